What follows belongs to an exercise in optimizing a design on an open flow for small area and a short achievable clock period; a production flow would make more cautious choices.
RTL that was checked went through simulation tests only; none was proved equivalent to the original.
Order is by start time. A run may have started before the one above it ended, and the first run may already hold edits.
The series may have gaps, and a smaller design here may also do less where the tests do not look.
Only the layout flow was run in runs 2 to 6 and 14; the RTL was not checked for function there.
Power and IR drop assume default switching activity.

$ cat flow/design.v
module committed_store_buffer #(
  parameter  int COMMIT_WIDTH = 4,
  parameter  int DEPTH        = 8,
  localparam int CNT_W        = $clog2(DEPTH) + 1
) (
  input  logic                         clk,
  input  logic                         rst,
  input  logic [COMMIT_WIDTH-1:0]      in_valid,
  input  logic [COMMIT_WIDTH*32-1:0]  in_addr,
  input  logic [COMMIT_WIDTH*32-1:0]  in_data,
  input  logic [COMMIT_WIDTH*4-1:0]   in_be,
  output logic [CNT_W-1:0]             free_slots,
  output logic                         empty,
  output logic                         overflow,
  output logic                         mem_req_valid,
  output logic [31:0]                  mem_req_addr,
  output logic [31:0]                  mem_req_data,
  output logic [3:0]                   mem_req_be,
  input  logic                         mem_req_ready,
  input  logic [31:0]                  ld_addr,
  output logic [3:0]                   fwd_mask,
  output logic [31:0]                  fwd_data
);
  localparam int PTR_W = $clog2(DEPTH);
  logic [PTR_W-1:0] head_q, head_d, tail_q, tail_d;
  logic [CNT_W-1:0] cnt_q, cnt_d, free_q, free_d;
  logic             empty_q, empty_d, overflow_q, overflow_d;
  logic [DEPTH-1:0][31:0] addr_q;
  logic [DEPTH-1:0][31:0] addr_d;
  logic [DEPTH-1:0][31:0] data_q;
  logic [DEPTH-1:0][31:0] data_d;
  logic [DEPTH-1:0][3:0] be_q;
  logic [DEPTH-1:0][3:0] be_d;
  logic [PTR_W-1:0] lane_off [COMMIT_WIDTH];
  logic [PTR_W-1:0] lane_idx [COMMIT_WIDTH];
  logic [PTR_W-1:0] off_acc;
  logic [CNT_W-1:0] push_cnt;
  logic             accept;
  logic             fire;
  always_comb begin
    off_acc  = '0;
    push_cnt = '0;
    for (int l = 0; l < COMMIT_WIDTH; l++) begin
      lane_off[l] = off_acc;
      off_acc     = off_acc + PTR_W'(in_valid[l]);
      push_cnt    = push_cnt + CNT_W'(in_valid[l]);
    end
  end
  for (genvar gi = 0; gi < COMMIT_WIDTH; gi++) begin : g_lane_idx
    assign lane_idx[gi] = tail_q + lane_off[gi];
  end
  assign accept = (push_cnt <= free_q);
  assign fire   = !empty_q && mem_req_ready;
  always_comb begin
    head_d     = head_q;
    tail_d     = tail_q;
    overflow_d = overflow_q;
    addr_d     = addr_q;
    data_d     = data_q;
    be_d       = be_q;
    if (accept) begin
      for (int l = 0; l < COMMIT_WIDTH; l++) begin
        if (in_valid[l]) begin
          addr_d[lane_idx[l]] = in_addr[32*l +: 32];
          data_d[lane_idx[l]] = in_data[32*l +: 32];
          be_d[lane_idx[l]]   = in_be[4*l +: 4];
        end
      end
      tail_d = tail_q + PTR_W'(push_cnt);
    end else begin
      overflow_d = 1'b1;
    end
    if (fire) begin
      head_d = head_q + PTR_W'(1);
    end
    cnt_d   = cnt_q + (accept ? push_cnt : '0) - CNT_W'(fire);
    free_d  = CNT_W'(DEPTH) - cnt_d;
    empty_d = (cnt_d == '0);
  end
  always_ff @(posedge clk) begin
    if (rst) begin
      head_q     <= '0;
      tail_q     <= '0;
      cnt_q      <= '0;
      free_q     <= CNT_W'(DEPTH);
      empty_q    <= 1'b1;
      overflow_q <= 1'b0;
    end else begin
      head_q     <= head_d;
      tail_q     <= tail_d;
      cnt_q      <= cnt_d;
      free_q     <= free_d;
      empty_q    <= empty_d;
      overflow_q <= overflow_d;
    end
  end
  always_ff @(posedge clk) begin
    addr_q <= addr_d;
    data_q <= data_d;
    be_q   <= be_d;
  end
  assign free_slots = free_q;
  assign empty      = empty_q;
  assign overflow   = overflow_q;
  assign mem_req_valid = !empty_q;
  assign mem_req_addr  = empty_q ? '0 : addr_q[head_q];
  assign mem_req_data  = empty_q ? '0 : data_q[head_q];
  assign mem_req_be    = empty_q ? '0 : be_q[head_q];
  logic [PTR_W-1:0] fwd_idx;
  logic             unused_ld_lo;
  assign unused_ld_lo = ^ld_addr[1:0];
  always_comb begin
    fwd_mask = '0;
    fwd_data = '0;
    fwd_idx  = '0;
    for (int k = 0; k < DEPTH; k++) begin
      fwd_idx = head_q + PTR_W'(k);
      if ((CNT_W'(k) < cnt_q) && (addr_q[fwd_idx][31:2] == ld_addr[31:2])) begin
        for (int b = 0; b < 4; b++) begin
          if (be_q[fwd_idx][b]) begin
            fwd_mask[b]        = 1'b1;
            fwd_data[8*b +: 8] = data_q[fwd_idx][8*b +: 8];
          end
        end
      end
    end
  end
endmodule
$ cat flow/run.sh
#!/bin/bash
# synth_recipe.tcl (not shown) runs the flow's synth.tcl, then flattens the netlist and writes it again
# the make line also repeats each setting of config.mk as NAME=value (left out here)
make -C /OpenROAD-flow-scripts/flow DESIGN_CONFIG=/design/flow/config.mk WORK_HOME=/design/flow/orfs CLKGATE_MAP_FILE= SYNTH_SCRIPT=/design/flow/synth_recipe.tcl finish
$ cat flow/config.mk
export PLATFORM = sky130hd
export DESIGN_NAME = committed_store_buffer
export DESIGN_NICKNAME = committed_store_buffer
export VERILOG_FILES = /design/flow/design.v
export SDC_FILE = /design/flow/constraint.sdc
export NUM_CORES = 8
export LEC_CHECK = 0
export CAP_MARGIN = 20
export CORE_MARGIN = 2
export CORE_UTILIZATION = 40
export SLEW_MARGIN = 20
$ cat flow/constraint.sdc
create_clock -name core_clock -period 10.0 [get_ports {clk}]
set_input_delay 2.0000 -clock core_clock [delete_from_list [all_inputs] [get_ports {clk}]]
set_output_delay 2.0000 -clock core_clock [all_outputs]
set_load 0.01 [all_outputs]
==> results of run 1 <==
[registers in the layout (all words and copies together), names as in the netlist]
signal,cells
tail_q,3
overflow_q,1
free_q,4
be_q,32
empty_q,1
cnt_q,3
data_q,256
addr_q,256
head_q,3
[worst reg2reg max path: stages (launching register included)]
cell and delay (ns):
sky130_fd_sc_hd__dfxtp_4 0.84, sky130_fd_sc_hd__inv_1 0.35, sky130_fd_sc_hd__fa_1 0.51, sky130_fd_sc_hd__fa_1 0.53, sky130_fd_sc_hd__ha_1 0.22, sky130_fd_sc_hd__ha_1 0.36
sky130_fd_sc_hd__nor3b_1 0.72, sky130_fd_sc_hd__and3b_4 0.98, sky130_fd_sc_hd__buf_4 0.78, sky130_fd_sc_hd__o22ai_1 0.27
[final cells by class]
cell class	instances	share of cell area, %
timing repair buffer	616	8.56
antenna	23	0.0815
multi-input combinational	5286	60.5
inverter	53	0.289
clock buffer	90	2.74
sequential	559	23.6
clock inverter	45	0.619
tap	2058	3.65
[worst min path at each step]
stage                from    endpoint  slack [ns]
5_1_grt        overflow_q  overflow_q        0.49
3_5_place_dp   overflow_q  overflow_q        0.45
2_1_floorplan  overflow_q  overflow_q        0.47
4_1_cts        overflow_q  overflow_q        0.46
3_3_place_gp   overflow_q  overflow_q        0.45
6_report       overflow_q  overflow_q        0.46
[metrics by stage]
stage	hold slack [ns]	TNS (ns)
floorplan	0.468	-1578.35
global placement	0.447	0
detailed placement	0.450	0
CTS	0.459	0
global route	0.490	0
finish	0.456	0
[layer usage]
layer / up-vias / wire (µm)
met5: - / 416
met4: 32 / 33600
met3: 2487 / 67600
met2: 8274 / 144000
met1: 34879 / 127000
li1: 27098 / -
[placed cells by master, fill, tap and decap left out, types with 32 or more instances in the layout]
cell	synthesis	layout
sky130_fd_sc_hd__nand2b_1	75	75
sky130_fd_sc_hd__and3_1	83	75
sky130_fd_sc_hd__a22oi_1	1127	1127
sky130_fd_sc_hd__mux2i_1	255	255
sky130_fd_sc_hd__xnor2_1	201	197
sky130_fd_sc_hd__edfxtp_1	544	544
sky130_fd_sc_hd__o22ai_1	1026	1026
sky130_fd_sc_hd__o21ai_0	272	272
sky130_fd_sc_hd__a31oi_1	35	35
sky130_fd_sc_hd__clkdlybuf4s50_1	0	419
sky130_fd_sc_hd__buf_4	20	170
sky130_fd_sc_hd__a221o_1	67	67
sky130_fd_sc_hd__mux4_2	444	444
sky130_fd_sc_hd__nor2_1	292	273
sky130_fd_sc_hd__nor2b_1	156	152
sky130_fd_sc_hd__clkbuf_16	0	74
sky130_fd_sc_hd__mux2_2	41	41
sky130_fd_sc_hd__inv_1	47	41
sky130_fd_sc_hd__a2111oi_0	35	35
sky130_fd_sc_hd__o21ai_1	35	34
sky130_fd_sc_hd__a21oi_1	116	115
sky130_fd_sc_hd__xor2_1	60	59
sky130_fd_sc_hd__nand2_1	654	638
sky130_fd_sc_hd__a21boi_0	32	32
[cell families after synthesis]
group | Yosys count
flops | 559
compound gates | 2800
simple gates | 1432
buf+inv | 990
xor+xnor | 262
mux | 751
fa+ha+maj | 41
[power by group through the flow]
stage	Clock [mW]	Combinational [mW]	Sequential, mW
6_report	2.85	20.5	6.46
5_1_grt	2.88	21.0	6.53
4_1_cts	2.79	19.2	6.30
3_5_place_dp	0	19.1	6.32
3_3_place_gp	0	18.9	6.23
2_1_floorplan	0	13.0	5.74
==> results.py, run 1 <==
metrics = {
    "route": {
        "via_count": 72770,
        "route.final.wire_length_mm": 372,
        "routedWlPerCell_um": 42.7,
        "remaining_drc_errors": 0,
        "drt_pre_antenna_iters": 13,
        "route.antenna.remaining_nets": 0,
        "initial_drc_count": 15887,
        "viasPerCell": 8.34,
    },
    "yosys": {
        "yosysUniqueCellTypes": 79,
        "synth.mux.area_fraction_pct": 21.2,
        "synthAdderAreaFrac_pct": 0.890,
        "synth.yosys.warnings": 3,
        "synth_compound_gate_area_share_pct": 30.3,
        "yosys-top-cells-count": "sky130_fd_sc_hd__a22oi_1, sky130_fd_sc_hd__o22ai_1, sky130_fd_sc_hd__nand2_1, sky130_fd_sc_hd__clkbuf_1, sky130_fd_sc_hd__edfxtp_1",
        "synth.net_count": 7187,
        "post_synth_instance_area_mm2": 0.0627,
        "yosys-top-cells-area": "sky130_fd_sc_hd__edfxtp_1, sky130_fd_sc_hd__mux4_2, sky130_fd_sc_hd__a22oi_1, sky130_fd_sc_hd__o22ai_1, sky130_fd_sc_hd__mux2i_1",
        "netlist.area_leader.share_pct": 26.1,
        "synth_area_per_cell_um2": 9.17,
        "synth_edf_count": 544,
        "dominant_combinational_cell_family_by_area_after_synthesis": "compound AO/OA/AOI/OAI gates",
        "syn_inst": 6835,
        "seq_area_frac_synth_pct": 26.5,
        "yosys.area_share.xor_xnor_pct": 3.67,
        "synth-async-reset-ratio_pct": 0,
        "yosys.cell_count.top_type": "sky130_fd_sc_hd__a22oi_1",
        "synth_top_cell_by_area": "sky130_fd_sc_hd__edfxtp_1",
        "ys.flop_type": "sky130_fd_sc_hd__edfxtp_1",
        "synth-simple-area-share_pct": 10.8,
        "ys_ff_latch": 559,
    },
    "setup_path": {
        "worst_path_buffer_plus_inverter_count": 3,
        "reg2reg_setup_slack_ns": 4.13,
        "timing.critical_path.fanout_max": 45,
        "cpPeakStageDelay_ns": 1.04,
        "critPathArrivalTime_ns": 7.45,
        "crit_family": "simple AND/OR/NAND/NOR gates",
        "timing_worst_setup_path_type": "flop to output port",
        "worst-r2r-cell-count": 9,
        "cp_cell_sequence": "inv_2 > ha_4 > buf_12 > mux4_2 > a21oi_1 > o32ai_1 > or4_1 > nor3_1 > and3_1 > o21ai_0 > a221o_1 > a221o_1 > clkdlybuf4s50_1",
        "endpoint_kind": "output port",
        "worst_setup_ep": "fwd_data[15]",
        "cp_slowest_cell": "sky130_fd_sc_hd__or4_1",
        "cp_common_cell": "sky130_fd_sc_hd__a221o_1",
        "crit_required_ns": 8.00,
        "regToRegStartpoint": "tail_q[0]",
        "worstSetupStartpointType": "flop",
        "cp.depth": 13,
        "crit_start": "head_q[0]",
        "regToRegEndpoint": "data_q[251]",
    },
    "pwr": {
        "power_switching_mw": 16.4,
        "total_power_mw": 29.8,
        "p_leak_nw": 24.1,
        "pwr-share-clk_pct": 9.6,
        "vdd_drop_max_uv": 331,
        "sw_frac_of_total_pct": 54.8,
        "pwr-share-seq_pct": 21.7,
        "power_per_cell_area_mw_per_mm2": 423,
        "comb_power_share_pct": 68.8,
        "cellInternalPower_mw": 13.5,
    },
    "clock_network": {
        "cts-root-buf": "sky130_fd_sc_hd__clkbuf_16",
        "post-cts-setup-buffers": 0,
        "clkLatencyLatePin_ns": 0.74,
        "tritoncts.num_buffers": 74,
        "htreeDepth": 3,
        "cts-root-to-sink-buffers": 3,
        "cts_hold_buffers": 0,
        "cts.sink_count": 559,
        "tritoncts": "done",
        "cts-resized-gates": 0,
        "cts.clk_slew.worst_paths_ns": 0.06,
    },
    "sta": {
        "slew_viol_final": 0,
        "report.final.setup_viol": 0,
        "layout_setup_ws_ns": 0.551,
        "timing.final.crit_share_pct": 94.5,
        "worst-slew-pin-transition_ns": 1.32,
        "period_needed_ns": 9.45,
        "max_slew_margin_pct": 12.2,
        "fin_skew_ns": 0.0482,
        "rsz0062_at_grt": "false",
        "report.final.hold_viol_count": 0,
        "fmax_mhz": 106,
    },
    "placed_design": {
        "dpl-instance-area_mm2": 0.0680,
        "place_worst_setup_slack_ns": 1.06,
        "placement.io_buffers": 419,
        "hpwl_mm": 228,
        "gp_congestion": 1.09,
        "placedCellCount": 8566,
    },
    "grt": {
        "grt_pass1_wl_mm": 513,
        "global_route.overflow_total": 0,
        "global_route.usage.met3_pct": 22.9,
        "global_route.peak_usage_layer": "met2",
        "grt_usage_pct": 44.7,
        "grt_antenna_before_repair": 30,
        "grt_pass1_vias": 67402,
        "grt_max_degree": 146,
        "global_route_track_usage_on_met2_pct": 60.2,
        "grt_util_met1_pct": 55.2,
    },
    "die": {
        "fp-row-count": 145,
        "fp.dieH_um": 400,
        "horizontal_die_dimension_um": 400,
        "initial_utilization_pct": 40.2,
        "die-area_mm2": 0.160,
        "top_level_pins": 422,
        "fp.coreArea_mm2": 0.156,
    },
    "final_layout": {
        "multiInputGateArea_mm2": 0.0427,
        "areaGrowthSynthToFinish_pct": 12.6,
        "fin_nets": 6942,
        "final-instance-count-excl-fill": 8730,
        "design_area_mm2": 0.0706,
        "utilization_pct": 45.2,
        "drive_above_1_share_pct": 13.9,
        "seqCellArea_mm2": 0.0167,
        "fillCellCount": 15055,
    },
    "flow_run": {
        "max_cap_violations": 0,
    },
    "hold_path": {
        "min_path_type": "flop to flop",
        "worst_hold_path.num_cells": 2,
    },
    "outcome": {
        "run_status": "complete, no violations",
    },
}
==> run 2: changes to the inputs <==
==> flow/design.v (replaced) <==
module committed_store_buffer #(
  parameter  int COMMIT_WIDTH = 4,
  parameter  int DEPTH        = 8,
  localparam int CNT_W        = $clog2(DEPTH) + 1
) (
  input  logic                         clk,
  input  logic                         rst,
  input  logic [COMMIT_WIDTH-1:0]      in_valid,
  input  logic [COMMIT_WIDTH*32-1:0]  in_addr,
  input  logic [COMMIT_WIDTH*32-1:0]  in_data,
  input  logic [COMMIT_WIDTH*4-1:0]   in_be,
  output logic [CNT_W-1:0]             free_slots,
  output logic                         empty,
  output logic                         overflow,
  output logic                         mem_req_valid,
  output logic [31:0]                  mem_req_addr,
  output logic [31:0]                  mem_req_data,
  output logic [3:0]                   mem_req_be,
  input  logic                         mem_req_ready,
  input  logic [31:0]                  ld_addr,
  output logic [3:0]                   fwd_mask,
  output logic [31:0]                  fwd_data
);
  logic [2:0] tail_q;
  logic [3:0] free_q;
  logic       ovf_q;
  logic [2:0] head;
  logic       empty_w;
  assign head    = tail_q + free_q[2:0];
  assign empty_w = free_q[3];
  logic [2:0] off1, off2, off3, pc;
  assign off1 = {2'b0, in_valid[0]};
  assign off2 = off1 + {2'b0, in_valid[1]};
  assign off3 = off2 + {2'b0, in_valid[2]};
  assign pc   = off3 + {2'b0, in_valid[3]};
  logic accept, fire;
  assign accept = ({1'b0, pc} <= free_q);
  assign fire   = !empty_w && mem_req_ready;
  always_ff @(posedge clk) begin
    if (rst) begin
      tail_q <= 3'd0;
      free_q <= 4'd8;
      ovf_q  <= 1'b0;
    end else begin
      if (accept) tail_q <= tail_q + pc;
      free_q <= free_q - (accept ? {1'b0, pc} : 4'd0) + {3'd0, fire};
      if (!accept) ovf_q <= 1'b1;
    end
  end
  logic [2:0] dst0, dst1, dst2, dst3;
  assign dst0 = tail_q;
  assign dst1 = tail_q + off1;
  assign dst2 = tail_q + off2;
  assign dst3 = tail_q + off3;
  logic [67:0] wp [4];
  for (genvar j = 0; j < 4; j++) begin : g_wp
    logic s0, s1, s2, s3;
    assign s0 = in_valid[0] && (dst0[1:0] == 2'(j));
    assign s1 = in_valid[1] && (dst1[1:0] == 2'(j));
    assign s2 = in_valid[2] && (dst2[1:0] == 2'(j));
    assign s3 = in_valid[3] && (dst3[1:0] == 2'(j));
    assign wp[j] = ({68{s0}} & {in_be[3:0],   in_data[31:0],   in_addr[31:0]})
                 | ({68{s1}} & {in_be[7:4],   in_data[63:32],  in_addr[63:32]})
                 | ({68{s2}} & {in_be[11:8],  in_data[95:64],  in_addr[95:64]})
                 | ({68{s3}} & {in_be[15:12], in_data[127:96], in_addr[127:96]});
  end
  logic [67:0] ent [8];
  for (genvar i = 0; i < 8; i++) begin : g_ent
    logic we;
    assign we = accept && ((in_valid[0] && dst0 == 3'(i)) ||
                           (in_valid[1] && dst1 == 3'(i)) ||
                           (in_valid[2] && dst2 == 3'(i)) ||
                           (in_valid[3] && dst3 == 3'(i)));
    always_ff @(posedge clk)
      if (we) ent[i] <= wp[i % 4];
  end
  logic [67:0] hd [9];
  assign hd[0] = '0;
  for (genvar i = 0; i < 8; i++) begin : g_head
    logic hs;
    assign hs = !empty_w && (head == 3'(i));
    assign hd[i+1] = hd[i] | ({68{hs}} & ent[i]);
  end
  assign mem_req_addr  = hd[8][31:0];
  assign mem_req_data  = hd[8][63:32];
  assign mem_req_be    = hd[8][67:64];
  assign free_slots    = free_q;
  assign empty         = empty_w;
  assign overflow      = ovf_q;
  assign mem_req_valid = !empty_w;
  logic [2:0] rel [8];
  logic [7:0] match;
  logic [3:0] v [8];
  for (genvar i = 0; i < 8; i++) begin : g_match
    logic vld;
    assign rel[i]   = 3'(i) - tail_q;
    assign vld      = ({1'b0, rel[i]} >= free_q);
    assign match[i] = vld && (ent[i][31:2] == ld_addr[31:2]);
    assign v[i]     = {4{match[i]}} & ent[i][67:64];
  end
  for (genvar b = 0; b < 4; b++) begin : g_byte
    logic [7:0] vb;
    logic [7:0] acc [9];
    for (genvar i = 0; i < 8; i++) begin : g_vb
      assign vb[i] = v[i][b];
    end
    assign acc[0] = '0;
    for (genvar i = 0; i < 8; i++) begin : g_sel
      logic [7:0] yng;
      logic       sel;
      for (genvar j = 0; j < 8; j++) begin : g_y
        assign yng[j] = (rel[j] > rel[i]);
      end
      assign sel      = vb[i] && !(|(vb & yng));
      assign acc[i+1] = acc[i] | ({8{sel}} & ent[i][32 + 8*b +: 8]);
    end
    assign fwd_mask[b]        = |vb;
    assign fwd_data[8*b +: 8] = acc[8];
  end
  logic unused_ld_lo;
  assign unused_ld_lo = ^ld_addr[1:0];
endmodule
==> run 2 against run 1 <==
Net effect: sequential power decreased by 23%; wire length decreased by 52%; die area decreased by 42%; hold slack improved by 0.029 ns; sequential cell count decreased by 7; worst setup slack improved by 0.25 ns; clock skew decreased by 0.0080 ns; combinational power decreased by 62%; highest routed layer unchanged; total power decreased by 50%; count of clock-buffer cells in the layout decreased by 26; clock power decreased by 18%; synthesized cell count decreased by 51%; still clean; critical path type is now input pin to output port.
==> results.py, run 2 <==
metrics = {
    "outcome": {
        "run_status": "complete, no violations",
    },
    "placed_design": {
        "gp_congestion": 1.05,
        "place_worst_setup_slack_ns": 1.03,
        "placedCellCount": 4800,
        "hpwl_mm": 122,
        "placement.io_buffers": 419,
    },
    "final_layout": {
        "mostFrequentLayoutCell": "sky130_fd_sc_hd__edfxtp_1",
        "drive_above_1_share_pct": 8.78,
        "layout_common_cells": "sky130_fd_sc_hd__edfxtp_1, sky130_fd_sc_hd__a22oi_1, sky130_fd_sc_hd__clkdlybuf4s50_1",
        "areaGrowthSynthToFinish_pct": 21.9,
        "biggestRegsByFlops": "ent x544, free_q x4, tail_q x3",
        "number_of_flip_flops_under_the_largest_register_name": 544,
        "fin_nets": 4079,
        "final-instance-count-excl-fill": 4919,
        "max_flop_register": "ent",
    },
    "setup_path": {
        "timing_worst_setup_path_type": "input pin to output port",
        "worstSetupStartpointType": "input pin",
        "crit_required_ns": 8.00,
        "endpoint_kind": "output port",
        "regToRegEndpoint": "ent[0][41]",
        "regToRegStartpoint": "tail_q[1]",
        "critPathArrivalTime_ns": 7.20,
        "worst_setup_ep": "fwd_data[4]",
        "crit_start": "ld_addr[4]",
        "worst-r2r-cell-count": 8,
        "timing.critical_path.fanout_max": 9,
        "reg2reg_setup_slack_ns": 5.93,
    },
    "clock_network": {
        "clkLatencyLatePin_ns": 0.68,
        "cts.clk_slew.worst_paths_ns": 0.07,
        "cts-root-to-sink-buffers": 3,
        "cts-root-buf": "sky130_fd_sc_hd__clkbuf_16",
        "cts-resized-gates": 0,
        "htreeDepth": 2,
        "post-cts-setup-buffers": 0,
        "cts.sink_count": 552,
        "tritoncts": "done",
        "cts_hold_buffers": 0,
        "tritoncts.num_buffers": 59,
    },
    "yosys": {
        "yosysUniqueCellTypes": 83,
        "netlist.area_leader.share_pct": 45.4,
        "ys.flop_type": "sky130_fd_sc_hd__edfxtp_1",
        "ys_ff_latch": 552,
        "yosys-top-cells-area": "sky130_fd_sc_hd__edfxtp_1, sky130_fd_sc_hd__a22oi_1, sky130_fd_sc_hd__xor2_1, sky130_fd_sc_hd__a221o_1, sky130_fd_sc_hd__a22o_1",
        "synth.yosys.warnings": 10,
        "yosys-top-cells-count": "sky130_fd_sc_hd__edfxtp_1, sky130_fd_sc_hd__a22oi_1, sky130_fd_sc_hd__nand2_1, sky130_fd_sc_hd__clkbuf_1, sky130_fd_sc_hd__xor2_1",
        "synth-async-reset-ratio_pct": 0,
        "synth_area_per_cell_um2": 10.7,
        "synth_edf_count": 544,
        "post_synth_instance_area_mm2": 0.0359,
        "seq_area_frac_synth_pct": 45.9,
        "synth_top_cell_by_area": "sky130_fd_sc_hd__edfxtp_1",
        "synth.net_count": 3738,
        "syn_inst": 3355,
        "yosys.cell_count.top_type": "sky130_fd_sc_hd__edfxtp_1",
    },
    "sta": {
        "report.final.hold_viol_count": 0,
        "rsz0062_at_grt": "false",
        "timing.final.crit_share_pct": 92.0,
        "hold-worst-slack_ns": 0.485,
        "slew_viol_final": 0,
        "fin_skew_ns": 0.0402,
        "max_slew_margin_pct": 19.0,
        "layout_setup_ws_ns": 0.804,
        "final_sum_of_negative_setup_slack_ns": 0,
        "worst-slew-pin-transition_ns": 1.22,
        "period_needed_ns": 9.20,
        "report.final.setup_viol": 0,
        "fmax_mhz": 109,
    },
    "route": {
        "via_count": 35755,
        "viasPerCell": 7.27,
        "drt_pre_antenna_iters": 9,
        "remaining_drc_errors": 0,
        "route.antenna.remaining_nets": 0,
        "route.final.wire_length_mm": 179,
        "routedWlPerCell_um": 36.3,
        "initial_drc_count": 6012,
    },
    "grt": {
        "grt_antenna_before_repair": 14,
        "global_route.overflow_total": 0,
        "grt_pass1_wl_mm": 250,
        "grt_usage_pct": 37.2,
        "grt_max_degree": 62,
        "grt_pass1_vias": 33436,
    },
    "flow_run": {
        "max_cap_violations": 0,
    },
    "die": {
        "fp.coreArea_mm2": 0.0888,
        "horizontal_die_dimension_um": 304,
        "top_level_pins": 422,
        "fp-row-count": 109,
        "initial_utilization_pct": 40.5,
        "fp.dieH_um": 304,
        "die-area_mm2": 0.0923,
    },
    "pwr": {
        "vdd_drop_max_uv": 266,
        "total_power_mw": 15.0,
        "p_leak_nw": 15.1,
        "power_per_cell_area_mw_per_mm2": 342,
    },
    "hold_path": {
        "min_path_type": "flop to flop",
        "hold_start": "ovf_q",
    },
}
==> run 2: cell types whose count changed after synthesis, moves of 121 or more <==
| cell | before | now |
|---|---|---|
| sky130_fd_sc_hd__buf_1 | 171 | 16 |
| sky130_fd_sc_hd__mux2i_1 | 255 | 16 |
| sky130_fd_sc_hd__o22ai_1 | 1026 | 12 |
| sky130_fd_sc_hd__nor2_1 | 292 | 47 |
| sky130_fd_sc_hd__a22o_1 | 3 | 148 |
| sky130_fd_sc_hd__o21ai_0 | 272 | 9 |
| sky130_fd_sc_hd__mux4_2 | 444 | 0 |
| sky130_fd_sc_hd__xor2_1 | 60 | 181 |
| sky130_fd_sc_hd__clkbuf_1 | 648 | 208 |
| sky130_fd_sc_hd__xnor2_1 | 201 | 57 |
| sky130_fd_sc_hd__nor2b_1 | 156 | 11 |
| sky130_fd_sc_hd__nand2_1 | 654 | 321 |
| sky130_fd_sc_hd__a22oi_1 | 1127 | 475 |
==> run 2: worst min-delay path by stage <==
stage / endpoint / cells past startpoint
after floorplan: ovf_q / 2
after global placement: ovf_q / 2
after detailed placement: ovf_q / 2
after CTS: ovf_q / 2
after global routing: ovf_q / 2
final: ovf_q / 2
==> run 2: area by class of cell <==
cell class / instances / area, µm²
Multi-Input combinational cell: 2443 / 18300
Antenna cell: 8 / 20.0
Clock inverter: 47 / 566
Tap cell: 1165 / 1460
Clock buffer: 64 / 1500
Sequential cell: 552 / 16500
Timing Repair Buffer: 546 / 5170
Inverter: 94 / 353
Fill cell: 8145 / 45000
==> run 2: worst max-delay path, stage by stage <==
cell                              delay [ns]
sky130_fd_sc_hd__clkdlybuf4s50_1        0.89
sky130_fd_sc_hd__xor2_1                 0.21
sky130_fd_sc_hd__nor4_1                 0.48
sky130_fd_sc_hd__nand4_1                0.56
sky130_fd_sc_hd__nor4_2                 0.97
sky130_fd_sc_hd__a22o_1                 0.52
sky130_fd_sc_hd__nor4_1                 0.11
sky130_fd_sc_hd__a2111oi_0              0.53
sky130_fd_sc_hd__o2111ai_1              0.32
sky130_fd_sc_hd__clkdlybuf4s50_1        0.58
==> run 2: metrics by stage <==
| stage | cell area (µm²) | utilization (%) |
|---|---|---|
| floorplan | 35900 | - |
| global placement | 41700 | 47.0 |
| detailed placement | 41700 | 47.0 |
| CTS | 43800 | 49.3 |
| global route | 43800 | 49.4 |
| finish | 43800 | 49.4 |
==> run 2: logic make-up (layout without fill, tap and decap cells) <==
family                   count (synthesis)  count (layout)  synth area share, %
AO/OA/AOI/OAI                         1169            1169                 26.2
other                                    0               8                    0
multiplexers                            16              16                0.446
AND/OR/NAND/NOR                        948             948                 14.9
adder cells (fa/ha/maj)                 72              72                 2.65
XOR/XNOR                               238             238                 5.80
buffers and inverters                  360             751                 4.20
flip-flops                             552             552                 45.9
==> run 2: layer usage <==
layer / routed length, µm / track usage, % / up-vias
met1: 68100 / 50.4 / 17516
met2: 75800 / 54.8 / 3175
met4: 8920 / 16.0 / 10
li1: - / - / 14520
met5: 61 / 0 / -
met3: 25700 / 11.5 / 534
==> run 2: where the power goes <==
part	switching, mW	internal, mW
Sequential	0.749	4.22
Clock	1.00	1.33
Combinational	5.46	2.23
Total	7.21	7.78
==> run 3: changes to the inputs <==
--- a/flow/design.v
+++ b/flow/design.v
@@ -89,13 +89,28 @@
   assign overflow      = ovf_q;
   assign mem_req_valid = !empty_w;
-  logic [2:0] rel [8];
+  logic [7:0] tl1h;
+  logic [7:0] live;
   logic [7:0] match;
-  logic [3:0] v [8];
   for (genvar i = 0; i < 8; i++) begin : g_match
-    logic vld;
-    assign rel[i]   = 3'(i) - tail_q;
-    assign vld      = ({1'b0, rel[i]} >= free_q);
-    assign match[i] = vld && (ent[i][31:2] == ld_addr[31:2]);
-    assign v[i]     = {4{match[i]}} & ent[i][67:64];
+    logic [2:0] rel;
+    assign tl1h[i]  = (tail_q == 3'(i));
+    assign rel      = 3'(i) - tail_q;
+    assign live[i]  = ({1'b0, rel} >= free_q);
+    assign match[i] = live[i] && (ent[i][31:2] == ld_addr[31:2]);
+  end
+  logic [7:0] yng [8];
+  for (genvar i = 0; i < 8; i++) begin : g_yng
+    for (genvar j = 0; j < 8; j++) begin : g_j
+      if (j == i) begin : g_self
+        assign yng[i][j] = 1'b0;
+      end else begin : g_other
+        localparam int D = (j - i + 8) % 8;
+        logic [7:0] rng;
+        for (genvar e = 0; e < 8; e++) begin : g_e
+          assign rng[e] = (e >= 1 && e <= D) ? tl1h[(i + e) % 8] : 1'b0;
+        end
+        assign yng[i][j] = ~|rng;
+      end
+    end
   end
   for (genvar b = 0; b < 4; b++) begin : g_byte
@@ -103,14 +118,10 @@
     logic [7:0] acc [9];
     for (genvar i = 0; i < 8; i++) begin : g_vb
-      assign vb[i] = v[i][b];
+      assign vb[i] = match[i] & ent[i][64 + b];
     end
     assign acc[0] = '0;
     for (genvar i = 0; i < 8; i++) begin : g_sel
-      logic [7:0] yng;
-      logic       sel;
-      for (genvar j = 0; j < 8; j++) begin : g_y
-        assign yng[j] = (rel[j] > rel[i]);
-      end
-      assign sel      = vb[i] && !(|(vb & yng));
+      logic sel;
+      assign sel      = vb[i] && !(|(vb & yng[i]));
       assign acc[i+1] = acc[i] | ({8{sel}} & ent[i][32 + 8*b +: 8]);
     end
--- a/flow/config.mk
+++ b/flow/config.mk
@@ -9,3 +9,4 @@
 export CORE_MARGIN = 2
 export CORE_UTILIZATION = 40
+export SETUP_SLACK_MARGIN = 3
 export SLEW_MARGIN = 20
==> run 3 against run 2 <==
Net effect: wire length fell by 0.76%; clock skew decreased by 0.0099 ns; count of clock-buffer cells in the layout rose by 5; core utilization grew 3.4 points; maximum frequency rose by 29%; sequential share of layout area fell by 0.17 points; sequential power grew 0.8%; die area decreased by 6.5%; first-iteration DRC count grew 4.7%; clock power fell by 4%; via count shrank 4.2%; largest power group unchanged.
==> results.py, run 3 <==
metrics = {
    "yosys": {
        "seq_area_frac_synth_pct": 49.1,
        "yosysUniqueCellTypes": 94,
        "ys_ff_latch": 552,
        "yosys.cell_count.top_type": "sky130_fd_sc_hd__a22oi_1",
        "ys.flop_type": "sky130_fd_sc_hd__edfxtp_1",
        "netlist.area_leader.share_pct": 48.6,
        "post_synth_instance_area_mm2": 0.0336,
        "synth.yosys.warnings": 9,
        "synth.net_count": 3411,
        "yosys-top-cells-count": "sky130_fd_sc_hd__a22oi_1, sky130_fd_sc_hd__edfxtp_1, sky130_fd_sc_hd__nand2_1, sky130_fd_sc_hd__clkbuf_1, sky130_fd_sc_hd__xor2_1",
        "syn_inst": 3046,
        "synth_area_per_cell_um2": 11.0,
        "synth_edf_count": 544,
        "synth_top_cell_by_area": "sky130_fd_sc_hd__edfxtp_1",
        "yosys-top-cells-area": "sky130_fd_sc_hd__edfxtp_1, sky130_fd_sc_hd__a22oi_1, sky130_fd_sc_hd__xor2_1, sky130_fd_sc_hd__nand2_1, sky130_fd_sc_hd__xnor2_1",
        "synth-async-reset-ratio_pct": 0,
    },
    "setup_path": {
        "worstSetupStartpointType": "input pin",
        "endpoint_kind": "output port",
        "timing.critical_path.fanout_max": 8,
        "worst-r2r-cell-count": 10,
        "regToRegStartpoint": "tail_q[0]",
        "reg2reg_setup_slack_ns": 5.45,
        "regToRegEndpoint": "ent[2][37]",
        "crit_required_ns": 8.00,
        "critPathArrivalTime_ns": 5.14,
        "timing_worst_setup_path_type": "input pin to output port",
    },
    "grt": {
        "grt_pass1_wl_mm": 244,
        "grt_pass1_vias": 33144,
        "grt_usage_pct": 39.5,
        "global_route.overflow_total": 0,
        "grt_antenna_before_repair": 9,
        "grt_max_degree": 69,
    },
    "sta": {
        "final_sum_of_negative_setup_slack_ns": 0,
        "period_needed_ns": 7.14,
        "worst-slew-pin-transition_ns": 1.17,
        "rsz0062_at_grt": "true",
        "fin_skew_ns": 0.0303,
        "slew_viol_final": 0,
        "report.final.hold_viol_count": 0,
        "fmax_mhz": 140,
        "max_slew_margin_pct": 21.4,
        "report.final.setup_viol": 0,
        "timing.final.crit_share_pct": 71.4,
    },
    "clock_network": {
        "tritoncts.num_buffers": 60,
        "cts-root-buf": "sky130_fd_sc_hd__clkbuf_16",
        "cts.clk_slew.worst_paths_ns": 0.06,
        "cts_hold_buffers": 0,
        "tritoncts": "done",
        "clkLatencyLatePin_ns": 0.66,
        "htreeDepth": 2,
        "cts-root-to-sink-buffers": 3,
        "cts.sink_count": 552,
    },
    "pwr": {
        "power_per_cell_area_mw_per_mm2": 327,
        "p_leak_nw": 15.6,
        "vdd_drop_max_uv": 469,
        "total_power_mw": 14.4,
    },
    "final_layout": {
        "layout_common_cells": "sky130_fd_sc_hd__a22oi_1, sky130_fd_sc_hd__edfxtp_1, sky130_fd_sc_hd__clkdlybuf4s50_1",
        "number_of_flip_flops_under_the_largest_register_name": 544,
        "areaGrowthSynthToFinish_pct": 31.1,
        "max_flop_register": "ent",
        "fillCellCount": 7152,
        "utilization_pct": 52.8,
        "fin_nets": 3859,
        "drive_above_1_share_pct": 18.7,
        "mostFrequentLayoutCell": "sky130_fd_sc_hd__a22oi_1",
        "biggestRegsByFlops": "ent x544, free_q x4, tail_q x3",
    },
    "die": {
        "fp-row-count": 106,
        "fp.coreArea_mm2": 0.0834,
        "horizontal_die_dimension_um": 294,
        "die-area_mm2": 0.0863,
        "top_level_pins": 422,
        "initial_utilization_pct": 40.3,
        "fp.dieH_um": 294,
    },
    "hold_path": {
        "hold_start": "ovf_q",
        "worst_hold_path.num_cells": 2,
        "whs_endpoint": "ovf_q",
        "min_path_type": "flop to flop",
    },
    "route": {
        "viasPerCell": 7.41,
        "routedWlPerCell_um": 38.3,
        "route.final.wire_length_mm": 177,
        "drt_pre_antenna_iters": 7,
        "remaining_drc_errors": 0,
        "route.antenna.remaining_nets": 0,
        "initial_drc_count": 6297,
        "via_count": 34266,
    },
    "placed_design": {
        "placement.io_buffers": 419,
        "gp_congestion": 1.04,
        "hpwl_mm": 115,
    },
    "flow_run": {
        "max_cap_violations": 0,
    },
    "outcome": {
        "run_status": "complete, no violations",
    },
}
## run 3: area by class of cell
type                    instances  area (µm²)  share of cell area [%]
diodes                          4        10.0                  0.0227
clock buffers                  69        1560                    3.53
clock inverters                40         405                   0.920
inverters                      68         263                   0.597
multi-input cells            2185       18000                    40.9
flip-flops and latches        552       16500                    37.5
well taps                    1080        1350                    3.07
repair buffers                627        5930                    13.5
## run 3: cell families after synthesis
family          share of synthesized area, %
mux                                    0.536
fa+ha+maj                               2.17
simple gates                            12.5
xor+xnor                                6.49
compound gates                          25.5
flops                                   49.1
buf+inv                                 3.70
## run 3: report_power, final
part           internal [mW]  switching, mW
logic                   2.11           5.04
registers               4.22          0.782
clock network           1.29          0.953
total                   7.62           6.78
## run 3: metal layers
metal / vias to the layer above / GRT usage (%) / share of wire (%) / routed length (µm)
li1: 13346 / - / - / -
met3: 652 / 12.3 / 14 / 24900
met1: 17030 / 52.4 / 37 / 66300
met4: 4 / 18.5 / 5.3 / 9350
met2: 3234 / 58.7 / 43 / 76600
met5: - / 0 / 0.015 / 27
## run 3: worst max path at each step
| stage | endpoint | cells after the start | slack [ns] | start |
|---|---|---|---|---|
| 6_report | fwd_data[5] | 12 | 2.86 | ld_addr[16] |
| 5_1_grt | fwd_data[9] | 13 | 2.86 | ld_addr[27] |
| 4_1_cts | fwd_data[9] | 13 | 2.90 | ld_addr[13] |
| 3_5_place_dp | fwd_data[16] | 13 | 1.02 | ld_addr[18] |
| 3_3_place_gp | fwd_data[16] | 13 | 1.02 | ld_addr[18] |
| 2_1_floorplan | ent[7][0] | 9 | 1.95 | in_valid[0] |
## run 3: critical path, cell delays in order
cell,delay [ns]
sky130_fd_sc_hd__buf_4,0.17
sky130_fd_sc_hd__xnor2_1,0.19
sky130_fd_sc_hd__nand4_1,0.24
sky130_fd_sc_hd__nor4_2,0.40
sky130_fd_sc_hd__buf_4,0.19
sky130_fd_sc_hd__and2_1,0.16
sky130_fd_sc_hd__and3_1,0.34
sky130_fd_sc_hd__a32oi_1,0.16
sky130_fd_sc_hd__and4_4,0.35
sky130_fd_sc_hd__a222oi_1,0.42
sky130_fd_sc_hd__o2111ai_2,0.28
sky130_fd_sc_hd__buf_2,0.21
## run 3: what timing repair did
action / 4_1_cts / 5_1_grt
resized for setup: 517 / 139
setup buffers: 71 / 33
endpoints found under the setup margin: 103 / 42
pin swaps: 104 / 72
cloned: 2 / 1
endpoints found under the hold margin: 0 / 0
## run 3: metrics by stage
stage / setup WS, ns / area, µm² / hold WS [ns] / std cells
CTS: 2.90 / 43100 / 0.493 / 4587
global route: 2.86 / 44000 / 0.512 / 4621
detailed placement: 1.02 / 39200 / 0.480 / 4405
finish: 2.86 / 44000 / 0.483 / 4625
global placement: 1.02 / 39200 / 0.455 / 4405
floorplan: 1.95 / 33600 / 0.503 / 3046
==> run 4: changes to the inputs <==
--- a/flow/config.mk
+++ b/flow/config.mk
@@ -9,4 +9,4 @@
 export CORE_MARGIN = 2
 export CORE_UTILIZATION = 40
-export SETUP_SLACK_MARGIN = 3
+export SETUP_SLACK_MARGIN = 4
 export SLEW_MARGIN = 20
==> run 4 against run 3 <==
Net effect: core utilization up 2.5 points; wire length up 2.2%; non-clock buffer count up 87; first-iteration DRC count down 2.5%; sequential share of layout area down 1.7 points; total power up 2.9%; final cell count up 1.9%; global-route usage up 0.88 points; critical path type unchanged; largest cell class unchanged; highest routed layer unchanged.
==> results.py, run 4 <==
metrics = {
    "yosys": {
        "netlist.area_leader.share_pct": 48.6,
        "synth_top_cell_by_area": "sky130_fd_sc_hd__edfxtp_1",
        "synth-async-reset-ratio_pct": 0,
        "syn_inst": 3046,
        "yosys-top-cells-count": "sky130_fd_sc_hd__a22oi_1, sky130_fd_sc_hd__edfxtp_1, sky130_fd_sc_hd__nand2_1, sky130_fd_sc_hd__clkbuf_1, sky130_fd_sc_hd__xor2_1",
        "yosysUniqueCellTypes": 94,
        "yosys.cell_count.top_type": "sky130_fd_sc_hd__a22oi_1",
        "ys.flop_type": "sky130_fd_sc_hd__edfxtp_1",
        "post_synth_instance_area_mm2": 0.0336,
        "synth_area_per_cell_um2": 11.0,
        "seq_area_frac_synth_pct": 49.1,
        "yosys-top-cells-area": "sky130_fd_sc_hd__edfxtp_1, sky130_fd_sc_hd__a22oi_1, sky130_fd_sc_hd__xor2_1, sky130_fd_sc_hd__nand2_1, sky130_fd_sc_hd__xnor2_1",
        "synth_edf_count": 544,
        "synth.yosys.warnings": 9,
        "synth.net_count": 3411,
        "ys_ff_latch": 552,
    },
    "clock_network": {
        "tritoncts": "done",
        "cts-root-to-sink-buffers": 3,
        "tritoncts.num_buffers": 59,
        "clkLatencyLatePin_ns": 0.66,
        "cts-root-buf": "sky130_fd_sc_hd__clkbuf_16",
        "htreeDepth": 2,
        "cts.sink_count": 552,
        "cts.clk_slew.worst_paths_ns": 0.06,
        "cts_hold_buffers": 0,
    },
    "sta": {
        "max_slew_margin_pct": 21.7,
        "hold-worst-slack_ns": 0.492,
        "timing.final.crit_share_pct": 70.6,
        "fin_skew_ns": 0.0328,
        "fmax_mhz": 142,
        "final_sum_of_negative_setup_slack_ns": 0,
        "worst-slew-pin-transition_ns": 1.17,
        "report.final.setup_viol": 0,
        "slew_viol_final": 0,
        "rsz0062_at_grt": "true",
        "period_needed_ns": 7.06,
        "report.final.hold_viol_count": 0,
    },
    "setup_path": {
        "worstSetupStartpointType": "input pin",
        "crit_required_ns": 8.00,
        "cp_cell_sequence": "buf_12 > xor2_4 > nor4_4 > nand4_4 > or2_4 > or4_4 > o2111a_2 > and3_1 > a211oi_2 > nand4_1 > buf_2",
        "cp_slowest_cell": "sky130_fd_sc_hd__or4_4",
        "cpPeakStageDelay_ns": 0.60,
        "endpoint_kind": "output port",
        "timing_worst_setup_path_type": "input pin to output port",
        "crit_family": "simple AND/OR/NAND/NOR gates",
        "timing.critical_path.fanout_max": 8,
        "worst_path_buffer_plus_inverter_count": 2,
        "critPathArrivalTime_ns": 5.06,
    },
    "grt": {
        "global_route.overflow_total": 0,
        "grt_pass1_vias": 33060,
        "global_route_track_usage_on_met2_pct": 59.9,
        "grt_usage_pct": 40.4,
        "grt_util_met1_pct": 55.6,
        "grt_antenna_before_repair": 9,
        "grt_pass1_wl_mm": 248,
        "global_route.peak_usage_layer": "met2",
        "global_route.usage.met3_pct": 11.6,
        "grt_max_degree": 69,
    },
    "route": {
        "routedWlPerCell_um": 38.4,
        "drt_pre_antenna_iters": 9,
        "route.final.wire_length_mm": 181,
        "route.antenna.remaining_nets": 0,
        "viasPerCell": 7.31,
        "remaining_drc_errors": 0,
        "initial_drc_count": 6137,
        "via_count": 34457,
    },
    "die": {
        "fp.coreArea_mm2": 0.0834,
        "top_level_pins": 422,
        "fp-row-count": 106,
        "initial_utilization_pct": 40.3,
        "horizontal_die_dimension_um": 294,
        "die-area_mm2": 0.0863,
        "fp.dieH_um": 294,
    },
    "hold_path": {
        "min_path_type": "flop to flop",
    },
    "final_layout": {
        "areaGrowthSynthToFinish_pct": 37.3,
        "layout_common_cells": "sky130_fd_sc_hd__a22oi_1, sky130_fd_sc_hd__edfxtp_1, sky130_fd_sc_hd__clkdlybuf4s50_1",
        "max_flop_register": "ent",
        "fin_nets": 3945,
        "mostFrequentLayoutCell": "sky130_fd_sc_hd__a22oi_1",
        "biggestRegsByFlops": "ent x544, free_q x4, tail_q x3",
        "drive_above_1_share_pct": 23.1,
        "number_of_flip_flops_under_the_largest_register_name": 544,
    },
    "pwr": {
        "power_per_cell_area_mw_per_mm2": 321,
        "p_leak_nw": 16.5,
        "vdd_drop_max_uv": 451,
    },
    "flow_run": {
        "max_cap_violations": 0,
    },
    "outcome": {
        "run_status": "complete, no violations",
    },
    "placed_design": {
        "placement.io_buffers": 419,
        "hpwl_mm": 118,
        "gp_congestion": 1.04,
    },
}
## run 4: changes by cell type in the layout (fill, tap and decap cells not counted), sizes merged
| cell | previous run | this run |
|---|---|---|
| buf | 263 | 354 |
| clkdlybuf4s50 | 357 | 350 |
| clkbuf | 76 | 71 |
| clkinvlp | 3 | 8 |
| bufinv | 7 | 10 |
| dlymetal6s2s | 0 | 3 |
| dlygate4sd2 | 0 | 2 |
| inv | 67 | 65 |
| clkinv | 31 | 30 |
| diode | 4 | 5 |
## run 4: stage by stage
step / instance area (µm²) / cells / total power, mW / util, % / setup slack, ns
floorplan: 34000 / 3046 / 7.92 / - / 3.38
global placement: 39400 / 4401 / 11.3 / 47.3 / 1.05
detailed placement: 39500 / 4402 / 11.4 / 47.3 / 1.05
CTS: 44700 / 4665 / 14.3 / 53.6 / 2.93
global route: 46100 / 4711 / 15.1 / 55.3 / 2.93
finish: 46100 / 4715 / 14.8 / 55.3 / 2.94
## run 4: worst paths after layout
kind                                   from          end  slack (ns)  cells past startpoint
worst max register to register    tail_q[1]   ent[0][39]        6.00                      8
worst min register to register        ovf_q        ovf_q        0.49                      2
worst min-delay path                  ovf_q        ovf_q        0.49                      2
worst max-delay path            ld_addr[28]  fwd_data[9]        2.94                     11
## run 4: layout make-up
class	instances	area [µm²]
Clock inverter	45	529
Tap cell	1080	1350
Inverter	68	270
Timing Repair Buffer	714	7070
Clock buffer	66	1520
Sequential cell	552	16500
Antenna cell	5	12.5
Multi-Input combinational cell	2185	18800
Fill cell	6891	37300
## run 4: cells by family after synthesis
kind of cell	after synthesis	share of synthesized area, %
buf+inv	311	3.70
flops	552	49.1
compound gates	1078	25.5
mux	18	0.536
simple gates	784	12.5
fa+ha+maj	54	2.17
xor+xnor	249	6.49
## run 4: layer usage
layer,part of all wire (%),up-vias
met5,0.020,-
met4,4.6,6
met3,14,646
met2,43,3176
met1,38,17116
li1,-,13513
## run 4: report_power, final
group | internal (mW) | leakage (nW) | total [mW] | switching, mW
combinational | 2.31 | 10.3 | 7.41 | 5.10
sequential | 4.23 | 5.22 | 5.06 | 0.839
clock | 1.36 | 0.991 | 2.34 | 0.983
## run 4: what timing repair did
item                                    CTS  global route
hold endpoints to repair                  0             0
endpoints found under the setup margin  107            91
pin swaps                               133           106
setup buffers                           150            45
resized for setup                       631           191
cloned                                    2             0
## run 4: worst min-delay path: stages, from the launching register on
cell,delay [ns]
sky130_fd_sc_hd__dfxtp_1,0.33
sky130_fd_sc_hd__nor2_1,0.05
sky130_fd_sc_hd__nor2_1,0.07
==> run 5: changes to the inputs <==
--- a/flow/config.mk
+++ b/flow/config.mk
@@ -9,4 +9,5 @@
 export CORE_MARGIN = 2
 export CORE_UTILIZATION = 40
-export SETUP_SLACK_MARGIN = 4
+export CTS_BUF_LIST = sky130_fd_sc_hd__clkbuf_8
+export SETUP_SLACK_MARGIN = 3
 export SLEW_MARGIN = 20
==> run 5 against run 4 <==
Net effect: synthesized cell count unchanged; sequential power shrank 1%; core utilization decreased by 2.4 points; cell area down 4.4%; clock skew up 0.0092 ns; register-to-register slack worse by 0.53 ns; critical path depth increased by 3; worst setup slack worse by 0.11 ns; count of clock-buffer cells in the layout up 29; non-clock buffer count fell by 68; critical path type unchanged; highest routed layer unchanged.
==> results.py, run 5 <==
metrics = {
    "grt": {
        "grt_pass1_vias": 33488,
        "grt_usage_pct": 39.6,
        "grt_max_degree": 69,
        "grt_antenna_before_repair": 11,
        "global_route.overflow_total": 0,
        "grt_pass1_wl_mm": 244,
    },
    "final_layout": {
        "fin_nets": 3913,
        "max_flop_register": "ent",
        "areaGrowthSynthToFinish_pct": 31.2,
        "fillCellCount": 7174,
        "final-instance-count-excl-fill": 4708,
        "mostFrequentLayoutCell": "sky130_fd_sc_hd__a22oi_1",
        "drive_above_1_share_pct": 19.7,
        "multiInputGateArea_mm2": 0.0181,
        "number_of_flip_flops_under_the_largest_register_name": 544,
        "seqCellArea_mm2": 0.0165,
        "layout_common_cells": "sky130_fd_sc_hd__a22oi_1, sky130_fd_sc_hd__edfxtp_1, sky130_fd_sc_hd__clkdlybuf4s50_1",
        "biggestRegsByFlops": "ent x544, free_q x4, tail_q x3",
    },
    "clock_network": {
        "htreeDepth": 3,
        "cts-root-buf": "sky130_fd_sc_hd__clkbuf_8",
        "cts.sink_count": 552,
        "cts-root-to-sink-buffers": 3,
        "cts_hold_buffers": 0,
        "clkLatencyLatePin_ns": 0.72,
        "tritoncts.num_buffers": 95,
        "tritoncts": "done",
        "cts.clk_slew.worst_paths_ns": 0.06,
    },
    "yosys": {
        "netlist.area_leader.share_pct": 48.6,
        "ys_ff_latch": 552,
        "yosys-top-cells-area": "sky130_fd_sc_hd__edfxtp_1, sky130_fd_sc_hd__a22oi_1, sky130_fd_sc_hd__xor2_1, sky130_fd_sc_hd__nand2_1, sky130_fd_sc_hd__xnor2_1",
        "post_synth_instance_area_mm2": 0.0336,
        "yosys-top-cells-count": "sky130_fd_sc_hd__a22oi_1, sky130_fd_sc_hd__edfxtp_1, sky130_fd_sc_hd__nand2_1, sky130_fd_sc_hd__clkbuf_1, sky130_fd_sc_hd__xor2_1",
        "synth_top_cell_by_area": "sky130_fd_sc_hd__edfxtp_1",
        "ys.flop_type": "sky130_fd_sc_hd__edfxtp_1",
        "synth.net_count": 3411,
        "yosysUniqueCellTypes": 94,
        "syn_inst": 3046,
        "seq_area_frac_synth_pct": 49.1,
        "yosys.cell_count.top_type": "sky130_fd_sc_hd__a22oi_1",
        "synth_area_per_cell_um2": 11.0,
        "synth.yosys.warnings": 9,
        "synth-async-reset-ratio_pct": 0,
        "synth_edf_count": 544,
    },
    "setup_path": {
        "timing_worst_setup_path_type": "input pin to output port",
        "cp_slowest_cell": "sky130_fd_sc_hd__or4_4",
        "crit_required_ns": 8.00,
        "cpPeakStageDelay_ns": 0.59,
        "crit_family": "simple AND/OR/NAND/NOR gates",
        "timing.critical_path.fanout_max": 7,
        "critPathArrivalTime_ns": 5.17,
        "cp_cell_sequence": "buf_16 > xor2_4 > nor4_4 > nand4_1 > buf_6 > buf_6 > or4_4 > o21bai_4 > a2111oi_4 > buf_4 > a22o_1 > a211oi_1 > nand4_1 > clkdlybuf4s15_2",
        "worst_path_buffer_plus_inverter_count": 5,
        "worstSetupStartpointType": "input pin",
        "endpoint_kind": "output port",
    },
    "sta": {
        "layout_setup_ws_ns": 2.83,
        "fmax_mhz": 140,
        "period_needed_ns": 7.17,
        "final_sum_of_negative_setup_slack_ns": 0,
        "slew_viol_final": 0,
        "rsz0062_at_grt": "true",
        "max_slew_margin_pct": 24.9,
        "report.final.setup_viol": 0,
        "worst-slew-pin-transition_ns": 1.12,
        "report.final.hold_viol_count": 0,
        "timing.final.crit_share_pct": 71.7,
        "fin_skew_ns": 0.0419,
    },
    "die": {
        "fp-row-count": 106,
        "top_level_pins": 422,
        "fp.coreArea_mm2": 0.0834,
        "initial_utilization_pct": 40.3,
        "die-area_mm2": 0.0863,
        "horizontal_die_dimension_um": 294,
        "fp.dieH_um": 294,
    },
    "placed_design": {
        "gp_congestion": 1.04,
        "placement.io_buffers": 419,
        "place_worst_setup_slack_ns": 1.02,
        "placedCellCount": 4405,
        "hpwl_mm": 115,
    },
    "route": {
        "via_count": 34293,
        "drt_pre_antenna_iters": 9,
        "routedWlPerCell_um": 37.7,
        "route.final.wire_length_mm": 177,
        "remaining_drc_errors": 0,
        "viasPerCell": 7.28,
        "route.antenna.remaining_nets": 0,
        "initial_drc_count": 6287,
    },
    "hold_path": {
        "min_path_type": "flop to flop",
    },
    "pwr": {
        "p_leak_nw": 15.8,
        "total_power_mw": 14.2,
        "power_per_cell_area_mw_per_mm2": 321,
        "vdd_drop_max_uv": 429,
    },
    "outcome": {
        "run_status": "complete, no violations",
    },
    "flow_run": {
        "max_cap_violations": 0,
    },
}
run 5: cell count changes in the layout (fill, tap and decap cells not counted), moves of 10 or more:
cell                        before  now
sky130_fd_sc_hd__nor4_4         29   19
sky130_fd_sc_hd__clkbuf_8        0   95
sky130_fd_sc_hd__and3_1         27   38
sky130_fd_sc_hd__xor2_1         99  111
sky130_fd_sc_hd__and3_4         12    2
sky130_fd_sc_hd__clkbuf_16      60    0
sky130_fd_sc_hd__clkinv_1       14   27
sky130_fd_sc_hd__buf_4         203  185
sky130_fd_sc_hd__buf_6          69   41
sky130_fd_sc_hd__buf_12         44   19
sky130_fd_sc_hd__inv_1          64   98
run 5: path summary, 6_finish.rpt:
kind	start	end	slack, ns	depth (start not counted)
max reg2reg	tail_q[0]	ent[2][54]	5.47	9
max	ld_addr[27]	fwd_data[10]	2.83	14
min	ovf_q	ovf_q	0.48	2
min reg2reg	ovf_q	ovf_q	0.48	2
run 5: layout make-up:
class	instances	area share, %
Clock inverter	79	1.07
Timing Repair Buffer	646	13.9
Multi-Input combinational cell	2185	41.0
Inverter	68	0.605
Sequential cell	552	37.4
Clock buffer	95	2.97
Antenna cell	3	0.0170
Tap cell	1080	3.07
run 5: logic make-up after synthesis:
group / Yosys count / share of synthesized area [%]
compound gates: 1078 / 25.5
simple gates: 784 / 12.5
flops: 552 / 49.1
buf+inv: 311 / 3.70
xor+xnor: 249 / 6.49
fa+ha+maj: 54 / 2.17
mux: 18 / 0.536
run 5: worst min-delay path, delay by kind of cell (launching register included):
family / cells / cell delay [ns]
flip-flops: 1 / 0.34
AND/OR/NAND/NOR: 2 / 0.12
run 5: through the flow:
stage | cell area [µm²] | util, % | hold slack (ns)
floorplan | 33600 | - | 0.503
CTS | 43100 | 51.7 | 0.495
global route | 44100 | 52.8 | 0.515
detailed placement | 39200 | 47.0 | 0.480
finish | 44100 | 52.8 | 0.483
global placement | 39200 | 47.0 | 0.455
run 5: what timing repair did:
item	4_1_cts	5_1_grt
hold endpoints to repair	0	0
gates resized for setup	533	127
gates cloned	2	2
pin swaps	115	86
setup endpoints to repair	103	63
setup buffers	88	33
run 5: per-layer routing:
layer  global-route usage, %  part of all wire (%)  up-vias
li1                        -                     -    13454
met1                    52.5                    37    16815
met4                    19.4                   5.5        6
met3                    12.3                    14      682
met5                       0                 0.023        -
met2                    58.4                    43     3336
run 5: where the power goes:
part	switching, mW	internal [mW]	leakage (nW)	total [mW]
sequential	0.784	4.22	5.22	5.01
combinational	5.03	2.15	9.57	7.18
clock	0.975	0.997	1.03	1.97
==> run 6: changes to the inputs <==
--- a/flow/config.mk
+++ b/flow/config.mk
@@ -9,5 +9,5 @@
 export CORE_MARGIN = 2
 export CORE_UTILIZATION = 40
-export CTS_BUF_LIST = sky130_fd_sc_hd__clkbuf_8
+export CTS_BUF_LIST = sky130_fd_sc_hd__clkbuf_4
 export SETUP_SLACK_MARGIN = 3
 export SLEW_MARGIN = 20
==> run 6 against run 5 <==
Net effect: total power up 0.62%; first-iteration DRC count down 2.0%; sequential power about the same; hold slack about the same; non-clock buffer count up 8; worst setup slack better by 0.011 ns; clock skew up 0.040 ns; largest cell class unchanged; largest power group unchanged; highest routed layer unchanged.
==> results.py, run 6 <==
metrics = {
    "route": {
        "initial_drc_count": 6159,
        "viasPerCell": 7.24,
        "route.antenna.remaining_nets": 0,
        "remaining_drc_errors": 0,
        "routedWlPerCell_um": 37.3,
        "route.final.wire_length_mm": 179,
        "via_count": 34746,
        "drt_pre_antenna_iters": 7,
    },
    "sta": {
        "period_needed_ns": 7.16,
        "hold-worst-slack_ns": 0.484,
        "fin_skew_ns": 0.0821,
        "worst-slew-pin-transition_ns": 1.32,
        "rsz0062_at_grt": "true",
        "report.final.hold_viol_count": 0,
        "report.final.setup_viol": 0,
        "max_slew_margin_pct": 11.8,
        "layout_setup_ws_ns": 2.84,
        "timing.final.crit_share_pct": 71.6,
        "fmax_mhz": 140,
        "final_sum_of_negative_setup_slack_ns": 0,
        "slew_viol_final": 0,
    },
    "clock_network": {
        "cts_hold_buffers": 0,
        "cts.sink_count": 552,
        "cts-root-to-sink-buffers": 3,
        "clkLatencyLatePin_ns": 1.00,
        "cts-root-buf": "sky130_fd_sc_hd__clkbuf_4",
        "tritoncts": "done",
        "htreeDepth": 4,
        "cts.clk_slew.worst_paths_ns": 0.06,
        "tritoncts.num_buffers": 149,
    },
    "setup_path": {
        "cp_slowest_cell": "sky130_fd_sc_hd__a222oi_1",
        "cp_cell_sequence": "buf_4 > xnor2_4 > nand4_1 > nor4_2 > buf_4 > nor3b_4 > buf_4 > buf_4 > and3_1 > a2111oi_2 > buf_4 > a222oi_1 > o2111ai_2 > buf_2",
        "cpPeakStageDelay_ns": 0.35,
        "cp_common_cell": "sky130_fd_sc_hd__buf_4",
        "critPathArrivalTime_ns": 5.16,
        "timing_worst_setup_path_type": "input pin to output port",
        "crit_required_ns": 8.00,
        "timing.critical_path.fanout_max": 9,
        "worst-r2r-cell-count": 9,
        "endpoint_kind": "output port",
        "worstSetupStartpointType": "input pin",
    },
    "flow_run": {
        "max_cap_violations": 0,
    },
    "yosys": {
        "post_synth_instance_area_mm2": 0.0336,
        "synth_edf_count": 544,
        "synth_top_cell_by_area": "sky130_fd_sc_hd__edfxtp_1",
        "yosys-top-cells-count": "sky130_fd_sc_hd__a22oi_1, sky130_fd_sc_hd__edfxtp_1, sky130_fd_sc_hd__nand2_1, sky130_fd_sc_hd__clkbuf_1, sky130_fd_sc_hd__xor2_1",
        "yosys.cell_count.top_type": "sky130_fd_sc_hd__a22oi_1",
        "synth.yosys.warnings": 9,
        "synth.net_count": 3411,
        "yosys-top-cells-area": "sky130_fd_sc_hd__edfxtp_1, sky130_fd_sc_hd__a22oi_1, sky130_fd_sc_hd__xor2_1, sky130_fd_sc_hd__nand2_1, sky130_fd_sc_hd__xnor2_1",
        "ys_ff_latch": 552,
        "synth_area_per_cell_um2": 11.0,
        "syn_inst": 3046,
        "seq_area_frac_synth_pct": 49.1,
        "yosysUniqueCellTypes": 94,
        "synth-async-reset-ratio_pct": 0,
        "netlist.area_leader.share_pct": 48.6,
        "ys.flop_type": "sky130_fd_sc_hd__edfxtp_1",
    },
    "pwr": {
        "p_leak_nw": 15.8,
        "power_switching_mw": 6.84,
        "pwr-share-seq_pct": 35.0,
        "cellInternalPower_mw": 7.41,
        "vdd_drop_max_uv": 327,
        "comb_power_share_pct": 51.2,
        "sw_frac_of_total_pct": 48.0,
        "power_per_cell_area_mw_per_mm2": 324,
        "pwr-share-clk_pct": 13.8,
        "total_power_mw": 14.2,
    },
    "die": {
        "top_level_pins": 422,
        "horizontal_die_dimension_um": 294,
        "fp-row-count": 106,
        "die-area_mm2": 0.0863,
        "fp.coreArea_mm2": 0.0834,
        "fp.dieH_um": 294,
        "initial_utilization_pct": 40.3,
    },
    "grt": {
        "grt_pass1_vias": 34148,
        "global_route_track_usage_on_met2_pct": 58.8,
        "grt_max_degree": 69,
        "grt_util_met1_pct": 52.0,
        "global_route.peak_usage_layer": "met2",
        "grt_usage_pct": 40.1,
        "grt_antenna_before_repair": 11,
        "grt_pass1_wl_mm": 246,
        "global_route.overflow_total": 0,
        "global_route.usage.met3_pct": 13.9,
    },
    "final_layout": {
        "drive_above_1_share_pct": 21.8,
        "number_of_flip_flops_under_the_largest_register_name": 544,
        "final-instance-count-excl-fill": 4796,
        "mostFrequentLayoutCell": "sky130_fd_sc_hd__a22oi_1",
        "layout_common_cells": "sky130_fd_sc_hd__a22oi_1, sky130_fd_sc_hd__edfxtp_1, sky130_fd_sc_hd__clkdlybuf4s50_1",
        "fillCellCount": 7291,
        "biggestRegsByFlops": "ent x544, free_q x4, tail_q x3",
        "max_flop_register": "ent",
        "areaGrowthSynthToFinish_pct": 30.8,
        "fin_nets": 3976,
    },
    "hold_path": {
        "worst_hold_path.num_cells": 2,
        "min_path_type": "flop to flop",
    },
    "placed_design": {
        "gp_congestion": 1.04,
        "placedCellCount": 4405,
        "place_worst_setup_slack_ns": 1.02,
        "placement.io_buffers": 419,
        "hpwl_mm": 115,
    },
    "outcome": {
        "run_status": "complete, no violations",
    },
}
-- run 6: cell counts after synthesis --
Identical to the previous run, type by type.
-- run 6: cell type report --
cell class              instances  area [µm²]  share of cell area [%]
diodes                          4        10.0                  0.0228
repair buffers                654        6160                    14.0
inverters                      68         270                   0.615
clock buffers                 202        1520                    3.45
well taps                    1080        1350                    3.08
flip-flops and latches        552       16500                    37.6
multi-input cells            2186       17800                    40.6
clock inverters                50         278                   0.632
-- run 6: power by group through the flow --
| stage | clock [mW] | combinational [mW] | sequential, mW |
|---|---|---|---|
| 6_report | 1.97 | 7.29 | 4.99 |
| 2_1_floorplan | 0 | 3.14 | 4.80 |
| 5_1_grt | 2.10 | 7.38 | 5.07 |
| 3_5_place_dp | 0 | 6.45 | 4.93 |
| 3_3_place_gp | 0 | 6.38 | 4.89 |
| 4_1_cts | 1.98 | 6.86 | 4.94 |
-- run 6: worst max-delay path, delay by kind of cell --
| family | cells | cell delay [ns] |
|---|---|---|
| buf+inv | 6 | 1.17 |
| simple gates | 4 | 0.96 |
| compound gates | 3 | 0.69 |
| xor+xnor | 1 | 0.30 |
-- run 6: kinds of logic after synthesis --
logic type	synth area share [%]
buffers and inverters	3.70
adder cells (fa/ha/maj)	2.17
multiplexers	0.536
XOR/XNOR	6.49
flip-flops	49.1
AO/OA/AOI/OAI	25.5
AND/OR/NAND/NOR	12.5
-- run 6: timing repair --
action                     in CTS  in global routing
setup endpoints to repair     103                 37
pin swaps                     110                 61
cloned                          3                  1
gates resized for setup       534                 87
setup buffers                  95                 36
-- run 6: metal layers --
layer | routed length [µm] | part of all wire (%)
met4 | 10100 | 5.6
met2 | 76700 | 43
met3 | 26600 | 15
met1 | 65400 | 37
met5 | 113 | 0.063
-- run 6: path summary, 6_finish.rpt --
path	start	end	slack, ns
min	ovf_q	ovf_q	0.48
max	ld_addr[3]	fwd_data[5]	2.84
min reg2reg	ovf_q	ovf_q	0.48
max reg2reg	tail_q[0]	ent[2][59]	5.29
-- run 6: metrics by stage --
step                      area (µm²)  util (%)
after CTS                      43200      51.7
after floorplan                33600         -
final                          43900      52.7
after global placement         39200      47.0
after global routing           43900      52.6
after detailed placement       39200      47.0
==> run 7: changes to the inputs <==
--- a/flow/design.v
+++ b/flow/design.v
@@ -60,8 +60,12 @@
     assign s2 = in_valid[2] && (dst2[1:0] == 2'(j));
     assign s3 = in_valid[3] && (dst3[1:0] == 2'(j));
-    assign wp[j] = ({68{s0}} & {in_be[3:0],   in_data[31:0],   in_addr[31:0]})
-                 | ({68{s1}} & {in_be[7:4],   in_data[63:32],  in_addr[63:32]})
-                 | ({68{s2}} & {in_be[11:8],  in_data[95:64],  in_addr[95:64]})
-                 | ({68{s3}} & {in_be[15:12], in_data[127:96], in_addr[127:96]});
+    for (genvar k = 0; k < 68; k++) begin : g_bit
+      logic [3:0] x;
+      assign x[0] = k < 32 ? in_addr[k]      : k < 64 ? in_data[k - 32]      : in_be[k - 64];
+      assign x[1] = k < 32 ? in_addr[32 + k] : k < 64 ? in_data[32 + k - 32] : in_be[4 + k - 64];
+      assign x[2] = k < 32 ? in_addr[64 + k] : k < 64 ? in_data[64 + k - 32] : in_be[8 + k - 64];
+      assign x[3] = k < 32 ? in_addr[96 + k] : k < 64 ? in_data[96 + k - 32] : in_be[12 + k - 64];
+      csb_ao4 u_ao (.s({s3, s2, s1, s0}), .x(x), .y(wp[j][k]));
+    end
   end
   logic [67:0] ent [8];
@@ -76,9 +80,11 @@
   end
   logic [67:0] hd [9];
-  assign hd[0] = '0;
+  logic [7:0]  hs;
   for (genvar i = 0; i < 8; i++) begin : g_head
-    logic hs;
-    assign hs = !empty_w && (head == 3'(i));
-    assign hd[i+1] = hd[i] | ({68{hs}} & ent[i]);
+    assign hs[i] = !empty_w && (head == 3'(i));
+  end
+  for (genvar k = 0; k < 68; k++) begin : g_hbit
+    csb_ao8 u_ao (.s(hs), .x({ent[7][k], ent[6][k], ent[5][k], ent[4][k],
+                              ent[3][k], ent[2][k], ent[1][k], ent[0][k]}), .y(hd[8][k]));
   end
   assign mem_req_addr  = hd[8][31:0];
@@ -91,11 +97,11 @@
   logic [7:0] tl1h;
   logic [7:0] live;
-  logic [7:0] match;
+  logic [7:0] eq;
   for (genvar i = 0; i < 8; i++) begin : g_match
     logic [2:0] rel;
-    assign tl1h[i]  = (tail_q == 3'(i));
-    assign rel      = 3'(i) - tail_q;
-    assign live[i]  = ({1'b0, rel} >= free_q);
-    assign match[i] = live[i] && (ent[i][31:2] == ld_addr[31:2]);
+    assign tl1h[i] = (tail_q == 3'(i));
+    assign rel     = 3'(i) - tail_q;
+    assign live[i] = ({1'b0, rel} >= free_q);
+    csb_eq30 u_eq (.a(ent[i][31:2]), .b(ld_addr[31:2]), .eq(eq[i]));
   end
   logic [7:0] yng [8];
@@ -115,19 +121,65 @@
   end
   for (genvar b = 0; b < 4; b++) begin : g_byte
-    logic [7:0] vb;
-    logic [7:0] acc [9];
-    for (genvar i = 0; i < 8; i++) begin : g_vb
-      assign vb[i] = match[i] & ent[i][64 + b];
+    logic [7:0] kb, sel;
+    for (genvar i = 0; i < 8; i++) begin : g_k
+      assign kb[i] = live[i] & ent[i][64 + b];
     end
-    assign acc[0] = '0;
     for (genvar i = 0; i < 8; i++) begin : g_sel
-      logic sel;
-      assign sel      = vb[i] && !(|(vb & yng[i]));
-      assign acc[i+1] = acc[i] | ({8{sel}} & ent[i][32 + 8*b +: 8]);
+      logic [6:0] eo, ko, yo;
+      for (genvar e = 1; e < 8; e++) begin : g_o
+        assign eo[e-1] = eq[(i + e) % 8];
+        assign ko[e-1] = kb[(i + e) % 8];
+        assign yo[e-1] = yng[i][(i + e) % 8];
+      end
+      csb_sel u_sel (.eqi(eq[i]), .ki(kb[i]), .eo(eo), .ko(ko), .yo(yo), .sel(sel[i]));
     end
-    assign fwd_mask[b]        = |vb;
-    assign fwd_data[8*b +: 8] = acc[8];
+    csb_or8 u_mask (.s(eq), .x(kb), .y(fwd_mask[b]));
+    for (genvar k = 0; k < 8; k++) begin : g_dbit
+      csb_ao8 u_ao (.s(sel), .x({ent[7][32 + 8*b + k], ent[6][32 + 8*b + k],
+                                 ent[5][32 + 8*b + k], ent[4][32 + 8*b + k],
+                                 ent[3][32 + 8*b + k], ent[2][32 + 8*b + k],
+                                 ent[1][32 + 8*b + k], ent[0][32 + 8*b + k]}),
+                    .y(fwd_data[8*b + k]));
+    end
   end
   logic unused_ld_lo;
   assign unused_ld_lo = ^ld_addr[1:0];
 endmodule
+module csb_ao4 (
+  input  logic [3:0] s,
+  input  logic [3:0] x,
+  output logic       y
+);
+  assign y = |(s & x);
+endmodule
+module csb_ao8 (
+  input  logic [7:0] s,
+  input  logic [7:0] x,
+  output logic       y
+);
+  assign y = |(s & x);
+endmodule
+module csb_or8 (
+  input  logic [7:0] s,
+  input  logic [7:0] x,
+  output logic       y
+);
+  assign y = |(s & x);
+endmodule
+module csb_eq30 (
+  input  logic [29:0] a,
+  input  logic [29:0] b,
+  output logic        eq
+);
+  assign eq = (a == b);
+endmodule
+module csb_sel (
+  input  logic       eqi,
+  input  logic       ki,
+  input  logic [6:0] eo,
+  input  logic [6:0] ko,
+  input  logic [6:0] yo,
+  output logic       sel
+);
+  assign sel = eqi & ki & ~|(eo & ko & yo);
+endmodule
--- a/flow/config.mk
+++ b/flow/config.mk
@@ -9,5 +9,7 @@
 export CORE_MARGIN = 2
 export CORE_UTILIZATION = 40
-export CTS_BUF_LIST = sky130_fd_sc_hd__clkbuf_4
+export CTS_CLUSTER_DIAMETER = 100
+export CTS_CLUSTER_SIZE = 20
 export SETUP_SLACK_MARGIN = 3
 export SLEW_MARGIN = 20
+export SYNTH_HIERARCHICAL = 1
==> run 7 against run 6 <==
Net effect: total power down 12%; combinational power down 15%; critical path depth unchanged; synthesized area down 4.9%; still clean; critical path type unchanged; highest routed layer unchanged.
==> results.py, run 7 <==
metrics = {
    "outcome": {
        "run_status": "complete, no violations",
    },
    "sta": {
        "final_sum_of_negative_setup_slack_ns": 0,
        "fmax_mhz": 142,
        "period_needed_ns": 7.02,
        "max_slew_margin_pct": 23.4,
        "slew_viol_final": 0,
        "timing.final.crit_share_pct": 70.2,
        "rsz0062_at_grt": "true",
        "hold-worst-slack_ns": 0.549,
        "report.final.setup_viol": 0,
        "worst-slew-pin-transition_ns": 1.14,
        "report.final.hold_viol_count": 0,
        "fin_skew_ns": 0.0222,
    },
    "yosys": {
        "synth_area_per_cell_um2": 11.2,
        "synth.mux.area_fraction_pct": 0.0627,
        "synth_top_cell_by_area": "sky130_fd_sc_hd__edfxtp_1",
        "yosys.cell_count.top_type": "sky130_fd_sc_hd__a22oi_1",
        "synthAdderAreaFrac_pct": 2.30,
        "yosys-top-cells-count": "sky130_fd_sc_hd__a22oi_1, sky130_fd_sc_hd__edfxtp_1, sky130_fd_sc_hd__nand2_1, sky130_fd_sc_hd__xor2_1, sky130_fd_sc_hd__nand4_1",
        "dominant_combinational_cell_family_by_area_after_synthesis": "compound AO/OA/AOI/OAI gates",
        "synth_compound_gate_area_share_pct": 24.8,
        "netlist.area_leader.share_pct": 51.2,
        "post_synth_instance_area_mm2": 0.0319,
        "synth.net_count": 3207,
        "yosys-top-cells-area": "sky130_fd_sc_hd__edfxtp_1, sky130_fd_sc_hd__a22oi_1, sky130_fd_sc_hd__xor2_1, sky130_fd_sc_hd__nand2_1, sky130_fd_sc_hd__nand4_1",
        "synth-async-reset-ratio_pct": 0,
        "synth-simple-area-share_pct": 13.5,
        "syn_inst": 2842,
        "yosysUniqueCellTypes": 43,
        "ys.flop_type": "sky130_fd_sc_hd__edfxtp_1",
        "seq_area_frac_synth_pct": 51.7,
        "synth.yosys.warnings": 13,
        "yosys.area_share.xor_xnor_pct": 6.97,
        "synth_edf_count": 544,
        "ys_ff_latch": 552,
    },
    "setup_path": {
        "crit_start": "ld_addr[23]",
        "timing_worst_setup_path_type": "input pin to output port",
        "cp_slowest_cell": "sky130_fd_sc_hd__nor4_2",
        "regToRegStartpoint": "tail_q[0]",
        "crit_required_ns": 8.00,
        "endpoint_kind": "output port",
        "worstSetupStartpointType": "input pin",
        "critPathArrivalTime_ns": 5.02,
        "cpPeakStageDelay_ns": 0.45,
        "timing.critical_path.fanout_max": 18,
        "cp_common_cell": "sky130_fd_sc_hd__nand4_1",
        "cp_cell_sequence": "buf_2 > xor2_1 > nor4_2 > nand4_1 > nor4_4 > buf_6 > buf_12 > and3_1 > a31oi_1 > nand4_1 > nor2_4 > a22oi_1 > nand4_1 > buf_2",
    },
    "grt": {
        "grt_pass1_vias": 31488,
        "grt_usage_pct": 34.5,
        "grt_antenna_before_repair": 10,
        "grt_pass1_wl_mm": 210,
        "grt_max_degree": 69,
        "global_route.overflow_total": 0,
    },
    "final_layout": {
        "biggestRegsByFlops": "ent x544, free_q x4, tail_q x3",
        "max_flop_register": "ent",
        "number_of_flip_flops_under_the_largest_register_name": 544,
        "mostFrequentLayoutCell": "sky130_fd_sc_hd__a22oi_1",
        "drive_above_1_share_pct": 10.2,
        "areaGrowthSynthToFinish_pct": 26.7,
        "layout_common_cells": "sky130_fd_sc_hd__a22oi_1, sky130_fd_sc_hd__edfxtp_1, sky130_fd_sc_hd__clkdlybuf4s50_1",
        "final-instance-count-excl-fill": 4477,
        "fin_nets": 3776,
    },
    "die": {
        "fp.dieH_um": 287,
        "horizontal_die_dimension_um": 287,
        "die-area_mm2": 0.0821,
        "fp.coreArea_mm2": 0.0790,
        "initial_utilization_pct": 40.4,
        "top_level_pins": 422,
        "fp-row-count": 103,
    },
    "clock_network": {
        "cts.sink_count": 552,
        "tritoncts": "done",
        "cts-root-to-sink-buffers": 3,
        "tritoncts.num_buffers": 35,
        "htreeDepth": 2,
        "clkLatencyLatePin_ns": 0.59,
        "cts.clk_slew.worst_paths_ns": 0.07,
        "cts-root-buf": "sky130_fd_sc_hd__clkbuf_16",
    },
    "route": {
        "initial_drc_count": 4923,
        "remaining_drc_errors": 0,
        "viasPerCell": 7.06,
        "via_count": 31611,
        "routedWlPerCell_um": 32.9,
        "route.final.wire_length_mm": 147,
        "drt_pre_antenna_iters": 9,
        "route.antenna.remaining_nets": 0,
    },
    "placed_design": {
        "hpwl_mm": 94.8,
        "placement.io_buffers": 419,
        "gp_congestion": 0.947,
        "placedCellCount": 4388,
    },
    "flow_run": {
        "max_cap_violations": 0,
    },
    "pwr": {
        "power_per_cell_area_mw_per_mm2": 309,
        "p_leak_nw": 14.1,
        "vdd_drop_max_uv": 295,
    },
    "hold_path": {
        "min_path_type": "flop to flop",
        "hold_start": "ovf_q",
    },
}
==> run 7: cell count changes after synthesis, moves of 35 or more <==
cell and delta:
sky130_fd_sc_hd__a22o_1 -78, sky130_fd_sc_hd__nand4_1 +46, sky130_fd_sc_hd__a221o_1 -70, sky130_fd_sc_hd__a221oi_1 -35, sky130_fd_sc_hd__a22oi_1 +331, sky130_fd_sc_hd__clkbuf_1 -172, sky130_fd_sc_hd__nand3_1 +74, sky130_fd_sc_hd__a31oi_1 +58
==> run 7: repair_timing <==
item | 4_1_cts | 5_1_grt
hold buffers | 0 | 0
setup buffers | 21 | 10
resized for setup | 273 | 79
pin swaps | 41 | 52
gates cloned | 4 | 1
setup endpoints to repair | 88 | 42
==> run 7: critical path: cells and delay by family <==
family	cells	cell delay, ns
and+or+nand+nor	7	1.81
buffers and inverters	4	0.76
AOI/OAI and AO/OA	2	0.23
xor gates and xnor gates	1	0.19
==> run 7: worst paths after layout <==
path                            depth (start not counted)           to  slack (ns)
worst min-delay path                                    1        ovf_q        0.55
worst max register to register                          8    ent[3][6]        5.95
worst max-delay path                                   14  fwd_data[8]        2.98
worst min register to register                          1        ovf_q        0.55
==> run 7: through the flow <==
stage / utilization, % / setup WS (ns) / area [µm²] / power (mW)
after floorplan: - / 2.75 / 32100 / 7.72
after global placement: 48.7 / 1.11 / 38500 / 10.6
after detailed placement: 48.7 / 1.11 / 38500 / 10.8
after CTS: 50.9 / 3.00 / 40200 / 12.3
after global routing: 51.2 / 2.93 / 40500 / 13.0
final: 51.2 / 2.98 / 40500 / 12.5
==> run 7: cells by family after synthesis <==
kind of cell / count (synthesis)
buffers and inverters: 59
AOI/OAI and AO/OA: 1071
adders and majority gates: 54
and+or+nand+nor: 850
xor gates and xnor gates: 254
DFF: 552
muxes: 2
==> run 7: report_power, final <==
| group | internal, mW | switching, mW |
|---|---|---|
| logic | 1.86 | 4.35 |
| registers | 4.24 | 0.589 |
| clock network | 0.668 | 0.793 |
| total | 6.77 | 5.73 |
==> run 7: final cells by class <==
| type | count | area [µm²] |
|---|---|---|
| well taps | 1050 | 1310 |
| clock inverters | 7 | 83.8 |
| inverters | 45 | 169 |
| repair buffers | 546 | 5280 |
| multi-input cells | 2231 | 16200 |
| fillers | 6972 | 38500 |
| diodes | 6 | 15.0 |
| flip-flops and latches | 552 | 16500 |
| clock buffers | 40 | 916 |
==> run 7: modules after synthesis (local to each module, per instance) <==
module	flip-flops and latches	area, µm²	times used	cells inside
committed_store_buffer	552	18700	1	866
csb_ao4	0	18.8	272	3
csb_ao8	0	36.3	100	5
csb_eq30	0	330	8	40
csb_or8	0	36.3	4	5
csb_sel	0	55.1	32	10
==> run 7: layer usage <==
layer / vias to the layer above / part of all wire (%) / track usage [%]
met5: - / 0.014 / 0
met4: 4 / 4.2 / 14.7
met3: 460 / 11 / 5.96
met2: 2484 / 46 / 54.6
met1: 15625 / 39 / 46.8
li1: 13038 / - / -
==> run 8: changes to the inputs <==
==> flow/flow/run.sh (new file) <==
#!/bin/bash
# The standard layout (standard.sh, unchanged synthesis and steps), with
# the port buffers that global placement inserts made sky130_fd_sc_hd__buf_1
# instead of the default pick. Every port still gets its own buffer.
set -euo pipefail
export BUFFER_PORTS_ARGS="-buffer_cell sky130_fd_sc_hd__buf_1"
bash standard.sh > standard_make.log 2>&1
==> flow/standard.sh (new file) <==
#!/bin/bash
# synth_recipe.tcl (not shown) runs the flow's synth.tcl, then flattens the netlist and writes it again
# the make line also repeats each setting of config.mk as NAME=value (left out here)
make -C /OpenROAD-flow-scripts/flow DESIGN_CONFIG=/design/flow/config.mk WORK_HOME=/design/flow/orfs CLKGATE_MAP_FILE= SYNTH_SCRIPT=/design/flow/synth_recipe.tcl "${@:-finish}"
removed: flow/run.sh
==> run 8 against run 7 <==
Net effect: still clean; critical path depth decreased by 3; total power decreased by 4.2%; clock power about the same; highest routed layer unchanged; worst setup slack worse by 0.0013 ns; count of clock-buffer cells in the layout did not move; critical path type unchanged; final cell count is 0.47% lower; cell area is 7.4% lower; synthesized cell count unchanged.
==> results.py, run 8 <==
metrics = {
    "yosys": {
        "synth.yosys.warnings": 13,
        "yosys.cell_count.top_type": "sky130_fd_sc_hd__a22oi_1",
        "synth_top_cell_by_area": "sky130_fd_sc_hd__edfxtp_1",
        "synth_area_per_cell_um2": 11.2,
        "yosys-top-cells-count": "sky130_fd_sc_hd__a22oi_1, sky130_fd_sc_hd__edfxtp_1, sky130_fd_sc_hd__nand2_1, sky130_fd_sc_hd__xor2_1, sky130_fd_sc_hd__nand4_1",
        "syn_inst": 2842,
        "synth_edf_count": 544,
        "ys_ff_latch": 552,
        "synth.net_count": 3207,
        "yosysUniqueCellTypes": 43,
        "netlist.area_leader.share_pct": 51.2,
        "ys.flop_type": "sky130_fd_sc_hd__edfxtp_1",
        "yosys-top-cells-area": "sky130_fd_sc_hd__edfxtp_1, sky130_fd_sc_hd__a22oi_1, sky130_fd_sc_hd__xor2_1, sky130_fd_sc_hd__nand2_1, sky130_fd_sc_hd__nand4_1",
        "seq_area_frac_synth_pct": 51.7,
        "post_synth_instance_area_mm2": 0.0319,
        "synth-async-reset-ratio_pct": 0,
    },
    "clock_network": {
        "clkLatencyLatePin_ns": 0.58,
        "cts-root-buf": "sky130_fd_sc_hd__clkbuf_16",
        "cts_hold_buffers": 0,
        "cts.clk_slew.worst_paths_ns": 0.09,
        "htreeDepth": 2,
        "cts.sink_count": 552,
        "tritoncts.num_buffers": 34,
        "tritoncts": "done",
        "cts-root-to-sink-buffers": 3,
    },
    "setup_path": {
        "endpoint_kind": "output port",
        "cp_common_cell": "sky130_fd_sc_hd__nand4_1",
        "timing_worst_setup_path_type": "input pin to output port",
        "cp_cell_sequence": "buf_2 > xor2_1 > nor4_4 > nand4_1 > nor4_4 > buf_6 > nand4_1 > nor2_2 > a22oi_1 > nand4_1 > buf_1",
        "cpPeakStageDelay_ns": 0.64,
        "worst-r2r-cell-count": 9,
        "crit_required_ns": 8.00,
        "regToRegEndpoint": "ent[6][15]",
        "reg2reg_setup_slack_ns": 5.28,
        "regToRegStartpoint": "tail_q[0]",
        "critPathArrivalTime_ns": 5.02,
        "worstSetupStartpointType": "input pin",
        "cp_slowest_cell": "sky130_fd_sc_hd__nor2_2",
        "timing.critical_path.fanout_max": 8,
    },
    "final_layout": {
        "layout_common_cells": "sky130_fd_sc_hd__a22oi_1, sky130_fd_sc_hd__edfxtp_1, sky130_fd_sc_hd__buf_1",
        "seqCellArea_mm2": 0.0165,
        "final-instance-count-excl-fill": 4456,
        "biggestRegsByFlops": "ent x544, free_q x4, tail_q x3",
        "fillCellCount": 7334,
        "areaGrowthSynthToFinish_pct": 17.2,
        "fin_nets": 3745,
        "max_flop_register": "ent",
        "drive_above_1_share_pct": 7.64,
        "multiInputGateArea_mm2": 0.0160,
        "number_of_flip_flops_under_the_largest_register_name": 544,
        "utilization_pct": 47.4,
        "mostFrequentLayoutCell": "sky130_fd_sc_hd__a22oi_1",
    },
    "sta": {
        "final_sum_of_negative_setup_slack_ns": 0,
        "fin_skew_ns": 0.0188,
        "report.final.setup_viol": 0,
        "timing.final.crit_share_pct": 70.2,
        "fmax_mhz": 142,
        "report.final.hold_viol_count": 0,
        "layout_setup_ws_ns": 2.98,
        "period_needed_ns": 7.02,
        "worst-slew-pin-transition_ns": 1.16,
        "rsz0062_at_grt": "true",
        "max_slew_margin_pct": 22.2,
        "slew_viol_final": 0,
    },
    "pwr": {
        "p_leak_nw": 12.7,
        "power_per_cell_area_mw_per_mm2": 320,
        "vdd_drop_max_uv": 299,
        "total_power_mw": 12.0,
    },
    "outcome": {
        "run_status": "complete, no violations",
    },
    "grt": {
        "grt_pass1_vias": 29510,
        "grt_antenna_before_repair": 29,
        "grt_pass1_wl_mm": 201,
        "global_route.overflow_total": 0,
        "grt_usage_pct": 33.4,
        "grt_max_degree": 58,
    },
    "hold_path": {
        "worst_hold_path.num_cells": 1,
        "whs_endpoint": "ovf_q",
        "hold_start": "ovf_q",
        "min_path_type": "flop to flop",
    },
    "die": {
        "initial_utilization_pct": 40.4,
        "fp.coreArea_mm2": 0.0790,
        "die-area_mm2": 0.0821,
        "fp-row-count": 103,
        "horizontal_die_dimension_um": 287,
        "fp.dieH_um": 287,
        "top_level_pins": 422,
    },
    "route": {
        "routedWlPerCell_um": 31.9,
        "initial_drc_count": 5082,
        "viasPerCell": 6.94,
        "remaining_drc_errors": 0,
        "route.antenna.remaining_nets": 0,
        "drt_pre_antenna_iters": 9,
        "route.final.wire_length_mm": 142,
        "via_count": 30912,
    },
    "placed_design": {
        "gp_congestion": 1.02,
        "placedCellCount": 4383,
        "hpwl_mm": 89.2,
        "placement.io_buffers": 419,
        "place_worst_setup_slack_ns": 1.93,
    },
    "flow_run": {
        "max_cap_violations": 0,
    },
}
## run 8: timing repair
action / in CTS / in global routing
setup buffers: 8 / 2
pin swaps: 9 / 16
setup endpoints to repair: 35 / 54
gates resized for setup: 101 / 30
## run 8: per-stage QoR
| step | area (µm²) | hold slack [ns] |
|---|---|---|
| floorplan | 32100 | 0.526 |
| global placement | 35800 | 0.543 |
| detailed placement | 35800 | 0.552 |
| CTS | 37200 | 0.572 |
| global route | 37400 | 0.590 |
| finish | 37400 | 0.586 |
## run 8: logic make-up (layout without fill, tap and decap cells)
logic type | count (synthesis) | count (layout) | share of synthesized area, %
buffers and inverters | 59 | 605 | 0.744
flip-flops | 552 | 552 | 51.7
AO/OA/AOI/OAI | 1071 | 1071 | 24.8
adder cells (fa/ha/maj) | 54 | 54 | 2.30
XOR/XNOR | 254 | 254 | 6.97
multiplexers | 2 | 2 | 0.0627
AND/OR/NAND/NOR | 850 | 850 | 13.5
other | 0 | 18 | 0
## run 8: layout make-up
| cell class | count | area share [%] |
|---|---|---|
| sequential | 552 | 44.1 |
| multi-input combinational | 2231 | 42.8 |
| timing repair buffer | 516 | 6.43 |
| tap | 1050 | 3.51 |
| clock buffer | 40 | 2.45 |
| inverter | 45 | 0.451 |
| clock inverter | 4 | 0.167 |
| antenna | 18 | 0.120 |
## run 8: per-module statistics from Yosys, one instance, submodules excluded
module	cell area [µm²]	cells	times used	flip-flops and latches
csb_ao4	18.8	3	272	0
csb_sel	55.1	10	32	0
committed_store_buffer	18700	866	1	552
csb_or8	36.3	5	4	0
csb_eq30	330	40	8	0
csb_ao8	36.3	5	100	0
## run 8: report_power, final
| part | switching, mW | leakage (nW) | internal [mW] |
|---|---|---|---|
| combinational | 4.27 | 6.95 | 1.45 |
| clock | 0.773 | 0.478 | 0.682 |
| sequential | 0.558 | 5.25 | 4.24 |
| total | 5.60 | 12.7 | 6.37 |
## run 8: worst max path at each step
| stage | start | to | depth (start not counted) |
|---|---|---|---|
| after floorplan | in_valid[0] | ent[0][0] | 6 |
| after global placement | ld_addr[20] | fwd_data[17] | 11 |
| after detailed placement | ld_addr[20] | fwd_data[17] | 11 |
| after CTS | ld_addr[9] | fwd_data[17] | 14 |
| after global routing | ld_addr[9] | fwd_data[17] | 15 |
| final | ld_addr[20] | fwd_data[17] | 11 |
## run 8: metal layers
layer	vias up	track usage [%]	wire, µm
met5	-	0	135
met4	20	12.5	5900
met3	391	8.45	18700
met2	2425	51.6	62600
met1	15101	45.1	54700
li1	12975	-	-
## run 8: critical path: cells and delay by family
| family | cells | cell delay [ns] |
|---|---|---|
| AOI/OAI and AO/OA | 1 | 0.19 |
| xor gates and xnor gates | 1 | 0.22 |
| buffers and inverters | 3 | 0.56 |
| and+or+nand+nor | 6 | 2.03 |
==> run 9: changes to the inputs <==
--- a/flow/design.v
+++ b/flow/design.v
@@ -22,42 +22,70 @@
   output logic [31:0]                  fwd_data
 );
-  logic [2:0] tail_q;
+  logic [2:0] tail_q, head_q;
   logic [3:0] free_q;
+  logic [7:0] live_q;
   logic       ovf_q;
-  logic [2:0] head;
-  logic       empty_w;
-  assign head    = tail_q + free_q[2:0];
+  logic [7:0] tl1h, hd1h;
+  for (genvar i = 0; i < 8; i++) begin : g_dec
+    assign tl1h[i] = (tail_q == 3'(i));
+    assign hd1h[i] = (head_q == 3'(i));
+  end
+  logic [3:0] v, p, f;
+  assign v    = in_valid;
+  assign p[0] = |v;
+  assign p[1] = (v[0] & v[1]) | (v[0] & v[2]) | (v[0] & v[3]) |
+                (v[1] & v[2]) | (v[1] & v[3]) | (v[2] & v[3]);
+  assign p[2] = (v[0] & v[1] & v[2]) | (v[0] & v[1] & v[3]) |
+                (v[0] & v[2] & v[3]) | (v[1] & v[2] & v[3]);
+  assign p[3] = &v;
+  assign f[0] = |free_q;
+  assign f[1] = free_q[3] | free_q[2] | free_q[1];
+  assign f[2] = free_q[3] | free_q[2] | (free_q[1] & free_q[0]);
+  assign f[3] = free_q[3] | free_q[2];
+  logic       empty_w, accept, fire;
+  logic [2:0] pc;
   assign empty_w = free_q[3];
-  logic [2:0] off1, off2, off3, pc;
-  assign off1 = {2'b0, in_valid[0]};
-  assign off2 = off1 + {2'b0, in_valid[1]};
-  assign off3 = off2 + {2'b0, in_valid[2]};
-  assign pc   = off3 + {2'b0, in_valid[3]};
-  logic accept, fire;
-  assign accept = ({1'b0, pc} <= free_q);
-  assign fire   = !empty_w && mem_req_ready;
+  assign accept  = &(~p | f);
+  assign fire    = !empty_w && mem_req_ready;
+  assign pc      = {p[3], p[1] & ~p[3], (p[0] & ~p[1]) | (p[2] & ~p[3])};
+  logic [7:0] we;
+  for (genvar i = 0; i < 8; i++) begin : g_we
+    assign we[i] = accept & ((tl1h[i]           & p[0]) |
+                             (tl1h[(i + 7) % 8] & p[1]) |
+                             (tl1h[(i + 6) % 8] & p[2]) |
+                             (tl1h[(i + 5) % 8] & p[3]));
+  end
   always_ff @(posedge clk) begin
     if (rst) begin
       tail_q <= 3'd0;
+      head_q <= 3'd0;
       free_q <= 4'd8;
+      live_q <= 8'd0;
       ovf_q  <= 1'b0;
     end else begin
       if (accept) tail_q <= tail_q + pc;
+      if (fire)   head_q <= head_q + 3'd1;
       free_q <= free_q - (accept ? {1'b0, pc} : 4'd0) + {3'd0, fire};
+      live_q <= (live_q & ~({8{fire}} & hd1h)) | we;
       if (!accept) ovf_q <= 1'b1;
     end
   end
-  logic [2:0] dst0, dst1, dst2, dst3;
-  assign dst0 = tail_q;
-  assign dst1 = tail_q + off1;
-  assign dst2 = tail_q + off2;
-  assign dst3 = tail_q + off3;
+  logic [3:0] t4, o1, o2, o3;
+  assign t4 = tl1h[3:0] | tl1h[7:4];
+  assign o1 = {2'b0, v[0], ~v[0]};
+  assign o2 = {1'b0, v[0] & v[1], v[0] ^ v[1], ~v[0] & ~v[1]};
+  assign o3 = {v[0] & v[1] & v[2],
+               (v[0] & v[1] & ~v[2]) | (v[0] & ~v[1] & v[2]) | (~v[0] & v[1] & v[2]),
+               (v[0] & ~v[1] & ~v[2]) | (~v[0] & v[1] & ~v[2]) | (~v[0] & ~v[1] & v[2]),
+               ~v[0] & ~v[1] & ~v[2]};
   logic [67:0] wp [4];
   for (genvar j = 0; j < 4; j++) begin : g_wp
-    logic s0, s1, s2, s3;
-    assign s0 = in_valid[0] && (dst0[1:0] == 2'(j));
-    assign s1 = in_valid[1] && (dst1[1:0] == 2'(j));
-    assign s2 = in_valid[2] && (dst2[1:0] == 2'(j));
-    assign s3 = in_valid[3] && (dst3[1:0] == 2'(j));
+    logic [3:0] tr;
+    logic       s0, s1, s2, s3;
+    assign tr = {t4[(j + 1) % 4], t4[(j + 2) % 4], t4[(j + 3) % 4], t4[j]};
+    assign s0 = v[0] & tr[0];
+    assign s1 = v[1] & |(o1 & tr);
+    assign s2 = v[2] & |(o2 & tr);
+    assign s3 = v[3] & |(o3 & tr);
     for (genvar k = 0; k < 68; k++) begin : g_bit
       logic [3:0] x;
@@ -71,37 +99,29 @@
   logic [67:0] ent [8];
   for (genvar i = 0; i < 8; i++) begin : g_ent
-    logic we;
-    assign we = accept && ((in_valid[0] && dst0 == 3'(i)) ||
-                           (in_valid[1] && dst1 == 3'(i)) ||
-                           (in_valid[2] && dst2 == 3'(i)) ||
-                           (in_valid[3] && dst3 == 3'(i)));
+    logic [67:0] ent_d;
+    for (genvar k = 0; k < 68; k++) begin : g_hold
+      csb_hold u_h (.q(ent[i][k]), .d(wp[i % 4][k]), .we(we[i]), .wen(!we[i]), .y(ent_d[k]));
+    end
     always_ff @(posedge clk)
-      if (we) ent[i] <= wp[i % 4];
-  end
-  logic [67:0] hd [9];
+      ent[i] <= ent_d;
+  end
+  logic [67:0] hd;
   logic [7:0]  hs;
-  for (genvar i = 0; i < 8; i++) begin : g_head
-    assign hs[i] = !empty_w && (head == 3'(i));
-  end
+  assign hs = hd1h & live_q;
   for (genvar k = 0; k < 68; k++) begin : g_hbit
     csb_ao8 u_ao (.s(hs), .x({ent[7][k], ent[6][k], ent[5][k], ent[4][k],
-                              ent[3][k], ent[2][k], ent[1][k], ent[0][k]}), .y(hd[8][k]));
-  end
-  assign mem_req_addr  = hd[8][31:0];
-  assign mem_req_data  = hd[8][63:32];
-  assign mem_req_be    = hd[8][67:64];
+                              ent[3][k], ent[2][k], ent[1][k], ent[0][k]}), .y(hd[k]));
+  end
+  assign mem_req_addr  = hd[31:0];
+  assign mem_req_data  = hd[63:32];
+  assign mem_req_be    = hd[67:64];
   assign free_slots    = free_q;
   assign empty         = empty_w;
   assign overflow      = ovf_q;
   assign mem_req_valid = !empty_w;
-  logic [7:0] tl1h;
-  logic [7:0] live;
-  logic [7:0] eq;
+  logic [7:0] nea, neb;
   for (genvar i = 0; i < 8; i++) begin : g_match
-    logic [2:0] rel;
-    assign tl1h[i] = (tail_q == 3'(i));
-    assign rel     = 3'(i) - tail_q;
-    assign live[i] = ({1'b0, rel} >= free_q);
-    csb_eq30 u_eq (.a(ent[i][31:2]), .b(ld_addr[31:2]), .eq(eq[i]));
+    csb_ne15 u_nea (.a(ent[i][16:2]),  .b(ld_addr[16:2]),  .ne(nea[i]));
+    csb_ne15 u_neb (.a(ent[i][31:17]), .b(ld_addr[31:17]), .ne(neb[i]));
   end
   logic [7:0] yng [8];
@@ -121,7 +141,8 @@
   end
   for (genvar b = 0; b < 4; b++) begin : g_byte
-    logic [7:0] kb, sel;
+    logic [7:0] kb, sel, eq;
     for (genvar i = 0; i < 8; i++) begin : g_k
-      assign kb[i] = live[i] & ent[i][64 + b];
+      assign kb[i] = live_q[i] & ent[i][64 + b];
+      csb_nor2 u_eq (.a(nea[i]), .b(neb[i]), .y(eq[i]));
     end
     for (genvar i = 0; i < 8; i++) begin : g_sel
@@ -146,4 +167,13 @@
   assign unused_ld_lo = ^ld_addr[1:0];
 endmodule
+module csb_hold (
+  input  logic q,
+  input  logic d,
+  input  logic we,
+  input  logic wen,
+  output logic y
+);
+  assign y = (q & wen) | (d & we);
+endmodule
 module csb_ao4 (
   input  logic [3:0] s,
@@ -167,10 +197,17 @@
   assign y = |(s & x);
 endmodule
-module csb_eq30 (
-  input  logic [29:0] a,
-  input  logic [29:0] b,
-  output logic        eq
-);
-  assign eq = (a == b);
+module csb_ne15 (
+  input  logic [14:0] a,
+  input  logic [14:0] b,
+  output logic        ne
+);
+  assign ne = (a != b);
+endmodule
+module csb_nor2 (
+  input  logic a,
+  input  logic b,
+  output logic y
+);
+  assign y = !(a | b);
 endmodule
 module csb_sel (
--- a/flow/config.mk
+++ b/flow/config.mk
@@ -11,5 +11,5 @@
 export CTS_CLUSTER_DIAMETER = 100
 export CTS_CLUSTER_SIZE = 20
-export SETUP_SLACK_MARGIN = 3
+export SETUP_SLACK_MARGIN = 4
 export SLEW_MARGIN = 20
 export SYNTH_HIERARCHICAL = 1
==> run 9 against run 8 <==
Net effect: total power decreased by 1.4%; critical path depth increased by 2; clock skew about the same; largest cell class is now multi-input combinational cells; global-route usage increased by 5.2 points; sequential power decreased by 13%; combinational power increased by 7.2%; final cell count increased by 16%; synthesized area decreased by 1.8%; first-iteration DRC count increased by 19%; die area decreased by 1.8%.
==> results.py, run 9 <==
metrics = {
    "clock_network": {
        "tritoncts.num_buffers": 35,
        "cts-root-buf": "sky130_fd_sc_hd__clkbuf_16",
        "cts.sink_count": 563,
        "cts.clk_slew.worst_paths_ns": 0.09,
        "cts-root-to-sink-buffers": 3,
        "htreeDepth": 2,
        "cts_hold_buffers": 0,
        "clkLatencyLatePin_ns": 0.58,
        "tritoncts": "done",
    },
    "die": {
        "horizontal_die_dimension_um": 284,
        "fp.coreArea_mm2": 0.0776,
        "fp.dieH_um": 284,
        "fp-row-count": 102,
        "initial_utilization_pct": 40.4,
        "top_level_pins": 422,
        "die-area_mm2": 0.0807,
    },
    "final_layout": {
        "biggestRegsByFlops": "ent x544, live_q x8, free_q x4",
        "multiInputGateArea_mm2": 0.0220,
        "number_of_flip_flops_under_the_largest_register_name": 544,
        "fillCellCount": 7539,
        "areaGrowthSynthToFinish_pct": 26.6,
        "max_flop_register": "ent",
        "drive_above_1_share_pct": 15.6,
        "layout_common_cells": "sky130_fd_sc_hd__a22oi_1, sky130_fd_sc_hd__dfxtp_1, sky130_fd_sc_hd__a22o_1",
        "fin_nets": 4407,
        "mostFrequentLayoutCell": "sky130_fd_sc_hd__a22oi_1",
        "design_area_mm2": 0.0397,
        "utilization_pct": 51.2,
        "seqCellArea_mm2": 0.0113,
    },
    "yosys": {
        "ys_ff_latch": 563,
        "synth_top_cell_by_area": "sky130_fd_sc_hd__dfxtp_1",
        "seq_area_frac_synth_pct": 35.9,
        "netlist.area_leader.share_pct": 35.9,
        "ys.flop_type": "sky130_fd_sc_hd__dfxtp_1",
        "yosys.cell_count.top_type": "sky130_fd_sc_hd__a22oi_1",
        "dominant_combinational_cell_family_by_area_after_synthesis": "compound AO/OA/AOI/OAI gates",
        "yosys-top-cells-count": "sky130_fd_sc_hd__a22oi_1, sky130_fd_sc_hd__dfxtp_1, sky130_fd_sc_hd__a22o_1, sky130_fd_sc_hd__nand2_1, sky130_fd_sc_hd__xor2_1",
        "synth.yosys.warnings": 12,
        "synth-simple-area-share_pct": 14.0,
        "synth-async-reset-ratio_pct": 0,
        "synthAdderAreaFrac_pct": 0.806,
        "synth_edf_count": 0,
        "synth.mux.area_fraction_pct": 0.0678,
        "yosys-top-cells-area": "sky130_fd_sc_hd__dfxtp_1, sky130_fd_sc_hd__a22oi_1, sky130_fd_sc_hd__a22o_1, sky130_fd_sc_hd__xor2_1, sky130_fd_sc_hd__nand2_1",
        "synth.net_count": 3780,
        "post_synth_instance_area_mm2": 0.0314,
        "syn_inst": 3450,
        "synth_compound_gate_area_share_pct": 41.2,
        "synth_area_per_cell_um2": 9.09,
        "yosys.area_share.xor_xnor_pct": 6.93,
        "yosysUniqueCellTypes": 60,
    },
    "sta": {
        "rsz0062_at_grt": "true",
        "final_sum_of_negative_setup_slack_ns": 0,
        "layout_setup_ws_ns": 3.47,
        "timing.final.crit_share_pct": 65.3,
        "slew_viol_final": 0,
        "worst-slew-pin-transition_ns": 1.23,
        "report.final.hold_viol_count": 0,
        "report.final.setup_viol": 0,
        "max_slew_margin_pct": 18.3,
        "period_needed_ns": 6.53,
        "fin_skew_ns": 0.0185,
        "fmax_mhz": 153,
    },
    "setup_path": {
        "crit_required_ns": 8.00,
        "cp_cell_sequence": "buf_16 > xor2_1 > nor4_2 > nand4_1 > buf_4 > nor2_4 > buf_4 > a31oi_1 > nand3_1 > nor2_4 > a22oi_2 > nand4_1 > buf_2",
        "cp_slowest_cell": "sky130_fd_sc_hd__nor4_2",
        "timing.critical_path.fanout_max": 8,
        "endpoint_kind": "output port",
        "cpPeakStageDelay_ns": 0.37,
        "worstSetupStartpointType": "input pin",
        "critPathArrivalTime_ns": 4.53,
        "timing_worst_setup_path_type": "input pin to output port",
    },
    "placed_design": {
        "dpl-instance-area_mm2": 0.0349,
        "hpwl_mm": 100,
        "placement.io_buffers": 419,
        "gp_congestion": 1.06,
        "place_worst_setup_slack_ns": 2.01,
    },
    "grt": {
        "global_route.overflow_total": 0,
        "grt_max_degree": 69,
        "grt_pass1_vias": 34581,
        "grt_pass1_wl_mm": 234,
        "grt_antenna_before_repair": 42,
        "grt_usage_pct": 38.6,
    },
    "route": {
        "initial_drc_count": 6049,
        "route.antenna.remaining_nets": 0,
        "route.final.wire_length_mm": 166,
        "viasPerCell": 7.16,
        "drt_pre_antenna_iters": 7,
        "remaining_drc_errors": 0,
        "via_count": 36875,
        "routedWlPerCell_um": 32.3,
    },
    "pwr": {
        "vdd_drop_max_uv": 248,
        "power_per_cell_area_mw_per_mm2": 297,
        "total_power_mw": 11.8,
        "p_leak_nw": 15.1,
    },
    "hold_path": {
        "min_path_type": "flop to flop",
    },
    "outcome": {
        "run_status": "complete, no violations",
    },
    "flow_run": {
        "max_cap_violations": 0,
    },
}
run 9: final timing paths:
path,from,end,slack [ns],depth (start not counted)
max,ld_addr[18],fwd_data[2],3.47,13
min reg2reg,ovf_q,ovf_q,0.48,2
max reg2reg,tail_q[1],ent[7][36],5.90,8
min,ovf_q,ovf_q,0.48,2
run 9: metrics by stage:
stage               cells  hold WS [ns]
floorplan            3450         0.450
global placement     4958         0.449
detailed placement   4958         0.467
CTS                  5092         0.488
global route         5144         0.502
finish               5153         0.481
run 9: kinds of logic (layout without fill, tap and decap cells):
family | after synthesis | after routing
other | 0 | 31
buffers and inverters | 80 | 711
xor gates and xnor gates | 248 | 248
DFF | 563 | 563
muxes | 2 | 2
and+or+nand+nor | 894 | 895
adders and majority gates | 19 | 19
AOI/OAI and AO/OA | 1644 | 1644
run 9: cell type report:
type / count / area share [%]
clock inverters: 4 / 0.117
flip-flops and latches: 563 / 28.4
multi-input cells: 2808 / 55.5
repair buffers: 613 / 9.58
inverters: 56 / 0.589
well taps: 1040 / 3.28
diodes: 31 / 0.195
clock buffers: 38 / 2.34
run 9: worst max-delay path, delay by kind of cell:
family | cells | cell delay (ns)
buf+inv | 4 | 0.76
xor+xnor | 1 | 0.17
compound gates | 2 | 0.28
simple gates | 6 | 1.28
run 9: layer usage:
metal	track usage, %	wire length [µm]
met5	1.01	271
met4	19.0	8390
met3	11.7	22500
met2	56.9	71100
met1	51.0	64100
run 9: report_power, final:
group	switching (mW)	leakage, nW	internal, mW
Sequential	0.923	4.67	3.23
Combinational	4.06	9.94	2.07
Clock	0.835	0.480	0.673
run 9: timing repair:
| item | in CTS | in global routing |
|---|---|---|
| gates resized for setup | 386 | 172 |
| cloned | 2 | 1 |
| setup buffers | 90 | 25 |
| pin swaps | 151 | 141 |
| setup endpoints to repair | 72 | 116 |
run 9: per-module statistics from Yosys, one instance, submodules excluded, a selection:
module | cells inside | copies in the design | flops+latches | area, µm²
csb_sel | 10 | 32 | 0 | 55.1
csb_ao8 | 5 | 100 | 0 | 36.3
csb_hold | 1 | 544 | 0 | 8.76
csb_nor2 | 1 | 32 | 0 | 3.75
committed_store_buffer | 898 | 1 | 563 | 13300
csb_ao4 | 3 | 272 | 0 | 18.8
==> run 10: changes to the inputs <==
==> flow/flow/run.sh (replaced) <==
#!/bin/bash
# The standard layout (standard.sh: unchanged synthesis, steps and
# scripts), run in two parts:
#  - port buffers that global placement inserts are sky130_fd_sc_hd__buf_1
#    instead of the default pick; every port still gets its own buffer;
#  - timing repair aims for 4 ns of setup slack up to and including CTS,
#    and for 0 ns (plain repair of violations) after global routing.
set -euo pipefail
export BUFFER_PORTS_ARGS="-buffer_cell sky130_fd_sc_hd__buf_1"
SETUP_SLACK_MARGIN=4 bash standard.sh cts > standard_to_cts.log 2>&1
SETUP_SLACK_MARGIN=0 bash standard.sh > standard_finish.log 2>&1
--- a/flow/config.mk
+++ b/flow/config.mk
@@ -11,5 +11,4 @@
 export CTS_CLUSTER_DIAMETER = 100
 export CTS_CLUSTER_SIZE = 20
-export SETUP_SLACK_MARGIN = 4
 export SLEW_MARGIN = 20
 export SYNTH_HIERARCHICAL = 1
==> run 10 against run 9 <==
Net effect: register-to-register slack worse by 0.36 ns; largest cell class unchanged; maximum frequency shrank 0.70%; synthesized area did not move; critical endpoint unchanged; global-route usage stayed put; sequential power down 1%; sequential cell count did not move; clock power about the same.
==> results.py, run 10 <==
metrics = {
    "outcome": {
        "run_status": "complete, no violations",
    },
    "pwr": {
        "p_leak_nw": 14.8,
        "power_switching_mw": 5.73,
        "sw_frac_of_total_pct": 49.1,
        "power_per_cell_area_mw_per_mm2": 303,
        "comb_power_share_pct": 51.9,
        "pwr-share-seq_pct": 35.2,
        "vdd_drop_max_uv": 252,
        "cellInternalPower_mw": 5.96,
        "pwr-share-clk_pct": 12.9,
    },
    "setup_path": {
        "worstSetupStartpointType": "input pin",
        "worst_path_buffer_plus_inverter_count": 5,
        "timing.critical_path.fanout_max": 8,
        "critPathArrivalTime_ns": 4.58,
        "worst_setup_ep": "fwd_data[2]",
        "regToRegEndpoint": "ent[3][9]",
        "cp_slowest_cell": "sky130_fd_sc_hd__nor4_2",
        "regToRegStartpoint": "tail_q[1]",
        "worst-r2r-cell-count": 9,
        "endpoint_kind": "output port",
        "crit_start": "ld_addr[14]",
        "cpPeakStageDelay_ns": 0.45,
        "cp_cell_sequence": "buf_12 > xor2_1 > nor4_2 > nand4_1 > buf_6 > nor2_4 > buf_4 > nand3_1 > nand3_2 > nor2_4 > buf_12 > a22oi_2 > nand4_1 > buf_2",
        "reg2reg_setup_slack_ns": 5.54,
        "timing_worst_setup_path_type": "input pin to output port",
        "crit_required_ns": 8.00,
        "cp.depth": 14,
        "crit_family": "simple AND/OR/NAND/NOR gates",
    },
    "route": {
        "remaining_drc_errors": 0,
        "viasPerCell": 7.15,
        "route.antenna.remaining_nets": 0,
        "drt_pre_antenna_iters": 9,
        "via_count": 36661,
        "route.final.wire_length_mm": 165,
        "routedWlPerCell_um": 32.3,
        "initial_drc_count": 5704,
    },
    "sta": {
        "max_slew_margin_pct": 20.7,
        "period_needed_ns": 6.58,
        "hold-worst-slack_ns": 0.481,
        "timing.final.crit_share_pct": 65.8,
        "final_sum_of_negative_setup_slack_ns": 0,
        "fin_skew_ns": 0.0282,
        "rsz0062_at_grt": "false",
        "layout_setup_ws_ns": 3.42,
        "slew_viol_final": 0,
        "report.final.setup_viol": 0,
        "fmax_mhz": 152,
        "report.final.hold_viol_count": 0,
        "worst-slew-pin-transition_ns": 1.19,
    },
    "placed_design": {
        "place_worst_setup_slack_ns": 2.01,
        "gp_congestion": 1.06,
        "placement.io_buffers": 419,
        "hpwl_mm": 100,
    },
    "die": {
        "die-area_mm2": 0.0807,
        "horizontal_die_dimension_um": 284,
        "fp-row-count": 102,
        "fp.coreArea_mm2": 0.0776,
        "initial_utilization_pct": 40.4,
        "fp.dieH_um": 284,
        "top_level_pins": 422,
    },
    "grt": {
        "grt_antenna_before_repair": 44,
        "global_route.overflow_total": 0,
        "grt_pass1_wl_mm": 234,
        "grt_usage_pct": 38.6,
        "grt_pass1_vias": 34581,
        "grt_max_degree": 69,
    },
    "yosys": {
        "syn_inst": 3450,
        "synth_area_per_cell_um2": 9.09,
        "post_synth_instance_area_mm2": 0.0314,
        "seq_area_frac_synth_pct": 35.9,
        "synth.yosys.warnings": 12,
        "yosys.cell_count.top_type": "sky130_fd_sc_hd__a22oi_1",
        "synth_top_cell_by_area": "sky130_fd_sc_hd__dfxtp_1",
        "synth.net_count": 3780,
        "yosys-top-cells-count": "sky130_fd_sc_hd__a22oi_1, sky130_fd_sc_hd__dfxtp_1, sky130_fd_sc_hd__a22o_1, sky130_fd_sc_hd__nand2_1, sky130_fd_sc_hd__xor2_1",
        "synth_edf_count": 0,
        "synth-async-reset-ratio_pct": 0,
        "yosysUniqueCellTypes": 60,
        "netlist.area_leader.share_pct": 35.9,
        "yosys-top-cells-area": "sky130_fd_sc_hd__dfxtp_1, sky130_fd_sc_hd__a22oi_1, sky130_fd_sc_hd__a22o_1, sky130_fd_sc_hd__xor2_1, sky130_fd_sc_hd__nand2_1",
        "ys_ff_latch": 563,
        "ys.flop_type": "sky130_fd_sc_hd__dfxtp_1",
    },
    "hold_path": {
        "min_path_type": "flop to flop",
    },
    "final_layout": {
        "drive_above_1_share_pct": 12.3,
        "max_flop_register": "ent",
        "mostFrequentLayoutCell": "sky130_fd_sc_hd__a22oi_1",
        "fillCellCount": 7662,
        "areaGrowthSynthToFinish_pct": 23.1,
        "multiInputGateArea_mm2": 0.0214,
        "layout_common_cells": "sky130_fd_sc_hd__a22oi_1, sky130_fd_sc_hd__dfxtp_1, sky130_fd_sc_hd__a22o_1",
        "utilization_pct": 49.8,
        "number_of_flip_flops_under_the_largest_register_name": 544,
        "biggestRegsByFlops": "ent x544, live_q x8, free_q x4",
        "seqCellArea_mm2": 0.0113,
        "fin_nets": 4381,
    },
    "clock_network": {
        "cts-root-buf": "sky130_fd_sc_hd__clkbuf_16",
        "cts.clk_slew.worst_paths_ns": 0.09,
        "tritoncts.num_buffers": 35,
        "htreeDepth": 2,
        "tritoncts": "done",
        "clkLatencyLatePin_ns": 0.59,
        "cts.sink_count": 563,
        "cts-root-to-sink-buffers": 3,
    },
    "flow_run": {
        "max_cap_violations": 0,
    },
}
-- run 10: worst min path at each step --
stage	start	slack, ns	end	cells past startpoint
floorplan	ent[3][0]	0.45	ent[3][0]	1
global placement	ovf_q	0.45	ovf_q	2
detailed placement	ent[3][0]	0.47	ent[3][0]	1
CTS	ovf_q	0.49	ovf_q	2
global route	ovf_q	0.50	ovf_q	2
finish	ovf_q	0.48	ovf_q	2
-- run 10: tightest hold or removal path: stages (launching register included) --
cell and delay, ns:
sky130_fd_sc_hd__dfxtp_1 0.34, sky130_fd_sc_hd__nor2_1 0.05, sky130_fd_sc_hd__nor2_1 0.07
-- run 10: power groups by stage --
stage | clock network, mW | registers (mW) | logic, mW
after detailed placement | 0 | 4.08 | 5.62
after floorplan | 0 | 3.86 | 3.46
after global placement | 0 | 4.07 | 5.56
after CTS | 1.50 | 4.08 | 5.79
final | 1.51 | 4.12 | 6.07
after global routing | 1.58 | 4.23 | 6.26
-- run 10: cell type report --
type	count	share of cell area, %
diodes	28	0.181
clock buffers	38	2.41
clock inverters	4	0.120
inverters	56	0.600
multi-input cells	2808	55.3
flip-flops and latches	563	29.2
well taps	1040	3.37
repair buffers	587	8.78
-- run 10: layer usage --
layer | track usage (%) | wire (µm) | share of wire, %
met1 | 51.0 | 64500 | 39
met3 | 11.7 | 22300 | 13
met5 | 1.01 | 341 | 0.21
met2 | 56.9 | 70100 | 42
met4 | 19.0 | 8050 | 4.9
-- run 10: metrics by stage --
step	cell area [µm²]	std cells	total power, mW
global placement	34900	4958	9.64
global route	38600	5118	12.1
detailed placement	34900	4958	9.71
CTS	38400	5092	11.4
floorplan	31500	3450	7.33
finish	38600	5124	11.7
-- run 10: what timing repair did --
item,in CTS,in global routing
setup buffers,90,0
hold buffers,0,0
resized for setup,386,0
endpoints found under the setup margin,72,0
-- run 10: kinds of logic after synthesis --
group | synth area share (%)
AOI/OAI and AO/OA | 41.2
xor gates and xnor gates | 6.93
adders and majority gates | 0.806
buffers and inverters | 1.09
DFF | 35.9
muxes | 0.0678
and+or+nand+nor | 14.0
-- run 10: per-module statistics from Yosys, one instance, submodules excluded --
module / cells inside / area, µm²
csb_ao8: 5 / 36.3
csb_nor2: 1 / 3.75
committed_store_buffer: 898 / 13300
csb_hold: 1 / 8.76
csb_ne15: 20 / 161
csb_ao4: 3 / 18.8
csb_or8: 5 / 36.3
csb_sel: 10 / 55.1
==> run 11: changes to the inputs <==
--- a/flow/design.v
+++ b/flow/design.v
@@ -22,13 +22,6 @@
   output logic [31:0]                  fwd_data
 );
-  logic [2:0] tail_q, head_q;
   logic [3:0] free_q;
-  logic [7:0] live_q;
   logic       ovf_q;
-  logic [7:0] tl1h, hd1h;
-  for (genvar i = 0; i < 8; i++) begin : g_dec
-    assign tl1h[i] = (tail_q == 3'(i));
-    assign hd1h[i] = (head_q == 3'(i));
-  end
   logic [3:0] v, p, f;
   assign v    = in_valid;
@@ -49,28 +42,30 @@
   assign fire    = !empty_w && mem_req_ready;
   assign pc      = {p[3], p[1] & ~p[3], (p[0] & ~p[1]) | (p[2] & ~p[3])};
+  logic [7:0] live;
+  for (genvar i = 0; i < 8; i++) begin : g_live
+    assign live[i] = (free_q <= 4'(7 - i));
+  end
+  logic [7:0] bs;
+  for (genvar m = 0; m < 8; m++) begin : g_base
+    assign bs[m] = (free_q == 4'(8 - m) & !fire) | (free_q == 4'(7 - m) & fire);
+  end
   logic [7:0] we;
   for (genvar i = 0; i < 8; i++) begin : g_we
-    assign we[i] = accept & ((tl1h[i]           & p[0]) |
-                             (tl1h[(i + 7) % 8] & p[1]) |
-                             (tl1h[(i + 6) % 8] & p[2]) |
-                             (tl1h[(i + 5) % 8] & p[3]));
+    assign we[i] = accept & ((bs[i] & p[0]) |
+                             ((i >= 1) ? bs[i >= 1 ? i - 1 : 0] & p[1] : 1'b0) |
+                             ((i >= 2) ? bs[i >= 2 ? i - 2 : 0] & p[2] : 1'b0) |
+                             ((i >= 3) ? bs[i >= 3 ? i - 3 : 0] & p[3] : 1'b0));
   end
   always_ff @(posedge clk) begin
     if (rst) begin
-      tail_q <= 3'd0;
-      head_q <= 3'd0;
       free_q <= 4'd8;
-      live_q <= 8'd0;
       ovf_q  <= 1'b0;
     end else begin
-      if (accept) tail_q <= tail_q + pc;
-      if (fire)   head_q <= head_q + 3'd1;
       free_q <= free_q - (accept ? {1'b0, pc} : 4'd0) + {3'd0, fire};
-      live_q <= (live_q & ~({8{fire}} & hd1h)) | we;
       if (!accept) ovf_q <= 1'b1;
     end
   end
   logic [3:0] t4, o1, o2, o3;
-  assign t4 = tl1h[3:0] | tl1h[7:4];
+  assign t4 = bs[3:0] | bs[7:4];
   assign o1 = {2'b0, v[0], ~v[0]};
   assign o2 = {1'b0, v[0] & v[1], v[0] ^ v[1], ~v[0] & ~v[1]};
@@ -100,20 +95,28 @@
   for (genvar i = 0; i < 8; i++) begin : g_ent
     logic [67:0] ent_d;
-    for (genvar k = 0; k < 68; k++) begin : g_hold
-      csb_hold u_h (.q(ent[i][k]), .d(wp[i % 4][k]), .we(we[i]), .wen(!we[i]), .y(ent_d[k]));
+    logic        sw, ss, sh;
+    if (i == 0) begin : g_first
+      assign sw = we[0] & !rst;
+      assign ss = fire & !we[0] & !rst & live[1];
+      assign sh = !fire & !we[0] & !rst;
+    end else begin : g_rest
+      assign sw = we[i];
+      assign ss = fire & !we[i];
+      assign sh = !fire & !we[i];
+    end
+    for (genvar k = 0; k < 68; k++) begin : g_bit
+      if (i == 7) begin : g_last
+        csb_hold u_h (.q(ent[i][k]), .d(wp[i % 4][k]), .we(sw), .wen(!sw), .y(ent_d[k]));
+      end else begin : g_mux
+        csb_mux3 u_m (.q(ent[i][k]), .qa(ent[i+1][k]), .d(wp[i % 4][k]),
+                      .sh(sh), .ss(ss), .sw(sw), .y(ent_d[k]));
+      end
     end
     always_ff @(posedge clk)
       ent[i] <= ent_d;
   end
-  logic [67:0] hd;
-  logic [7:0]  hs;
-  assign hs = hd1h & live_q;
-  for (genvar k = 0; k < 68; k++) begin : g_hbit
-    csb_ao8 u_ao (.s(hs), .x({ent[7][k], ent[6][k], ent[5][k], ent[4][k],
-                              ent[3][k], ent[2][k], ent[1][k], ent[0][k]}), .y(hd[k]));
-  end
-  assign mem_req_addr  = hd[31:0];
-  assign mem_req_data  = hd[63:32];
-  assign mem_req_be    = hd[67:64];
+  assign mem_req_addr  = ent[0][31:0];
+  assign mem_req_data  = ent[0][63:32];
+  assign mem_req_be    = ent[0][67:64];
   assign free_slots    = free_q;
   assign empty         = empty_w;
@@ -125,33 +128,17 @@
     csb_ne15 u_neb (.a(ent[i][31:17]), .b(ld_addr[31:17]), .ne(neb[i]));
   end
-  logic [7:0] yng [8];
-  for (genvar i = 0; i < 8; i++) begin : g_yng
-    for (genvar j = 0; j < 8; j++) begin : g_j
-      if (j == i) begin : g_self
-        assign yng[i][j] = 1'b0;
-      end else begin : g_other
-        localparam int D = (j - i + 8) % 8;
-        logic [7:0] rng;
-        for (genvar e = 0; e < 8; e++) begin : g_e
-          assign rng[e] = (e >= 1 && e <= D) ? tl1h[(i + e) % 8] : 1'b0;
-        end
-        assign yng[i][j] = ~|rng;
-      end
-    end
-  end
   for (genvar b = 0; b < 4; b++) begin : g_byte
     logic [7:0] kb, sel, eq;
     for (genvar i = 0; i < 8; i++) begin : g_k
-      assign kb[i] = live_q[i] & ent[i][64 + b];
+      assign kb[i] = live[i] & ent[i][64 + b];
       csb_nor2 u_eq (.a(nea[i]), .b(neb[i]), .y(eq[i]));
     end
     for (genvar i = 0; i < 8; i++) begin : g_sel
-      logic [6:0] eo, ko, yo;
-      for (genvar e = 1; e < 8; e++) begin : g_o
-        assign eo[e-1] = eq[(i + e) % 8];
-        assign ko[e-1] = kb[(i + e) % 8];
-        assign yo[e-1] = yng[i][(i + e) % 8];
+      if (i == 7) begin : g_top
+        assign sel[i] = eq[i] & kb[i];
+      end else begin : g_low
+        csb_sel #(.N(7 - i)) u_sel (.eqi(eq[i]), .ki(kb[i]), .eo(eq[7:i+1]), .ko(kb[7:i+1]),
+                                    .sel(sel[i]));
       end
-      csb_sel u_sel (.eqi(eq[i]), .ki(kb[i]), .eo(eo), .ko(ko), .yo(yo), .sel(sel[i]));
     end
     csb_or8 u_mask (.s(eq), .x(kb), .y(fwd_mask[b]));
@@ -167,4 +154,15 @@
   assign unused_ld_lo = ^ld_addr[1:0];
 endmodule
+module csb_mux3 (
+  input  logic q,
+  input  logic qa,
+  input  logic d,
+  input  logic sh,
+  input  logic ss,
+  input  logic sw,
+  output logic y
+);
+  assign y = (q & sh) | (qa & ss) | (d & sw);
+endmodule
 module csb_hold (
   input  logic q,
@@ -211,12 +209,13 @@
   assign y = !(a | b);
 endmodule
-module csb_sel (
-  input  logic       eqi,
-  input  logic       ki,
-  input  logic [6:0] eo,
-  input  logic [6:0] ko,
-  input  logic [6:0] yo,
-  output logic       sel
-);
-  assign sel = eqi & ki & ~|(eo & ko & yo);
-endmodule
+module csb_sel #(
+  parameter int N = 7
+) (
+  input  logic         eqi,
+  input  logic         ki,
+  input  logic [N-1:0] eo,
+  input  logic [N-1:0] ko,
+  output logic         sel
+);
+  assign sel = eqi & ki & ~|(eo & ko);
+endmodule
==> run 11 against run 10 <==
Net effect: total power fell by 18%; clock skew decreased by 0.011 ns; worst setup slack gained 0.12 ns; critical path depth fell by 1; via count decreased by 7.2%; sequential share of layout area rose by 1.9 points; non-clock buffer count is 62 lower; clock power decreased by 11%; count of clock-buffer cells in the layout shrank 7; highest routed layer unchanged.
==> results.py, run 11 <==
metrics = {
    "die": {
        "fp.dieH_um": 276,
        "fp.coreArea_mm2": 0.0731,
        "fp-row-count": 99,
        "top_level_pins": 422,
        "initial_utilization_pct": 40.4,
        "die-area_mm2": 0.0760,
        "horizontal_die_dimension_um": 276,
    },
    "placed_design": {
        "dpl-instance-area_mm2": 0.0328,
        "placedCellCount": 4670,
        "hpwl_mm": 87.9,
        "place_worst_setup_slack_ns": 2.24,
        "gp_congestion": 0.887,
        "placement.io_buffers": 419,
    },
    "setup_path": {
        "timing_worst_setup_path_type": "input pin to output port",
        "cp_slowest_cell": "sky130_fd_sc_hd__nor4_2",
        "cp_cell_sequence": "buf_2 > xor2_1 > nor4_2 > nand4_1 > buf_6 > nor2_4 > a22oi_1 > nand4_1 > nor2_4 > buf_12 > a22oi_2 > nand4_1 > buf_2",
        "timing.critical_path.fanout_max": 8,
        "endpoint_kind": "output port",
        "crit_required_ns": 8.00,
        "worstSetupStartpointType": "input pin",
        "critPathArrivalTime_ns": 4.46,
        "cpPeakStageDelay_ns": 0.36,
        "cp_common_cell": "sky130_fd_sc_hd__nand4_1",
    },
    "sta": {
        "report.final.hold_viol_count": 0,
        "worst-slew-pin-transition_ns": 1.21,
        "max_slew_margin_pct": 19.1,
        "timing.final.crit_share_pct": 64.6,
        "fin_skew_ns": 0.0170,
        "fmax_mhz": 155,
        "rsz0062_at_grt": "false",
        "slew_viol_final": 0,
        "hold-worst-slack_ns": 0.474,
        "period_needed_ns": 6.46,
        "final_sum_of_negative_setup_slack_ns": 0,
        "layout_setup_ws_ns": 3.54,
        "report.final.setup_viol": 0,
    },
    "hold_path": {
        "min_path_type": "flop to flop",
    },
    "yosys": {
        "netlist.area_leader.share_pct": 37.2,
        "seq_area_frac_synth_pct": 37.2,
        "synth_area_per_cell_um2": 9.07,
        "synth.net_count": 3576,
        "synth-simple-area-share_pct": 9.66,
        "yosysUniqueCellTypes": 62,
        "yosys-top-cells-area": "sky130_fd_sc_hd__dfxtp_1, sky130_fd_sc_hd__a22oi_1, sky130_fd_sc_hd__a222oi_1, sky130_fd_sc_hd__xor2_1, sky130_fd_sc_hd__inv_1",
        "dominant_combinational_cell_family_by_area_after_synthesis": "compound AO/OA/AOI/OAI gates",
        "yosys-top-cells-count": "sky130_fd_sc_hd__a22oi_1, sky130_fd_sc_hd__dfxtp_1, sky130_fd_sc_hd__a222oi_1, sky130_fd_sc_hd__inv_1, sky130_fd_sc_hd__nand2_1",
        "synth.mux.area_fraction_pct": 0,
        "synth-async-reset-ratio_pct": 0,
        "synth_top_cell_by_area": "sky130_fd_sc_hd__dfxtp_1",
        "yosys.area_share.xor_xnor_pct": 7.26,
        "ys_ff_latch": 549,
        "post_synth_instance_area_mm2": 0.0295,
        "synth_edf_count": 0,
        "synth.yosys.warnings": 10,
        "synth_compound_gate_area_share_pct": 38.6,
        "yosys.cell_count.top_type": "sky130_fd_sc_hd__a22oi_1",
        "syn_inst": 3254,
        "synthAdderAreaFrac_pct": 0.492,
        "ys.flop_type": "sky130_fd_sc_hd__dfxtp_1",
    },
    "grt": {
        "grt_pass1_vias": 31799,
        "grt_max_degree": 69,
        "grt_pass1_wl_mm": 213,
        "grt_usage_pct": 37.4,
        "grt_antenna_before_repair": 31,
        "global_route.overflow_total": 0,
    },
    "pwr": {
        "p_leak_nw": 16.2,
        "total_power_mw": 9.55,
        "power_per_cell_area_mw_per_mm2": 270,
        "vdd_drop_max_uv": 262,
    },
    "route": {
        "route.antenna.remaining_nets": 0,
        "initial_drc_count": 7433,
        "route.final.wire_length_mm": 149,
        "drt_pre_antenna_iters": 27,
        "routedWlPerCell_um": 31.3,
        "via_count": 34034,
        "viasPerCell": 7.12,
        "remaining_drc_errors": 0,
    },
    "final_layout": {
        "layout_common_cells": "sky130_fd_sc_hd__a22oi_1, sky130_fd_sc_hd__dfxtp_1, sky130_fd_sc_hd__a222oi_1",
        "final-instance-count-excl-fill": 4779,
        "design_area_mm2": 0.0354,
        "drive_above_1_share_pct": 10.5,
        "utilization_pct": 48.4,
        "mostFrequentLayoutCell": "sky130_fd_sc_hd__a22oi_1",
        "fin_nets": 4116,
        "number_of_flip_flops_under_the_largest_register_name": 544,
        "areaGrowthSynthToFinish_pct": 19.8,
        "fillCellCount": 7164,
        "max_flop_register": "ent",
        "biggestRegsByFlops": "ent x544, free_q x4, ovf_q x1",
    },
    "clock_network": {
        "tritoncts": "done",
        "cts.clk_slew.worst_paths_ns": 0.08,
        "htreeDepth": 1,
        "tritoncts.num_buffers": 31,
        "cts-root-to-sink-buffers": 3,
        "cts.sink_count": 549,
        "cts-root-buf": "sky130_fd_sc_hd__clkbuf_16",
        "clkLatencyLatePin_ns": 0.63,
    },
    "outcome": {
        "run_status": "complete, no violations",
    },
    "flow_run": {
        "max_cap_violations": 0,
    },
}
## run 11: modules after synthesis, one instance, submodules excluded, excerpt
module                  area [µm²]  flip-flops and latches  cells  times used
csb_hold                      8.76                       0      1          68
csb_ao4                       18.8                       0      3         272
csb_ao8                       36.3                       0      5          32
committed_store_buffer       12500                     549    778           1
csb_mux3                      13.8                       0      2         476
csb_ne15                       161                       0     20          16
csb_or8                       36.3                       0      5           4
## run 11: area by class of cell
| cell class | instances | area [µm²] | area share, % |
|---|---|---|---|
| Multi-Input combinational cell | 2200 | 17800 | 50.2 |
| Sequential cell | 549 | 11000 | 31.1 |
| Timing Repair Buffer | 525 | 2710 | 7.65 |
| Inverter | 487 | 1830 | 5.18 |
| Tap cell | 959 | 1200 | 3.39 |
| Clock buffer | 31 | 776 | 2.19 |
| Antenna cell | 26 | 65.1 | 0.184 |
| Clock inverter | 2 | 38.8 | 0.110 |
## run 11: layer usage
| layer | vias up | wire length (µm) | share of wire [%] | global-route usage (%) |
|---|---|---|---|---|
| met5 | - | 88 | 0.059 | 0 |
| met4 | 14 | 7130 | 4.8 | 18.5 |
| met3 | 524 | 21800 | 15 | 9.67 |
| met2 | 2962 | 63200 | 42 | 55.0 |
| met1 | 16165 | 57200 | 38 | 50.8 |
| li1 | 14369 | - | - | - |
## run 11: timing repair
action | CTS | global route
setup buffers | 49 | 0
resized for setup | 288 | 0
setup endpoints to repair | 36 | 0
hold buffers | 0 | 0
## run 11: critical path, delay by kind of cell
kind | cells | cell delay (ns)
AOI/OAI and AO/OA | 2 | 0.28
buffers and inverters | 4 | 0.74
and+or+nand+nor | 6 | 1.22
xor gates and xnor gates | 1 | 0.19
## run 11: path summary, 6_finish.rpt
path              startpoint           end  slack, ns  cells after the start
setup / recovery  ld_addr[5]  fwd_data[12]       3.54                     13
hold / removal     ent[1][1]     ent[0][1]       0.47                      2
setup reg to reg   free_q[0]    ent[2][38]       4.96                     10
hold reg to reg    ent[1][1]     ent[0][1]       0.47                      2
## run 11: cell families after synthesis
family / Yosys count
AOI/OAI and AO/OA: 1336
and+or+nand+nor: 609
DFF: 549
buffers and inverters: 505
xor gates and xnor gates: 244
adders and majority gates: 11
## run 11: power breakdown
group | leakage [nW] | internal [mW] | switching [mW]
Combinational | 11.3 | 1.47 | 2.98
Clock | 0.401 | 0.577 | 0.760
Sequential | 4.48 | 2.99 | 0.774
==> run 12: changes to the inputs <==
--- a/flow/config.mk
+++ b/flow/config.mk
@@ -8,5 +8,5 @@
 export CAP_MARGIN = 20
 export CORE_MARGIN = 2
-export CORE_UTILIZATION = 40
+export CORE_UTILIZATION = 65
 export CTS_CLUSTER_DIAMETER = 100
 export CTS_CLUSTER_SIZE = 20
==> run 12 against run 11 <==
Net effect: wire length down 3.7%; total power up 1.4%; synthesized area unchanged; critical path type unchanged; largest cell class unchanged.
==> results.py, run 12 <==
metrics = {
    "clock_network": {
        "clkLatencyLatePin_ns": 0.65,
        "cts-root-buf": "sky130_fd_sc_hd__clkbuf_16",
        "cts.clk_slew.worst_paths_ns": 0.08,
        "cts_hold_buffers": 0,
        "htreeDepth": 1,
        "tritoncts": "done",
        "cts-root-to-sink-buffers": 3,
        "cts.sink_count": 549,
        "tritoncts.num_buffers": 31,
    },
    "final_layout": {
        "fin_nets": 4114,
        "layout_common_cells": "sky130_fd_sc_hd__a22oi_1, sky130_fd_sc_hd__dfxtp_1, sky130_fd_sc_hd__a222oi_1",
        "mostFrequentLayoutCell": "sky130_fd_sc_hd__a22oi_1",
        "number_of_flip_flops_under_the_largest_register_name": 544,
        "max_flop_register": "ent",
        "biggestRegsByFlops": "ent x544, free_q x4, ovf_q x1",
        "drive_above_1_share_pct": 12.3,
        "areaGrowthSynthToFinish_pct": 19.5,
    },
    "setup_path": {
        "cp_slowest_cell": "sky130_fd_sc_hd__nor4_2",
        "crit_family": "simple AND/OR/NAND/NOR gates",
        "timing.critical_path.fanout_max": 8,
        "worstSetupStartpointType": "input pin",
        "critPathArrivalTime_ns": 4.42,
        "cpPeakStageDelay_ns": 0.41,
        "endpoint_kind": "output port",
        "timing_worst_setup_path_type": "input pin to output port",
        "cp_cell_sequence": "buf_12 > xor2_1 > nor4_2 > nand4_1 > buf_6 > nor2_4 > a22oi_1 > nand2_1 > nor2_4 > buf_12 > a22oi_2 > nand4_1 > buf_2",
        "regToRegStartpoint": "free_q[3]",
        "worst-r2r-cell-count": 9,
        "reg2reg_setup_slack_ns": 4.55,
        "crit_required_ns": 8.00,
        "worst_path_buffer_plus_inverter_count": 4,
        "regToRegEndpoint": "ent[3][0]",
    },
    "pwr": {
        "total_power_mw": 9.68,
        "power_per_cell_area_mw_per_mm2": 274,
        "p_leak_nw": 16.3,
        "vdd_drop_max_uv": 231,
    },
    "yosys": {
        "synth.net_count": 3576,
        "yosys-top-cells-count": "sky130_fd_sc_hd__a22oi_1, sky130_fd_sc_hd__dfxtp_1, sky130_fd_sc_hd__a222oi_1, sky130_fd_sc_hd__inv_1, sky130_fd_sc_hd__nand2_1",
        "yosysUniqueCellTypes": 62,
        "post_synth_instance_area_mm2": 0.0295,
        "synth.yosys.warnings": 10,
        "synth_area_per_cell_um2": 9.07,
        "synth-async-reset-ratio_pct": 0,
        "yosys.area_share.xor_xnor_pct": 7.26,
        "yosys.cell_count.top_type": "sky130_fd_sc_hd__a22oi_1",
        "synth_compound_gate_area_share_pct": 38.6,
        "synth-simple-area-share_pct": 9.66,
        "syn_inst": 3254,
        "yosys-top-cells-area": "sky130_fd_sc_hd__dfxtp_1, sky130_fd_sc_hd__a22oi_1, sky130_fd_sc_hd__a222oi_1, sky130_fd_sc_hd__xor2_1, sky130_fd_sc_hd__inv_1",
        "seq_area_frac_synth_pct": 37.2,
        "synth_top_cell_by_area": "sky130_fd_sc_hd__dfxtp_1",
        "synth.mux.area_fraction_pct": 0,
        "ys.flop_type": "sky130_fd_sc_hd__dfxtp_1",
        "dominant_combinational_cell_family_by_area_after_synthesis": "compound AO/OA/AOI/OAI gates",
        "netlist.area_leader.share_pct": 37.2,
        "synthAdderAreaFrac_pct": 0.492,
        "ys_ff_latch": 549,
        "synth_edf_count": 0,
    },
    "route": {
        "route.antenna.remaining_nets": 0,
        "via_count": 36676,
        "remaining_drc_errors": 0,
        "route.final.wire_length_mm": 144,
        "drt_pre_antenna_iters": 15,
        "initial_drc_count": 10374,
        "viasPerCell": 8.32,
        "routedWlPerCell_um": 32.7,
    },
    "sta": {
        "hold-worst-slack_ns": 0.481,
        "fin_skew_ns": 0.0281,
        "slew_viol_final": 0,
        "report.final.hold_viol_count": 0,
        "timing.final.crit_share_pct": 64.2,
        "fmax_mhz": 156,
        "report.final.setup_viol": 0,
        "final_sum_of_negative_setup_slack_ns": 0,
        "worst-slew-pin-transition_ns": 1.29,
        "period_needed_ns": 6.42,
        "max_slew_margin_pct": 13.7,
        "rsz0062_at_grt": "false",
    },
    "hold_path": {
        "worst_hold_path.num_cells": 2,
        "min_path_type": "flop to flop",
        "hold_start": "ent[1][0]",
        "whs_endpoint": "ent[0][0]",
    },
    "grt": {
        "grt_antenna_before_repair": 16,
        "grt_pass1_vias": 35571,
        "grt_usage_pct": 58.2,
        "grt_pass1_wl_mm": 211,
        "global_route.overflow_total": 0,
        "grt_max_degree": 70,
    },
    "die": {
        "horizontal_die_dimension_um": 217,
        "top_level_pins": 422,
        "initial_utilization_pct": 65.5,
        "die-area_mm2": 0.0472,
        "fp-row-count": 78,
        "fp.coreArea_mm2": 0.0451,
        "fp.dieH_um": 217,
    },
    "flow_run": {
        "max_cap_violations": 0,
    },
    "placed_design": {
        "gp_congestion": 1.01,
        "placement.io_buffers": 419,
        "hpwl_mm": 81.0,
    },
    "outcome": {
        "run_status": "complete, no violations",
    },
}
[run 12: cell counts after synthesis]
Identical to the previous run, type by type.
[run 12: worst min-delay path, delay by kind of cell, from the launching register on]
kind                   cells  cell delay [ns]
AOI/OAI and AO/OA          1             0.07
buffers and inverters      1             0.05
DFF                        1             0.34
[run 12: timing repair]
| item | 4_1_cts | 5_1_grt |
|---|---|---|
| endpoints found under the setup margin | 36 | 0 |
| hold endpoints to repair | 0 | 0 |
| resized for setup | 385 | 0 |
| setup buffers | 54 | 0 |
[run 12: worst max path at each step]
| stage | from | endpoint | slack, ns | cells after the start |
|---|---|---|---|---|
| floorplan | in_valid[0] | ent[6][0] | 3.98 | 10 |
| global placement | ld_addr[23] | fwd_data[18] | 2.51 | 10 |
| detailed placement | ld_addr[24] | fwd_data[18] | 2.50 | 10 |
| CTS | ld_addr[6] | fwd_data[3] | 3.84 | 13 |
| global route | ld_addr[3] | fwd_data[3] | 3.49 | 13 |
| finish | ld_addr[6] | fwd_data[3] | 3.58 | 13 |
[run 12: area by class of cell]
class                           instances  area [µm²]
Clock inverter                          2        20.0
Fill cell                            3202        9800
Timing Repair Buffer                  522        2830
Multi-Input combinational cell       2201       18000
Inverter                              487        1830
Clock buffer                           32         790
Sequential cell                       549       11000
Tap cell                              600         751
Antenna cell                           13        32.5
[run 12: modules after synthesis, one instance, submodules excluded, excerpt]
module | cells inside | area (µm²) | times used | flip-flops and latches
committed_store_buffer | 778 | 12500 | 1 | 549
csb_ne15 | 20 | 161 | 16 | 0
csb_ao8 | 5 | 36.3 | 32 | 0
csb_or8 | 5 | 36.3 | 4 | 0
csb_ao4 | 3 | 18.8 | 272 | 0
csb_mux3 | 2 | 13.8 | 476 | 0
csb_hold | 1 | 8.76 | 68 | 0
csb_nor2 | 1 | 3.75 | 32 | 0
[run 12: report_power, final]
group	switching (mW)	internal (mW)	total, mW
Sequential	0.838	2.99	3.83
Combinational	3.04	1.47	4.52
Clock	0.770	0.561	1.33
Total	4.65	5.03	9.68
[run 12: per-layer routing]
metal	vias to the layer above	wire [µm]	track usage [%]
met3	1366	29000	24.8
li1	14380	-	-
met1	16596	44100	70.5
met4	12	14800	44.3
met2	4322	55900	81.2
met5	-	130	1.67
[run 12: through the flow]
step	instance area, µm²	cells	setup WS [ns]	util (%)
6_report	35300	4406	3.58	78.3
3_5_place_dp	32300	4303	2.50	71.7
4_1_cts	35200	4392	3.84	78.1
3_3_place_gp	32300	4301	2.51	71.6
2_1_floorplan	29600	3254	3.98	-
5_1_grt	35300	4402	3.49	78.2
[run 12: logic make-up after synthesis]
family / count (synthesis)
DFF: 549
adders and majority gates: 11
buffers and inverters: 505
AOI/OAI and AO/OA: 1336
xor gates and xnor gates: 244
and+or+nand+nor: 609
==> run 13: changes to the inputs <==
--- a/flow/config.mk
+++ b/flow/config.mk
@@ -8,5 +8,5 @@
 export CAP_MARGIN = 20
 export CORE_MARGIN = 2
-export CORE_UTILIZATION = 65
+export CORE_UTILIZATION = 55
 export CTS_CLUSTER_DIAMETER = 100
 export CTS_CLUSTER_SIZE = 20
==> run 13 against run 12 <==
Net effect: count of clock-buffer cells in the layout decreased by 1; core utilization fell by 11 points; total power decreased by 0.24%; clock power hardly changed; sequential share of layout area decreased by 0.061 points; worst setup slack better by 0.037 ns; non-clock buffer count up 10; maximum frequency grew 0.57%; still clean.
==> results.py, run 13 <==
metrics = {
    "yosys": {
        "synth_top_cell_by_area": "sky130_fd_sc_hd__dfxtp_1",
        "ys_ff_latch": 549,
        "synth_area_per_cell_um2": 9.07,
        "syn_inst": 3254,
        "yosys.cell_count.top_type": "sky130_fd_sc_hd__a22oi_1",
        "yosysUniqueCellTypes": 62,
        "yosys-top-cells-count": "sky130_fd_sc_hd__a22oi_1, sky130_fd_sc_hd__dfxtp_1, sky130_fd_sc_hd__a222oi_1, sky130_fd_sc_hd__inv_1, sky130_fd_sc_hd__nand2_1",
        "ys.flop_type": "sky130_fd_sc_hd__dfxtp_1",
        "synth.net_count": 3576,
        "netlist.area_leader.share_pct": 37.2,
        "synth-async-reset-ratio_pct": 0,
        "seq_area_frac_synth_pct": 37.2,
        "synth.yosys.warnings": 10,
        "synth_edf_count": 0,
        "yosys-top-cells-area": "sky130_fd_sc_hd__dfxtp_1, sky130_fd_sc_hd__a22oi_1, sky130_fd_sc_hd__a222oi_1, sky130_fd_sc_hd__xor2_1, sky130_fd_sc_hd__inv_1",
        "post_synth_instance_area_mm2": 0.0295,
    },
    "route": {
        "via_count": 35659,
        "remaining_drc_errors": 0,
        "routedWlPerCell_um": 33.1,
        "initial_drc_count": 8681,
        "route.final.wire_length_mm": 149,
        "route.antenna.remaining_nets": 0,
        "drt_pre_antenna_iters": 15,
        "viasPerCell": 7.92,
    },
    "flow_run": {
        "max_cap_violations": 0,
    },
    "grt": {
        "grt_max_degree": 58,
        "grt_usage_pct": 50.3,
        "grt_pass1_wl_mm": 214,
        "grt_antenna_before_repair": 10,
        "grt_pass1_vias": 34290,
        "global_route.overflow_total": 0,
    },
    "final_layout": {
        "number_of_flip_flops_under_the_largest_register_name": 544,
        "biggestRegsByFlops": "ent x544, free_q x4, ovf_q x1",
        "fin_nets": 4124,
        "layout_common_cells": "sky130_fd_sc_hd__a22oi_1, sky130_fd_sc_hd__dfxtp_1, sky130_fd_sc_hd__a222oi_1",
        "areaGrowthSynthToFinish_pct": 19.7,
        "drive_above_1_share_pct": 12.3,
        "mostFrequentLayoutCell": "sky130_fd_sc_hd__a22oi_1",
        "fillCellCount": 4400,
        "max_flop_register": "ent",
    },
    "pwr": {
        "p_leak_nw": 16.3,
        "vdd_drop_max_uv": 313,
        "power_per_cell_area_mw_per_mm2": 273,
    },
    "sta": {
        "rsz0062_at_grt": "false",
        "worst-slew-pin-transition_ns": 1.27,
        "max_slew_margin_pct": 15.2,
        "report.final.setup_viol": 0,
        "timing.final.crit_share_pct": 63.9,
        "slew_viol_final": 0,
        "hold-worst-slack_ns": 0.470,
        "period_needed_ns": 6.39,
        "fin_skew_ns": 0.0235,
        "report.final.hold_viol_count": 0,
        "final_sum_of_negative_setup_slack_ns": 0,
        "fmax_mhz": 157,
    },
    "die": {
        "horizontal_die_dimension_um": 236,
        "fp.dieH_um": 236,
        "fp-row-count": 84,
        "die-area_mm2": 0.0556,
        "top_level_pins": 422,
        "initial_utilization_pct": 55.9,
        "fp.coreArea_mm2": 0.0529,
    },
    "clock_network": {
        "htreeDepth": 1,
        "cts-root-to-sink-buffers": 3,
        "tritoncts.num_buffers": 31,
        "cts-root-buf": "sky130_fd_sc_hd__clkbuf_16",
        "cts.clk_slew.worst_paths_ns": 0.09,
        "clkLatencyLatePin_ns": 0.66,
        "tritoncts": "done",
        "cts.sink_count": 549,
    },
    "hold_path": {
        "min_path_type": "flop to flop",
        "worst_hold_path.num_cells": 2,
    },
    "setup_path": {
        "critPathArrivalTime_ns": 4.39,
        "timing.critical_path.fanout_max": 8,
        "timing_worst_setup_path_type": "input pin to output port",
        "worst-r2r-cell-count": 12,
        "crit_required_ns": 8.00,
        "worstSetupStartpointType": "input pin",
        "endpoint_kind": "output port",
    },
    "placed_design": {
        "placement.io_buffers": 419,
        "hpwl_mm": 86.6,
        "gp_congestion": 0.974,
    },
    "outcome": {
        "run_status": "complete, no violations",
    },
}
[run 13: cell counts after synthesis]
No cell type changed its count.
[run 13: path summary, 6_finish.rpt]
check / start / to / slack, ns
hold reg to reg: ent[3][0] / ent[2][0] / 0.47
hold / removal: ent[3][0] / ent[2][0] / 0.47
setup / recovery: ld_addr[31] / fwd_data[16] / 3.61
setup reg to reg: free_q[3] / ent[1][52] / 5.01
[run 13: where the power goes]
group / total (mW) / internal (mW) / leakage, nW / switching (mW)
clock: 1.32 / 0.553 / 0.395 / 0.770
sequential: 3.80 / 2.99 / 4.48 / 0.809
combinational: 4.53 / 1.48 / 11.4 / 3.06
total: 9.66 / 5.02 / 16.3 / 4.63
[run 13: logic make-up (layout without fill, tap and decap cells)]
kind of cell | after synthesis | in the layout | share of synthesized area, %
AO/OA/AOI/OAI | 1336 | 1336 | 38.6
XOR/XNOR | 244 | 244 | 7.26
adder cells (fa/ha/maj) | 11 | 11 | 0.492
buffers and inverters | 505 | 1054 | 6.73
flip-flops | 549 | 549 | 37.2
other | 0 | 11 | 0
AND/OR/NAND/NOR | 609 | 610 | 9.66
[run 13: area by class of cell]
cell class	count	area, µm²	share of cell area [%]
diodes	11	27.5	0.0779
clock buffers	31	776	2.19
clock inverters	4	26.3	0.0743
inverters	487	1830	5.18
multi-input cells	2201	18000	50.9
flip-flops and latches	549	11000	31.1
well taps	688	861	2.43
repair buffers	532	2860	8.10
[run 13: what timing repair did]
item,4_1_cts,5_1_grt
resized for setup,383,0
endpoints found under the setup margin,49,0
hold buffers,0,0
setup buffers,59,0
hold endpoints to repair,0,0
[run 13: stage by stage]
step | power [mW] | area [µm²] | std cells | setup WS [ns] | util [%]
after global routing | 9.89 | 35400 | 4501 | 3.57 | 66.9
after detailed placement | 7.87 | 32500 | 4397 | 2.39 | 61.5
final | 9.66 | 35400 | 4503 | 3.61 | 66.9
after CTS | 9.31 | 35300 | 4492 | 3.81 | 66.8
after global placement | 7.72 | 32400 | 4393 | 2.42 | 61.3
after floorplan | 6.10 | 29600 | 3254 | 3.98 | -
[run 13: per-module statistics from Yosys (local to each module, per instance), excerpt]
module                  times used  flops+latches  area (µm²)  cells
committed_store_buffer           1            549       12500    778
csb_ao4                        272              0        18.8      3
csb_ao8                         32              0        36.3      5
csb_hold                        68              0        8.76      1
csb_mux3                       476              0        13.8      2
csb_nor2                        32              0        3.75      1
csb_or8                          4              0        36.3      5
[run 13: critical path, stage by stage]
cell,delay (ns)
sky130_fd_sc_hd__buf_6,0.13
sky130_fd_sc_hd__xor2_2,0.19
sky130_fd_sc_hd__nor4_2,0.41
sky130_fd_sc_hd__nand4_1,0.17
sky130_fd_sc_hd__buf_6,0.20
sky130_fd_sc_hd__nor2_4,0.19
sky130_fd_sc_hd__buf_6,0.13
sky130_fd_sc_hd__a22oi_1,0.08
sky130_fd_sc_hd__nand2_1,0.13
sky130_fd_sc_hd__nor2_4,0.09
sky130_fd_sc_hd__a22oi_1,0.17
sky130_fd_sc_hd__nand4_1,0.24
sky130_fd_sc_hd__buf_2,0.23
[run 13: per-layer routing]
metal	GRT usage, %	routed length, µm
met2	73.4	61400
met4	33.5	11500
met5	0.693	0
met1	61.9	50000
met3	18.5	26200
==> run 14: changes to the inputs <==
--- a/flow/design.v
+++ b/flow/design.v
@@ -129,24 +129,26 @@
   end
   for (genvar b = 0; b < 4; b++) begin : g_byte
-    logic [7:0] kb, sel, eq;
-    for (genvar i = 0; i < 8; i++) begin : g_k
-      assign kb[i] = live[i] & ent[i][64 + b];
-      csb_nor2 u_eq (.a(nea[i]), .b(neb[i]), .y(eq[i]));
-    end
-    for (genvar i = 0; i < 8; i++) begin : g_sel
-      if (i == 7) begin : g_top
-        assign sel[i] = eq[i] & kb[i];
-      end else begin : g_low
-        csb_sel #(.N(7 - i)) u_sel (.eqi(eq[i]), .ki(kb[i]), .eo(eq[7:i+1]), .ko(kb[7:i+1]),
-                                    .sel(sel[i]));
-      end
-    end
-    csb_or8 u_mask (.s(eq), .x(kb), .y(fwd_mask[b]));
+    logic [7:0] v;
+    for (genvar i = 0; i < 8; i++) begin : g_v
+      csb_nor3 u_v (.a(nea[i]), .b(neb[i]), .c(!(live[i] & ent[i][64 + b])), .y(v[i]));
+    end
+    logic [3:0] phi, plo, g;
+    for (genvar p = 0; p < 4; p++) begin : g_pair
+      assign phi[p] = v[2*p + 1];
+      assign plo[p] = v[2*p] & !v[2*p + 1];
+      assign g[p]   = v[2*p] | v[2*p + 1];
+    end
+    logic ng3, ng1, ng32;
+    assign ng3  = !g[3];
+    assign ng1  = !g[1];
+    assign ng32 = !(g[3] | g[2]);
+    assign fwd_mask[b] = |g;
     for (genvar k = 0; k < 8; k++) begin : g_dbit
-      csb_ao8 u_ao (.s(sel), .x({ent[7][32 + 8*b + k], ent[6][32 + 8*b + k],
-                                 ent[5][32 + 8*b + k], ent[4][32 + 8*b + k],
-                                 ent[3][32 + 8*b + k], ent[2][32 + 8*b + k],
-                                 ent[1][32 + 8*b + k], ent[0][32 + 8*b + k]}),
-                    .y(fwd_data[8*b + k]));
+      csb_pmux8 u_pm (.d({ent[7][32 + 8*b + k], ent[6][32 + 8*b + k],
+                          ent[5][32 + 8*b + k], ent[4][32 + 8*b + k],
+                          ent[3][32 + 8*b + k], ent[2][32 + 8*b + k],
+                          ent[1][32 + 8*b + k], ent[0][32 + 8*b + k]}),
+                      .phi(phi), .plo(plo), .ng3(ng3), .ng1(ng1), .ng32(ng32),
+                      .y(fwd_data[8*b + k]));
     end
   end
@@ -202,10 +204,29 @@
   assign ne = (a != b);
 endmodule
-module csb_nor2 (
+module csb_nor3 (
   input  logic a,
   input  logic b,
+  input  logic c,
   output logic y
 );
-  assign y = !(a | b);
+  assign y = !(a | b | c);
+endmodule
+module csb_pmux8 (
+  input  logic [7:0] d,
+  input  logic [3:0] phi,
+  input  logic [3:0] plo,
+  input  logic       ng3,
+  input  logic       ng1,
+  input  logic       ng32,
+  output logic       y
+);
+  logic [3:0] f;
+  for (genvar p = 0; p < 4; p++) begin : g_p
+    assign f[p] = (phi[p] & d[2*p + 1]) | (plo[p] & d[2*p]);
+  end
+  logic fh, fl;
+  assign fh = f[3] | (f[2] & ng3);
+  assign fl = f[1] | (f[0] & ng1);
+  assign y  = fh | (fl & ng32);
 endmodule
 module csb_sel #(
--- a/flow/config.mk
+++ b/flow/config.mk
@@ -8,5 +8,5 @@
 export CAP_MARGIN = 20
 export CORE_MARGIN = 2
-export CORE_UTILIZATION = 55
+export CORE_UTILIZATION = 40
 export CTS_CLUSTER_DIAMETER = 100
 export CTS_CLUSTER_SIZE = 20
==> run 14 against run 13 <==
Net effect: total power is 2.5% higher; sequential cell count stayed put; clock power grew 16%; via count fell by 4.9%; non-clock buffer count rose by 40; count of clock-buffer cells in the layout grew 7; maximum frequency fell by 1.7%; synthesized cell count shrank 1.5%; largest power group unchanged; critical path type unchanged; global-route usage down 12 points; clock skew increased by 0.0017 ns; synthesized area down 0.58%; final cell count rose by 6.4%.
==> results.py, run 14 <==
metrics = {
    "final_layout": {
        "seqCellArea_mm2": 0.0110,
        "fillCellCount": 7116,
        "multiInputGateArea_mm2": 0.0175,
        "mostFrequentLayoutCell": "sky130_fd_sc_hd__dfxtp_1",
        "max_flop_register": "ent",
        "areaGrowthSynthToFinish_pct": 22.6,
        "final-instance-count-excl-fill": 4789,
        "fin_nets": 4117,
        "drive_above_1_share_pct": 11.5,
        "number_of_flip_flops_under_the_largest_register_name": 544,
        "biggestRegsByFlops": "ent x544, free_q x4, ovf_q x1",
        "layout_common_cells": "sky130_fd_sc_hd__dfxtp_1, sky130_fd_sc_hd__a22oi_1, sky130_fd_sc_hd__a222oi_1",
    },
    "setup_path": {
        "reg2reg_setup_slack_ns": 4.88,
        "timing.critical_path.fanout_max": 8,
        "crit_start": "ld_addr[17]",
        "worst-r2r-cell-count": 8,
        "regToRegEndpoint": "ent[1][57]",
        "timing_worst_setup_path_type": "input pin to output port",
        "regToRegStartpoint": "free_q[0]",
        "endpoint_kind": "output port",
        "worstSetupStartpointType": "input pin",
        "crit_required_ns": 8.00,
        "critPathArrivalTime_ns": 4.49,
    },
    "sta": {
        "slew_viol_final": 0,
        "timing.final.crit_share_pct": 64.9,
        "period_needed_ns": 6.49,
        "worst-slew-pin-transition_ns": 1.29,
        "report.final.hold_viol_count": 0,
        "final_sum_of_negative_setup_slack_ns": 0,
        "fmax_mhz": 154,
        "fin_skew_ns": 0.0252,
        "rsz0062_at_grt": "false",
        "report.final.setup_viol": 0,
        "max_slew_margin_pct": 14.0,
        "layout_setup_ws_ns": 3.51,
        "hold-worst-slack_ns": 0.447,
    },
    "clock_network": {
        "tritoncts": "done",
        "cts.clk_slew.worst_paths_ns": 0.07,
        "htreeDepth": 2,
        "cts-root-to-sink-buffers": 3,
        "cts_hold_buffers": 0,
        "clkLatencyLatePin_ns": 0.60,
        "cts.sink_count": 549,
        "tritoncts.num_buffers": 35,
        "cts-root-buf": "sky130_fd_sc_hd__clkbuf_16",
    },
    "hold_path": {
        "worst_hold_path.num_cells": 2,
        "whs_endpoint": "ovf_q",
        "hold_start": "ovf_q",
        "min_path_type": "flop to flop",
    },
    "route": {
        "viasPerCell": 7.08,
        "routedWlPerCell_um": 31.4,
        "via_count": 33911,
        "route.antenna.remaining_nets": 0,
        "remaining_drc_errors": 0,
        "route.final.wire_length_mm": 150,
        "drt_pre_antenna_iters": 13,
        "initial_drc_count": 7440,
    },
    "placed_design": {
        "placedCellCount": 4625,
        "hpwl_mm": 88.9,
        "place_worst_setup_slack_ns": 1.73,
        "placement.io_buffers": 419,
        "gp_congestion": 0.937,
    },
    "yosys": {
        "post_synth_instance_area_mm2": 0.0294,
        "ys.flop_type": "sky130_fd_sc_hd__dfxtp_1",
        "yosys-top-cells-count": "sky130_fd_sc_hd__dfxtp_1, sky130_fd_sc_hd__a22oi_1, sky130_fd_sc_hd__a222oi_1, sky130_fd_sc_hd__inv_1, sky130_fd_sc_hd__nand2_1",
        "synth_area_per_cell_um2": 9.16,
        "synth_top_cell_by_area": "sky130_fd_sc_hd__dfxtp_1",
        "synth_edf_count": 0,
        "yosys.cell_count.top_type": "sky130_fd_sc_hd__dfxtp_1",
        "seq_area_frac_synth_pct": 37.4,
        "netlist.area_leader.share_pct": 37.4,
        "synth.net_count": 3527,
        "synth.yosys.warnings": 10,
        "ys_ff_latch": 549,
        "syn_inst": 3205,
        "yosys-top-cells-area": "sky130_fd_sc_hd__dfxtp_1, sky130_fd_sc_hd__a222oi_1, sky130_fd_sc_hd__a22oi_1, sky130_fd_sc_hd__xor2_1, sky130_fd_sc_hd__inv_1",
        "yosysUniqueCellTypes": 69,
        "synth-async-reset-ratio_pct": 0,
    },
    "grt": {
        "global_route.overflow_total": 0,
        "grt_pass1_vias": 31346,
        "grt_pass1_wl_mm": 214,
        "grt_antenna_before_repair": 40,
        "grt_max_degree": 69,
        "grt_usage_pct": 38.0,
    },
    "die": {
        "fp.coreArea_mm2": 0.0728,
        "top_level_pins": 422,
        "horizontal_die_dimension_um": 275,
        "fp-row-count": 99,
        "fp.dieH_um": 275,
        "initial_utilization_pct": 40.3,
        "die-area_mm2": 0.0756,
    },
    "pwr": {
        "vdd_drop_max_uv": 223,
        "total_power_mw": 9.90,
        "p_leak_nw": 17.2,
        "power_per_cell_area_mw_per_mm2": 275,
    },
    "outcome": {
        "run_status": "complete, no violations",
    },
    "flow_run": {
        "max_cap_violations": 0,
    },
}
==> run 14: cell types whose count changed in the layout (fill, tap and decap cells not counted), sizes merged, moves of 40 or more <==
cell | previous run | this run
a22oi | 715 | 549
a22o | 76 | 132
a222oi | 489 | 541
nor2 | 79 | 36
buf | 532 | 572
nand4 | 56 | 16
o21ai | 8 | 48
==> run 14: how the worst max path moves through the flow <==
stage	endpoint	slack, ns
floorplan	ent[1][0]	3.80
global placement	fwd_data[7]	1.78
detailed placement	fwd_data[7]	1.73
CTS	fwd_data[15]	3.63
global route	fwd_data[9]	3.38
finish	fwd_data[7]	3.51
==> run 14: per-stage QoR <==
stage               utilization [%]  area (µm²)
CTS                            49.3       35900
global placement               45.1       32800
detailed placement             45.1       32800
global route                   49.4       36000
floorplan                         -       29500
finish                         49.4       36000
==> run 14: logic make-up after synthesis <==
| family | after synthesis | share of synthesized area (%) |
|---|---|---|
| AO/OA/AOI/OAI | 1324 | 38.7 |
| flip-flops | 549 | 37.4 |
| buffers and inverters | 543 | 7.18 |
| AND/OR/NAND/NOR | 532 | 8.83 |
| XOR/XNOR | 244 | 7.30 |
| adder cells (fa/ha/maj) | 11 | 0.494 |
| multiplexers | 2 | 0.0682 |
==> run 14: worst max-delay path, stage by stage <==
cell and delay, ns:
sky130_fd_sc_hd__buf_4 0.17, sky130_fd_sc_hd__xor2_1 0.20, sky130_fd_sc_hd__nor4_4 0.37, sky130_fd_sc_hd__nand4_1 0.16, sky130_fd_sc_hd__buf_6 0.20, sky130_fd_sc_hd__nor3_4 0.25, sky130_fd_sc_hd__nor2b_4 0.22, sky130_fd_sc_hd__buf_12 0.15
sky130_fd_sc_hd__a22o_1 0.13, sky130_fd_sc_hd__a222oi_1 0.07, sky130_fd_sc_hd__o21ai_2 0.37, sky130_fd_sc_hd__buf_2 0.20
==> run 14: modules after synthesis, one instance, submodules excluded <==
module	cells inside	times used	flip-flops and latches	cell area, µm²
csb_mux3	2	476	0	13.8
csb_ao4	3	272	0	18.8
committed_store_buffer	825	1	549	12700
csb_ne15	20	16	0	161
csb_pmux8	6	32	0	46.3
csb_hold	1	68	0	8.76
csb_nor3	1	32	0	10.0
==> run 14: where the power goes <==
part	switching [mW]	total (mW)	internal (mW)	leakage, nW
clock	0.823	1.53	0.708	0.506
combinational	3.16	4.68	1.52	12.2
sequential	0.722	3.69	2.97	4.49
==> run 14: timing repair <==
action	CTS	global route
setup buffers	85	0
endpoints found under the setup margin	80	0
gates resized for setup	288	0
==> run 14: layout make-up <==
class	count	share of cell area (%)
antenna	28	0.195
clock buffer	38	2.61
clock inverter	6	0.243
inverter	523	5.46
multi-input combinational	2114	48.8
sequential	549	30.5
tap	959	3.33
timing repair buffer	572	8.86
==> run 14: per-layer routing <==
metal | up-vias | part of all wire (%) | track usage (%) | wire [µm]
met1 | 16272 | 38 | 50.1 | 56700
met3 | 483 | 15 | 12.0 | 22300
met2 | 2843 | 43 | 55.9 | 64400
met5 | - | 0.14 | 0 | 213
li1 | 14285 | - | - | -
met4 | 28 | 4.5 | 18.6 | 6840
==> run 15: changes to the inputs <==
==> flow/design.v: back to that of run 11 <==
--- a/flow/config.mk
+++ b/flow/config.mk
@@ -13,2 +13,3 @@
 export SLEW_MARGIN = 20
 export SYNTH_HIERARCHICAL = 1
+export TNS_END_PERCENT = 0
==> run 15 against run 14 <==
Net effect: clock skew about the same; sequential share of layout area increased by 1.3 points; synthesized cell count grew 1.5%; cell area fell by 3.9%; combinational power shrank 7.3%; die area increased by 0.58%; core utilization down 2.1 points; first-iteration DRC count down 0.11%; maximum frequency decreased by 0.77%; sequential power increased by 2%; highest routed layer unchanged.
==> results.py, run 15 <==
metrics = {
    "die": {
        "fp-row-count": 99,
        "top_level_pins": 422,
        "initial_utilization_pct": 40.4,
        "die-area_mm2": 0.0760,
        "fp.coreArea_mm2": 0.0731,
        "horizontal_die_dimension_um": 276,
        "fp.dieH_um": 276,
    },
    "route": {
        "routedWlPerCell_um": 31.5,
        "via_count": 33790,
        "remaining_drc_errors": 0,
        "drt_pre_antenna_iters": 28,
        "route.antenna.remaining_nets": 0,
        "viasPerCell": 7.10,
        "route.final.wire_length_mm": 150,
        "initial_drc_count": 7432,
    },
    "sta": {
        "fmax_mhz": 153,
        "fin_skew_ns": 0.0257,
        "worst-slew-pin-transition_ns": 1.24,
        "rsz0062_at_grt": "false",
        "report.final.hold_viol_count": 0,
        "report.final.setup_viol": 0,
        "period_needed_ns": 6.54,
        "final_sum_of_negative_setup_slack_ns": 0,
        "max_slew_margin_pct": 17.4,
        "timing.final.crit_share_pct": 65.4,
        "slew_viol_final": 0,
    },
    "clock_network": {
        "cts.sink_count": 549,
        "clkLatencyLatePin_ns": 0.65,
        "cts.clk_slew.worst_paths_ns": 0.08,
        "tritoncts.num_buffers": 31,
        "cts_hold_buffers": 0,
        "cts-root-buf": "sky130_fd_sc_hd__clkbuf_16",
        "htreeDepth": 1,
        "cts-root-to-sink-buffers": 3,
        "tritoncts": "done",
    },
    "setup_path": {
        "worst-r2r-cell-count": 12,
        "crit_required_ns": 8.00,
        "regToRegEndpoint": "ent[5][49]",
        "timing_worst_setup_path_type": "input pin to output port",
        "regToRegStartpoint": "free_q[3]",
        "reg2reg_setup_slack_ns": 5.04,
        "endpoint_kind": "output port",
        "timing.critical_path.fanout_max": 8,
        "critPathArrivalTime_ns": 4.54,
        "worstSetupStartpointType": "input pin",
    },
    "pwr": {
        "p_leak_nw": 15.9,
        "vdd_drop_max_uv": 165,
        "power_per_cell_area_mw_per_mm2": 274,
    },
    "grt": {
        "grt_max_degree": 69,
        "grt_usage_pct": 37.2,
        "grt_pass1_vias": 30971,
        "grt_pass1_wl_mm": 210,
        "global_route.overflow_total": 0,
        "grt_antenna_before_repair": 31,
    },
    "yosys": {
        "yosys.cell_count.top_type": "sky130_fd_sc_hd__a22oi_1",
        "syn_inst": 3254,
        "ys_ff_latch": 549,
        "yosys-top-cells-count": "sky130_fd_sc_hd__a22oi_1, sky130_fd_sc_hd__dfxtp_1, sky130_fd_sc_hd__a222oi_1, sky130_fd_sc_hd__inv_1, sky130_fd_sc_hd__nand2_1",
        "post_synth_instance_area_mm2": 0.0295,
        "ys.flop_type": "sky130_fd_sc_hd__dfxtp_1",
        "synth_area_per_cell_um2": 9.07,
        "seq_area_frac_synth_pct": 37.2,
        "synth_top_cell_by_area": "sky130_fd_sc_hd__dfxtp_1",
        "yosys-top-cells-area": "sky130_fd_sc_hd__dfxtp_1, sky130_fd_sc_hd__a22oi_1, sky130_fd_sc_hd__a222oi_1, sky130_fd_sc_hd__xor2_1, sky130_fd_sc_hd__inv_1",
        "synth-async-reset-ratio_pct": 0,
        "synth.net_count": 3576,
        "yosysUniqueCellTypes": 62,
        "synth.yosys.warnings": 10,
        "netlist.area_leader.share_pct": 37.2,
        "synth_edf_count": 0,
    },
    "final_layout": {
        "max_flop_register": "ent",
        "areaGrowthSynthToFinish_pct": 17.1,
        "final-instance-count-excl-fill": 4756,
        "layout_common_cells": "sky130_fd_sc_hd__a22oi_1, sky130_fd_sc_hd__dfxtp_1, sky130_fd_sc_hd__a222oi_1",
        "drive_above_1_share_pct": 7.41,
        "fin_nets": 4099,
        "biggestRegsByFlops": "ent x544, free_q x4, ovf_q x1",
        "fillCellCount": 7256,
        "design_area_mm2": 0.0346,
        "number_of_flip_flops_under_the_largest_register_name": 544,
        "mostFrequentLayoutCell": "sky130_fd_sc_hd__a22oi_1",
    },
    "hold_path": {
        "worst_hold_path.num_cells": 2,
        "min_path_type": "flop to flop",
        "whs_endpoint": "ent[3][0]",
        "hold_start": "ent[4][0]",
    },
    "flow_run": {
        "max_cap_violations": 0,
    },
    "placed_design": {
        "placedCellCount": 4669,
        "dpl-instance-area_mm2": 0.0329,
        "hpwl_mm": 89.2,
        "placement.io_buffers": 419,
        "gp_congestion": 0.959,
    },
    "outcome": {
        "run_status": "complete, no violations",
    },
}
[run 15: cell types whose count changed in the layout (fill, tap and decap cells not counted), moves of 30 or more]
cell / previous run / this run
sky130_fd_sc_hd__nor3_4: 30 / 0
sky130_fd_sc_hd__a22o_1: 132 / 76
sky130_fd_sc_hd__a22oi_1: 548 / 711
sky130_fd_sc_hd__buf_6: 40 / 4
sky130_fd_sc_hd__inv_1: 520 / 486
sky130_fd_sc_hd__nor2_4: 9 / 45
sky130_fd_sc_hd__a222oi_1: 541 / 489
sky130_fd_sc_hd__nand4_1: 16 / 56
sky130_fd_sc_hd__buf_4: 117 / 80
[run 15: cell type report]
cell class	instances	area, µm²	area share, %
Multi-Input combinational cell	2200	17200	49.9
Sequential cell	549	11000	31.8
Timing Repair Buffer	508	2430	7.04
Inverter	487	1830	5.29
Tap cell	959	1200	3.47
Clock buffer	34	797	2.31
Clock inverter	3	43.8	0.127
Antenna cell	16	40.0	0.116
[run 15: timing repair]
action	CTS	global route
endpoints found under the hold margin	0	0
resized for setup	138	0
setup buffers	32	0
setup endpoints to repair	36	0
[run 15: worst max-delay path by stage]
stage                              end        start  slack (ns)  depth (start not counted)
after global placement    fwd_data[24]  ld_addr[18]        2.25                         10
after floorplan              ent[4][0]  in_valid[0]        3.94                         10
after detailed placement  fwd_data[24]  ld_addr[18]        2.23                         10
after CTS                  fwd_data[5]  ld_addr[28]        3.59                         13
after global routing      fwd_data[29]  ld_addr[18]        3.35                         11
final                      fwd_data[5]   ld_addr[6]        3.46                         11
[run 15: cell families after synthesis]
kind of cell	synth area share [%]
buffers and inverters	6.73
adder cells (fa/ha/maj)	0.492
XOR/XNOR	7.26
AND/OR/NAND/NOR	9.66
flip-flops	37.2
AO/OA/AOI/OAI	38.6
[run 15: worst max-delay path, cell delays in order]
cell and delay, ns:
sky130_fd_sc_hd__buf_2 0.18, sky130_fd_sc_hd__xor2_1 0.19, sky130_fd_sc_hd__nor4_2 0.43, sky130_fd_sc_hd__nand4_1 0.14, sky130_fd_sc_hd__buf_4 0.23, sky130_fd_sc_hd__nor2_4 0.21
sky130_fd_sc_hd__a222oi_1 0.12, sky130_fd_sc_hd__and4_4 0.30, sky130_fd_sc_hd__a22oi_1 0.22, sky130_fd_sc_hd__nand4_1 0.27, sky130_fd_sc_hd__buf_2 0.24
[run 15: routing by layer]
| layer | GRT usage (%) | up-vias | wire length, µm | share of wire [%] |
|---|---|---|---|---|
| met1 | 49.8 | 16120 | 56600 | 38 |
| met4 | 17.1 | 30 | 7350 | 4.9 |
| met2 | 56.2 | 2766 | 64200 | 43 |
| li1 | - | 14371 | - | - |
| met5 | 0 | - | 172 | 0.11 |
| met3 | 9.37 | 503 | 21300 | 14 |
[run 15: metrics by stage]
step	power, mW	setup slack, ns	hold slack (ns)	util, %
CTS	9.25	3.59	0.478	47.2
global placement	7.83	2.25	0.450	44.9
detailed placement	7.88	2.23	0.453	44.9
floorplan	6.10	3.94	0.436	-
finish	9.46	3.46	0.475	47.3
global route	9.84	3.35	0.505	47.3
[run 15: Yosys stat by module (local to each module, per instance), excerpt]
module,flip-flops and latches,area [µm²],cells inside,times used
csb_mux3,0,13.8,2,476
csb_nor2,0,3.75,1,32
csb_or8,0,36.3,5,4
csb_ao4,0,18.8,3,272
csb_ao8,0,36.3,5,32
committed_store_buffer,549,12500,778,1
csb_ne15,0,161,20,16
csb_hold,0,8.76,1,68
[run 15: where the power goes]
group          internal, mW  switching [mW]  total, mW
registers              2.99           0.760       3.75
clock network         0.589           0.775       1.36
logic                  1.45            2.89       4.34
==> run 16: changes to the inputs <==
==> flow/flow/run.sh (replaced) <==
#!/bin/bash
# The standard layout (standard.sh: unchanged synthesis, steps and
# scripts), run in two parts:
#  - port buffers that global placement inserts are sky130_fd_sc_hd__buf_1
#    instead of the default pick; every port still gets its own buffer;
#  - timing repair aims for 5 ns of setup slack up to and including CTS,
#    and for 0 ns (plain repair of violations) after global routing.
set -euo pipefail
export BUFFER_PORTS_ARGS="-buffer_cell sky130_fd_sc_hd__buf_1"
SETUP_SLACK_MARGIN=5 bash standard.sh cts > standard_to_cts.log 2>&1
SETUP_SLACK_MARGIN=0 bash standard.sh > standard_finish.log 2>&1
==> run 16 against run 15 <==
Net effect: sequential power is essentially flat; core utilization grew 0.93 points; combinational power is essentially flat; clock power grew 14%; hold slack lost 0.0029 ns; wire length shrank 1.1%; critical endpoint is now fwd_data[22]; largest cell class unchanged; largest power group unchanged.
==> results.py, run 16 <==
metrics = {
    "outcome": {
        "run_status": "complete, no violations",
    },
    "die": {
        "fp.coreArea_mm2": 0.0731,
        "die-area_mm2": 0.0760,
        "top_level_pins": 422,
        "initial_utilization_pct": 40.4,
        "horizontal_die_dimension_um": 276,
        "fp-row-count": 99,
        "fp.dieH_um": 276,
    },
    "setup_path": {
        "critPathArrivalTime_ns": 4.45,
        "worstSetupStartpointType": "input pin",
        "endpoint_kind": "output port",
        "timing.critical_path.fanout_max": 8,
        "timing_worst_setup_path_type": "input pin to output port",
        "crit_required_ns": 8.00,
    },
    "final_layout": {
        "biggestRegsByFlops": "ent x544, free_q x4, ovf_q x1",
        "max_flop_register": "ent",
        "areaGrowthSynthToFinish_pct": 19.4,
        "mostFrequentLayoutCell": "sky130_fd_sc_hd__a22oi_1",
        "layout_common_cells": "sky130_fd_sc_hd__a22oi_1, sky130_fd_sc_hd__dfxtp_1, sky130_fd_sc_hd__a222oi_1",
        "fin_nets": 4112,
        "drive_above_1_share_pct": 9.43,
        "number_of_flip_flops_under_the_largest_register_name": 544,
    },
    "sta": {
        "fmax_mhz": 155,
        "max_slew_margin_pct": 14.6,
        "slew_viol_final": 0,
        "report.final.hold_viol_count": 0,
        "fin_skew_ns": 0.0244,
        "period_needed_ns": 6.45,
        "rsz0062_at_grt": "false",
        "worst-slew-pin-transition_ns": 1.28,
        "report.final.setup_viol": 0,
        "timing.final.crit_share_pct": 64.5,
        "final_sum_of_negative_setup_slack_ns": 0,
    },
    "grt": {
        "grt_antenna_before_repair": 29,
        "grt_pass1_wl_mm": 212,
        "grt_usage_pct": 37.1,
        "grt_max_degree": 69,
        "grt_pass1_vias": 31557,
        "global_route.overflow_total": 0,
    },
    "clock_network": {
        "cts-root-buf": "sky130_fd_sc_hd__clkbuf_16",
        "htreeDepth": 2,
        "cts.sink_count": 549,
        "cts.clk_slew.worst_paths_ns": 0.08,
        "tritoncts": "done",
        "tritoncts.num_buffers": 34,
        "cts_hold_buffers": 0,
        "cts-root-to-sink-buffers": 3,
        "clkLatencyLatePin_ns": 0.60,
    },
    "placed_design": {
        "hpwl_mm": 88.3,
        "gp_congestion": 0.940,
        "placement.io_buffers": 419,
    },
    "route": {
        "drt_pre_antenna_iters": 29,
        "initial_drc_count": 7188,
        "remaining_drc_errors": 0,
        "route.final.wire_length_mm": 148,
        "routedWlPerCell_um": 30.9,
        "viasPerCell": 7.11,
        "via_count": 33977,
        "route.antenna.remaining_nets": 0,
    },
    "yosys": {
        "post_synth_instance_area_mm2": 0.0295,
        "ys_ff_latch": 549,
        "yosysUniqueCellTypes": 62,
        "synth_area_per_cell_um2": 9.07,
        "netlist.area_leader.share_pct": 37.2,
        "ys.flop_type": "sky130_fd_sc_hd__dfxtp_1",
        "synth-async-reset-ratio_pct": 0,
        "seq_area_frac_synth_pct": 37.2,
        "yosys.cell_count.top_type": "sky130_fd_sc_hd__a22oi_1",
        "synth.yosys.warnings": 10,
        "yosys-top-cells-area": "sky130_fd_sc_hd__dfxtp_1, sky130_fd_sc_hd__a22oi_1, sky130_fd_sc_hd__a222oi_1, sky130_fd_sc_hd__xor2_1, sky130_fd_sc_hd__inv_1",
        "synth_edf_count": 0,
        "yosys-top-cells-count": "sky130_fd_sc_hd__a22oi_1, sky130_fd_sc_hd__dfxtp_1, sky130_fd_sc_hd__a222oi_1, sky130_fd_sc_hd__inv_1, sky130_fd_sc_hd__nand2_1",
        "syn_inst": 3254,
        "synth_top_cell_by_area": "sky130_fd_sc_hd__dfxtp_1",
        "synth.net_count": 3576,
    },
    "pwr": {
        "vdd_drop_max_uv": 305,
        "power_per_cell_area_mw_per_mm2": 274,
        "p_leak_nw": 16.1,
        "total_power_mw": 9.67,
    },
    "flow_run": {
        "max_cap_violations": 0,
    },
    "hold_path": {
        "min_path_type": "flop to flop",
    },
}
==> run 16: cell type report <==
cell class | instances | area [µm²]
Clock buffer | 39 | 953
Sequential cell | 549 | 11000
Timing Repair Buffer | 516 | 2560
Antenna cell | 26 | 65.1
Multi-Input combinational cell | 2202 | 17600
Clock inverter | 4 | 82.6
Fill cell | 7177 | 37800
Inverter | 487 | 1830
Tap cell | 959 | 1200
==> run 16: worst max-delay path, cell delays in order <==
cell and delay, ns:
sky130_fd_sc_hd__buf_12 0.12, sky130_fd_sc_hd__xor2_1 0.16, sky130_fd_sc_hd__nor4_2 0.52, sky130_fd_sc_hd__nand4_1 0.20
sky130_fd_sc_hd__buf_6 0.20, sky130_fd_sc_hd__nor2_4 0.18, sky130_fd_sc_hd__a222oi_1 0.14, sky130_fd_sc_hd__and4_4 0.28
sky130_fd_sc_hd__a22oi_2 0.19, sky130_fd_sc_hd__nand4_1 0.23, sky130_fd_sc_hd__buf_2 0.22
==> run 16: Yosys stat by module (local to each module, per instance), excerpt <==
module                  copies in the design  cells inside  flip-flops and latches  cell area, µm²
csb_ao4                                  272             3                       0            18.8
csb_hold                                  68             1                       0            8.76
committed_store_buffer                     1           778                     549           12500
csb_ao8                                   32             5                       0            36.3
csb_nor2                                  32             1                       0            3.75
csb_mux3                                 476             2                       0            13.8
csb_or8                                    4             5                       0            36.3
csb_ne15                                  16            20                       0             161
==> run 16: per-stage QoR <==
stage	hold slack, ns	setup slack, ns	cells	util [%]	area (µm²)
4_1_cts	0.468	3.73	4755	48.1	35200
5_1_grt	0.494	3.42	4773	48.2	35200
2_1_floorplan	0.435	4.02	3254	-	29600
3_3_place_gp	0.445	2.32	4665	44.9	32800
6_report	0.472	3.55	4782	48.2	35300
3_5_place_dp	0.454	2.30	4665	44.9	32800
==> run 16: where the power goes <==
part | switching [mW] | internal (mW)
logic | 2.91 | 1.46
registers | 0.762 | 2.99
clock network | 0.814 | 0.734
total | 4.49 | 5.18
==> run 16: timing repair <==
item,in CTS,in global routing
endpoints found under the setup margin,530,0
gates resized for setup,223,0
setup buffers,45,0
==> run 16: worst paths after layout <==
check	startpoint	to	slack (ns)	depth (start not counted)
worst min-delay path	ent[7][1]	ent[6][1]	0.47	2
worst max register to register	free_q[2]	ent[1][2]	5.10	9
worst min register to register	ent[7][1]	ent[6][1]	0.47	2
worst max-delay path	ld_addr[27]	fwd_data[22]	3.55	11
==> run 16: logic make-up (layout without fill, tap and decap cells) <==
group	count (synthesis)	count (layout)	synth area share [%]
other cells	0	26	0
xor+xnor	244	244	7.26
buf+inv	505	1046	6.73
flops	549	549	37.2
simple gates	609	611	9.66
fa+ha+maj	11	11	0.492
compound gates	1336	1336	38.6
==> run 16: per-layer routing <==
metal,share of wire (%),global-route usage (%),vias to the layer above
li1,-,-,14392
met1,38,49.1,16266
met2,43,55.8,2849
met3,14,10.3,456
met4,4.2,17.2,14
met5,0.056,0,-
==> run 17: changes to the inputs <==
==> flow/flow/run.sh (replaced) <==
#!/bin/bash
# The standard layout (standard.sh: unchanged synthesis, steps and
# scripts), run in two parts:
#  - port buffers that global placement inserts are sky130_fd_sc_hd__buf_1
#    instead of the default pick; every port still gets its own buffer;
set -euo pipefail
export BUFFER_PORTS_ARGS="-buffer_cell sky130_fd_sc_hd__buf_1"
SETUP_SLACK_MARGIN=5 bash standard.sh cts > standard_to_cts.log 2>&1
SETUP_SLACK_MARGIN=4 bash standard.sh > standard_finish.log 2>&1
==> run 17 against run 16 <==
Net effect: wire length hardly changed; first-iteration DRC count is 3.9% higher; final cell count hardly changed; combinational power hardly changed; core utilization is 0.080 points higher; sequential cell count stayed put; critical path type unchanged; clock power hardly changed; via count hardly changed; worst setup slack better by 0.061 ns; hold slack worse by 0.0065 ns.
==> results.py, run 17 <==
metrics = {
    "outcome": {
        "run_status": "complete, no violations",
    },
    "yosys": {
        "synth.net_count": 3576,
        "ys_ff_latch": 549,
        "synth.yosys.warnings": 10,
        "yosys-top-cells-area": "sky130_fd_sc_hd__dfxtp_1, sky130_fd_sc_hd__a22oi_1, sky130_fd_sc_hd__a222oi_1, sky130_fd_sc_hd__xor2_1, sky130_fd_sc_hd__inv_1",
        "seq_area_frac_synth_pct": 37.2,
        "ys.flop_type": "sky130_fd_sc_hd__dfxtp_1",
        "syn_inst": 3254,
        "synth_area_per_cell_um2": 9.07,
        "synth-async-reset-ratio_pct": 0,
        "yosys.cell_count.top_type": "sky130_fd_sc_hd__a22oi_1",
        "synth_top_cell_by_area": "sky130_fd_sc_hd__dfxtp_1",
        "yosysUniqueCellTypes": 62,
        "netlist.area_leader.share_pct": 37.2,
        "post_synth_instance_area_mm2": 0.0295,
        "synth_edf_count": 0,
        "yosys-top-cells-count": "sky130_fd_sc_hd__a22oi_1, sky130_fd_sc_hd__dfxtp_1, sky130_fd_sc_hd__a222oi_1, sky130_fd_sc_hd__inv_1, sky130_fd_sc_hd__nand2_1",
    },
    "pwr": {
        "pwr-share-clk_pct": 16.0,
        "p_leak_nw": 16.2,
        "sw_frac_of_total_pct": 46.3,
        "vdd_drop_max_uv": 302,
        "comb_power_share_pct": 45.1,
        "power_per_cell_area_mw_per_mm2": 274,
        "cellInternalPower_mw": 5.19,
        "pwr-share-seq_pct": 38.9,
        "power_switching_mw": 4.48,
    },
    "sta": {
        "max_slew_margin_pct": 15.9,
        "report.final.setup_viol": 0,
        "final_sum_of_negative_setup_slack_ns": 0,
        "fin_skew_ns": 0.0222,
        "rsz0062_at_grt": "true",
        "period_needed_ns": 6.39,
        "slew_viol_final": 0,
        "worst-slew-pin-transition_ns": 1.25,
        "timing.final.crit_share_pct": 63.9,
        "fmax_mhz": 157,
        "report.final.hold_viol_count": 0,
        "layout_setup_ws_ns": 3.61,
    },
    "grt": {
        "grt_pass1_wl_mm": 212,
        "grt_usage_pct": 37.1,
        "grt_pass1_vias": 31557,
        "grt_antenna_before_repair": 29,
        "grt_max_degree": 69,
        "global_route.overflow_total": 0,
    },
    "route": {
        "drt_pre_antenna_iters": 28,
        "route.final.wire_length_mm": 148,
        "route.antenna.remaining_nets": 0,
        "initial_drc_count": 7466,
        "via_count": 33981,
        "routedWlPerCell_um": 30.9,
        "remaining_drc_errors": 0,
        "viasPerCell": 7.10,
    },
    "hold_path": {
        "hold_start": "ent[3][1]",
        "min_path_type": "flop to flop",
    },
    "setup_path": {
        "timing_worst_setup_path_type": "input pin to output port",
        "worstSetupStartpointType": "input pin",
        "critPathArrivalTime_ns": 4.39,
        "crit_start": "ld_addr[29]",
        "regToRegStartpoint": "free_q[2]",
        "crit_required_ns": 8.00,
        "endpoint_kind": "output port",
        "timing.critical_path.fanout_max": 8,
    },
    "final_layout": {
        "fillCellCount": 7172,
        "number_of_flip_flops_under_the_largest_register_name": 544,
        "areaGrowthSynthToFinish_pct": 19.6,
        "fin_nets": 4113,
        "max_flop_register": "ent",
        "layout_common_cells": "sky130_fd_sc_hd__a22oi_1, sky130_fd_sc_hd__dfxtp_1, sky130_fd_sc_hd__a222oi_1",
        "biggestRegsByFlops": "ent x544, free_q x4, ovf_q x1",
        "drive_above_1_share_pct": 9.61,
        "mostFrequentLayoutCell": "sky130_fd_sc_hd__a22oi_1",
    },
    "placed_design": {
        "place_worst_setup_slack_ns": 2.30,
        "hpwl_mm": 88.3,
        "placement.io_buffers": 419,
        "gp_congestion": 0.940,
    },
    "clock_network": {
        "cts.sink_count": 549,
        "cts-root-buf": "sky130_fd_sc_hd__clkbuf_16",
        "clkLatencyLatePin_ns": 0.60,
        "htreeDepth": 2,
        "tritoncts.num_buffers": 34,
        "tritoncts": "done",
        "cts_hold_buffers": 0,
        "cts-root-to-sink-buffers": 3,
        "cts.clk_slew.worst_paths_ns": 0.08,
    },
    "die": {
        "top_level_pins": 422,
        "fp.coreArea_mm2": 0.0731,
        "fp.dieH_um": 276,
        "horizontal_die_dimension_um": 276,
        "initial_utilization_pct": 40.4,
        "fp-row-count": 99,
        "die-area_mm2": 0.0760,
    },
    "flow_run": {
        "max_cap_violations": 0,
    },
}
[run 17: cell count changes in the layout (fill, tap and decap cells not counted), sizes merged]
cell  delta
buf      +1
[run 17: cell type report]
type / count / area [µm²] / share of cell area, %
diodes: 26 / 65.1 / 0.184
clock inverters: 4 / 82.6 / 0.234
multi-input cells: 2202 / 17600 / 49.9
clock buffers: 39 / 953 / 2.70
flip-flops and latches: 549 / 11000 / 31.1
well taps: 959 / 1200 / 3.40
inverters: 487 / 1830 / 5.19
repair buffers: 517 / 2570 / 7.28
[run 17: timing repair]
action / 4_1_cts / 5_1_grt
pin swaps: 74 / 14
setup endpoints to repair: 530 / 36
hold endpoints to repair: 0 / 0
setup buffers: 45 / 1
gates resized for setup: 223 / 11
cloned: 2 / 0
[run 17: critical path, cell delays in order]
cell and delay (ns):
sky130_fd_sc_hd__buf_2 0.18, sky130_fd_sc_hd__xor2_1 0.20, sky130_fd_sc_hd__nor4_2 0.35, sky130_fd_sc_hd__nand4_1 0.13, sky130_fd_sc_hd__buf_4 0.21, sky130_fd_sc_hd__nor2_2 0.29, sky130_fd_sc_hd__a222oi_1 0.13, sky130_fd_sc_hd__and4_4 0.28
sky130_fd_sc_hd__a22oi_1 0.23, sky130_fd_sc_hd__nand4_1 0.19, sky130_fd_sc_hd__buf_1 0.17
[run 17: power groups by stage]
stage	Sequential, mW	Clock (mW)	Combinational, mW
6_report	3.76	1.55	4.36
5_1_grt	3.84	1.63	4.59
4_1_cts	3.72	1.56	4.16
3_5_place_dp	3.76	0	4.08
3_3_place_gp	3.76	0	4.03
2_1_floorplan	3.57	0	2.53
[run 17: routing by layer]
layer  up-vias  share of wire, %  global-route usage, %
li1      14400                 -                      -
met5         -             0.045                      0
met3       478                14                   10.3
met2      2818                43                   55.8
met1     16273                38                   49.1
met4        12               4.3                   17.2
[run 17: logic make-up after synthesis]
group	synth area share, %
xor gates and xnor gates	7.26
DFF	37.2
and+or+nand+nor	9.66
adders and majority gates	0.492
buffers and inverters	6.73
AOI/OAI and AO/OA	38.6
[run 17: modules after synthesis (local to each module, per instance), a selection]
module / copies in the design / cell area (µm²) / cells / flip-flops and latches
committed_store_buffer: 1 / 12500 / 778 / 549
csb_ne15: 16 / 161 / 20 / 0
csb_ao8: 32 / 36.3 / 5 / 0
csb_or8: 4 / 36.3 / 5 / 0
csb_ao4: 272 / 18.8 / 3 / 0
csb_mux3: 476 / 13.8 / 2 / 0
csb_hold: 68 / 8.76 / 1 / 0
csb_nor2: 32 / 3.75 / 1 / 0
[run 17: worst paths after layout]
path / end / slack, ns / cells after the start
max: fwd_data[27] / 3.61 / 11
min: ent[2][1] / 0.47 / 2
max reg2reg: ent[1][2] / 5.12 / 9
min reg2reg: ent[2][1] / 0.47 / 2
[run 17: metrics by stage]
step / cells / area [µm²] / total power, mW / hold WS (ns) / util, %
floorplan: 3254 / 29600 / 6.10 / 0.435 / -
global placement: 4665 / 32800 / 7.78 / 0.445 / 44.9
detailed placement: 4665 / 32800 / 7.84 / 0.454 / 44.9
CTS: 4755 / 35200 / 9.44 / 0.468 / 48.1
global route: 4774 / 35300 / 10.1 / 0.494 / 48.3
finish: 4783 / 35300 / 9.67 / 0.466 / 48.3

==> static timing again, ports no longer ideal <==
The flow's constraints put no driver on any port. The routed layouts listed below were extracted and timed again, unchanged, in two steps.
Step 1: set_driving_cell puts a clkbuf_16 on clk and a buf_2 on each other input, an assumption about the parent block.
Step 2, shift: input delay + t, output delay - t, t = (earliest + latest rising clock arrival at the registers) / 2. This alone moves slack from input paths to output paths.
a / b / c = ideal ports / drivers / drivers and shift; a / b = the first two.
run | t (ns) | setup WS [ns] | hold WS [ns] | worst setup path at the end | latest minus earliest clock arrival (ns)
run 1 | 0.794 | 0.551 / 0.474 / 0.837 | 0.456 / 0.456 / 0.456 | input to output | 0.050 / 0.049
run 2 | 0.726 | 0.804 / 0.780 / 0.780 | 0.485 / 0.485 / 0.485 | input to output | 0.043 / 0.042
run 3 | 0.711 | 2.865 / 2.824 / 2.764 | 0.483 / 0.483 / 0.483 | input to register | 0.031 / 0.032
run 4 | 0.712 | 2.944 / 2.875 / 2.875 | 0.492 / 0.492 / 0.492 | input to output | 0.033 / 0.033
run 5 | 0.768 | 2.832 / 2.739 / 2.739 | 0.483 / 0.483 / 0.483 | input to output | 0.053 / 0.054
run 6 | 1.038 | 2.844 / 2.781 / 2.609 | 0.484 / 0.484 / 0.484 | input to register | 0.109 / 0.109
run 7 | 0.649 | 2.979 / 2.917 / 2.577 | 0.549 / 0.549 / 0.549 | input to register | 0.024 / 0.024
run 8 | 0.645 | 2.978 / 2.957 / 2.957 | 0.586 / 0.586 / 0.586 | input to output | 0.023 / 0.023
run 9 | 0.649 | 3.470 / 3.408 / 3.408 | 0.481 / 0.481 / 0.481 | input to output | 0.027 / 0.027
run 10 | 0.647 | 3.424 / 3.356 / 3.214 | 0.481 / 0.481 / 0.481 | input to register | 0.035 / 0.035
run 11 | 0.691 | 3.544 / 3.490 / 3.380 | 0.474 / 0.474 / 0.474 | input to register | 0.023 / 0.024
run 12 | 0.710 | 3.577 / 3.531 / 3.023 | 0.481 / 0.481 / 0.481 | input to register | 0.030 / 0.030
run 13 | 0.710 | 3.613 / 3.557 / 3.163 | 0.470 / 0.470 / 0.470 | input to register | 0.030 / 0.030
run 14 | 0.648 | 3.505 / 3.462 / 2.985 | 0.447 / 0.447 / 0.447 | input to register | 0.034 / 0.034
run 15 | 0.697 | 3.455 / 3.413 / 3.292 | 0.475 / 0.475 / 0.475 | input to register | 0.029 / 0.029
run 16 | 0.651 | 3.551 / 3.473 / 3.438 | 0.472 / 0.472 / 0.472 | input to register | 0.025 / 0.025
run 17 | 0.651 | 3.612 / 3.539 / 3.475 | 0.466 / 0.466 / 0.466 | input to register | 0.024 / 0.023
After both steps every run listed still meets setup and hold. For run 12, which loses most, drivers alone change the setup slack by -0.046 ns; drivers and shift together by -0.554 ns.
